This design comes from an exercise in tuning for small area, a short achievable clock period and few clock cycles on the open sky130 flow, not from production work.
At most, simulation tests tie the RTL to the original design; equivalence was not proved.
Order is by start time. A run may have started before the one above it ended, and the first run may already hold edits.
Not every run is shown, and edits may drop behaviour that the tests do not exercise.
For runs 3 to 11, 13, 15 to 17, 19, 26 and 27, only the layout was checked, not whether the RTL still works.

## design/flow/constraint.sdc

```tcl
create_clock -name core_clock -period 4.8 [get_ports {clk}]
set_input_delay 0.9600 -clock core_clock [delete_from_list [all_inputs] [get_ports {clk}]]
set_output_delay 0.9600 -clock core_clock [all_outputs]
set_load 0.01 [all_outputs]
```

## design/flow/design.v

```verilog
package accum_pkg;
    localparam int MAX_W = 40;
    typedef enum logic [1:0] {ST_IDLE, ST_ACCUM, ST_HOLD} accum_state_e;
    typedef struct packed {
        logic             ovf;
        logic [MAX_W-1:0] val;
    } sat_res_t;
    function automatic sat_res_t sat_add(input logic [MAX_W-1:0] acc, input logic [MAX_W-1:0] inc,
                                         input logic [5:0] w, input logic sat);
        logic [MAX_W:0]   sum;
        logic [MAX_W-1:0] mask;
        sat_res_t         r;
        sum   = {1'b0, acc} + {1'b0, inc};
        mask  = (MAX_W'(1) << w) - MAX_W'(1);
        r.ovf = sum[w];
        r.val = sum[w] ? (sat ? mask : sum[MAX_W-1:0] & mask) : sum[MAX_W-1:0];
        sat_add = r;
    endfunction
endpackage
module accum_lane
#(
    parameter int IN_W     = 17,
    parameter int ACC_W    = 24,
    parameter bit SATURATE = 1'b1
) (
    input  logic             clk,
    input  logic             reset_n,
    input  logic             clr_i,
    input  logic             en_i,
    input  logic [IN_W-1:0]  in_i,
    output logic [ACC_W-1:0] acc_o,
    output logic             ovf_o
);
    logic [ACC_W-1:0] acc_q, acc_d;
    logic             ovf_q, ovf_d;
    accum_pkg::sat_res_t         r;
    logic             unused_hi;
    always_comb begin
        r     = accum_pkg::sat_add(accum_pkg::MAX_W'(acc_q), accum_pkg::MAX_W'(in_i), 6'(ACC_W), SATURATE);
        acc_d = clr_i ? '0 : en_i ? r.val[ACC_W-1:0] : acc_q;
        ovf_d = clr_i ? 1'b0 : ovf_q | (en_i & r.ovf);
    end
    assign unused_hi = ^r.val[accum_pkg::MAX_W-1:ACC_W];
    always_ff @(posedge clk or negedge reset_n) begin
        if (!reset_n) begin
            acc_q <= '0;
            ovf_q <= 1'b0;
        end else begin
            acc_q <= acc_d;
            ovf_q <= ovf_d;
        end
    end
    assign acc_o = acc_q;
    assign ovf_o = ovf_q;
endmodule
module accum_bank_ctl
#(
    parameter int NUM_CH   = 32,
    parameter int IN_W     = 17,
    parameter int ACC_W    = 24,
    parameter int CNT_W    = 8,
    parameter bit SATURATE = 1'b1
) (
    input  logic                    clk,
    input  logic                    reset_n,
    input  logic                    start,
    input  logic [CNT_W-1:0]        len,
    input  logic                    in_valid,
    output logic                    in_ready,
    input  logic [NUM_CH*IN_W-1:0]  accum_i,
    output logic                    out_valid,
    input  logic                    out_ready,
    output logic [NUM_CH*ACC_W-1:0] result,
    output logic [NUM_CH-1:0]       ovf,
    output logic                    busy
);
    accum_pkg::accum_state_e     state_q, state_d;
    logic [CNT_W-1:0] cnt_q, cnt_d, len_q, len_d;
    logic             go, beat, last;
    always_comb begin
        go      = start & ((state_q == accum_pkg::ST_IDLE) | ((state_q == accum_pkg::ST_HOLD) & out_ready));
        beat    = in_valid & (state_q == accum_pkg::ST_ACCUM);
        last    = beat & (cnt_q == len_q - CNT_W'(1));
        cnt_d   = go ? '0 : beat ? cnt_q + CNT_W'(1) : cnt_q;
        len_d   = go ? len : len_q;
        state_d = state_q;
        if (go)
            state_d = (|len) ? accum_pkg::ST_ACCUM : accum_pkg::ST_HOLD;
        else if (last)
            state_d = accum_pkg::ST_HOLD;
        else if ((state_q == accum_pkg::ST_HOLD) & out_ready)
            state_d = accum_pkg::ST_IDLE;
    end
    always_ff @(posedge clk or negedge reset_n) begin
        if (!reset_n) begin
            state_q <= accum_pkg::ST_IDLE;
            cnt_q   <= '0;
            len_q   <= '0;
        end else begin
            state_q <= state_d;
            cnt_q   <= cnt_d;
            len_q   <= len_d;
        end
    end
    for (genvar i = 0; i < NUM_CH; i++) begin : g_lane
        accum_lane #(.IN_W(IN_W), .ACC_W(ACC_W), .SATURATE(SATURATE)) u_lane (
            .clk    (clk),
            .reset_n(reset_n),
            .clr_i  (go),
            .en_i   (beat),
            .in_i   (accum_i[i*IN_W +: IN_W]),
            .acc_o  (result[i*ACC_W +: ACC_W]),
            .ovf_o  (ovf[i])
        );
    end
    assign in_ready  = state_q == accum_pkg::ST_ACCUM;
    assign out_valid = state_q == accum_pkg::ST_HOLD;
    assign busy      = state_q != accum_pkg::ST_IDLE;
endmodule
```

## design/flow/run.sh

```bash
#!/bin/bash
# synth_recipe.tcl (not shown) runs the flow's synth.tcl, then flattens the netlist and writes it again
# the make line also repeats each setting of config.mk as NAME=value (left out here)
make -C /OpenROAD-flow-scripts/flow DESIGN_CONFIG=/design/flow/config.mk WORK_HOME=/design/flow/orfs CLKGATE_MAP_FILE= SYNTH_SCRIPT=/design/flow/synth_recipe.tcl finish
```

## design/flow/config.mk

```make
export PLATFORM = sky130hd
export DESIGN_NAME = accum_bank_ctl
export DESIGN_NICKNAME = accum_bank_ctl
export VERILOG_FILES = /design/flow/design.v
export SDC_FILE = /design/flow/constraint.sdc
export NUM_CORES = 4
export LEC_CHECK = 0
export CAP_MARGIN = 20
export CORE_MARGIN = 2
export CORE_UTILIZATION = 40
export SETUP_SLACK_MARGIN = 2.0
export SLEW_MARGIN = 20
```

==> results of run 1 <==
## worst min-delay path by stage
| stage | to | slack (ns) | startpoint |
|---|---|---|---|
| 2_1_floorplan | g_lane[13].u_lane.ovf_q | 0.44 | g_lane[13].u_lane.ovf_q |
| 3_3_place_gp | g_lane[14].u_lane.ovf_q | 0.46 | g_lane[14].u_lane.ovf_q |
| 3_5_place_dp | g_lane[13].u_lane.ovf_q | 0.46 | g_lane[13].u_lane.ovf_q |
| 4_1_cts | g_lane[9].u_lane.acc_q[0] | 0.33 | reset_n |
| 5_1_grt | g_lane[6].u_lane.acc_q[0] | 0.35 | reset_n |
| 6_report | g_lane[6].u_lane.acc_q[1] | 0.32 | reset_n |
## critical path, delay by kind of cell
family | cells | cell delay [ns]
AO/OA/AOI/OAI | 5 | 1.11
AND/OR/NAND/NOR | 4 | 0.93
buffers and inverters | 1 | 0.42
adder cells (fa/ha/maj) | 1 | 0.38
## cell type report
class	instances	area, µm²
antenna	51	127.6
clock buffer	154	3115
clock inverter	36	315.3
fill	12470	56070
inverter	131	491.7
multi-input combinational	5169	44030
sequential	818	20540
tap	1917	2399
timing repair buffer	1886	18650
## kinds of logic after synthesis
group	after synthesis
AO/OA/AOI/OAI	2340
multiplexers	35
buffers and inverters	429
AND/OR/NAND/NOR	1716
XOR/XNOR	460
adder cells (fa/ha/maj)	578
flip-flops	818
## placed cells by master, fill, tap and decap left out, drive strengths merged, types with 98 or more instances in the layout
cell type        n
nor2           301
xnor2          249
o211ai         113
ha             546
clkdlybuf4s50  883
xor2           211
clkbuf         181
nand2          655
a22oi          168
a21o           281
o21ai          395
a21oi          468
buf            536
nand3          208
dfrtp          818
a31oi           98
inv            132
dlygate4sd2    333
a221o          269
nor3           105
## registers in the layout, indices dropped and copies added (netlist names)
register and cells:
g_lane.u_lane.ovf_q 32, g_lane.u_lane.acc_q 768, len_q 8, cnt_q 8
state_q 2
## synth_stat cells, types with 67 or more instances
cell,instances,share of area
a21o_1,281,0.036
a21oi_1,463,0.039
a221o_1,269,0.046
a22oi_1,168,0.021
a31oi_1,97,0.010
and3_1,81,0.0086
clkbuf_1,228,0.015
dfrtp_1,818,0.35
ha_1,546,0.12
inv_1,131,0.0084
nand2_1,651,0.042
nand3_1,206,0.018
nand4_1,67,0.0071
nor2_1,300,0.019
nor3_1,100,0.0085
o211ai_1,113,0.014
o21a_1,84,0.011
o21ai_0,392,0.033
o21bai_1,75,0.0096
xnor2_1,249,0.037
xor2_1,211,0.031
## per-layer routing
metal,vias to the layer above,part of all wire
li1,27910,-
met1,30730,0.37
met5,-,0.0013
met3,792,0.089
met4,58,0.082
met2,2371,0.45
## repair_timing
action,in CTS,in global routing
gates cloned,49,17
pin swaps,355,365
endpoints found under the setup margin,1093,809
setup buffers,272,157
resized for setup,1019,637
## through the flow
step	area, µm²	instances	util	setup slack [ns]
2_1_floorplan	61380	6376	-	1.046
3_3_place_gp	76430	9425	0.5244	0.2443
3_5_place_dp	76440	9426	0.5245	0.2362
4_1_cts	85390	9937	0.5859	1.452
5_1_grt	89640	10150	0.6151	1.548
6_report	89670	10160	0.6153	1.598
==> results.txt, run 1 <==
status finished clean; largest family of logic cells by synthesized area compound AO/OA/AOI/OAI gates; Final setup violation count 0; GRT met3 Usage 0.1197; hold slack about 0.32 ns; CP endpoint g_lane[31].u_lane.acc_q[0]; RSZ-0062 raised after global routing yes; Synth cell types 86; CP cell instances clkdlybuf4s50_1 -> ha_1 -> nand3_1 -> o21bai_1 -> or4b_4 -> a41o_1 -> a311o_1 -> a21oi_2 -> nor2b_4 -> and4_4 -> a221o_1; I/O pins between 1000 and 1500; total gr overflow 0; Root Driver clkbuf_16; H-tree depth 3; Cells after Synth 6376; Max Slew Vio Count 0; MaxCap Viol Count 0; Worst-Margin Slew 0.9541 ns; later-pin clock latency in the skew report ~0.73 ns; core area roughly 150000 µm²; Tcrit/Tclk final 0.6671; CP peak stage delay 0.50 ns; Reg2Reg Setup Slack 1.62 ns; drt total wl between 200000 and 300000 µm; Setup Crit Path Kind in2reg; number of synthesized flops with an enable pin 0; initial antenna violation count 98; CTS tree built; worst r2r path cells 11; Clock Pin Slew Worst Setup and Hold Paths about 0.060 ns; Die Y between 300 and 400 µm; Avg Synthesized Cell Area slightly above 9 µm²; crit path time final ~3.2 ns; vias in the first global route between 50000 and 60000; worst r2r src g_lane[31].u_lane.acc_q[0]; Crit Reg-Reg Endpoint g_lane[31].u_lane.acc_q[0]; worst min path class in2async; crit end category register; nets around 9200; ys flop type dfrtp_1; CTS Sinks roughly 800; Via density around 6.1; yosys warns 2; Mapped Area 58680 µm²; All-Layer GR Usage 0.3723; clock skew between 0.03 and 0.04 ns; Final Hold Viols 0; initial core utilization 0.4026; achievable frequency ~0.31 GHz; slew margin rel. 0.3639; Port Buffers ~1400; mux cell area share after synthesis 0.006226; Crit Path Max Fanout 5; post-synthesis simple-gate area fraction 0.1391; antenna violation net count after detailed routing 0; Async SR Flop Fraction 1.000; Row Count 140; startpoint types input port; adder-cell share of the synthesized area 0.1273; slowest cell on the critical path or4b_4; die span in x ~390 µm; met2 Usage GRT 0.5923; first-pass GRT wire length around 420000 µm; hpwl dp between 200000 and 250000 µm; hold_buf cts 0; WP data arrival about 3.8 ns; syn_nets between 7000 and 8000; synthesis-to-finish area growth 52.81%; total negative slack 0 ns; FF+latch count, synth 818; DRT Pass-1 Iters 6; Crit path required time approximately 5.4 ns; initial DRC count 4203; critical path startpoint accum_i[530]; clock buffer depth 3; DRC 0; Compound-Gate Fraction of Synth Area 0.2797; GR met1 Demand/Resource 0.4278; pin count of the biggest net entering global routing 150; wire length per cell 29.11 µm; Num CTS Buffers around 110; GRT busiest layer met2; ratio of cells with drive above 1 in the final layout 0.2232; xor and xnor area share after synthesis 0.06866; Via Count 61860; die area about 150000 µm²; routability cong. ~0.99; sequential area share after synthesis 0.3488
Testbench counts, summed over its fixed seeds: cycles 17,155.
Power of run 1 is not shown: the default activity estimate is doubtful for this run.
==> run 2, diff against run 1 <==
==> design/flow/design.v (replaced) <==
package accum_pkg;
    localparam int LO_W = 17;    
endpackage
module accum_lane
#(
    parameter int IN_W  = 17,
    parameter int ACC_W = 24
) (
    input  logic             clk,
    input  logic             clr_i,    
    input  logic             en_i,     
    input  logic [IN_W-1:0]  in_i,
    output logic [ACC_W-1:0] acc_o,
    output logic             ovf_o
);
    localparam int HI_W = ACC_W - IN_W;
    logic [IN_W-1:0] lo_q, lo_m, lo_s;
    logic [HI_W-1:0] hi_q, hi_m, hi_s;
    logic            c_q, c_m, c_s, hc, ovf_q, ovf_m, sat;
    always_comb begin
        lo_m       = lo_q & {IN_W{~clr_i}};
        hi_m       = hi_q & {HI_W{~clr_i}};
        c_m        = c_q & ~clr_i;
        ovf_m      = ovf_q & ~clr_i;
        {c_s, lo_s} = {1'b0, lo_m} + {1'b0, in_i & {IN_W{en_i}}};
        {hc, hi_s}  = {1'b0, hi_m} + {{HI_W{1'b0}}, c_m};
        sat        = ovf_m | hc;
    end
    always_ff @(posedge clk) begin
        lo_q  <= lo_s | {IN_W{sat}};
        hi_q  <= hi_s | {HI_W{sat}};
        c_q   <= c_s;
        ovf_q <= sat;
    end
    assign acc_o = {hi_q, lo_q};
    assign ovf_o = ovf_q;
endmodule
module accum_bank_ctl
#(
    parameter int NUM_CH   = 32,
    parameter int IN_W     = 17,
    parameter int ACC_W    = 24,
    parameter int CNT_W    = 8
) (
    input  logic                    clk,
    input  logic                    reset_n,
    input  logic                    start,
    input  logic [CNT_W-1:0]        len,
    input  logic                    in_valid,
    output logic                    in_ready,
    input  logic [NUM_CH*IN_W-1:0]  accum_i,
    output logic                    out_valid,
    input  logic                    out_ready,
    output logic [NUM_CH*ACC_W-1:0] result,
    output logic [NUM_CH-1:0]       ovf,
    output logic                    busy
);
    logic             busy_q, rdy_q, vld_q, settle_q, clr_q;
    logic [CNT_W-1:0] cnt_q;
    logic             go, beat, last;
    assign go   = start & (~busy_q | (vld_q & out_ready));
    assign beat = in_valid & rdy_q;
    assign last = beat & (cnt_q == CNT_W'(1));
    always_ff @(posedge clk or negedge reset_n) begin
        if (!reset_n) begin
            busy_q   <= 1'b0;
            rdy_q    <= 1'b0;
            vld_q    <= 1'b0;
            settle_q <= 1'b0;
            clr_q    <= 1'b0;
            cnt_q    <= '0;
        end else begin
            clr_q    <= go;
            settle_q <= go ? ~|len : last;
            if (go) begin
                busy_q <= 1'b1;
                rdy_q  <= |len;
                vld_q  <= 1'b0;
                cnt_q  <= len;
            end else begin
                if (beat) cnt_q <= cnt_q - CNT_W'(1);
                if (last) rdy_q <= 1'b0;
                if (settle_q) vld_q <= 1'b1;
                if (vld_q & out_ready) begin
                    vld_q  <= 1'b0;
                    busy_q <= 1'b0;
                end
            end
        end
    end
    for (genvar i = 0; i < NUM_CH; i++) begin : g_lane
        accum_lane #(.IN_W(IN_W), .ACC_W(ACC_W)) u_lane (
            .clk    (clk),
            .clr_i  (clr_q),
            .en_i   (beat),
            .in_i   (accum_i[i*IN_W +: IN_W]),
            .acc_o  (result[i*ACC_W +: ACC_W]),
            .ovf_o  (ovf[i])
        );
    end
    assign in_ready  = rdy_q;
    assign out_valid = vld_q;
    assign busy      = busy_q;
endmodule
==> run 2 against run 1 <==
Fmax is 1.0% lower. First-iteration DRC count down 1.4%. Non-clock buffer count is 131 higher. Via count fell by 3.2%. Largest cell class unchanged. Critical path type is now reg2reg. Routed wire length decreased by 2.5%. Count of clock-buffer cells in the layout down 2.
==> results.txt, run 2 <==
Port Buffers 1359 (unchanged); mux cell area share after synthesis 0.002463 (-0.003763); Final Core Density 0.6488 (+0.03347); Compound-Gate Fraction of Synth Area 0.1675 (-0.1122); wire length per cell 26.86 µm (-7.7%); FF+latch count, synth 845 (+3.3%); All-Layer GR Usage 0.3588 (-0.01347); number of synthesized flops with an enable pin 0 (unchanged); total negative slack 0 ns (unchanged); CTS Sinks 845 (+3.3%); critical path startpoint rdy_q; die area 145300 µm² (-3.0%); Tcrit/Tclk final 0.6738 (+0.006750); ys flop type dfxtp_1; Row Count 138 (-1.4%); hold slack 0.4662 ns (+0.1495 ns); sequential area share after synthesis 0.2984 (-0.05038); adder-cell share of the synthesized area 0.1454 (+0.01806); largest family of logic cells by synthesized area simple AND/OR/NAND/NOR gates; synth cell count leaders dfxtp_1, nor2b_1, nand2_1; achievable frequency 0.3092 GHz (-1.0%); worst min path class reg2reg; Async SR Flop Fraction 0.01538 (-0.9846); cell with the most instances after synthesis dfxtp_1; Worst-Margin Slew 0.6501 ns (-0.3040 ns); MaxCap Viol Count 0 (unchanged); Max Slew Vio Count 0 (unchanged); Crit path required time 5.46 ns (+0.08 ns); crit end category register; slew margin rel. 0.5652 (+0.2013); Root Driver clkbuf_16; clock buffer depth 3 (unchanged); Final Hold Viols 0 (unchanged); RSZ-0062 raised after global routing yes; Regs by FF count g_lane.u_lane.lo_q: 544 flops, g_lane.u_lane.hi_q: 224 flops; Final setup violation count 0 (unchanged); die span in x 381.2 µm (-1.5%); max FFs per register 544 (-29%); routability cong. 0.9768 (-0.98%); Yosys top cell area share 0.2927 (-0.05610); status finished clean; most frequent cells in the layout clkdlybuf4s50_1, dfxtp_1, nand2_1; crit path time final 3.234 ns (+0.03240 ns); Cells after Synth 6866 (+7.7%); Crit Path Max Fanout 6 (+1); H-tree depth 3 (unchanged); post-synthesis simple-gate area fraction 0.2670 (+0.1279); drt total wl 288400 µm (-2.5%); antenna violation net count after detailed routing 0 (unchanged); yosys warns 2 (unchanged); Num CTS Buffers 109 (+3.8%); ratio of cells with drive above 1 in the final layout 0.2541 (+0.03088); DRC 0 (unchanged); hpwl dp 206600 µm (-3.8%); commonest non-fill, non-tap cell in the layout clkdlybuf4s50_1; Die Y 381.2 µm (-1.5%); Via density 5.579 (-8.4%); startpoint types register; Setup Crit Path Kind reg2reg; Via Count 59900 (-3.2%); initial antenna violation count 93 (-5.1%); pin count of the biggest net entering global routing 86 (-43%); CTS tree built; nets 9913 (+7.2%); Avg Synthesized Cell Area 8.287 µm² (-10%); Mapped Area 56900 µm² (-3.0%); total gr overflow 0 (unchanged); Synth cell types 91 (+5.8%); vias in the first global route 56010 (-5.2%); synthesis-to-finish area growth 61.24%; Clock Pin Slew Worst Setup and Hold Paths 0.06 ns (about the same); WP data arrival 3.89 ns (+0.11 ns); first-pass GRT wire length 386700 µm (-7.4%); xor and xnor area share after synthesis 0.07512 (+0.006461); clock skew 0.03313 ns (+0.0001416 ns); core area 141400 µm² (-3.0%); ranking of synthesized cells by area dfxtp_1, ha_1, nor2b_1; min-delay src g_lane[24].u_lane.ovf_q; later-pin clock latency in the skew report 0.73 ns (about the same); Reg with most FFs g_lane.u_lane.lo_q; initial DRC count 4145 (-1.4%); worst r2r src rdy_q; syn_nets 8065 (+7.4%); initial core utilization 0.4024 (about the same); I/O pins 1360 (unchanged); largest area contributor in the netlist dfxtp_1; DRT Pass-1 Iters 5 (-1)
-- run 2: cell count changes in the layout (fill, tap and decap cells not counted), moves of 236 or more --
cell	before	now
dfxtp_1	0	823
dfrtp_1	764	11
nor2b_1	42	559
and3_1	75	478
clkdlybuf4s50_1	883	1252
a221o_1	269	2
dlygate4sd2_1	333	97
-- run 2: area by class of cell --
type | count | area, µm²
multi-input cells | 5475 | 46050
well taps | 1890 | 2365
clock inverters | 49 | 701.9
inverters | 266 | 1051
clock buffers | 152 | 3214
flip-flops and latches | 845 | 17000
fillers | 11520 | 49670
repair buffers | 2017 | 21250
diodes | 42 | 105.1
-- run 2: what timing repair did --
action / CTS / global route
pin swaps: 232 / 692
hold buffers: 0 / 0
gates cloned: 37 / 48
resized for setup: 685 / 988
setup endpoints to repair: 841 / 568
setup buffers: 231 / 278
-- run 2: kinds of logic (layout without fill, tap and decap cells) --
logic type	Yosys count	in the layout
AO/OA/AOI/OAI	1509	1509
XOR/XNOR	488	488
adder cells (fa/ha/maj)	642	642
buffers and inverters	580	2484
flip-flops	845	845
multiplexers	14	14
other	0	42
AND/OR/NAND/NOR	2788	2822
-- run 2: worst paths after layout --
kind	slack, ns	endpoint	depth (start not counted)
setup / recovery	1.57	g_lane[1].u_lane.lo_q[15]	17
hold / removal	0.47	g_lane[24].u_lane.hi_q[6]	2
setup reg to reg	1.57	g_lane[1].u_lane.lo_q[15]	17
hold reg to reg	0.47	g_lane[24].u_lane.hi_q[6]	2
max in group asynchronous	3.69	clr_q	1
min in group asynchronous	0.63	rdy_q	1
-- run 2: worst max-delay path, cell delays in order (launching register included) --
cell and delay [ns]:
dfrtp_4 0.56, buf_6 0.17, and2_4 0.17, buf_12 0.13, clkbuf_16 0.15, buf_12 0.13
buf_6 0.11, nand2_4 0.07, inv_4 0.04, ha_4 0.22, a21o_1 0.19, a21oi_2 0.20
o21ai_2 0.10, and3_1 0.20, o41ai_2 0.23, nand2_1 0.13, and3_1 0.21, o21ai_1 0.12
-- run 2: through the flow --
| stage | setup slack [ns] | instances | cell area (µm²) |
|---|---|---|---|
| 2_1_floorplan | 1.471 | 6866 | 59930 |
| 3_3_place_gp | 0.7380 | 9899 | 74780 |
| 3_5_place_dp | 0.7374 | 9899 | 74780 |
| 4_1_cts | 1.637 | 10370 | 84040 |
| 5_1_grt | 1.474 | 10720 | 91710 |
| 6_report | 1.566 | 10740 | 91740 |
-- run 2: per-layer routing --
metal  up-vias  track usage  wire, µm
met2      2236       0.5736    129200
met1     28820       0.4017    107600
met3       932       0.1157     24800
met5         -            0       465
li1      27840            -         -
met4        72       0.2584     26370
Testbench counts for the RTL of run 2, summed over its fixed seeds: cycles 17,539.
Power of run 2 is not shown: the default activity estimate is doubtful for this run.
==> run 3, diff against run 2 <==
--- a/design/flow/design.v
+++ b/design/flow/design.v
@@ -13,26 +13,18 @@
     output logic [ACC_W-1:0] acc_o,
     output logic             ovf_o
 );
-    localparam int HI_W = ACC_W - IN_W;
-    logic [IN_W-1:0] lo_q, lo_m, lo_s;
-    logic [HI_W-1:0] hi_q, hi_m, hi_s;
-    logic            c_q, c_m, c_s, hc, ovf_q, ovf_m, sat;
+    logic [ACC_W-1:0] acc_q, acc_m, acc_s;
+    logic             c_s, ovf_q, sat;
     always_comb begin
-        lo_m       = lo_q & {IN_W{~clr_i}};
-        hi_m       = hi_q & {HI_W{~clr_i}};
-        c_m        = c_q & ~clr_i;
-        ovf_m      = ovf_q & ~clr_i;
-        {c_s, lo_s} = {1'b0, lo_m} + {1'b0, in_i & {IN_W{en_i}}};
-        {hc, hi_s}  = {1'b0, hi_m} + {{HI_W{1'b0}}, c_m};
-        sat        = ovf_m | hc;
+        acc_m        = acc_q & {ACC_W{~clr_i}};
+        {c_s, acc_s} = {1'b0, acc_m} + {{(ACC_W-IN_W+1){1'b0}}, in_i & {IN_W{en_i}}};
+        sat          = (ovf_q & ~clr_i) | c_s;
     end
     always_ff @(posedge clk) begin
-        lo_q  <= lo_s | {IN_W{sat}};
-        hi_q  <= hi_s | {HI_W{sat}};
-        c_q   <= c_s;
+        acc_q <= acc_s | {ACC_W{sat}};
         ovf_q <= sat;
     end
-    assign acc_o = {hi_q, lo_q};
+    assign acc_o = acc_q;
     assign ovf_o = ovf_q;
 endmodule
 module accum_bank_ctl
@@ -71,7 +63,7 @@
             cnt_q    <= '0;
         end else begin
             clr_q    <= go;
-            settle_q <= go ? ~|len : last;
+            settle_q <= go & ~|len;
             if (go) begin
                 busy_q <= 1'b1;
                 rdy_q  <= |len;
@@ -80,7 +72,7 @@
             end else begin
                 if (beat) cnt_q <= cnt_q - CNT_W'(1);
                 if (last) rdy_q <= 1'b0;
-                if (settle_q) vld_q <= 1'b1;
+                if (settle_q | last) vld_q <= 1'b1;
                 if (vld_q & out_ready) begin
                     vld_q  <= 1'b0;
                     busy_q <= 1'b0;
==> run 3 against run 2 <==
Final area is 2.4% higher. Worst setup slack worse by 0.35 ns. Via count is 4.9% higher. Cell count is 3.1% higher. Synthesized area is 0.91% higher. Critical path type unchanged.
==> results.txt, run 3 <==
die area 146600 µm² (+0.90%); synthesis-to-finish area growth 63.68%; hpwl dp 211200 µm (+2.2%); CP peak stage delay 0.53 ns (-0.03 ns); hold path depth 1 (-1); nets 10170 (+2.6%); CP top delay family compound AO/OA/AOI/OAI gates; ratio of cells with drive above 1 in the final layout 0.2685 (+0.01443); cell with the most instances after synthesis nand2_1; instance count on the critical path 17 (unchanged); Yosys top cell area share 0.2789 (-0.01379); Die Y 382.9 µm (+0.45%); slowest cell on the critical path dfrtp_4; crit path time final 3.580 ns (+0.3458 ns); Port Buffers 1359 (unchanged); crit end category register; Buf/Inv on CP 8 (+2); H-tree depth 3 (unchanged); Clock Pin Slew Worst Setup and Hold Paths 0.06 ns (about the same); status finished clean; DRT Pass-1 Iters 6 (+1); Mapped Area 57420 µm² (+0.91%); Tcrit/Tclk final 0.7459 (+0.07204); Final setup violation count 0 (unchanged); later-pin clock latency in the skew report 0.73 ns (about the same); Crit path required time 5.39 ns (-0.07 ns); Synth cell types 99 (+8.8%); Reg with most FFs g_lane.u_lane.acc_q; MaxCap Viol Count 0 (unchanged); CTS Sinks 813 (-3.8%); largest area contributor in the netlist dfxtp_1; commonest non-fill, non-tap cell in the layout clkdlybuf4s50_1; drt total wl 298200 µm (+3.4%); pin count of the biggest net entering global routing 53 (-38%); sequential area share after synthesis 0.2846 (-0.01384); total gr overflow 0 (unchanged); Via density 5.680 (+1.8%); synth cell count leaders nand2_1, dfxtp_1, nor2b_1; startpoint types register; total negative slack 0 ns (unchanged); first-pass GRT wire length 408500 µm (+5.6%); ranking of synthesized cells by area dfxtp_1, ha_1, nor2b_1; Avg Synthesized Cell Area 8.114 µm² (-2.1%); wire length per cell 26.95 µm (+0.31%); Async SR Flop Fraction 0.01599 (+0.0006055); number of synthesized flops with an enable pin 0 (unchanged); ys flop type dfxtp_1; WP data arrival 4.17 ns (+0.28 ns); Crit Path Max Fanout 8 (+2); vias in the first global route 59970 (+7.1%); hold_buf cts 0 (unchanged); clock skew 0.02472 ns (-0.008408 ns); Regs by FF count g_lane.u_lane.acc_q: 768 flops, g_lane.u_lane.ovf_q: 32 flops, cnt_q: 8 flops; CP cell instances buf_12 -> buf_16 -> buf_12 -> buf_8 -> buf_6 -> buf_6 -> and3_4 -> ha_4 -> and3_4 -> a221o_1 -> o311ai_4 -> a31oi_4 -> nand3_2 -> a21boi_4 -> buf_6 -> buf_12 -> o21ai_1; DRC 0 (unchanged); Final Hold Viols 0 (unchanged); initial DRC count 4463 (+7.7%); I/O pins 1360 (unchanged); Worst-Margin Slew 1.274 ns (+0.6241 ns); Root Driver clkbuf_16; worst r2r path cells 17 (unchanged); Setup Crit Path Kind reg2reg; Num CTS Buffers 107 (-1.8%); die span in x 382.9 µm (+0.45%); Via Count 62860 (+4.9%); initial antenna violation count 84 (-9.7%); syn_nets 8211 (+1.8%); core area 143000 µm² (+1.1%); RSZ-0062 raised after global routing yes; routability cong. 0.9962 (+2.0%); achievable frequency 0.2793 GHz (-9.7%); Cells after Synth 7076 (+3.1%); CTS tree built; antenna violation net count after detailed routing 0 (unchanged); clock buffer depth 3 (unchanged); Reg2Reg Setup Slack 1.22 ns (-0.35 ns); initial core utilization 0.4016 (-0.0007379); FF+latch count, synth 813 (-3.8%); worst min path class reg2reg; All-Layer GR Usage 0.3745 (+0.01562); most frequent cells in the layout clkdlybuf4s50_1, dfxtp_1, nor2b_1; Max Slew Vio Count 0 (unchanged); yosys warns 2 (unchanged); slew margin rel. 0.1474 (-0.4178); Row Count 139 (+0.72%); max FFs per register 768 (+41%)
-- run 3: path summary, 6_finish.rpt --
check	startpoint	to
min reg2reg	g_lane[26].u_lane.acc_q[22]	g_lane[26].u_lane.acc_q[22]
min	g_lane[26].u_lane.acc_q[22]	g_lane[26].u_lane.acc_q[22]
min in group asynchronous	reset_n	settle_q
max	rdy_q	g_lane[26].u_lane.acc_q[14]
max reg2reg	rdy_q	g_lane[26].u_lane.acc_q[14]
max in group asynchronous	reset_n	rdy_q
-- run 3: cells by family after synthesis --
| logic type | Yosys count | synth area share |
|---|---|---|
| simple gates | 2995 | 0.2751 |
| compound gates | 1572 | 0.1805 |
| flops | 813 | 0.2846 |
| xor+xnor | 589 | 0.08985 |
| fa+ha+maj | 578 | 0.1301 |
| buf+inv | 514 | 0.03722 |
| mux | 15 | 0.002637 |
-- run 3: cell type report --
class                   count  area [µm²]
inverters                 178       683.2
multi-input cells        5767       47270
diodes                     41       102.6
repair buffers           2166       23510
clock inverters            30       306.5
clock buffers             170        3372
fillers                 11850       48980
flip-flops and latches    813       16360
well taps                1903        2381
-- run 3: what timing repair did --
| action | in CTS | in global routing |
|---|---|---|
| setup buffers | 375 | 204 |
| setup endpoints to repair | 937 | 810 |
| cloned | 92 | 27 |
| pin swaps | 375 | 343 |
| gates resized for setup | 1124 | 911 |
-- run 3: per-layer routing --
metal | track usage | routed length, µm | up-vias
met5 | 0 | 299 | -
met4 | 0.2873 | 26730 | 46
met3 | 0.1101 | 26290 | 813
met2 | 0.5917 | 133100 | 2524
met1 | 0.4248 | 111800 | 30420
li1 | - | - | 29060
-- run 3: per-stage QoR --
step                      std cells  utilization  hold WS [ns]  cell area (µm²)  setup slack [ns]
after global routing          11060       0.6572        0.5464            93960             1.158
after detailed placement      10130       0.5223        0.5113            74670            0.2106
final                         11070       0.6574        0.5235            93980             1.220
after global placement        10130       0.5223        0.4997            74670            0.2188
after floorplan                7076            -        0.4704            59660            0.8440
after CTS                     10800       0.6142        0.5220            87810             1.276
Power of run 3 is not shown: the default activity estimate is doubtful for this run.
==> run 4, diff against run 3 <==
--- a/design/flow/design.v
+++ b/design/flow/design.v
@@ -13,18 +13,27 @@
     output logic [ACC_W-1:0] acc_o,
     output logic             ovf_o
 );
-    logic [ACC_W-1:0] acc_q, acc_m, acc_s;
-    logic             c_s, ovf_q, sat;
+    localparam int HI_W = ACC_W - IN_W;
+    logic [IN_W-1:0] lo_q, lo_m, lo_s;
+    logic [HI_W-1:0] hi_q, hi_m, hi_s;
+    logic            c_q, c_m, c_s, hc, ovf_q, ovf_m, sat;
     always_comb begin
-        acc_m        = acc_q & {ACC_W{~clr_i}};
-        {c_s, acc_s} = {1'b0, acc_m} + {{(ACC_W-IN_W+1){1'b0}}, in_i & {IN_W{en_i}}};
-        sat          = (ovf_q & ~clr_i) | c_s;
+        lo_m       = lo_q & {IN_W{~clr_i}};
+        hi_m       = hi_q & {HI_W{~clr_i}};
+        c_m        = c_q & ~clr_i;
+        ovf_m      = ovf_q & ~clr_i;
+        {c_s, lo_s} = {1'b0, lo_m} + {1'b0, in_i};
+        if (!en_i) {c_s, lo_s} = {1'b0, lo_m};
+        {hc, hi_s}  = {1'b0, hi_m} + {{HI_W{1'b0}}, c_m};
+        sat        = ovf_m | hc;
     end
     always_ff @(posedge clk) begin
-        acc_q <= acc_s | {ACC_W{sat}};
+        lo_q  <= lo_s | {IN_W{sat}};
+        hi_q  <= hi_s | {HI_W{sat}};
+        c_q   <= c_s;
         ovf_q <= sat;
     end
-    assign acc_o = acc_q;
+    assign acc_o = {hi_q, lo_q};
     assign ovf_o = ovf_q;
 endmodule
 module accum_bank_ctl
@@ -63,7 +72,7 @@
             cnt_q    <= '0;
         end else begin
             clr_q    <= go;
-            settle_q <= go & ~|len;
+            settle_q <= go ? ~|len : last;
             if (go) begin
                 busy_q <= 1'b1;
                 rdy_q  <= |len;
@@ -72,7 +81,7 @@
             end else begin
                 if (beat) cnt_q <= cnt_q - CNT_W'(1);
                 if (last) rdy_q <= 1'b0;
-                if (settle_q | last) vld_q <= 1'b1;
+                if (settle_q) vld_q <= 1'b1;
                 if (vld_q & out_ready) begin
                     vld_q  <= 1'b0;
                     busy_q <= 1'b0;
--- a/design/flow/config.mk
+++ b/design/flow/config.mk
@@ -8,5 +8,5 @@
 export CAP_MARGIN = 20
 export CORE_MARGIN = 2
 export CORE_UTILIZATION = 40
-export SETUP_SLACK_MARGIN = 2.0
+export SETUP_SLACK_MARGIN = 0
 export SLEW_MARGIN = 20
==> run 4 against run 3 <==
Still clean on timing, DRC and antenna. Non-clock buffer count is 730 lower. Flip-flop and latch count is 32 higher. Via count shrank 8.4%. Routed wire length shrank 12%. Cell count down 5.7%. Global-route usage decreased by 3.8 points. Largest cell class unchanged. First-iteration DRC count shrank 20%. Fmax shrank 10%. Worst setup slack worse by 0.40 ns. Count of clock-buffer cells in the layout shrank 10. Synthesized cell count is 1.3% higher.
==> results.txt, run 4 <==
ratio of cells with drive above 1 in the final layout 0.04011 (-0.2284); Cells after Synth 7169 (+1.3%); final cell count without fillers 10440 (-5.7%); worst r2r path cells 13 (-4); Num CTS Buffers 110 (+2.8%); RSZ-0062 raised after global routing no; antenna violation net count after detailed routing 0 (unchanged); Clock Pin Slew Worst Setup and Hold Paths 0.06 ns (about the same); initial antenna violation count 107 (+27%); die span in x 385.9 µm (+0.78%); Via Count 57610 (-8.4%); max FFs per register 544 (-29%); Final setup violation count 0 (unchanged); hpwl dp 212500 µm (+0.63%); syn_nets 8368 (+1.9%); CP cell instances buf_4 -> buf_4 -> nand2b_1 -> inv_1 -> ha_1 -> a211oi_1 -> o211ai_1 -> a21oi_1 -> o21ai_1 -> nor3_1 -> o31a_1 -> xnor2_1 -> o211ai_1; Crit path required time 5.41 ns (+0.02 ns); fillers 13630 (+15%); drt total wl 261600 µm (-12%); cell with the most instances after synthesis dfxtp_1; nets 9581 (-5.8%); initial core utilization 0.4016 (about the same); Crit Path Max Fanout 26 (+18); CP peak stage delay 0.87 ns (+0.34 ns); most frequent cells in the layout clkdlybuf4s50_1, dfxtp_1, nand2_1; Row Count 140 (+0.72%); initial DRC count 3583 (-20%); worst min path class reg2reg; achievable frequency 0.2515 GHz (-10%); slowest cell on the critical path dfrtp_4; slew margin rel. 0.4618 (+0.3144); core area 145200 µm² (+1.6%); Mapped Area 58320 µm² (+1.6%); clock skew 0.04376 ns (+0.01904 ns); instance count on the critical path 13 (-4); Placed Instances 10190 (+0.57%); startpoint types register; crit path time final 3.976 ns (+0.3964 ns); DRC 0 (unchanged); FF+latch count, synth 845 (+3.9%); H-tree depth 3 (unchanged); Buf/Inv on CP 3 (-5); wire length per cell 25.06 µm (-7.0%); hold path depth 2 (+1); synth cell count leaders dfxtp_1, nand2_1, nor2b_1; DRT Pass-1 Iters 5 (-1); MaxCap Viol Count 0 (unchanged); Reg2Reg Setup Slack 0.82 ns (-0.40 ns); Regs by FF count g_lane.u_lane.lo_q: 544 flops, g_lane.u_lane.hi_q: 224 flops; routability cong. 0.9936 (-0.26%); Avg Synthesized Cell Area 8.136 µm² (+0.26%); Final Hold Viols 0 (unchanged); Synth cell types 93 (-6.1%); clock buffer depth 3 (unchanged); cts repair resizes 0 (-100%); largest area contributor in the netlist dfxtp_1; Worst-Margin Slew 0.8074 ns (-0.4668 ns); later-pin clock latency in the skew report 0.75 ns (+0.02 ns); sequential area share after synthesis 0.2912 (+0.006551); first-pass GRT wire length 373300 µm (-8.6%); CTS tree built; hold slack 0.4683 ns (-0.05523 ns); crit end category register; All-Layer GR Usage 0.3367 (-0.03777); post-CTS setup buffer count 0 (-100%); commonest non-fill, non-tap cell in the layout clkdlybuf4s50_1; Register Area 16990 µm² (+3.8%); Root Driver clkbuf_16; status finished clean; total negative slack 0 ns (unchanged); I/O pins 1360 (unchanged); Tcrit/Tclk final 0.8284 (+0.08258); die area 148900 µm² (+1.6%); number of synthesized flops with an enable pin 0 (unchanged); Yosys top cell area share 0.2856 (+0.006639); yosys warns 2 (unchanged); ranking of synthesized cells by area dfxtp_1, ha_1, nor2b_1; Reg with most FFs g_lane.u_lane.lo_q; pin count of the biggest net entering global routing 139 (+160%); Via density 5.518 (-2.8%); hold_buf cts 0 (unchanged); multi-input logic area 38970 µm² (-18%); synthesis-to-finish area growth 33.25%; Setup Crit Path Kind reg2reg; WP data arrival 4.58 ns (+0.41 ns); CTS Sinks 845 (+3.9%); Port Buffers 1359 (unchanged); vias in the first global route 54950 (-8.4%); Async SR Flop Fraction 0.01538 (-0.0006055); Die Y 385.9 µm (+0.78%); CP top delay family compound AO/OA/AOI/OAI gates; Max Slew Vio Count 0 (unchanged); total gr overflow 0 (unchanged); ys flop type dfxtp_1
[run 4: final cells by class]
class	count	area share
multi-input combinational	5732	0.5015
sequential	845	0.2185
timing repair buffer	1436	0.1859
clock buffer	160	0.04202
tap	1917	0.03086
inverter	257	0.01241
clock inverter	47	0.007357
antenna	45	0.001449
[run 4: cell families after synthesis]
| family | after synthesis | share of synthesized area |
|---|---|---|
| muxes | 60 | 0.01036 |
| and+or+nand+nor | 2542 | 0.2216 |
| adders and majority gates | 642 | 0.1418 |
| DFF | 845 | 0.2912 |
| AOI/OAI and AO/OA | 2041 | 0.2272 |
| xor gates and xnor gates | 447 | 0.06713 |
| buffers and inverters | 592 | 0.04076 |
[run 4: worst paths after layout]
| check | startpoint | endpoint |
|---|---|---|
| hold / removal | g_lane[21].u_lane.ovf_q | g_lane[21].u_lane.hi_q[6] |
| setup reg to reg | clr_q | g_lane[10].u_lane.lo_q[15] |
| min in group asynchronous | reset_n | cnt_q[5] |
| max in group asynchronous | reset_n | clr_q |
| setup / recovery | clr_q | g_lane[10].u_lane.lo_q[15] |
| hold reg to reg | g_lane[21].u_lane.ovf_q | g_lane[21].u_lane.hi_q[6] |
[run 4: worst register-to-register path: stages (launching register included)]
cell      delay [ns]
dfrtp_4         0.87
buf_4           0.45
buf_4           0.30
nand2b_1        0.19
inv_1           0.07
ha_1            0.29
a211oi_1        0.36
o211ai_1        0.19
a21oi_1         0.31
o21ai_1         0.12
nor3_1          0.24
o31a_1          0.24
xnor2_1         0.13
o211ai_1        0.09
[run 4: stage by stage]
step | worst slack, ns | cell area (µm²) | utilization
after CTS | 0.7785 | 77600 | 0.5344
after global placement | 0.7882 | 73770 | 0.5080
after global routing | 0.5450 | 77680 | 0.5349
after floorplan | 1.138 | 58320 | -
final | 0.8235 | 77720 | 0.5352
after detailed placement | 0.7425 | 73770 | 0.5080
[run 4: layer usage]
metal,share of wire,vias to the layer above,global-route usage
li1,-,27990,-
met1,0.39,27020,0.3848
met2,0.44,1825,0.5252
met3,0.093,692,0.1214
met4,0.077,84,0.2276
met5,0.0020,-,0
Power of run 4 is not shown: the default activity estimate is doubtful for this run.
==> run 5, diff against run 4 <==
--- a/design/flow/design.v
+++ b/design/flow/design.v
@@ -14,19 +14,35 @@
     output logic             ovf_o
 );
     localparam int HI_W = ACC_W - IN_W;
-    logic [IN_W-1:0] lo_q, lo_m, lo_s;
+    localparam int LV   = $clog2(IN_W);
+    logic [IN_W-1:0] lo_q, lo_m, lo_s, b;
     logic [HI_W-1:0] hi_q, hi_m, hi_s;
     logic            c_q, c_m, c_s, hc, ovf_q, ovf_m, sat;
-    always_comb begin
-        lo_m       = lo_q & {IN_W{~clr_i}};
-        hi_m       = hi_q & {HI_W{~clr_i}};
-        c_m        = c_q & ~clr_i;
-        ovf_m      = ovf_q & ~clr_i;
-        {c_s, lo_s} = {1'b0, lo_m} + {1'b0, in_i};
-        if (!en_i) {c_s, lo_s} = {1'b0, lo_m};
-        {hc, hi_s}  = {1'b0, hi_m} + {{HI_W{1'b0}}, c_m};
-        sat        = ovf_m | hc;
+    logic [IN_W-1:0] gg [LV+1];
+    logic [IN_W-1:0] pp [LV+1];
+    assign lo_m  = lo_q & {IN_W{~clr_i}};
+    assign hi_m  = hi_q & {HI_W{~clr_i}};
+    assign c_m   = c_q & ~clr_i;
+    assign ovf_m = ovf_q & ~clr_i;
+    assign b     = in_i & {IN_W{en_i}};
+    assign gg[0] = lo_m & b;
+    assign pp[0] = lo_m ^ b;
+    for (genvar l = 1; l <= LV; l++) begin : g_lvl
+        for (genvar i = 0; i < IN_W; i++) begin : g_bit
+            if ((i >> (l - 1)) % 2 == 1) begin : g_op
+                localparam int J = ((i >> (l - 1)) << (l - 1)) - 1;
+                assign gg[l][i] = gg[l-1][i] | (pp[l-1][i] & gg[l-1][J]);
+                assign pp[l][i] = pp[l-1][i] & pp[l-1][J];
+            end else begin : g_pass
+                assign gg[l][i] = gg[l-1][i];
+                assign pp[l][i] = pp[l-1][i];
+            end
+        end
     end
+    assign lo_s = pp[0] ^ {gg[LV][IN_W-2:0], 1'b0};
+    assign c_s  = gg[LV][IN_W-1];
+    assign {hc, hi_s} = {1'b0, hi_m} + {{HI_W{1'b0}}, c_m};
+    assign sat        = ovf_m | hc;
     always_ff @(posedge clk) begin
         lo_q  <= lo_s | {IN_W{sat}};
         hi_q  <= hi_s | {HI_W{sat}};
--- a/design/flow/config.mk
+++ b/design/flow/config.mk
@@ -8,5 +8,5 @@
 export CAP_MARGIN = 20
 export CORE_MARGIN = 2
 export CORE_UTILIZATION = 40
-export SETUP_SLACK_MARGIN = 0
+export SETUP_SLACK_MARGIN = 2.0
 export SLEW_MARGIN = 20
==> run 5 against run 4 <==
The flow now stops in I/O pin placement. Synthesized area is 8.5% lower. Synthesized cell count fell by 15%.
==> results.txt, run 5 <==
Async SR Flop Fraction 0.01538 (unchanged); status aborted with a tool error; Die Y 369.3 µm (-4.3%); cell with the most instances after synthesis dfxtp_1; number of synthesized flops with an enable pin 0 (unchanged); Avg Synthesized Cell Area 8.795 µm² (+8.1%); Synth cell types 61 (-34%); Mapped Area 53390 µm² (-8.5%); Failed at I/O pin placement; tool error [ERROR PPL-0024] Number of IO pins (1360) exceeds maximum number of available positions (1336). Increase the die perimeter from 1477.32um to 1849.60um.; Row Count 134 (-4.3%); sequential area share after synthesis 0.3181 (+0.02693); Cells after Synth 6070 (-15%); ys flop type dfxtp_1; Yosys top cell area share 0.3120 (+0.02641); FF+latch count, synth 845 (unchanged); synth cell count leaders dfxtp_1, nand2_1, nor2b_1; largest area contributor in the netlist dfxtp_1; syn_nets 7333 (-12%); initial core utilization 0.4015 (about the same); yosys warns 4 (+2); ranking of synthesized cells by area dfxtp_1, ha_1, nor2b_1; die span in x 369.3 µm (-4.3%)
## run 5: logic make-up after synthesis
kind of cell | synth area share
fa+ha+maj | 0.1880
simple gates | 0.2692
compound gates | 0.1199
buf+inv | 0.04254
flops | 0.3181
mux | 0.002836
xor+xnor | 0.05955
==> run 6, diff against run 5 <==
--- a/design/flow/config.mk
+++ b/design/flow/config.mk
@@ -8,5 +8,5 @@
 export CAP_MARGIN = 20
 export CORE_MARGIN = 2
 export CORE_UTILIZATION = 40
-export SETUP_SLACK_MARGIN = 2.0
+export SETUP_SLACK_MARGIN = 1.0
 export SLEW_MARGIN = 20
==> run 6 against run 5 <==
Synthesized area unchanged. The flow again stops in I/O pin placement. Synthesized cell count unchanged.
==> results.txt, run 6 <==
syn_nets 7333 (unchanged); Avg Synthesized Cell Area 8.795 µm² (unchanged); Cells after Synth 6070 (unchanged); Failed at I/O pin placement; ranking of synthesized cells by area dfxtp_1, ha_1, nor2b_1; Die Y 369.3 µm (unchanged); status aborted with a tool error; die span in x 369.3 µm (unchanged); initial core utilization 0.4015 (unchanged); largest area contributor in the netlist dfxtp_1; cell with the most instances after synthesis dfxtp_1; tool error [ERROR PPL-0024] Number of IO pins (1360) exceeds maximum number of available positions (1336). Increase the die perimeter from 1477.32um to 1849.60um.; Async SR Flop Fraction 0.01538 (unchanged); FF+latch count, synth 845 (unchanged); Yosys top cell area share 0.3120 (unchanged); sequential area share after synthesis 0.3181 (unchanged); synth cell count leaders dfxtp_1, nand2_1, nor2b_1; yosys warns 4 (unchanged); Row Count 134 (unchanged); Synth cell types 61 (unchanged); ys flop type dfxtp_1; number of synthesized flops with an enable pin 0 (unchanged); Mapped Area 53390 µm² (unchanged)
-- run 6: cell counts after synthesis --
Identical to the previous run, type by type.
-- run 6: cells by family after synthesis --
family / count (synthesis) / synth area share
buffers and inverters: 526 / 0.04254
AO/OA/AOI/OAI: 965 / 0.1199
adder cells (fa/ha/maj): 706 / 0.1880
flip-flops: 845 / 0.3181
XOR/XNOR: 363 / 0.05955
multiplexers: 15 / 0.002836
AND/OR/NAND/NOR: 2650 / 0.2692
==> run 7, diff against run 6 <==
--- a/design/flow/config.mk
+++ b/design/flow/config.mk
@@ -6,7 +6,7 @@
 export NUM_CORES = 4
 export LEC_CHECK = 0
 export CAP_MARGIN = 20
-export CORE_MARGIN = 2
-export CORE_UTILIZATION = 40
-export SETUP_SLACK_MARGIN = 1.0
+export CORE_AREA = 4 4 466 466
+export DIE_AREA = 0 0 470 470
+export SETUP_SLACK_MARGIN = 2.0
 export SLEW_MARGIN = 20
==> run 7 against run 6 <==
Now clean on timing, DRC and antenna. Synthesized cell count unchanged. Synthesized area unchanged.
==> results.txt, run 7 <==
Async SR Flop Fraction 0.01538 (unchanged); number of synthesized flops with an enable pin 0 (unchanged); most frequent cells in the layout clkdlybuf4s50_1, dfxtp_1, nor2b_1; Buf/Inv on CP 4; Clock Pin Slew Worst Setup and Hold Paths around 0.060 ns; xor and xnor area share after synthesis 0.05955 (unchanged); achievable frequency between 0.2 and 0.3 GHz; Regs by FF count g_lane.u_lane.lo_q: 544 flops, g_lane.u_lane.hi_q: 224 flops; Via Count 53380; All-Layer GR Usage 0.2262; crit path time final between 3 and 4 ns; initial core utilization 0.2515 (-0.1501); max FFs per register between 500 and 600; Final Hold Viols 0; min-delay src g_lane[20].u_lane.ovf_q; nets ~9100; hold slack roughly 0.46 ns; routability cong. 0.9514; fillers 20620; Avg Synthesized Cell Area 8.795 µm² (unchanged); Yosys top cell area share 0.3120 (unchanged); RSZ-0062 raised after global routing yes; hpwl dp between 150000 and 200000 µm; CP peak stage delay ~0.53 ns; hold_buf cts 0; ys flop type dfxtp_1; Mapped Area 53390 µm² (unchanged); H-tree depth 3; ranking of synthesized cells by area dfxtp_1, ha_1, nor2b_1; sequential area share after synthesis 0.3181 (unchanged); Reg with most FFs g_lane.u_lane.lo_q; worst r2r path cells 14; Register Area ~17000 µm²; worst min path class reg2reg; Max Slew Vio Count 0; Hold Path End g_lane[20].u_lane.hi_q[6]; antenna violation net count after detailed routing 0; first-pass GRT wire length 372100 µm; wire length per cell between 20 and 30 µm; largest area contributor in the netlist dfxtp_1; crit end category register; Cells after Synth 6070 (unchanged); ratio of cells with drive above 1 in the final layout 0.2469; Root Driver clkbuf_16; yosys warns 4 (unchanged); commonest non-fill, non-tap cell in the layout clkdlybuf4s50_1; Row Count 169 (+26%); CP top delay family adder cells; Crit Reg-Reg Endpoint g_lane[29].u_lane.lo_q[8]; Port Buffers 1359; slowest cell on the critical path dfrtp_4; cell mode on critical path buf_12; I/O pins between 1000 and 1500; Compound-Gate Fraction of Synth Area 0.1199 (unchanged); instance count on the critical path 14; pin count of the biggest net entering global routing 71; post-synthesis simple-gate area fraction 0.2692 (unchanged); die span in x 470 µm (+27%); Via density a little under 5; total negative slack 0 ns; adder-cell share of the synthesized area 0.1880 (unchanged); vias in the first global route around 53000; Worst-Margin Slew 0.6678 ns; slew margin rel. 0.5566; worst r2r src rdy_q; DRC 0; CTS Sinks around 850; clock buffer depth 3; FF+latch count, synth 845 (unchanged); synth cell count leaders dfxtp_1, nand2_1, nor2b_1; Num CTS Buffers between 100 and 150; initial DRC count 3582; cell with the most instances after synthesis dfxtp_1; synthesis-to-finish area growth 61.21%; WP data arrival between 4 and 5 ns; drt total wl between 200000 and 300000 µm; Crit Path Max Fanout 6; CP cell instances buf_12 -> buf_12 -> buf_16 -> buf_12 -> and3_4 -> ha_4 -> fa_2 -> a211o_1 -> a21o_1 -> and2_4 -> o21a_1 -> nor2_2 -> fa_2 -> nand2_1; die area 220900 µm²; Reg2Reg Setup Slack 1.34 ns; hold path depth 2; Final setup violation count 0; multi-input logic area 41040 µm²; CTS tree built; Die Y 470 µm (+27%); status finished clean; core area 212300 µm²; Tcrit/Tclk final 0.7208; DRT Pass-1 Iters 5; mux cell area share after synthesis 0.002836 (unchanged); largest family of logic cells by synthesized area simple AND/OR/NAND/NOR gates; later-pin clock latency in the skew report approximately 0.77 ns; Synth cell types 61 (unchanged); Setup Crit Path Kind reg2reg; Crit path required time ~5.5 ns; total gr overflow 0; syn_nets 7333 (unchanged); clock skew 0.06141 ns; MaxCap Viol Count 0; initial antenna violation count 82; startpoint types register
-- run 7: cell counts after synthesis --
No cell type changed its count.
-- run 7: area by class of cell --
cell class,instances,share of cell area
antenna,36,0.001047
clock buffer,159,0.03712
clock inverter,40,0.005714
inverter,224,0.01009
multi-input combinational,4715,0.4768
sequential,845,0.1982
tap,2821,0.04101
timing repair buffer,1912,0.2300
-- run 7: per-stage QoR --
stage	instance area (µm²)	instances	utilization	setup WS (ns)
floorplan	54480	6070	-	1.265
global placement	70800	10020	0.3335	0.6200
detailed placement	70800	10020	0.3335	0.5942
CTS	81110	10530	0.3821	1.382
global route	86030	10740	0.4052	1.212
finish	86060	10750	0.4054	1.340
-- run 7: cell families (layout without fill, tap and decap cells) --
group	count (synthesis)	count (layout)
AND/OR/NAND/NOR	2650	2666
buffers and inverters	526	2335
adder cells (fa/ha/maj)	706	706
other	0	36
multiplexers	15	15
AO/OA/AOI/OAI	965	965
XOR/XNOR	363	363
flip-flops	845	845
-- run 7: worst max-delay path by stage --
| stage | start | endpoint | slack (ns) |
|---|---|---|---|
| 2_1_floorplan | in_valid | g_lane[21].u_lane.lo_q[16] | 1.27 |
| 3_3_place_gp | in_valid | g_lane[1].u_lane.lo_q[16] | 0.62 |
| 3_5_place_dp | in_valid | g_lane[1].u_lane.lo_q[16] | 0.59 |
| 4_1_cts | rdy_q | g_lane[2].u_lane.lo_q[16] | 1.38 |
| 5_1_grt | rdy_q | g_lane[20].u_lane.lo_q[16] | 1.21 |
| 6_report | rdy_q | g_lane[29].u_lane.lo_q[8] | 1.34 |
-- run 7: metal layers --
layer | vias up | global-route usage | wire (µm)
met2 | 2240 | 0.3634 | 121700
met3 | 678 | 0.07009 | 23540
li1 | 24400 | - | -
met4 | 56 | 0.1406 | 20150
met5 | - | 0 | 356
met1 | 26010 | 0.2625 | 106300
-- run 7: what timing repair did --
action	CTS	global route
pin swaps	386	434
setup buffers	267	170
setup endpoints to repair	890	541
cloned	38	19
resized for setup	1078	618
-- run 7: worst reg2reg max path, delay by kind of cell, from the launching register on --
| kind | cells | cell delay (ns) |
|---|---|---|
| AOI/OAI and AO/OA | 3 | 0.72 |
| adders and majority gates | 3 | 0.98 |
| buffers and inverters | 4 | 0.68 |
| DFF | 1 | 0.53 |
| and+or+nand+nor | 4 | 0.50 |
Power of run 7 is not shown: the default activity estimate is doubtful for this run.
==> run 8, diff against run 7 <==
--- a/design/flow/config.mk
+++ b/design/flow/config.mk
@@ -8,5 +8,5 @@
 export CAP_MARGIN = 20
 export CORE_AREA = 4 4 466 466
 export DIE_AREA = 0 0 470 470
-export SETUP_SLACK_MARGIN = 2.0
+export SETUP_SLACK_MARGIN = 1.0
 export SLEW_MARGIN = 20
==> run 8 against run 7 <==
Worst setup slack lost 0.24 ns. Routed wire length shrank 12%. Final area shrank 14%. Highest routed layer unchanged. Utilization shrank 5.8 points. Hold slack gained 0.0088 ns. Still clean. Die area is the same. Count of clock-buffer cells in the layout is the same. Fmax shrank 6.5%.
==> results.txt, run 8 <==
status finished clean; Register Area 16990 µm² (-0.40%); vias in the first global route 48730 (-7.8%); Compound-Gate Fraction of Synth Area 0.1199 (unchanged); die area 220900 µm² (unchanged); I/O pins 1360 (unchanged); CP peak stage delay 0.60 ns (+0.07 ns); post-synthesis simple-gate area fraction 0.2692 (unchanged); Async SR Flop Fraction 0.01538 (unchanged); Via density 4.801 (-3.3%); worst min path class reg2reg; syn_nets 7333 (unchanged); Crit path required time 5.45 ns (-0.06 ns); CP cell instances buf_12 -> and3_2 -> ha_1 -> fa_1 -> a211o_1 -> nand3_1 -> and2_1 -> o21ai_0 -> a21oi_1 -> fa_1 -> nand2_1; adder-cell share of the synthesized area 0.1880 (unchanged); initial core utilization 0.2515 (unchanged); cell with the most instances after synthesis dfxtp_1; DRC 0 (unchanged); largest area contributor in the netlist dfxtp_1; total negative slack 0 ns (unchanged); most frequent cells in the layout clkdlybuf4s50_1, dfxtp_1, nand2_1; Mapped Area 53390 µm² (unchanged); Reg with most FFs g_lane.u_lane.lo_q; Final setup violation count 0 (unchanged); crit path time final 3.700 ns (+0.2401 ns); startpoint types register; Via Count 49280 (-7.7%); Max Slew Vio Count 0 (unchanged); initial DRC count 3194 (-11%); initial antenna violation count 60 (-27%); Worst-Margin Slew 0.8736 ns (+0.2059 ns); xor and xnor area share after synthesis 0.05955 (unchanged); multi-input logic area 34270 µm² (-16%); worst r2r path cells 11 (-3); antenna violation net count after detailed routing 0 (unchanged); Regs by FF count g_lane.u_lane.lo_q: 544 flops, g_lane.u_lane.hi_q: 224 flops; yosys warns 4 (unchanged); Tcrit/Tclk final 0.7708 (+0.05003); Hold Path End g_lane[27].u_lane.hi_q[6]; clock buffer depth 3 (unchanged); first-pass GRT wire length 341800 µm (-8.1%); later-pin clock latency in the skew report 0.74 ns (-0.03 ns); wire length per cell 23.27 µm (-8.0%); max FFs per register 544 (unchanged); Cells after Synth 6070 (unchanged); worst r2r src rdy_q; CTS tree built; pin count of the biggest net entering global routing 82 (+15%); core area 212300 µm² (unchanged); Avg Synthesized Cell Area 8.795 µm² (unchanged); Synth cell types 61 (unchanged); Die Y 470 µm (unchanged); die span in x 470 µm (unchanged); slowest cell on the critical path dfrtp_4; Row Count 169 (unchanged); hpwl dp 195700 µm (+0.93%); hold path depth 2 (unchanged); Reg2Reg Setup Slack 1.10 ns (-0.24 ns); fillers 21730 (+5.4%); H-tree depth 3 (unchanged); min-delay src g_lane[27].u_lane.ovf_q; Setup Crit Path Kind reg2reg; synthesis-to-finish area growth 38.27%; RSZ-0062 raised after global routing yes; commonest non-fill, non-tap cell in the layout clkdlybuf4s50_1; Root Driver clkbuf_16; Final Hold Viols 0 (unchanged); Port Buffers 1359 (unchanged); cell mode on critical path fa_1; WP data arrival 4.35 ns (+0.18 ns); hold_buf cts 0 (unchanged); synth cell count leaders dfxtp_1, nand2_1, nor2b_1; routability cong. 0.9496 (-0.19%); ys flop type dfxtp_1; Clock Pin Slew Worst Setup and Hold Paths 0.06 ns (about the same); crit end category register; MaxCap Viol Count 0 (unchanged); total gr overflow 0 (unchanged); slew margin rel. 0.4176 (-0.1390); DRT Pass-1 Iters 6 (+1); Yosys top cell area share 0.3120 (unchanged); largest family of logic cells by synthesized area simple AND/OR/NAND/NOR gates; Num CTS Buffers 105 (-1.9%); ranking of synthesized cells by area dfxtp_1, ha_1, nor2b_1; drt total wl 238900 µm (-12%); ratio of cells with drive above 1 in the final layout 0.05786 (-0.1890); FF+latch count, synth 845 (unchanged); All-Layer GR Usage 0.2069 (-0.01933); CTS Sinks 845 (unchanged); number of synthesized flops with an enable pin 0 (unchanged); Crit Reg-Reg Endpoint g_lane[27].u_lane.lo_q[16]; sequential area share after synthesis 0.3181 (unchanged); nets 8596 (-5.2%); mux cell area share after synthesis 0.002836 (unchanged); achievable frequency 0.2703 GHz (-6.5%); clock skew 0.03691 ns (-0.02449 ns); Crit Path Max Fanout 80 (+74)
[run 8: worst max-delay path by stage]
stage                 start                    endpoint
3_5_place_dp   accum_i[119]   g_lane[7].u_lane.lo_q[16]
3_3_place_gp   accum_i[425]  g_lane[25].u_lane.lo_q[16]
4_1_cts               rdy_q  g_lane[27].u_lane.lo_q[16]
6_report              rdy_q  g_lane[27].u_lane.lo_q[16]
5_1_grt               rdy_q   g_lane[7].u_lane.lo_q[16]
2_1_floorplan      in_valid  g_lane[21].u_lane.lo_q[16]
[run 8: kinds of logic after synthesis]
logic type / after synthesis
buf+inv: 526
simple gates: 2650
fa+ha+maj: 706
mux: 15
compound gates: 965
xor+xnor: 363
flops: 845
[run 8: cell type report]
cell class | instances | area share
inverters | 224 | 0.01139
flip-flops and latches | 845 | 0.2302
diodes | 30 | 0.001017
clock inverters | 29 | 0.004322
well taps | 2821 | 0.04782
multi-input cells | 4699 | 0.4643
repair buffers | 1458 | 0.1981
clock buffers | 159 | 0.04295
[run 8: through the flow]
stage	hold slack, ns	utilization	cell area, µm²	setup slack [ns]	instances
floorplan	0.4385	-	53390	1.033	6070
global placement	0.4526	0.3298	70020	0.4033	10040
detailed placement	0.4597	0.3298	70020	0.4754	10040
CTS	0.4646	0.3467	73590	1.008	10230
global route	0.4851	0.3476	73790	0.9660	10260
finish	0.4691	0.3477	73810	1.100	10270
[run 8: worst max-delay path, delay by kind of cell (launching register included)]
| kind | cells | cell delay [ns] |
|---|---|---|
| fa+ha+maj | 3 | 1.20 |
| simple gates | 4 | 0.73 |
| buf+inv | 1 | 0.23 |
| flops | 1 | 0.60 |
| compound gates | 3 | 0.73 |
[run 8: timing repair]
item,CTS,global route
pin swaps,0,3
gates resized for setup,2,32
endpoints found under the setup margin,12,37
setup buffers,6,1
[run 8: routing by layer]
metal / track usage / vias up / wire length, µm
met5: 0 / - / 258
met4: 0.08850 / 42 / 10990
met3: 0.07483 / 369 / 22770
met2: 0.3292 / 1720 / 106300
li1: - / 23430 / -
met1: 0.2512 / 23720 / 98590
Power of run 8 is not shown: the default activity estimate is doubtful for this run.
==> run 9, diff against run 8 <==
==> design/flow/design.v (replaced) <==
package accum_pkg;
    localparam int LO_W = 17;    
endpackage
module accum_ks_add
#(
    parameter int W = 17
) (
    input  logic [W-1:0] a,
    input  logic [W-1:0] b,
    output logic [W-1:0] s,
    output logic         co
);
    localparam int LV = $clog2(W);
    logic [W-1:0] gg [LV+1];
    logic [W-1:0] pp [LV+1];
    assign gg[0] = a & b;
    assign pp[0] = a ^ b;
    for (genvar l = 1; l <= LV; l++) begin : g_lvl
        localparam int D = 1 << (l - 1);
        for (genvar i = 0; i < W; i++) begin : g_bit
            if (i >= D) begin : g_op
                assign gg[l][i] = gg[l-1][i] | (pp[l-1][i] & gg[l-1][i-D]);
                assign pp[l][i] = pp[l-1][i] & pp[l-1][i-D];
            end else begin : g_pass
                assign gg[l][i] = gg[l-1][i];
                assign pp[l][i] = pp[l-1][i];
            end
        end
    end
    assign s  = pp[0] ^ {gg[LV][W-2:0], 1'b0};
    assign co = gg[LV][W-1];
endmodule
module accum_lane
#(
    parameter int IN_W  = 17,
    parameter int ACC_W = 24
) (
    input  logic             clk,
    input  logic             clr_i,    
    input  logic             en_i,     
    input  logic [IN_W-1:0]  in_i,
    output logic [ACC_W-1:0] acc_o,
    output logic             ovf_o
);
    localparam int HI_W = ACC_W - IN_W;
    logic [IN_W-1:0] lo_q, lo_s, lo_n;
    logic [HI_W-1:0] hi_q, hi_p, hi_n;
    logic            c_s, hi_full, top, ovf_q;
    accum_ks_add #(.W(IN_W)) u_add (.a(lo_q), .b(in_i), .s(lo_s), .co(c_s));
    assign hi_p    = hi_q + HI_W'(1);
    assign hi_full = &hi_q;
    assign top     = c_s & hi_full;     
    assign lo_n    = en_i ? (lo_s | {IN_W{top}}) : lo_q;
    assign hi_n    = en_i ? ((c_s ? hi_p : hi_q) | {HI_W{top}}) : hi_q;
    always_ff @(posedge clk) begin
        lo_q  <= lo_n & {IN_W{~clr_i}};
        hi_q  <= hi_n & {HI_W{~clr_i}};
        ovf_q <= (ovf_q | (en_i & top)) & ~clr_i;
    end
    assign acc_o = {hi_q, lo_q};
    assign ovf_o = ovf_q;
endmodule
module accum_bank_ctl
#(
    parameter int NUM_CH   = 32,
    parameter int IN_W     = 17,
    parameter int ACC_W    = 24,
    parameter int CNT_W    = 8
) (
    input  logic                    clk,
    input  logic                    reset_n,
    input  logic                    start,
    input  logic [CNT_W-1:0]        len,
    input  logic                    in_valid,
    output logic                    in_ready,
    input  logic [NUM_CH*IN_W-1:0]  accum_i,
    output logic                    out_valid,
    input  logic                    out_ready,
    output logic [NUM_CH*ACC_W-1:0] result,
    output logic [NUM_CH-1:0]       ovf,
    output logic                    busy
);
    logic             busy_q, rdy_q, vld_q;
    logic [CNT_W-1:0] cnt_q;
    logic             go, beat, last;
    assign go   = start & (~busy_q | (vld_q & out_ready));
    assign beat = in_valid & rdy_q;
    assign last = beat & (cnt_q == CNT_W'(1));
    always_ff @(posedge clk or negedge reset_n) begin
        if (!reset_n) begin
            busy_q   <= 1'b0;
            rdy_q    <= 1'b0;
            vld_q    <= 1'b0;
            cnt_q    <= '0;
        end else begin
            if (go) begin
                busy_q <= 1'b1;
                rdy_q  <= |len;
                vld_q  <= ~|len;
                cnt_q  <= len;
            end else begin
                if (beat) cnt_q <= cnt_q - CNT_W'(1);
                if (last) rdy_q <= 1'b0;
                if (last) vld_q <= 1'b1;
                if (vld_q & out_ready) begin
                    vld_q  <= 1'b0;
                    busy_q <= 1'b0;
                end
            end
        end
    end
    for (genvar i = 0; i < NUM_CH; i++) begin : g_lane
        accum_lane #(.IN_W(IN_W), .ACC_W(ACC_W)) u_lane (
            .clk    (clk),
            .clr_i  (go),
            .en_i   (beat),
            .in_i   (accum_i[i*IN_W +: IN_W]),
            .acc_o  (result[i*ACC_W +: ACC_W]),
            .ovf_o  (ovf[i])
        );
    end
    assign in_ready  = rdy_q;
    assign out_valid = vld_q;
    assign busy      = busy_q;
endmodule
--- a/design/flow/config.mk
+++ b/design/flow/config.mk
@@ -8,5 +8,5 @@
 export CAP_MARGIN = 20
 export CORE_AREA = 4 4 466 466
 export DIE_AREA = 0 0 470 470
-export SETUP_SLACK_MARGIN = 1.0
+export SETUP_SLACK_MARGIN = 2.3
 export SLEW_MARGIN = 20
==> run 9 against run 8 <==
Utilization up 7.2 points. Sequential share of layout area down 4.2 points. Cell count up 9.6%. Flip-flop and latch count down 34. Final area up 21%.
==> results.txt, run 9 <==
worst r2r src g_lane[3].u_lane.lo_q[1]; number of synthesized flops with an enable pin 0 (unchanged); ys flop type dfxtp_1; Compound-Gate Fraction of Synth Area 0.2789 (+0.1591); wire length per cell 24.61 µm (+5.8%); DRT Pass-1 Iters 6 (unchanged); cell with the most instances after synthesis dfxtp_1; die span in x 470 µm (unchanged); hpwl dp 207600 µm (+6.1%); post-synthesis simple-gate area fraction 0.1573 (-0.1119); CP endpoint g_lane[3].u_lane.hi_q[5]; largest family of logic cells by synthesized area compound AO/OA/AOI/OAI gates; clock buffer depth 3 (unchanged); sequential area share after synthesis 0.3049 (-0.01321); mux cell area share after synthesis 0.005058 (+0.002222); slowest cell on the critical path o31a_1; routability cong. 0.9680 (+1.9%); Crit Reg-Reg Endpoint g_lane[3].u_lane.hi_q[5]; Crit path required time 5.45 ns (about the same); max FFs per register 544 (unchanged); RSZ-0062 raised after global routing yes; initial antenna violation count 118 (+97%); Reg2Reg Setup Slack 2.06 ns (+0.96 ns); core area 212300 µm² (unchanged); synth cell count leaders dfxtp_1, o21ai_0, nor2_1; CTS Sinks 811 (-4.0%); worst r2r path cells 10 (-1); Clock Pin Slew Worst Setup and Hold Paths 0.06 ns (about the same); hold_buf cts 0 (unchanged); total negative slack 0 ns (unchanged); CP peak stage delay 0.35 ns (-0.25 ns); startpoint types input port; total gr overflow 0 (unchanged); Mapped Area 53430 µm² (about the same); initial DRC count 3740 (+17%); slew margin rel. 0.5072 (+0.08959); pin count of the biggest net entering global routing 95 (+16%); CP cell instances clkdlybuf4s15_1 -> ha_1 -> or3_1 -> o311a_1 -> a211o_1 -> o31a_1 -> a41o_4 -> and3_4 -> and2_4 -> a311oi_1; Reg with most FFs g_lane.u_lane.lo_q; instance count on the critical path 10 (-1); Final setup violation count 0 (unchanged); Tcrit/Tclk final 0.5939 (-0.1769); largest area contributor in the netlist dfxtp_1; syn_nets 7659 (+4.4%); Die Y 470 µm (unchanged); Worst-Margin Slew 0.7371 ns (-0.1366 ns); FF+latch count, synth 811 (-4.0%); achievable frequency 0.3508 GHz (+30%); most frequent cells in the layout nor2_1, dfxtp_1, o21ai_0; commonest non-fill, non-tap cell in the layout nor2_1; crit path time final 2.851 ns (-0.8490 ns); Synth cell types 78 (+28%); initial core utilization 0.2517 (about the same); Crit Path Max Fanout 4 (-95%); nets 9462 (+10%); Buf/Inv on CP 1 (unchanged); worst min path class reg2reg; vias in the first global route 57370 (+18%); Regs by FF count g_lane.u_lane.lo_q: 544 flops, g_lane.u_lane.hi_q: 224 flops, g_lane.u_lane.ovf_q: 32 flops; die area 220900 µm² (unchanged); Cells after Synth 6492 (+7.0%); CP top delay family compound AO/OA/AOI/OAI gates; xor and xnor area share after synthesis 0.07228 (+0.01273); I/O pins 1360 (unchanged); clock skew 0.03798 ns (+0.001067 ns); Root Driver clkbuf_16; crit end category register; ratio of cells with drive above 1 in the final layout 0.3570 (+0.2992); status finished clean; Via Count 60010 (+22%); later-pin clock latency in the skew report 0.75 ns (about the same); Yosys top cell area share 0.2997 (-0.01227); first-pass GRT wire length 389700 µm (+14%); adder-cell share of the synthesized area 0.1473 (-0.04063); Via density 5.333 (+11%); Final Hold Viols 0 (unchanged); Num CTS Buffers 107 (+1.9%); synthesis-to-finish area growth 66.74%; Port Buffers 1359 (unchanged); drt total wl 277000 µm (+16%); All-Layer GR Usage 0.2311 (+0.02423); ranking of synthesized cells by area dfxtp_1, ha_1, o21ai_0; critical path startpoint accum_i[62]; WP data arrival 3.50 ns (-0.85 ns); Row Count 169 (unchanged); Avg Synthesized Cell Area 8.231 µm² (-6.4%); yosys warns 5 (+1); antenna violation net count after detailed routing 0 (unchanged); DRC 0 (unchanged); Async SR Flop Fraction 0.01356 (-0.001821); H-tree depth 3 (unchanged); MaxCap Viol Count 0 (unchanged); Setup Crit Path Kind in2reg; Max Slew Vio Count 0 (unchanged); CTS tree built
==> run 9: changes by cell type in the layout (fill, tap and decap cells not counted), moves of 274 or more <==
cell             previous run  this run
clkdlybuf4s50_1          1358       227
nor2_1                    166       567
dfxtp_1                   832       558
and3_1                    483        85
nor2b_1                   643        28
buf_4                      75       496
dlygate4sd2_1               0       428
o21ai_0                   150       532
ha_1                      546       184
ha_4                        0       357
nand2_1                   651       377
==> run 9: metrics by stage <==
stage / utilization / hold WS, ns / cells / cell area, µm² / setup WS, ns
6_report: 0.4197 / 0.4592 / 11250 / 89100 / 1.949
5_1_grt: 0.4194 / 0.4740 / 11230 / 89050 / 1.936
4_1_cts: 0.3931 / 0.4568 / 10960 / 83460 / 1.970
3_5_place_dp: 0.3551 / 0.4499 / 10460 / 75390 / 0.6397
3_3_place_gp: 0.3551 / 0.4436 / 10460 / 75390 / 0.6696
2_1_floorplan: - / 0.4304 / 6492 / 59050 / 1.566
==> run 9: layout make-up <==
class                      count  area, µm²
fill                       20610     123200
multi-input combinational   5248      45980
timing repair buffer        1972      18280
sequential                   811      16720
tap                         2821       3530
clock buffer                 147       3089
clock inverter                53      787.0
inverter                     155      591.8
antenna                       45      112.6
==> run 9: logic make-up after synthesis <==
kind of cell | after synthesis
muxes | 27
xor gates and xnor gates | 441
AOI/OAI and AO/OA | 2349
adders and majority gates | 610
DFF | 811
buffers and inverters | 453
and+or+nand+nor | 1801
==> run 9: timing repair <==
item,CTS,global route
setup buffers,280,229
pin swaps,412,632
setup endpoints to repair,1556,777
endpoints found under the hold margin,0,0
resized for setup,2768,959
gates cloned,20,17
==> run 9: layer usage <==
layer  global-route usage  routed length [µm]  share of wire  vias up
met5                    0                 574         0.0021        -
met4               0.1241               17890          0.065       86
met3              0.06714               21560          0.078      630
met2               0.3973              131900           0.48     2182
met1               0.2571              105100           0.38    29260
li1                     -                   -              -    27850
==> run 9: how the worst min path moves through the flow <==
stage                       startpoint                 endpoint  slack, ns  cells after the start
3_3_place_gp   g_lane[10].u_lane.ovf_q  g_lane[10].u_lane.ovf_q       0.44                      2
2_1_floorplan   g_lane[0].u_lane.ovf_q   g_lane[0].u_lane.ovf_q       0.43                      2
6_report       g_lane[10].u_lane.ovf_q  g_lane[10].u_lane.ovf_q       0.46                      2
3_5_place_dp   g_lane[10].u_lane.ovf_q  g_lane[10].u_lane.ovf_q       0.45                      2
4_1_cts        g_lane[10].u_lane.ovf_q  g_lane[10].u_lane.ovf_q       0.46                      2
5_1_grt        g_lane[15].u_lane.ovf_q  g_lane[15].u_lane.ovf_q       0.47                      2
==> run 9: tightest hold or removal path, cell delays in order (launching register included) <==
cell and delay (ns):
dfxtp_1 0.31, inv_1 0.05, a21oi_1 0.05
Power of run 9 is not shown: the default activity estimate is doubtful for this run.
==> run 10, diff against run 9 <==
--- a/design/flow/design.v
+++ b/design/flow/design.v
@@ -44,18 +44,17 @@
 );
     localparam int HI_W = ACC_W - IN_W;
     logic [IN_W-1:0] lo_q, lo_s, lo_n;
-    logic [HI_W-1:0] hi_q, hi_p, hi_n;
-    logic            c_s, hi_full, top, ovf_q;
+    logic [HI_W-1:0] hi_q, hi_s;
+    logic            c_q, c_s, hc, ovf_q, sat;
     accum_ks_add #(.W(IN_W)) u_add (.a(lo_q), .b(in_i), .s(lo_s), .co(c_s));
-    assign hi_p    = hi_q + HI_W'(1);
-    assign hi_full = &hi_q;
-    assign top     = c_s & hi_full;     
-    assign lo_n    = en_i ? (lo_s | {IN_W{top}}) : lo_q;
-    assign hi_n    = en_i ? ((c_s ? hi_p : hi_q) | {HI_W{top}}) : hi_q;
+    assign {hc, hi_s} = {1'b0, hi_q} + {{HI_W{1'b0}}, c_q};
+    assign sat        = ovf_q | hc;
+    assign lo_n       = en_i ? lo_s : lo_q;
     always_ff @(posedge clk) begin
-        lo_q  <= lo_n & {IN_W{~clr_i}};
-        hi_q  <= hi_n & {HI_W{~clr_i}};
-        ovf_q <= (ovf_q | (en_i & top)) & ~clr_i;
+        lo_q  <= (lo_n | {IN_W{sat}}) & {IN_W{~clr_i}};
+        hi_q  <= (hi_s | {HI_W{sat}}) & {HI_W{~clr_i}};
+        c_q   <= en_i & c_s & ~clr_i;
+        ovf_q <= sat & ~clr_i;
     end
     assign acc_o = {hi_q, lo_q};
     assign ovf_o = ovf_q;
@@ -80,7 +79,7 @@
     output logic [NUM_CH-1:0]       ovf,
     output logic                    busy
 );
-    logic             busy_q, rdy_q, vld_q;
+    logic             busy_q, rdy_q, vld_q, settle_q;
     logic [CNT_W-1:0] cnt_q;
     logic             go, beat, last;
     assign go   = start & (~busy_q | (vld_q & out_ready));
@@ -91,8 +90,10 @@
             busy_q   <= 1'b0;
             rdy_q    <= 1'b0;
             vld_q    <= 1'b0;
+            settle_q <= 1'b0;
             cnt_q    <= '0;
         end else begin
+            settle_q <= ~go & last;
             if (go) begin
                 busy_q <= 1'b1;
                 rdy_q  <= |len;
@@ -101,7 +102,7 @@
             end else begin
                 if (beat) cnt_q <= cnt_q - CNT_W'(1);
                 if (last) rdy_q <= 1'b0;
-                if (last) vld_q <= 1'b1;
+                if (settle_q) vld_q <= 1'b1;
                 if (vld_q & out_ready) begin
                     vld_q  <= 1'b0;
                     busy_q <= 1'b0;
==> run 10 against run 9 <==
Synthesized cell count increased by 3.5%. Critical path depth decreased by 1. First-iteration DRC count decreased by 0.29%. Register-to-register slack improved by 0.02 ns. Clock skew decreased by 0.014 ns. Worst setup slack improved by 0.075 ns. Final area decreased by 9.2%. Routed wire length decreased by 1.6%. Count of clock-buffer cells in the layout decreased by 2. Still clean on timing, DRC and antenna. Via count decreased by 4.0%. Critical path type unchanged. Highest routed layer unchanged. Flip-flop and latch count increased by 33. Global-route usage increased by 0.083 points.
==> results.txt, run 10 <==
Worst-Margin Slew 1.050 ns (+0.3128 ns); All-Layer GR Usage 0.2319 (+0.0008259); yosys warns 5 (unchanged); nets 9302 (-1.7%); cell mode on critical path o31a_1; slowest cell on the critical path clkdlybuf4s50_1; initial core utilization 0.2574 (+0.005705); slew margin rel. 0.3001 (-0.2070); dpl cell area 73990 µm² (-1.9%); Final Hold Viols 0 (unchanged); hold path depth 2 (unchanged); CTS tree built; worst r2r src g_lane[26].u_lane.lo_q[0]; Mapped Area 54640 µm² (+2.3%); min-delay src g_lane[13].u_lane.lo_q[14]; initial DRC count 3729 (-0.29%); worst min path class reg2reg; max FFs per register 544 (unchanged); wire length per cell 24.62 µm (about the same); sequential area share after synthesis 0.3103 (+0.005424); Num CTS Buffers 111 (+3.7%); Port Buffers 1359 (unchanged); crit end category register; Crit Path Max Fanout 4 (unchanged); Max Slew Vio Count 0 (unchanged); status finished clean; Crit path required time 5.49 ns (+0.04 ns); post-route design area 80880 µm² (-9.2%); die span in x 470 µm (unchanged); Cells after Synth 6716 (+3.5%); antenna violation net count after detailed routing 0 (unchanged); first-pass GRT wire length 387000 µm (-0.69%); pin count of the biggest net entering global routing 128 (+35%); Via Count 57630 (-4.0%); core area 212300 µm² (unchanged); startpoint types input port; worst r2r path cells 10 (unchanged); FF+latch count, synth 844 (+4.1%); Tcrit/Tclk final 0.5784 (-0.01553); Regs by FF count g_lane.u_lane.lo_q: 544 flops, g_lane.u_lane.hi_q: 224 flops; synth cell count leaders a21oi_1, dfxtp_1, nand2_1; ratio of cells with drive above 1 in the final layout 0.2061 (-0.1509); total negative slack 0 ns (unchanged); later-pin clock latency in the skew report 0.76 ns (about the same); Synth cell types 70 (-10%); Yosys top cell area share 0.3048 (+0.005080); Async SR Flop Fraction 0.01422 (+0.0006545); CP cell instances clkdlybuf4s50_1 -> ha_4 -> o211a_1 -> o31a_1 -> a311oi_2 -> nor2b_1 -> o31a_1 -> or4_4 -> a41oi_2; Reg with most FFs g_lane.u_lane.lo_q; Setup Crit Path Kind in2reg; CTS Sinks 844 (+4.1%); Final setup violation count 0 (unchanged); DRC 0 (unchanged); Clock Pin Slew Worst Setup and Hold Paths 0.06 ns (about the same); H-tree depth 3 (unchanged); initial antenna violation count 99 (-16%); total gr overflow 0 (unchanged); synthesis-to-finish area growth 48.01%; hpwl dp 213200 µm (+2.7%); number of synthesized flops with an enable pin 0 (unchanged); ys flop type dfxtp_1; Via density 5.205 (-2.4%); I/O pins 1360 (unchanged); Die Y 470 µm (unchanged); cell with the most instances after synthesis a21oi_1; routability cong. 0.9581 (-1.0%); DRT Pass-1 Iters 6 (unchanged); RSZ-0062 raised after global routing yes; Row Count 169 (unchanged); ranking of synthesized cells by area dfxtp_1, ha_1, a21oi_1; MaxCap Viol Count 0 (unchanged); vias in the first global route 55750 (-2.8%); achievable frequency 0.3602 GHz (+2.7%); WP data arrival 3.46 ns (-0.04 ns); crit path time final 2.776 ns (-0.07454 ns); drt total wl 272600 µm (-1.6%); critical path startpoint accum_i[447]; syn_nets 7915 (+3.3%); commonest non-fill, non-tap cell in the layout a21oi_1; Avg Synthesized Cell Area 8.137 µm² (-1.1%); CP peak stage delay 0.57 ns (+0.22 ns); most frequent cells in the layout a21oi_1, nand2_1, dfxtp_1; clock buffer depth 3 (unchanged); Root Driver clkbuf_16; largest area contributor in the netlist dfxtp_1; clock skew 0.02404 ns (-0.01394 ns); die area 220900 µm² (unchanged)
[run 10: layer usage]
metal	vias up	GRT usage	share of wire
li1	27370	-	-
met1	27690	0.2648	0.39
met2	2030	0.3816	0.46
met3	487	0.08195	0.090
met4	54	0.1198	0.058
met5	-	0	0.0013
[run 10: kinds of logic (layout without fill, tap and decap cells)]
logic type,after synthesis,count (layout),synth area share
compound gates,2396,2396,0.2652
simple gates,1786,1787,0.1457
flops,844,844,0.3103
fa+ha+maj,642,642,0.1514
xor+xnor,536,536,0.08591
buf+inv,477,1956,0.03496
mux,35,35,0.006526
other cells,0,54,0
[run 10: timing repair]
action / in CTS / in global routing
setup buffers: 95 / 63
setup endpoints to repair: 1428 / 333
pin swaps: 184 / 238
hold buffers: 0 / 0
cloned: 3 / 1
gates resized for setup: 2291 / 426
[run 10: area by class of cell]
type | count | area [µm²]
Antenna cell | 54 | 135.1
Clock buffer | 145 | 3077
Clock inverter | 61 | 920.9
Fill cell | 21670 | 131400
Inverter | 144 | 540.5
Multi-Input combinational cell | 5396 | 40650
Sequential cell | 844 | 17200
Tap cell | 2821 | 3530
Timing Repair Buffer | 1606 | 14830
[run 10: per-stage QoR]
step	std cells	hold WS [ns]	utilization	setup slack [ns]
2_1_floorplan	6716	0.4430	-	1.548
3_3_place_gp	10650	0.4727	0.3485	0.7740
3_5_place_dp	10650	0.4941	0.3485	0.7743
4_1_cts	10950	0.5007	0.3705	2.085
5_1_grt	11060	0.5137	0.3808	1.976
6_report	11070	0.5013	0.3810	2.024
[run 10: worst max-delay path, delay by kind of cell]
kind                       cells  cell delay (ns)
buffers and inverters          1             0.57
AOI/OAI and AO/OA              5             1.14
adders and majority gates      1             0.25
and+or+nand+nor                2             0.54
[run 10: path summary, 6_finish.rpt]
kind	endpoint	slack, ns
worst max register to register	g_lane[26].u_lane.lo_q[16]	2.08
max in group asynchronous	busy_q	3.82
worst max-delay path	g_lane[26].u_lane.lo_q[16]	2.02
worst min-delay path	g_lane[13].u_lane.lo_q[14]	0.50
min in group asynchronous	cnt_q[5]	0.58
worst min register to register	g_lane[13].u_lane.lo_q[14]	0.50
Power of run 10 is not shown: the default activity estimate is doubtful for this run.
==> run 11, diff against run 10 <==
==> design/flow/flow/run.sh (new file) <==
#!/bin/bash
# Layout flow: the standard layout (standard.sh, ORFS with the standard synthesis), with two
# changes: the port buffers are buf_2 cells instead of the resizer's default pick, and the pins
# may sit on adjacent routing tracks, so the die need not grow to fit 1360 pins.
# Each tool's full output is kept in a log file of its own in this folder.
set -euo pipefail
export BUFFER_PORTS_ARGS="-buffer_cell sky130_fd_sc_hd__buf_2"
export PLACE_PINS_ARGS="-min_distance 1 -min_distance_in_tracks"
bash standard.sh synth > synth.log 2>&1
bash standard.sh > layout.log 2>&1
==> design/flow/standard.sh (new file) <==
#!/bin/bash
# synth_recipe.tcl (not shown) runs the flow's synth.tcl, then flattens the netlist and writes it again
# the make line also repeats each setting of config.mk as NAME=value (left out here)
make -C /OpenROAD-flow-scripts/flow DESIGN_CONFIG=/design/flow/config.mk WORK_HOME=/design/flow/orfs CLKGATE_MAP_FILE= SYNTH_SCRIPT=/design/flow/synth_recipe.tcl "${@:-finish}"
--- a/design/flow/config.mk
+++ b/design/flow/config.mk
@@ -6,7 +6,7 @@
 export NUM_CORES = 4
 export LEC_CHECK = 0
 export CAP_MARGIN = 20
-export CORE_AREA = 4 4 466 466
-export DIE_AREA = 0 0 470 470
+export CORE_MARGIN = 2
+export CORE_UTILIZATION = 45
 export SETUP_SLACK_MARGIN = 2.3
 export SLEW_MARGIN = 20
removed: design/flow/run.sh
==> run 11 against run 10 <==
Still clean. Fmax is 3.0% higher. Critical path depth grew 2. Sequential share of layout area rose by 2.9 points. Register-to-register slack better by 0.04 ns. Synthesized cell count is the same. Die area is 44% lower. Count of clock-buffer cells in the layout up 5. Via count down 2.8%.
==> results.txt, run 11 <==
Cells after Synth 6716 (unchanged); clock buffer depth 3 (unchanged); GRT busiest layer met2; ys flop type dfxtp_1; Placed Instances 9407 (-12%); I/O pins 1360 (unchanged); synthesis-to-finish area growth 28.63%; worst r2r src g_lane[26].u_lane.lo_q[0]; commonest non-fill, non-tap cell in the layout buf_2; Reg with most FFs g_lane.u_lane.lo_q; crit end category register; drt total wl 215700 µm (-21%); startpoint types input port; critical path startpoint accum_i[442]; worst min path class in2async; initial antenna violation count 156 (+58%); Avg Synthesized Cell Area 8.137 µm² (unchanged); Final Core Density 0.5851 (+0.2041); total negative slack 0 ns (unchanged); antenna violation net count after detailed routing 0 (unchanged); Worst-Margin Slew 1.153 ns (+0.1036 ns); crit path time final 2.695 ns (-0.08125 ns); CTS Sinks 844 (unchanged); slew margin rel. 0.2286 (-0.07149); Tcrit/Tclk final 0.5615 (-0.01693); WP data arrival 3.31 ns (-0.15 ns); first-pass GRT wire length 319500 µm (-17%); vias in the first global route 52320 (-6.2%); yosys warns 5 (unchanged); initial core utilization 0.4549 (+0.1975); syn_nets 7915 (unchanged); synth cell count leaders a21oi_1, dfxtp_1, nand2_1; Root Driver clkbuf_16; largest area contributor in the netlist dfxtp_1; Via density 5.738 (+10%); Crit path required time 5.42 ns (-0.07 ns); Num CTS Buffers 103 (-7.2%); ranking of synthesized cells by area dfxtp_1, ha_1, a21oi_1; initial DRC count 4184 (+12%); Final Hold Viols 0 (unchanged); Max Slew Vio Count 0 (unchanged); achievable frequency 0.3710 GHz (+3.0%); CTS tree built; clock skew 0.01532 ns (-0.008719 ns); Async SR Flop Fraction 0.01422 (unchanged); hold_buf cts 0 (unchanged); max FFs per register 544 (unchanged); Via Count 56000 (-2.8%); Row Count 127 (-25%); total gr overflow 0 (unchanged); MaxCap Viol Count 0 (unchanged); routability cong. 0.9797 (+2.3%); status finished clean; sequential area share after synthesis 0.3103 (unchanged); All-Layer GR Usage 0.3285 (+0.09656); Regs by FF count g_lane.u_lane.lo_q: 544 flops, g_lane.u_lane.hi_q: 224 flops; ratio of cells with drive above 1 in the final layout 0.2686 (+0.06250); cell with the most instances after synthesis a21oi_1; GRT met3 Usage 0.1304 (+0.04845); Mapped Area 54640 µm² (unchanged); Final setup violation count 0 (unchanged); DRC 0 (unchanged); Crit Path Max Fanout 3 (-1); most frequent cells in the layout buf_2, a21oi_1, dfxtp_1; met2 Usage GRT 0.4656 (+0.08400); number of synthesized flops with an enable pin 0 (unchanged); Yosys top cell area share 0.3048 (unchanged); GR met1 Demand/Resource 0.3897 (+0.1250); die span in x 352.5 µm (-25%); Clock Pin Slew Worst Setup and Hold Paths 0.06 ns (about the same); wire length per cell 22.10 µm (-10%); hpwl dp 162600 µm (-24%); nets 9165 (-1.5%); DRT Pass-1 Iters 6 (unchanged); core area 120100 µm² (-43%); H-tree depth 3 (unchanged); Port Buffers 1359 (unchanged); RSZ-0062 raised after global routing yes; Synth cell types 70 (unchanged); pin count of the biggest net entering global routing 162 (+27%); later-pin clock latency in the skew report 0.70 ns (-0.06 ns); Die Y 352.5 µm (-25%); final cell count without fillers 9760 (-12%); die area 124200 µm² (-44%); Setup Crit Path Kind in2reg; FF+latch count, synth 844 (unchanged)
==> run 11: worst paths after layout <==
| path | depth (start not counted) | slack (ns) | to |
|---|---|---|---|
| max | 11 | 2.10 | g_lane[26].u_lane.lo_q[16] |
| min | 1 | 0.19 | busy_q |
| max reg2reg | 10 | 2.12 | g_lane[26].u_lane.lo_q[16] |
| min reg2reg | 1 | 0.47 | settle_q |
| max in group asynchronous | 1 | 4.34 | cnt_q[2] |
| min in group core_clock | 1 | 0.47 | settle_q |
==> run 11: final cells by class <==
cell class                 instances  area [µm²]
timing repair buffer            1476        7913
antenna                           98       245.2
sequential                       844       17000
tap                             1612        2017
clock inverter                    39       488.0
multi-input combinational       5397       39060
inverter                         144       540.5
fill                           11260       49840
clock buffer                     150        3028
==> run 11: stage by stage <==
| stage | hold WS, ns | instance area (µm²) | setup WS [ns] |
|---|---|---|---|
| floorplan | 0.4430 | 57250 | 1.548 |
| global placement | 0.4586 | 65400 | 1.294 |
| detailed placement | 0.4686 | 65400 | 1.264 |
| CTS | 0.1441 | 69170 | 2.107 |
| global route | 0.1742 | 70220 | 2.026 |
| finish | 0.1867 | 70290 | 2.105 |
==> run 11: logic make-up after synthesis <==
group	Yosys count	synth area share
AOI/OAI and AO/OA	2396	0.2652
and+or+nand+nor	1786	0.1457
DFF	844	0.3103
adders and majority gates	642	0.1514
xor gates and xnor gates	536	0.08591
buffers and inverters	477	0.03496
muxes	35	0.006526
==> run 11: layer usage <==
metal / vias to the layer above / wire, µm
met1: 26130 / 85770
li1: 27120 / -
met4: 114 / 19250
met5: - / 868
met2: 1928 / 88290
met3: 711 / 21520
==> run 11: repair_timing <==
item / in CTS / in global routing
cloned: 1 / 1
setup endpoints to repair: 249 / 85
setup buffers: 18 / 46
resized for setup: 21 / 109
endpoints found under the hold margin: 0 / 0
pin swaps: 26 / 104
==> run 11: critical path, cell delays in order <==
cell,delay [ns]
buf_6,0.10
ha_4,0.15
fa_2,0.34
nand2_2,0.08
a21boi_2,0.07
o31a_1,0.32
a311oi_2,0.29
nor2b_1,0.10
o31a_1,0.32
or4_4,0.42
a41oi_2,0.16
Power of run 11 is not shown: the default activity estimate is doubtful for this run.
==> run 12, diff against run 11 <==
--- a/design/flow/design.v
+++ b/design/flow/design.v
@@ -10,7 +10,7 @@
     output logic [W-1:0] s,
     output logic         co
 );
-    localparam int LV = $clog2(W);
+    localparam int LV = (W > 16) ? 5 : (W > 8) ? 4 : (W > 4) ? 3 : (W > 2) ? 2 : 1;
     logic [W-1:0] gg [LV+1];
     logic [W-1:0] pp [LV+1];
     assign gg[0] = a & b;
==> run 12 against run 11 <==
Count of clock-buffer cells in the layout unchanged. Final area is the same. Synthesized cell count unchanged. Largest cell class unchanged. Critical path depth unchanged. Non-clock buffer count unchanged. Global-route usage stayed put. Critical endpoint unchanged. Via count stayed put. Utilization unchanged. Register-to-register slack hardly changed.
==> results.txt, run 12 <==
nets 9165 (unchanged); Reg2Reg Setup Slack 2.12 ns (about the same); Final Hold Viols 0 (unchanged); Cells after Synth 6716 (unchanged); Setup Crit Path Kind in2reg; max FFs per register 544 (unchanged); RSZ-0062 raised after global routing yes; hpwl dp 162600 µm (unchanged); MaxCap Viol Count 0 (unchanged); Via Count 56000 (unchanged); crit path time final 2.695 ns (unchanged); ys flop type dfxtp_1; DRT Pass-1 Iters 6 (unchanged); wire length per cell 22.10 µm (unchanged); Num CTS Buffers 103 (unchanged); number of synthesized flops with an enable pin 0 (unchanged); H-tree depth 3 (unchanged); Tcrit/Tclk final 0.5615 (unchanged); largest area contributor in the netlist dfxtp_1; Async SR Flop Fraction 0.01422 (unchanged); synthesis-to-finish area growth 28.63% (unchanged); Crit Path Max Fanout 3 (unchanged); WP data arrival 3.31 ns (about the same); first-pass GRT wire length 319500 µm (unchanged); Max Slew Vio Count 0 (unchanged); worst min path class in2async; antenna violation net count after detailed routing 0 (unchanged); post-synthesis simple-gate area fraction 0.1457 (unchanged); synth cell count leaders a21oi_1, dfxtp_1, nand2_1; drt total wl 215700 µm (unchanged); Via density 5.738 (unchanged); startpoint types input port; syn_nets 7915 (unchanged); largest family of logic cells by synthesized area compound AO/OA/AOI/OAI gates; core area 120100 µm² (unchanged); DRC 0 (unchanged); Port Buffers 1359 (unchanged); die area 124200 µm² (unchanged); CTS tree built; Root Driver clkbuf_16; ranking of synthesized cells by area dfxtp_1, ha_1, a21oi_1; xor and xnor area share after synthesis 0.08591 (unchanged); adder-cell share of the synthesized area 0.1514 (unchanged); total gr overflow 0 (unchanged); cell with the most instances after synthesis a21oi_1; ratio of cells with drive above 1 in the final layout 0.2686 (unchanged); Die Y 352.5 µm (unchanged); Clock Pin Slew Worst Setup and Hold Paths 0.06 ns (about the same); mux cell area share after synthesis 0.006526 (unchanged); Reg with most FFs g_lane.u_lane.lo_q; status finished clean; commonest non-fill, non-tap cell in the layout buf_2; yosys warns 5 (unchanged); CTS Sinks 844 (unchanged); fillers 11260 (unchanged); vias in the first global route 52320 (unchanged); worst r2r src g_lane[26].u_lane.lo_q[0]; worst r2r path cells 10 (unchanged); initial DRC count 4184 (unchanged); Regs by FF count g_lane.u_lane.lo_q: 544 flops, g_lane.u_lane.hi_q: 224 flops; Synth cell types 70 (unchanged); I/O pins 1360 (unchanged); pin count of the biggest net entering global routing 162 (unchanged); crit end category register; clock skew 0.01532 ns (unchanged); later-pin clock latency in the skew report 0.70 ns (about the same); CP endpoint g_lane[26].u_lane.lo_q[16]; Compound-Gate Fraction of Synth Area 0.2652 (unchanged); initial antenna violation count 156 (unchanged); initial core utilization 0.4549 (unchanged); most frequent cells in the layout buf_2, a21oi_1, dfxtp_1; FF+latch count, synth 844 (unchanged); All-Layer GR Usage 0.3285 (unchanged); critical path startpoint accum_i[442]; achievable frequency 0.3710 GHz (unchanged); die span in x 352.5 µm (unchanged); routability cong. 0.9797 (unchanged); clock buffer depth 3 (unchanged); Final setup violation count 0 (unchanged); Mapped Area 54640 µm² (unchanged); Yosys top cell area share 0.3048 (unchanged); Crit path required time 5.42 ns (about the same); slew margin rel. 0.2286 (unchanged); Worst-Margin Slew 1.153 ns (unchanged); Crit Reg-Reg Endpoint g_lane[26].u_lane.lo_q[16]; Row Count 127 (unchanged); total negative slack 0 ns (unchanged); Avg Synthesized Cell Area 8.137 µm² (unchanged); sequential area share after synthesis 0.3103 (unchanged)
run 12: cell counts after synthesis:
No cell type changed its count.
run 12: worst min-delay path by stage:
stage | from | endpoint | slack, ns | cells after the start
6_report | reset_n | busy_q | 0.19 | 1
5_1_grt | reset_n | busy_q | 0.17 | 1
4_1_cts | reset_n | busy_q | 0.14 | 1
3_5_place_dp | cnt_q[7] | settle_q | 0.47 | 1
3_3_place_gp | cnt_q[7] | settle_q | 0.46 | 1
2_1_floorplan | cnt_q[7] | settle_q | 0.44 | 1
run 12: logic make-up (layout without fill, tap and decap cells):
| family | Yosys count | count (layout) |
|---|---|---|
| AOI/OAI and AO/OA | 2396 | 2396 |
| and+or+nand+nor | 1786 | 1788 |
| DFF | 844 | 844 |
| adders and majority gates | 642 | 642 |
| xor gates and xnor gates | 536 | 536 |
| buffers and inverters | 477 | 1809 |
| muxes | 35 | 35 |
| other | 0 | 98 |
run 12: area by class of cell:
cell class / count / area, µm² / area share
clock buffers: 150 / 3028 / 0.04308
clock inverters: 39 / 488.0 / 0.006942
inverters: 144 / 540.5 / 0.007690
multi-input cells: 5397 / 39060 / 0.5557
well taps: 1612 / 2017 / 0.02869
repair buffers: 1476 / 7913 / 0.1126
diodes: 98 / 245.2 / 0.003489
flip-flops and latches: 844 / 17000 / 0.2418
run 12: worst max-delay path, cell delays in order:
cell and delay (ns):
buf_6 0.10, ha_4 0.15, fa_2 0.34, nand2_2 0.08, a21boi_2 0.07, o31a_1 0.32, a311oi_2 0.29, nor2b_1 0.10
o31a_1 0.32, or4_4 0.42, a41oi_2 0.16
run 12: routing by layer:
metal	GRT usage	wire length, µm	vias to the layer above
met3	0.1304	21520	711
met5	0.01385	868	-
li1	-	-	27120
met1	0.3897	85770	26130
met4	0.2658	19250	114
met2	0.4656	88290	1928
run 12: timing repair:
action                                  CTS  global route
setup buffers                            18            46
gates cloned                              1             1
hold buffers                              0             0
resized for setup                        21           109
endpoints found under the setup margin  249            85
pin swaps                                26           104
run 12: through the flow:
step	setup slack, ns	instance area [µm²]	utilization	hold WS, ns	instances
after floorplan	1.548	57250	-	0.4430	6716
after global placement	1.294	65400	0.5444	0.4586	9407
after detailed placement	1.264	65400	0.5444	0.4686	9407
after CTS	2.107	69170	0.5758	0.1441	9615
after global routing	2.026	70220	0.5846	0.1742	9734
final	2.105	70290	0.5851	0.1867	9760
Testbench counts for the RTL of run 12, summed over its fixed seeds: cycles 17,539.
Power of run 12 is not shown: the default activity estimate is doubtful for this run.
==> run 13, diff against run 12 <==
==> design/flow/design.v (replaced) <==
package accum_pkg;
    localparam int LO_W = 17;    
endpackage
module accum_lane
#(
    parameter int IN_W  = 17,
    parameter int ACC_W = 24,
    parameter int L0_W  = 9
) (
    input  logic             clk,
    input  logic             clr_i,    
    input  logic             en_i,     
    input  logic [IN_W-1:0]  in_i,
    output logic [ACC_W-1:0] acc_o,
    output logic             ovf_o
);
    localparam int L1_W = IN_W - L0_W;
    localparam int HI_W = ACC_W - IN_W;
    logic [L0_W-1:0] lo0_q, lo0_s;
    logic [L1_W-1:0] lo1_q, lo1_s;
    logic [HI_W-1:0] hi_q, hi_s;
    logic [IN_W-1:0] b;
    logic            c0_q, c0_s, c1_q, c1_s, hc, ovf_q, sat;
    assign b             = in_i & {IN_W{en_i}};
    assign {c0_s, lo0_s} = {1'b0, lo0_q} + {1'b0, b[L0_W-1:0]};
    assign {c1_s, lo1_s} = {1'b0, lo1_q} + {1'b0, b[IN_W-1:L0_W]} + {{L1_W{1'b0}}, c0_q};
    assign {hc, hi_s}    = {1'b0, hi_q} + {{HI_W{1'b0}}, c1_q};
    assign sat           = ovf_q | hc;
    always_ff @(posedge clk) begin
        lo0_q <= (lo0_s | {L0_W{sat}}) & {L0_W{~clr_i}};
        lo1_q <= (lo1_s | {L1_W{sat}}) & {L1_W{~clr_i}};
        hi_q  <= (hi_s | {HI_W{sat}}) & {HI_W{~clr_i}};
        c0_q  <= c0_s & ~clr_i;
        c1_q  <= c1_s & ~clr_i;
        ovf_q <= sat & ~clr_i;
    end
    assign acc_o = {hi_q, lo1_q, lo0_q};
    assign ovf_o = ovf_q;
endmodule
module accum_bank_ctl
#(
    parameter int NUM_CH   = 32,
    parameter int IN_W     = 17,
    parameter int ACC_W    = 24,
    parameter int CNT_W    = 8
) (
    input  logic                    clk,
    input  logic                    reset_n,
    input  logic                    start,
    input  logic [CNT_W-1:0]        len,
    input  logic                    in_valid,
    output logic                    in_ready,
    input  logic [NUM_CH*IN_W-1:0]  accum_i,
    output logic                    out_valid,
    input  logic                    out_ready,
    output logic [NUM_CH*ACC_W-1:0] result,
    output logic [NUM_CH-1:0]       ovf,
    output logic                    busy
);
    logic             busy_q, rdy_q, vld_q;
    logic [1:0]       settle_q;
    logic [CNT_W-1:0] cnt_q;
    logic             go, beat, last;
    assign go   = start & (~busy_q | (vld_q & out_ready));
    assign beat = in_valid & rdy_q;
    assign last = beat & (cnt_q == CNT_W'(1));
    always_ff @(posedge clk or negedge reset_n) begin
        if (!reset_n) begin
            busy_q   <= 1'b0;
            rdy_q    <= 1'b0;
            vld_q    <= 1'b0;
            settle_q <= '0;
            cnt_q    <= '0;
        end else begin
            settle_q <= {settle_q[0], last} & {2{~go}};
            if (go) begin
                busy_q <= 1'b1;
                rdy_q  <= |len;
                vld_q  <= ~|len;
                cnt_q  <= len;
            end else begin
                if (beat) cnt_q <= cnt_q - CNT_W'(1);
                if (last) rdy_q <= 1'b0;
                if (settle_q[1]) vld_q <= 1'b1;
                if (vld_q & out_ready) begin
                    vld_q  <= 1'b0;
                    busy_q <= 1'b0;
                end
            end
        end
    end
    for (genvar i = 0; i < NUM_CH; i++) begin : g_lane
        accum_lane #(.IN_W(IN_W), .ACC_W(ACC_W)) u_lane (
            .clk    (clk),
            .clr_i  (go),
            .en_i   (beat),
            .in_i   (accum_i[i*IN_W +: IN_W]),
            .acc_o  (result[i*ACC_W +: ACC_W]),
            .ovf_o  (ovf[i])
        );
    end
    assign in_ready  = rdy_q;
    assign out_valid = vld_q;
    assign busy      = busy_q;
endmodule
--- a/design/flow/config.mk
+++ b/design/flow/config.mk
@@ -8,5 +8,5 @@
 export CAP_MARGIN = 20
 export CORE_MARGIN = 2
 export CORE_UTILIZATION = 45
-export SETUP_SLACK_MARGIN = 2.3
+export SETUP_SLACK_MARGIN = 2.4
 export SLEW_MARGIN = 20
==> run 13 against run 12 <==
The flow now stops in global routing. Synthesized area fell by 5.1%. Synthesized cell count down 10%.
==> results.txt, run 13 <==
H-tree depth 3 (unchanged); status aborted with a tool error; initial core utilization 0.4533 (-0.001539); Row Count 124 (-2.4%); largest area contributor in the netlist dfxtp_1; Root Driver clkbuf_16; Failed at global routing; yosys warns 2 (-3); ys flop type dfxtp_1; Mapped Area 51840 µm² (-5.1%); Avg Synthesized Cell Area 8.614 µm² (+5.9%); I/O pins 1360 (unchanged); hold_buf cts 0 (unchanged); Port Buffers 1359 (unchanged); synth cell count leaders a21oi_1, dfxtp_1, nor2_1; syn_nets 7249 (-8.4%); CTS Sinks 877 (+3.9%); tool error [ERROR GRT-0232] Routing congestion too high. Check the congestion heatmap in the GUI.; sequential area share after synthesis 0.3399 (+0.02965); Synth cell types 46 (-34%); pin count of the biggest net entering global routing ~190; Die Y 343.4 µm (-2.6%); total gr overflow 1; dpl cell area 60160 µm² (-8.0%); Placed Instances 8634 (-8.2%); die span in x 343.4 µm (-2.6%); Yosys top cell area share 0.3337 (+0.02887); All-Layer GR Usage 0.3688; FF+latch count, synth 877 (+3.9%); cell with the most instances after synthesis a21oi_1; Async SR Flop Fraction 0.01482 (+0.0006053); routability cong. 0.9944 (+1.5%); clock buffer depth 3 (unchanged); ranking of synthesized cells by area dfxtp_1, ha_1, a21oi_1; Cells after Synth 6018 (-10%); number of synthesized flops with an enable pin 0 (unchanged); Num CTS Buffers 105 (+1.9%); hpwl dp 148700 µm (-8.6%)
## run 13: cell types whose count changed after synthesis, moves of 53 or more
cell	before	now
nand2_1	738	303
and3_1	47	473
o21ai_0	489	169
nor2_1	434	626
a31oi_1	258	77
a21o_1	185	64
nor3_1	118	3
inv_1	144	227
nor2b_1	28	97
fa_1	32	96
xnor2_1	260	198
o21a_1	75	128
## run 13: worst max-delay path by stage
stage	end	slack [ns]	cells after the start
3_3_place_gp	g_lane[19].u_lane.lo1_q[6]	1.11	11
4_1_cts	g_lane[3].u_lane.lo1_q[6]	2.07	10
3_5_place_dp	g_lane[24].u_lane.lo1_q[6]	1.03	11
2_1_floorplan	g_lane[11].u_lane.lo1_q[6]	1.68	13
## run 13: cells by family after synthesis
logic type / synth area share
buffers and inverters: 0.04108
AO/OA/AOI/OAI: 0.1828
XOR/XNOR: 0.08144
adder cells (fa/ha/maj): 0.1766
AND/OR/NAND/NOR: 0.1780
flip-flops: 0.3399
multiplexers: 0.0001931
## run 13: stage by stage
step,setup slack (ns),hold slack (ns),util
floorplan,1.678,0.4277,-
global placement,1.113,0.4360,0.5261
detailed placement,1.035,0.4466,0.5261
CTS,2.068,0.1207,0.5879
## run 13: repair_timing
| item | 4_1_cts |
|---|---|
| pin swaps | 76 |
| setup buffers | 42 |
| gates cloned | 25 |
| setup endpoints to repair | 524 |
| resized for setup | 354 |
## run 13: per-layer routing
metal  track usage  overflow
met4        0.2818         0
met5       0.02444         0
met2        0.5376         1
met1        0.4179         0
met3        0.1689         0
==> run 14, diff against run 13 <==
--- a/design/flow/design.v
+++ b/design/flow/design.v
@@ -16,22 +16,24 @@
 );
     localparam int L1_W = IN_W - L0_W;
     localparam int HI_W = ACC_W - IN_W;
-    logic [L0_W-1:0] lo0_q, lo0_s;
-    logic [L1_W-1:0] lo1_q, lo1_s;
+    logic [L0_W-1:0] lo0_q, lo0_s, lo0_n;
+    logic [L1_W-1:0] lo1_q, lo1_s, lo1_i, lo1_n;
     logic [HI_W-1:0] hi_q, hi_s;
-    logic [IN_W-1:0] b;
-    logic            c0_q, c0_s, c1_q, c1_s, hc, ovf_q, sat;
-    assign b             = in_i & {IN_W{en_i}};
-    assign {c0_s, lo0_s} = {1'b0, lo0_q} + {1'b0, b[L0_W-1:0]};
-    assign {c1_s, lo1_s} = {1'b0, lo1_q} + {1'b0, b[IN_W-1:L0_W]} + {{L1_W{1'b0}}, c0_q};
+    logic            c0_q, c0_s, c1_q, c1_s, c1_i, c1_n, hc, ovf_q, sat;
+    assign {c0_s, lo0_s} = {1'b0, lo0_q} + {1'b0, in_i[L0_W-1:0]};
+    assign {c1_s, lo1_s} = {1'b0, lo1_q} + {1'b0, in_i[IN_W-1:L0_W]} + {{L1_W{1'b0}}, c0_q};
+    assign {c1_i, lo1_i} = {1'b0, lo1_q} + {{L1_W{1'b0}}, c0_q};
     assign {hc, hi_s}    = {1'b0, hi_q} + {{HI_W{1'b0}}, c1_q};
     assign sat           = ovf_q | hc;
+    assign lo0_n = en_i ? lo0_s : lo0_q;
+    assign lo1_n = en_i ? lo1_s : lo1_i;
+    assign c1_n  = en_i ? c1_s : c1_i;
     always_ff @(posedge clk) begin
-        lo0_q <= (lo0_s | {L0_W{sat}}) & {L0_W{~clr_i}};
-        lo1_q <= (lo1_s | {L1_W{sat}}) & {L1_W{~clr_i}};
+        lo0_q <= (lo0_n | {L0_W{sat}}) & {L0_W{~clr_i}};
+        lo1_q <= (lo1_n | {L1_W{sat}}) & {L1_W{~clr_i}};
         hi_q  <= (hi_s | {HI_W{sat}}) & {HI_W{~clr_i}};
-        c0_q  <= c0_s & ~clr_i;
-        c1_q  <= c1_s & ~clr_i;
+        c0_q  <= en_i & c0_s & ~clr_i;
+        c1_q  <= c1_n & ~clr_i;
         ovf_q <= sat & ~clr_i;
     end
     assign acc_o = {hi_q, lo1_q, lo0_q};
==> run 14 against run 13 <==
Now clean on timing, DRC and antenna. Synthesized area up 18%. Synthesized cell count up 22%.
==> results.txt, run 14 <==
status finished clean; first-pass GRT wire length about 350000 µm; Worst-Margin Slew approximately 1.1 ns; Num CTS Buffers 105 (unchanged); Max Slew Vio Count 0; cell with the most instances after synthesis dfxtp_1; largest area contributor in the netlist dfxtp_1; Reg2Reg Setup Slack roughly 2.4 ns; Die Y 372.2 µm (+8.4%); number of synthesized flops with an enable pin 0 (unchanged); max FFs per register between 200 and 300; Crit Path Max Fanout 4; worst r2r src vld_q; RSZ-0062 raised after global routing yes; crit end category output pin; WP data arrival about 1.4 ns; worst min path class in2async; CP cell instances buf_2; most frequent cells in the layout buf_2, dfxtp_1, a21oi_1; Crit Reg-Reg Endpoint g_lane[5].u_lane.c1_q; worst r2r path cells 5; startpoint types register; slew margin rel. 0.2859; Port Buffers 1359 (unchanged); Reg with most FFs g_lane.u_lane.lo0_q; total gr overflow 0; wire length per cell approximately 22 µm; initial antenna violation count roughly 150; Final setup violation count 0; ys flop type dfxtp_1; yosys warns 2 (unchanged); drt total wl between 200000 and 250000 µm; Final Hold Viols 0; slowest cell on the critical path dfxtp_1; CTS tree built; Avg Synthesized Cell Area 8.293 µm² (-3.7%); Placed Instances 10180 (+18%); die area ~140000 µm²; Cells after Synth 7355 (+22%); initial core utilization 0.4519 (-0.001416); Via Count about 63000; syn_nets 8650 (+19%); Tcrit/Tclk final 0.4987; H-tree depth 3 (unchanged); MaxCap Viol Count 0; core area roughly 130000 µm²; Mapped Area 60990 µm² (+18%); die span in x 372.2 µm (+8.4%); ranking of synthesized cells by area dfxtp_1, ha_1, a21oi_1; antenna violation net count after detailed routing 0; Setup Crit Path Kind reg2out; synthesis-to-finish area growth 20.80%; Clock Pin Slew Worst Setup and Hold Paths ~0.060 ns; synth cell count leaders dfxtp_1, a21oi_1, ha_1; Root Driver clkbuf_16; DRT Pass-1 Iters 5; crit path time final roughly 2.4 ns; FF+latch count, synth 877 (unchanged); vias in the first global route around 58000; hpwl dp 175300 µm (+18%); later-pin clock latency in the skew report 0.72 ns; nets around 10000; I/O pins 1360 (unchanged); Row Count 135 (+8.9%); Async SR Flop Fraction 0.01482 (unchanged); CP top delay family flip-flops; CP peak stage delay 0.48 ns; Via density between 5 and 6; total negative slack 0 ns; DRC 0; Yosys top cell area share 0.2836 (-0.05008); clock buffer depth 3 (unchanged); All-Layer GR Usage 0.3191; CTS Sinks 877 (unchanged); achievable frequency ~0.42 GHz; sequential area share after synthesis 0.2889 (-0.05103); ratio of cells with drive above 1 in the final layout 0.2211; final cell count without fillers between 10000 and 15000; pin count of the biggest net entering global routing roughly 190; routability cong. 1.012 (+1.7%); Synth cell types 78 (+70%); commonest non-fill, non-tap cell in the layout buf_2; initial DRC count about 4400; Regs by FF count g_lane.u_lane.lo0_q: 288 flops, g_lane.u_lane.lo1_q: 256 flops, g_lane.u_lane.hi_q: 224 flops; Crit path required time ~3.8 ns; clock skew 0.02824 ns; Buf/Inv on CP 1
-- run 14: changes by cell type after synthesis, moves of 133 or more --
cell and change:
buf_2 +181, a21oi_1 -185, clkbuf_1 -171, and3_1 -358, nand3_1 +224, nand2b_1 +149
nand2_1 +180, o21ai_0 +313, nor2_1 -163, a31oi_1 +133, nor3_1 +274
-- run 14: worst max path at each step --
stage / startpoint / depth (start not counted) / slack (ns) / endpoint
finish: g_lane[4].u_lane.lo1_q[4] / 1 / 2.41 / result[109]
CTS: vld_q / 7 / 2.39 / rdy_q
floorplan: accum_i[145] / 8 / 2.27 / g_lane[8].u_lane.c1_q
global route: vld_q / 5 / 2.31 / g_lane[2].u_lane.c1_q
detailed placement: in_valid / 7 / 1.68 / g_lane[8].u_lane.lo1_q[5]
global placement: in_valid / 7 / 1.72 / g_lane[8].u_lane.lo1_q[5]
-- run 14: layout make-up --
type	count	area, µm²
multi-input cells	5787	40940
fillers	12990	61280
clock buffers	151	3122
clock inverters	45	635.6
repair buffers	1427	7634
well taps	1781	2228
flip-flops and latches	877	17710
inverters	317	1190
diodes	87	217.7
-- run 14: metrics by stage --
| step | util | worst slack, ns | hold slack [ns] | area, µm² |
|---|---|---|---|---|
| final | 0.5459 | 2.406 | 0.1733 | 73680 |
| after global routing | 0.5455 | 2.305 | 0.1751 | 73610 |
| after CTS | 0.5429 | 2.394 | 0.1294 | 73270 |
| after detailed placement | 0.5141 | 1.679 | 0.4346 | 69380 |
| after global placement | 0.5141 | 1.717 | 0.4392 | 69380 |
| after floorplan | - | 2.267 | 0.4277 | 61490 |
-- run 14: routing by layer --
layer	vias to the layer above	part of all wire	track usage
met4	100	0.069	0.2060
met5	-	0.0026	0.003497
met3	738	0.11	0.1248
met2	2583	0.41	0.4598
met1	29550	0.41	0.3936
li1	29540	-	-
-- run 14: kinds of logic after synthesis --
| kind of cell | after synthesis | share of synthesized area |
|---|---|---|
| buf+inv | 692 | 0.05243 |
| simple gates | 2351 | 0.1963 |
| flops | 877 | 0.2889 |
| fa+ha+maj | 738 | 0.1632 |
| xor+xnor | 408 | 0.05859 |
| compound gates | 2198 | 0.2254 |
| mux | 91 | 0.01508 |
-- run 14: timing repair --
item,in CTS,in global routing
hold buffers,0,0
gates cloned,0,3
setup buffers,4,0
endpoints found under the setup margin,339,131
gates resized for setup,59,38
pin swaps,0,1
Testbench counts for the RTL of run 14, summed over its fixed seeds: cycles 17,923.
Power of run 14 is not shown: the default activity estimate is doubtful for this run.
==> run 15, diff against run 14 <==
--- a/design/flow/design.v
+++ b/design/flow/design.v
@@ -16,24 +16,22 @@
 );
     localparam int L1_W = IN_W - L0_W;
     localparam int HI_W = ACC_W - IN_W;
-    logic [L0_W-1:0] lo0_q, lo0_s, lo0_n;
-    logic [L1_W-1:0] lo1_q, lo1_s, lo1_i, lo1_n;
+    logic [L0_W-1:0] lo0_q, lo0_s;
+    logic [L1_W-1:0] lo1_q, lo1_s;
     logic [HI_W-1:0] hi_q, hi_s;
-    logic            c0_q, c0_s, c1_q, c1_s, c1_i, c1_n, hc, ovf_q, sat;
-    assign {c0_s, lo0_s} = {1'b0, lo0_q} + {1'b0, in_i[L0_W-1:0]};
-    assign {c1_s, lo1_s} = {1'b0, lo1_q} + {1'b0, in_i[IN_W-1:L0_W]} + {{L1_W{1'b0}}, c0_q};
-    assign {c1_i, lo1_i} = {1'b0, lo1_q} + {{L1_W{1'b0}}, c0_q};
+    logic [IN_W-1:0] b;
+    logic            c0_q, c0_s, c1_q, c1_s, hc, ovf_q, sat;
+    assign b             = in_i & {IN_W{en_i}};
+    assign {c0_s, lo0_s} = {1'b0, lo0_q} + {1'b0, b[L0_W-1:0]};
+    assign {c1_s, lo1_s} = {1'b0, lo1_q} + {1'b0, b[IN_W-1:L0_W]} + {{L1_W{1'b0}}, c0_q};
     assign {hc, hi_s}    = {1'b0, hi_q} + {{HI_W{1'b0}}, c1_q};
     assign sat           = ovf_q | hc;
-    assign lo0_n = en_i ? lo0_s : lo0_q;
-    assign lo1_n = en_i ? lo1_s : lo1_i;
-    assign c1_n  = en_i ? c1_s : c1_i;
     always_ff @(posedge clk) begin
-        lo0_q <= (lo0_n | {L0_W{sat}}) & {L0_W{~clr_i}};
-        lo1_q <= (lo1_n | {L1_W{sat}}) & {L1_W{~clr_i}};
+        lo0_q <= (lo0_s | {L0_W{sat}}) & {L0_W{~clr_i}};
+        lo1_q <= (lo1_s | {L1_W{sat}}) & {L1_W{~clr_i}};
         hi_q  <= (hi_s | {HI_W{sat}}) & {HI_W{~clr_i}};
-        c0_q  <= en_i & c0_s & ~clr_i;
-        c1_q  <= c1_n & ~clr_i;
+        c0_q  <= c0_s & ~clr_i;
+        c1_q  <= c1_s & ~clr_i;
         ovf_q <= sat & ~clr_i;
     end
     assign acc_o = {hi_q, lo1_q, lo0_q};
--- a/design/flow/config.mk
+++ b/design/flow/config.mk
@@ -7,6 +7,6 @@
 export LEC_CHECK = 0
 export CAP_MARGIN = 20
 export CORE_MARGIN = 2
-export CORE_UTILIZATION = 45
+export CORE_UTILIZATION = 35
 export SETUP_SLACK_MARGIN = 2.4
 export SLEW_MARGIN = 20
==> run 15 against run 14 <==
Fmax shrank 16%. Final area increased by 5.4%. Largest cell class unchanged. Die area grew 9.2%. Sequential share of layout area down 1.3 points. Register-to-register slack worse by 0.47 ns.
==> results.txt, run 15 <==
Final Core Density 0.5269 (-0.01900); pin count of the biggest net entering global routing 123 (-34%); Via density 5.576 (-6.6%); startpoint types register; commonest non-fill, non-tap cell in the layout buf_2; Regs by FF count g_lane.u_lane.lo0_q: 288 flops, g_lane.u_lane.lo1_q: 256 flops, g_lane.u_lane.hi_q: 224 flops; Setup Crit Path Kind reg2reg; max FFs per register 288 (unchanged); Die Y 388.8 µm (+4.5%); cell with the most instances after synthesis a21oi_1; crit end category register; Mapped Area 51840 µm² (-15%); ys flop type dfxtp_1; Avg Synthesized Cell Area 8.614 µm² (+3.9%); DRC 0 (unchanged); Yosys top cell area share 0.3337 (+0.05008); total gr overflow 0 (unchanged); Cells after Synth 6018 (-18%); Final Hold Viols 0 (unchanged); achievable frequency 0.3511 GHz (-16%); WP data arrival 3.39 ns (+1.96 ns); wire length per cell 24.35 µm (+8.4%); post-placement setup slack 0.8677 ns (-0.8116 ns); Crit path required time 5.34 ns (+1.50 ns); All-Layer GR Usage 0.2760 (-0.04306); Row Count 141 (+4.4%); Root Driver clkbuf_16; core area 147300 µm² (+9.2%); first-pass GRT wire length 321000 µm (-7.5%); yosys warns 2 (unchanged); antenna violation net count after detailed routing 0 (unchanged); Max Slew Vio Count 0 (unchanged); vias in the first global route 50530 (-12%); clock skew 0.03712 ns (+0.008881 ns); total negative slack 0 ns (unchanged); most frequent cells in the layout buf_2, dfxtp_1, a21oi_1; die span in x 388.8 µm (+4.5%); synth cell count leaders a21oi_1, dfxtp_1, nor2_1; CTS Sinks 877 (unchanged); DRT Pass-1 Iters 10 (+5); synthesis-to-finish area growth 49.74%; final setup margin 1.952 ns (-0.4542 ns); Port Buffers 1359 (unchanged); Worst-Margin Slew 1.170 ns (+0.09919 ns); clock buffer depth 3 (unchanged); ratio of cells with drive above 1 in the final layout 0.4284 (+0.2073); GRT met3 Usage 0.1096 (-0.01522); FF+latch count, synth 877 (unchanged); number of synthesized flops with an enable pin 0 (unchanged); final cell count without fillers 9716 (-7.2%); initial antenna violation count 122 (-19%); slew margin rel. 0.2198 (-0.06613); Crit Path Max Fanout 9 (+5); die area 151200 µm² (+9.2%); GRT busiest layer met2; Reg with most FFs g_lane.u_lane.lo0_q; worst min path class in2async; Via Count 54180 (-13%); Synth cell types 46 (-41%); I/O pins 1360 (unchanged); MaxCap Viol Count 0 (unchanged); H-tree depth 3 (unchanged); Clock Pin Slew Worst Setup and Hold Paths 0.06 ns (about the same); routability cong. 1.004 (-0.81%); nets 8845 (-9.8%); RSZ-0062 raised after global routing yes; later-pin clock latency in the skew report 0.72 ns (about the same); hpwl dp 154700 µm (-12%); initial DRC count 3924 (-11%); CTS tree built; crit path time final 2.848 ns (+0.4541 ns); Final setup violation count 0 (unchanged); ranking of synthesized cells by area dfxtp_1, ha_1, a21oi_1; Num CTS Buffers 105 (unchanged); sequential area share after synthesis 0.3399 (+0.05103); GR met1 Demand/Resource 0.3386 (-0.05500); met2 Usage GRT 0.3970 (-0.06281); syn_nets 7249 (-16%); initial core utilization 0.3519 (-0.1000); largest area contributor in the netlist dfxtp_1; status finished clean; Tcrit/Tclk final 0.5934 (+0.09461); Async SR Flop Fraction 0.01482 (unchanged); drt total wl 236600 µm (+0.56%); Placed Instances 9070 (-11%)
==> run 15: routing by layer <==
metal / wire, µm / up-vias / share of wire
li1: - / 24570 / -
met1: 92510 / 25950 / 0.39
met3: 26840 / 858 / 0.11
met4: 17860 / 72 / 0.075
met2: 98850 / 2730 / 0.42
met5: 499 / - / 0.0021
==> run 15: what timing repair did <==
item,4_1_cts,5_1_grt
hold buffers,0,0
setup endpoints to repair,584,432
endpoints found under the hold margin,0,0
gates resized for setup,586,1127
gates cloned,26,31
pin swaps,229,717
setup buffers,118,191
==> run 15: final timing paths <==
kind                            slack, ns                        end  cells past startpoint   startpoint
worst min register to register       0.46                settle_q[1]                      1  settle_q[0]
min in group core_clock              0.46                settle_q[1]                      1  settle_q[0]
worst max-delay path                 1.95  g_lane[5].u_lane.lo1_q[6]                     11        rdy_q
worst max register to register       1.95  g_lane[5].u_lane.lo1_q[6]                     11        rdy_q
worst min-delay path                 0.14                   cnt_q[7]                      1      reset_n
max in group asynchronous            4.39                      rdy_q                      1      reset_n
==> run 15: final cells by class <==
type	instances	area, µm²
Clock buffer	160	3087
Inverter	227	897.1
Timing Repair Buffer	1792	12200
Multi-Input combinational cell	4611	40820
Tap cell	1930	2415
Clock inverter	32	355.3
Fill cell	13260	69690
Antenna cell	87	217.7
Sequential cell	877	17630
==> run 15: worst max-delay path, cell delays in order (launching register included) <==
cell	delay, ns
dfrtp_4	0.51
and2_4	0.26
buf_12	0.13
buf_16	0.16
nand2_1	0.10
fa_2	0.37
fa_2	0.36
nor2b_2	0.15
o31ai_1	0.10
a21oi_1	0.26
xnor2_1	0.17
a21oi_1	0.09
==> run 15: kinds of logic (layout without fill, tap and decap cells) <==
family	after synthesis	after routing	synth area share
compound gates	1616	1616	0.1828
xor+xnor	482	482	0.08144
fa+ha+maj	674	674	0.1766
buf+inv	532	2211	0.04108
flops	877	877	0.3399
mux	1	1	0.0001931
other cells	0	87	0
simple gates	1836	1838	0.1780
==> run 15: through the flow <==
step,hold WS (ns),cell area [µm²]
6_report,0.1372,77620
5_1_grt,0.1258,77540
4_1_cts,0.07659,69130
3_5_place_dp,0.4399,60920
3_3_place_gp,0.4416,60910
2_1_floorplan,0.4277,52140
Power of run 15 is not shown: the default activity estimate is doubtful for this run.
==> run 16, diff against run 15 <==
==> design/flow/flow/run.sh (replaced) <==
#!/bin/bash
# Layout flow: the standard layout (standard.sh, ORFS with the standard synthesis), with
# these changes: the port buffers are buf_2 cells instead of the resizer's default pick; the
# pins may sit on adjacent routing tracks, so the die need not grow to fit 1360 pins; and the
# placement repair caps net fanout (flow/fanout.tcl) so wide control nets get buffer trees.
# Each tool's full output is kept in a log file of its own in this folder.
set -euo pipefail
export BUFFER_PORTS_ARGS="-buffer_cell sky130_fd_sc_hd__buf_2"
export PLACE_PINS_ARGS="-min_distance 1 -min_distance_in_tracks"
export PRE_RESIZE_TCL="$(pwd)/flow/fanout.tcl"
bash standard.sh synth > synth.log 2>&1
bash standard.sh > layout.log 2>&1
==> design/flow/flow/fanout.tcl (new file) <==
# Before the placement repair: cap every net's fanout, so that repair_design builds buffer
# trees for the wide control nets (the beat and job-accept signals reach every lane).
set_max_fanout 12 [current_design]
==> run 16 against run 15 <==
The run now fails in global routing. Synthesized area is the same. Synthesized cell count unchanged.
==> results.txt, run 16 <==
Yosys top cell area share 0.3337 (unchanged); Root Driver clkbuf_16; synth cell count leaders a21oi_1, dfxtp_1, nor2_1; CTS Sinks 877 (unchanged); Worst EP kind register data pin; total gr overflow 1; initial core utilization 0.3519 (unchanged); I/O pins 1360 (unchanged); largest area contributor in the netlist dfxtp_1; FF+latch count, synth 877 (unchanged); Async SR Flop Fraction 0.01482 (unchanged); Num CTS Buffers 104 (-0.95%); Cells after Synth 6018 (unchanged); hpwl dp 169400 µm (+9.5%); Avg Synthesized Cell Area 8.614 µm² (unchanged); status aborted with a tool error; Row Count 141 (unchanged); Placed Instances 9303 (+2.6%); ranking of synthesized cells by area dfxtp_1, ha_1, a21oi_1; H-tree depth 3 (unchanged); ys flop type dfxtp_1; routability cong. 1.004 (unchanged); clock buffer depth 3 (unchanged); sequential area share after synthesis 0.3399 (unchanged); post-GRT worst EP g_lane[1].u_lane.lo0_q[8]$_DFF_P_/D; All-Layer GR Usage 0.3010; Mapped Area 51840 µm² (unchanged); number of synthesized flops with an enable pin 0 (unchanged); Port Buffers 1359 (unchanged); cell with the most instances after synthesis a21oi_1; Synth cell types 46 (unchanged); Failed at global routing; Die Y 388.8 µm (unchanged); die span in x 388.8 µm (unchanged); tool error [ERROR GRT-0232] Routing congestion too high. Check the congestion heatmap in the GUI.; yosys warns 2 (unchanged); pin count of the biggest net entering global routing 15; syn_nets 7249 (unchanged)
run 16: what timing repair did:
action,4_1_cts
setup buffers,56
gates resized for setup,938
gates cloned,5
setup endpoints to repair,876
pin swaps,90
hold endpoints to repair,1
hold buffers,1
run 16: kinds of logic after synthesis:
group           count (synthesis)  share of synthesized area
simple gates                 1836                     0.1780
compound gates               1616                     0.1828
flops                         877                     0.3399
fa+ha+maj                     674                     0.1766
buf+inv                       532                    0.04108
xor+xnor                      482                    0.08144
mux                             1                  0.0001931
run 16: worst max-delay path by stage:
stage | endpoint | slack (ns) | cells past startpoint
floorplan | g_lane[11].u_lane.lo1_q[6] | 1.68 | 13
global placement | g_lane[19].u_lane.lo1_q[6] | 0.92 | 11
detailed placement | g_lane[22].u_lane.c1_q | -2.90 | 15
CTS | in_ready | 1.86 | 5
run 16: stage by stage:
stage	setup slack (ns)	instance area [µm²]	hold slack (ns)
2_1_floorplan	1.678	52140	0.4277
3_5_place_dp	-2.896	63240	0.4420
3_3_place_gp	0.9164	60910	0.4416
4_1_cts	1.861	68260	0.4147
run 16: routing by layer:
| metal | GRT overflow | GRT usage |
|---|---|---|
| met1 | 0 | 0.3491 |
| met2 | 1 | 0.4517 |
| met3 | 0 | 0.1295 |
| met4 | 0 | 0.1937 |
| met5 | 0 | 0.01435 |
==> run 17, diff against run 16 <==
--- a/design/flow/flow/run.sh
+++ b/design/flow/flow/run.sh
@@ -8,5 +8,6 @@
 export BUFFER_PORTS_ARGS="-buffer_cell sky130_fd_sc_hd__buf_2"
 export PLACE_PINS_ARGS="-min_distance 1 -min_distance_in_tracks"
 export PRE_RESIZE_TCL="$(pwd)/flow/fanout.tcl"
+export PRE_GLOBAL_ROUTE_TCL="$(pwd)/flow/grt.tcl"
 bash standard.sh synth > synth.log 2>&1
 bash standard.sh > layout.log 2>&1
==> design/flow/flow/grt.tcl (new file) <==
# Before global routing: derate the routing layers' capacity a little less than the
# platform's 20%, so a single over-full edge near the dense pin rows does not stop the flow.
set_global_routing_layer_adjustment met1-met5 0.12
==> run 17 against run 16 <==
The run now finishes clean. Synthesized area did not move. Synthesized cell count did not move.
==> results.txt, run 17 <==
WP data arrival approximately 3.5 ns; DRC 0; Root Driver clkbuf_16; drt total wl between 200000 and 250000 µm; vias in the first global route 50340; Final Core Density 0.5439; largest area contributor in the netlist dfxtp_1; CTS Sinks 877 (unchanged); most frequent cells in the layout buf_2, dfxtp_1, a21oi_1; Die Y 388.8 µm (unchanged); hpwl dp 169400 µm (unchanged); CP peak stage delay 0.48 ns; I/O pins 1360 (unchanged); worst r2r path cells 15; Via density approximately 5.5; crit path time final between 2 and 3 ns; CP endpoint g_lane[2].u_lane.lo0_q[8]; Crit path required time between 5 and 6 ns; Crit Path Max Fanout 7; All-Layer GR Usage 0.2440; crit end category register; ranking of synthesized cells by area dfxtp_1, ha_1, a21oi_1; Final Hold Viols 0; total gr overflow 0; cell with the most instances after synthesis a21oi_1; commonest non-fill, non-tap cell in the layout buf_2; Reg2Reg Setup Slack 1.86 ns; MaxCap Viol Count 0; slew margin rel. 0.2409; nets 9131; Mapped Area 51840 µm² (unchanged); Avg Synthesized Cell Area 8.614 µm² (unchanged); number of synthesized flops with an enable pin 0 (unchanged); Yosys top cell area share 0.3337 (unchanged); H-tree depth 3 (unchanged); Row Count 141 (unchanged); Setup Crit Path Kind reg2reg; max FFs per register about 290; core area approximately 150000 µm²; die area between 150000 and 200000 µm²; worst min path class reg2reg; Final setup violation count 0; min-delay src settle_q[0]; ratio of cells with drive above 1 in the final layout 0.4498; worst r2r src rdy_q; syn_nets 7249 (unchanged); initial core utilization 0.3519 (unchanged); status finished clean; Port Buffers 1359 (unchanged); synth cell count leaders a21oi_1, dfxtp_1, nor2_1; FF+latch count, synth 877 (unchanged); critical path startpoint rdy_q; Reg with most FFs g_lane.u_lane.lo0_q; routability cong. 1.004 (unchanged); sequential area share after synthesis 0.3399 (unchanged); DRT Pass-1 Iters 8; first-pass GRT wire length 311600 µm; later-pin clock latency in the skew report slightly above 0.7 ns; antenna violation net count after detailed routing 0; initial DRC count approximately 3500; clock buffer depth 3 (unchanged); Num CTS Buffers 104 (unchanged); CP cell instances buf_12 -> and2_4 -> buf_12 -> buf_12 -> buf_12 -> buf_12 -> buf_12 -> buf_6 -> nand2_4 -> fa_2 -> nor2b_2 -> o31a_1 -> o31ai_2 -> xor2_1 -> a21oi_1; Via Count between 50000 and 60000; Synth cell types 46 (unchanged); yosys warns 2 (unchanged); achievable frequency ~0.34 GHz; Clock Pin Slew Worst Setup and Hold Paths ~0.050 ns; Async SR Flop Fraction 0.01482 (unchanged); RSZ-0062 raised after global routing yes; synthesis-to-finish area growth 54.56%; clock skew around 0.034 ns; die span in x 388.8 µm (unchanged); Worst-Margin Slew 1.133 ns; Max Slew Vio Count 0; Cells after Synth 6018 (unchanged); startpoint types register; cell mode on critical path buf_12; Tcrit/Tclk final 0.6116; CTS tree built; slowest cell on the critical path dfrtp_4; Crit Reg-Reg Endpoint g_lane[2].u_lane.lo0_q[8]; Regs by FF count g_lane.u_lane.lo0_q: 288 flops, g_lane.u_lane.lo1_q: 256 flops, g_lane.u_lane.hi_q: 224 flops; ys flop type dfxtp_1; initial antenna violation count 112; wire length per cell 23.16 µm; pin count of the biggest net entering global routing 15
## run 17: what timing repair did
item / CTS / global route
pin swaps: 90 / 920
hold buffers: 1 / 0
setup endpoints to repair: 876 / 807
hold endpoints to repair: 1 / 0
setup buffers: 56 / 344
gates cloned: 5 / 15
gates resized for setup: 938 / 1959
## run 17: layout make-up
class                      count  area, µm²
fill                       12940      67190
multi-input combinational   4609      41020
sequential                   877      17630
timing repair buffer        2081      14310
clock buffer                 141       2954
tap                         1930       2415
inverter                     227      879.6
clock inverter                50      719.4
antenna                       79      197.7
## run 17: kinds of logic (layout without fill, tap and decap cells)
kind of cell,after synthesis,in the layout,synth area share
AO/OA/AOI/OAI,1616,1616,0.1828
buffers and inverters,532,2499,0.04108
adder cells (fa/ha/maj),674,674,0.1766
flip-flops,877,877,0.3399
AND/OR/NAND/NOR,1836,1836,0.1780
XOR/XNOR,482,482,0.08144
other,0,79,0
multiplexers,1,1,0.0001931
## run 17: how the worst min path moves through the flow
stage                   to  cells past startpoint  slack (ns)
6_report       settle_q[1]                      1        0.46
3_3_place_gp   settle_q[1]                      1        0.44
2_1_floorplan  settle_q[1]                      1        0.43
5_1_grt           cnt_q[3]                      3        0.46
3_5_place_dp   settle_q[1]                      1        0.44
4_1_cts           cnt_q[2]                      3        0.41
## run 17: through the flow
stage	cell area, µm²	instances	hold WS, ns	setup slack (ns)	TNS (ns)
after global placement	60910	9070	0.4416	0.9164	0
final	80120	9994	0.4583	1.864	0
after detailed placement	63240	9303	0.4420	-2.896	-1227.16
after floorplan	52140	6018	0.4277	1.678	0
after global routing	80040	9961	0.4615	1.755	0
after CTS	68260	9556	0.4147	1.861	0
## run 17: critical path, delay by kind of cell (launching register included)
kind,cells,cell delay (ns)
xor gates and xnor gates,1,0.17
AOI/OAI and AO/OA,3,0.66
adders and majority gates,1,0.22
and+or+nand+nor,3,0.26
buffers and inverters,7,0.96
DFF,1,0.48
## run 17: per-layer routing
layer	vias to the layer above	GRT usage	share of wire
li1	25140	-	-
met4	80	0.1461	0.073
met1	26440	0.2968	0.39
met2	2539	0.3549	0.43
met5	-	0	0.0023
met3	826	0.09404	0.10
Power of run 17 is not shown: the default activity estimate is doubtful for this run.
==> run 18, diff against run 17 <==
--- a/design/flow/design.v
+++ b/design/flow/design.v
@@ -16,22 +16,24 @@
 );
     localparam int L1_W = IN_W - L0_W;
     localparam int HI_W = ACC_W - IN_W;
-    logic [L0_W-1:0] lo0_q, lo0_s;
-    logic [L1_W-1:0] lo1_q, lo1_s;
+    logic [L0_W-1:0] lo0_q, lo0_s, lo0_n;
+    logic [L1_W-1:0] lo1_q, lo1_s, lo1_i, lo1_n;
     logic [HI_W-1:0] hi_q, hi_s;
-    logic [IN_W-1:0] b;
-    logic            c0_q, c0_s, c1_q, c1_s, hc, ovf_q, sat;
-    assign b             = in_i & {IN_W{en_i}};
-    assign {c0_s, lo0_s} = {1'b0, lo0_q} + {1'b0, b[L0_W-1:0]};
-    assign {c1_s, lo1_s} = {1'b0, lo1_q} + {1'b0, b[IN_W-1:L0_W]} + {{L1_W{1'b0}}, c0_q};
+    logic            c0_q, c0_s, c1_q, c1_s, c1_i, c1_n, hc, ovf_q, sat;
+    assign {c0_s, lo0_s} = {1'b0, lo0_q} + {1'b0, in_i[L0_W-1:0]};
+    assign {c1_s, lo1_s} = {1'b0, lo1_q} + {1'b0, in_i[IN_W-1:L0_W]} + {{L1_W{1'b0}}, c0_q};
+    assign {c1_i, lo1_i} = {1'b0, lo1_q} + {{L1_W{1'b0}}, c0_q};
     assign {hc, hi_s}    = {1'b0, hi_q} + {{HI_W{1'b0}}, c1_q};
     assign sat           = ovf_q | hc;
+    assign lo0_n = en_i ? lo0_s : lo0_q;
+    assign lo1_n = en_i ? lo1_s : lo1_i;
+    assign c1_n  = en_i ? c1_s : c1_i;
     always_ff @(posedge clk) begin
-        lo0_q <= (lo0_s | {L0_W{sat}}) & {L0_W{~clr_i}};
-        lo1_q <= (lo1_s | {L1_W{sat}}) & {L1_W{~clr_i}};
+        lo0_q <= (lo0_n | {L0_W{sat}}) & {L0_W{~clr_i}};
+        lo1_q <= (lo1_n | {L1_W{sat}}) & {L1_W{~clr_i}};
         hi_q  <= (hi_s | {HI_W{sat}}) & {HI_W{~clr_i}};
-        c0_q  <= c0_s & ~clr_i;
-        c1_q  <= c1_s & ~clr_i;
+        c0_q  <= en_i & c0_s & ~clr_i;
+        c1_q  <= c1_n & ~clr_i;
         ovf_q <= sat & ~clr_i;
     end
     assign acc_o = {hi_q, lo1_q, lo0_q};
==> design/flow/flow/run.sh (replaced) <==
#!/bin/bash
# Layout flow: the standard layout (standard.sh, ORFS with the standard synthesis), with two
# changes: the port buffers are buf_2 cells instead of the resizer's default pick, and the pins
# may sit on adjacent routing tracks, so the die need not grow to fit 1360 pins.
# Each tool's full output is kept in a log file of its own in this folder.
set -euo pipefail
export BUFFER_PORTS_ARGS="-buffer_cell sky130_fd_sc_hd__buf_2"
export PLACE_PINS_ARGS="-min_distance 1 -min_distance_in_tracks"
bash standard.sh synth > synth.log 2>&1
bash standard.sh > layout.log 2>&1
--- a/design/flow/config.mk
+++ b/design/flow/config.mk
@@ -7,6 +7,6 @@
 export LEC_CHECK = 0
 export CAP_MARGIN = 20
 export CORE_MARGIN = 2
-export CORE_UTILIZATION = 35
-export SETUP_SLACK_MARGIN = 2.4
+export CORE_UTILIZATION = 45
+export SETUP_SLACK_MARGIN = 2.7
 export SLEW_MARGIN = 20
removed: design/flow/flow/fanout.tcl
removed: design/flow/flow/grt.tcl
==> run 18 against run 17 <==
Via count is 22% higher. Flip-flop and latch count unchanged. Still clean on timing, DRC and antenna. Critical path type is now reg2out. Cell count increased by 13%. Critical path depth decreased by 14. Utilization rose by 13 points. Count of clock-buffer cells in the layout rose by 3.
==> results.txt, run 18 <==
wire length per cell 23.16 µm (about the same); Crit path required time 3.84 ns (-1.51 ns); Row Count 135 (-4.3%); FF+latch count, synth 877 (unchanged); drt total wl 262700 µm (+13%); Final Hold Viols 0 (unchanged); CP cell instances buf_6; largest area contributor in the netlist dfxtp_1; status finished clean; Crit Path Max Fanout 6 (-1); core area 135000 µm² (-8.4%); Reg with most FFs g_lane.u_lane.lo0_q; sequential area share after synthesis 0.2889 (-0.05103); CP top delay family flip-flops; ranking of synthesized cells by area dfxtp_1, ha_1, a21oi_1; number of synthesized flops with an enable pin 0 (unchanged); Async SR Flop Fraction 0.01482 (unchanged); H-tree depth 3 (unchanged); MaxCap Viol Count 0 (unchanged); Via density 5.911 (+7.4%); total gr overflow 0 (unchanged); DRC 0 (unchanged); Buf/Inv on CP 1 (-6); CTS Sinks 877 (unchanged); Root Driver clkbuf_16; Regs by FF count g_lane.u_lane.lo0_q: 288 flops, g_lane.u_lane.lo1_q: 256 flops, g_lane.u_lane.hi_q: 224 flops; cell with the most instances after synthesis dfxtp_1; Avg Synthesized Cell Area 8.293 µm² (-3.7%); Die Y 372.2 µm (-4.3%); yosys warns 2 (unchanged); initial DRC count 4530 (+29%); max FFs per register 288 (unchanged); Register Area 19570 µm² (+11%); worst min path class in2async; hold_buf cts 0 (-1); Via Count 67050 (+22%); commonest non-fill, non-tap cell in the layout buf_4; hold slack 0.1212 ns (-0.3371 ns); Tcrit/Tclk final 0.5082 (-0.1034); CP peak stage delay 0.57 ns (+0.09 ns); Setup Crit Path Kind reg2out; Synth cell types 78 (+70%); WP data arrival 1.48 ns (-2.01 ns); Final Core Density 0.6751 (+0.1312); synthesis-to-finish area growth 49.39%; total negative slack 0 ns (unchanged); achievable frequency 0.4099 GHz (+20%); first-pass GRT wire length 385100 µm (+24%); die area 138500 µm² (-8.4%); All-Layer GR Usage 0.3553 (+0.1113); pin count of the biggest net entering global routing 178 (+163); DRT Pass-1 Iters 7 (-1); Mapped Area 60990 µm² (+18%); final cell count without fillers 11340 (+13%); Port Buffers 1359 (unchanged); routability cong. 0.9555 (-4.8%); Cells after Synth 7355 (+22%); clock skew 0.02825 ns (-0.005378 ns); crit end category output pin; initial antenna violation count 174 (+55%); ratio of cells with drive above 1 in the final layout 0.4219 (-0.02793); Final setup violation count 0 (unchanged); I/O pins 1360 (unchanged); clock buffer depth 3 (unchanged); worst r2r src rdy_q; antenna violation net count after detailed routing 0 (unchanged); Worst-Margin Slew 0.8010 ns (-0.3323 ns); die span in x 372.2 µm (-4.3%); multi-input logic area 44320 µm² (+8.0%); CTS tree built; fillers 11020 (-15%); vias in the first global route 64190 (+28%); hpwl dp 173600 µm (+2.5%); nets 10660 (+17%); initial core utilization 0.4519 (+0.1000); Placed Instances 10180 (+9.5%); critical path startpoint rdy_q; Num CTS Buffers 109 (+4.8%); Max Slew Vio Count 0 (unchanged); syn_nets 8650 (+19%); synth cell count leaders dfxtp_1, a21oi_1, ha_1; startpoint types register; slew margin rel. 0.4643 (+0.2233); ys flop type dfxtp_1; crit path time final 2.440 ns (-0.4962 ns); most frequent cells in the layout buf_4, buf_6, a21oi_1; Yosys top cell area share 0.2836 (-0.05008); RSZ-0062 raised after global routing yes; slowest cell on the critical path dfrtp_4; Clock Pin Slew Worst Setup and Hold Paths 0.06 ns (about the same); later-pin clock latency in the skew report 0.74 ns (+0.02 ns)
-- run 18: logic make-up after synthesis --
kind of cell    count (synthesis)  share of synthesized area
fa+ha+maj                     738                     0.1632
flops                         877                     0.2889
buf+inv                       692                    0.05243
mux                            91                    0.01508
compound gates               2198                     0.2254
simple gates                 2351                     0.1963
xor+xnor                      408                    0.05859
-- run 18: per-layer routing --
| layer | part of all wire | up-vias | global-route usage |
|---|---|---|---|
| met4 | 0.073 | 130 | 0.2174 |
| met1 | 0.39 | 31900 | 0.4235 |
| met3 | 0.11 | 895 | 0.1396 |
| li1 | - | 31250 | - |
| met5 | 0.0033 | - | 0.002448 |
| met2 | 0.43 | 2871 | 0.5351 |
-- run 18: what timing repair did --
| action | in CTS | in global routing |
|---|---|---|
| cloned | 12 | 8 |
| endpoints found under the hold margin | 0 | 0 |
| gates resized for setup | 2436 | 105 |
| endpoints found under the setup margin | 1613 | 1131 |
| pin swaps | 6 | 69 |
| setup buffers | 718 | 114 |
-- run 18: layout make-up --
class,instances,share of cell area
timing repair buffer,2272,0.2143
inverter,317,0.01306
sequential,877,0.2148
clock inverter,57,0.009722
multi-input combinational,5790,0.4864
antenna,105,0.002884
tap,1781,0.02446
clock buffer,144,0.03448
-- run 18: final timing paths --
check                                               to  slack (ns)  cells after the start
worst max-delay path                          in_ready        2.36                      1
worst min-delay path                            busy_q        0.12                      1
worst max register to register  g_lane[20].u_lane.c1_q        2.47                      4
worst min register to register             settle_q[1]        0.49                      1
max in group asynchronous                        rdy_q        4.38                      1
min in group core_clock                       cnt_q[0]        0.47                      3
-- run 18: through the flow --
stage	instance area (µm²)	setup slack, ns
2_1_floorplan	64580	2.268
3_3_place_gp	72460	1.500
3_5_place_dp	72480	1.473
4_1_cts	89370	2.313
5_1_grt	91020	2.327
6_report	91110	2.360
Testbench counts for the RTL of run 18, summed over its fixed seeds: cycles 17,923.
Power of run 18 is not shown: the default activity estimate is doubtful for this run.
==> run 19, diff against run 18 <==
--- a/design/flow/design.v
+++ b/design/flow/design.v
@@ -17,23 +17,21 @@
     localparam int L1_W = IN_W - L0_W;
     localparam int HI_W = ACC_W - IN_W;
     logic [L0_W-1:0] lo0_q, lo0_s, lo0_n;
-    logic [L1_W-1:0] lo1_q, lo1_s, lo1_i, lo1_n;
+    logic [L1_W-1:0] lo1_q, lo1_s, b1;
     logic [HI_W-1:0] hi_q, hi_s;
-    logic            c0_q, c0_s, c1_q, c1_s, c1_i, c1_n, hc, ovf_q, sat;
+    logic            c0_q, c0_s, c1_q, c1_s, hc, ovf_q, sat;
+    assign b1            = in_i[IN_W-1:L0_W] & {L1_W{en_i}};
     assign {c0_s, lo0_s} = {1'b0, lo0_q} + {1'b0, in_i[L0_W-1:0]};
-    assign {c1_s, lo1_s} = {1'b0, lo1_q} + {1'b0, in_i[IN_W-1:L0_W]} + {{L1_W{1'b0}}, c0_q};
-    assign {c1_i, lo1_i} = {1'b0, lo1_q} + {{L1_W{1'b0}}, c0_q};
+    assign {c1_s, lo1_s} = {1'b0, lo1_q} + {1'b0, b1} + {{L1_W{1'b0}}, c0_q};
     assign {hc, hi_s}    = {1'b0, hi_q} + {{HI_W{1'b0}}, c1_q};
     assign sat           = ovf_q | hc;
-    assign lo0_n = en_i ? lo0_s : lo0_q;
-    assign lo1_n = en_i ? lo1_s : lo1_i;
-    assign c1_n  = en_i ? c1_s : c1_i;
+    assign lo0_n         = en_i ? lo0_s : lo0_q;
     always_ff @(posedge clk) begin
         lo0_q <= (lo0_n | {L0_W{sat}}) & {L0_W{~clr_i}};
-        lo1_q <= (lo1_n | {L1_W{sat}}) & {L1_W{~clr_i}};
+        lo1_q <= (lo1_s | {L1_W{sat}}) & {L1_W{~clr_i}};
         hi_q  <= (hi_s | {HI_W{sat}}) & {HI_W{~clr_i}};
         c0_q  <= en_i & c0_s & ~clr_i;
-        c1_q  <= c1_n & ~clr_i;
+        c1_q  <= c1_s & ~clr_i;
         ovf_q <= sat & ~clr_i;
     end
     assign acc_o = {hi_q, lo1_q, lo0_q};
--- a/design/flow/config.mk
+++ b/design/flow/config.mk
@@ -8,5 +8,5 @@
 export CAP_MARGIN = 20
 export CORE_MARGIN = 2
 export CORE_UTILIZATION = 45
-export SETUP_SLACK_MARGIN = 2.7
+export SETUP_SLACK_MARGIN = 2.4
 export SLEW_MARGIN = 20
==> run 19 against run 18 <==
Cell count fell by 17%. Non-clock buffer count is 647 lower. Sequential share of layout area increased by 3.3 points. Synthesized area down 11%. Critical path depth increased by 13. Synthesized cell count decreased by 15%. Hold slack gained 0.044 ns. Utilization is 8.2 points lower. Final area is 22% lower. Critical path type is now in2reg. Critical endpoint is now g_lane[10].u_lane.lo1_q[6].
==> results.txt, run 19 <==
status finished clean; core area 119800 µm² (-11%); Via density 5.923 (+0.21%); Port Buffers 1359 (unchanged); initial antenna violation count 166 (-4.6%); cell with the most instances after synthesis dfxtp_1; Regs by FF count g_lane.u_lane.lo0_q: 288 flops, g_lane.u_lane.lo1_q: 256 flops, g_lane.u_lane.hi_q: 224 flops; max FFs per register 288 (unchanged); DRC 0 (unchanged); WP data arrival 3.41 ns (+1.93 ns); wire length per cell 24.31 µm (+5.0%); CTS tree built; worst min path class in2async; synth cell count leaders dfxtp_1, ha_1, a21oi_1; vias in the first global route 52300 (-19%); ys flop type dfxtp_1; ratio of cells with drive above 1 in the final layout 0.2977 (-0.1242); drt total wl 229300 µm (-13%); Setup Crit Path Kind in2reg; Tcrit/Tclk final 0.5918 (+0.08359); hold_buf cts 0 (unchanged); hpwl dp 157500 µm (-9.3%); die area 123600 µm² (-11%); ranking of synthesized cells by area dfxtp_1, ha_1, a21oi_1; Mapped Area 54340 µm² (-11%); Via Count 55890 (-17%); pin count of the biggest net entering global routing 126 (-29%); H-tree depth 3 (unchanged); Cells after Synth 6245 (-15%); Crit Path Max Fanout 13 (+7); crit end category register; clock skew 0.02068 ns (-0.007572 ns); Final setup violation count 0 (unchanged); initial DRC count 4290 (-5.3%); total gr overflow 0 (unchanged); Root Driver clkbuf_16; Worst-Margin Slew 0.8548 ns (+0.05381 ns); Die Y 351.5 µm (-5.5%); FF+latch count, synth 877 (unchanged); number of synthesized flops with an enable pin 0 (unchanged); Yosys top cell area share 0.3183 (+0.03470); yosys warns 2 (unchanged); syn_nets 7476 (-14%); later-pin clock latency in the skew report 0.71 ns (-0.03 ns); worst r2r path cells 13 (+9); Final Hold Viols 0 (unchanged); Crit path required time 5.37 ns (+1.53 ns); startpoint types input port; Reg with most FFs g_lane.u_lane.lo0_q; first-pass GRT wire length 327300 µm (-15%); nets 8865 (-17%); routability cong. 1.006 (+5.3%); synthesis-to-finish area growth 30.75%; most frequent cells in the layout buf_2, dfxtp_1, ha_1; RSZ-0062 raised after global routing yes; Num CTS Buffers 105 (-3.7%); All-Layer GR Usage 0.3460 (-0.009345); I/O pins 1360 (unchanged); Avg Synthesized Cell Area 8.702 µm² (+4.9%); initial core utilization 0.4536 (+0.001644); Row Count 127 (-5.9%); sequential area share after synthesis 0.3243 (+0.03535); DRT Pass-1 Iters 9 (+2); antenna violation net count after detailed routing 0 (unchanged); Synth cell types 67 (-14%); Max Slew Vio Count 0 (unchanged); die span in x 351.5 µm (-5.5%); MaxCap Viol Count 0 (unchanged); clock buffer depth 3 (unchanged); total negative slack 0 ns (unchanged); crit path time final 2.841 ns (+0.4012 ns); commonest non-fill, non-tap cell in the layout buf_2; CTS Sinks 877 (unchanged); post-route design area 71060 µm² (-22%); Async SR Flop Fraction 0.01482 (unchanged); dpl cell area 63150 µm² (-13%); largest area contributor in the netlist dfxtp_1; slew margin rel. 0.4283 (-0.03599); achievable frequency 0.3520 GHz (-14%); Clock Pin Slew Worst Setup and Hold Paths 0.06 ns (about the same)
run 19: changes by cell type after synthesis, sizes merged, moves of 112 or more:
cell / change
inv: -122
nand2b: -169
and3: +169
nand3: -181
o21ai: -198
a211oi: -112
a21oi: -199
run 19: worst paths after layout:
check	start	slack, ns	to
max in group asynchronous	reset_n	4.35	rdy_q
min reg2reg	settle_q[0]	0.47	settle_q[1]
max reg2reg	rdy_q	1.98	g_lane[10].u_lane.lo1_q[6]
min	reset_n	0.16	cnt_q[4]
min in group core_clock	settle_q[0]	0.47	settle_q[1]
max	in_valid	1.96	g_lane[10].u_lane.lo1_q[6]
run 19: area by class of cell:
class | count | area, µm²
fillers | 10880 | 48760
multi-input cells | 4830 | 36720
flip-flops and latches | 877 | 17630
repair buffers | 1625 | 10110
clock buffers | 159 | 3206
well taps | 1612 | 2017
inverters | 195 | 747.0
clock inverters | 37 | 374.1
diodes | 100 | 250.2
run 19: logic make-up (layout without fill, tap and decap cells):
family / after synthesis / after routing / synth area share
AND/OR/NAND/NOR: 2067 / 2069 / 0.1885
XOR/XNOR: 312 / 312 / 0.05028
adder cells (fa/ha/maj): 674 / 674 / 0.1684
other: 0 / 100 / 0
multiplexers: 38 / 38 / 0.006999
buffers and inverters: 540 / 2016 / 0.04377
flip-flops: 877 / 877 / 0.3243
AO/OA/AOI/OAI: 1737 / 1737 / 0.2177
run 19: what timing repair did:
item,4_1_cts,5_1_grt
setup buffers,119,61
endpoints found under the setup margin,390,318
resized for setup,216,207
pin swaps,146,165
endpoints found under the hold margin,0,0
gates cloned,16,11
run 19: through the flow:
stage | worst slack, ns | hold WS (ns) | std cells | util
after global placement | 0.8384 | 0.4340 | 8931 | 0.5269
after global routing | 1.888 | 0.1549 | 9406 | 0.5925
after detailed placement | 0.7631 | 0.4425 | 8932 | 0.5271
after floorplan | 1.620 | 0.4277 | 6245 | -
final | 1.959 | 0.1648 | 9435 | 0.5931
after CTS | 2.060 | 0.1202 | 9263 | 0.5769
run 19: worst max-delay path: stages:
cell	delay [ns]
buf_16	0.17
and2_4	0.21
buf_12	0.18
buf_16	0.13
buf_12	0.16
buf_6	0.12
nand2_4	0.04
fa_2	0.36
fa_2	0.39
nor2b_2	0.15
o31a_1	0.15
o21a_1	0.17
o211a_1	0.15
nor3_1	0.04
run 19: metal layers:
layer	wire length, µm	up-vias	part of all wire	global-route usage
met2	96780	2359	0.42	0.5058
met5	761	-	0.0033	0.01334
met4	18890	124	0.082	0.2506
met3	25290	843	0.11	0.1489
li1	-	25970	-	-
met1	87600	26590	0.38	0.4019
Power of run 19 is not shown: the default activity estimate is doubtful for this run.
==> run 20, diff against run 19 <==
--- a/design/flow/design.v
+++ b/design/flow/design.v
@@ -17,21 +17,23 @@
     localparam int L1_W = IN_W - L0_W;
     localparam int HI_W = ACC_W - IN_W;
     logic [L0_W-1:0] lo0_q, lo0_s, lo0_n;
-    logic [L1_W-1:0] lo1_q, lo1_s, b1;
+    logic [L1_W-1:0] lo1_q, lo1_s, lo1_i, lo1_n;
     logic [HI_W-1:0] hi_q, hi_s;
-    logic            c0_q, c0_s, c1_q, c1_s, hc, ovf_q, sat;
-    assign b1            = in_i[IN_W-1:L0_W] & {L1_W{en_i}};
+    logic            c0_q, c0_s, c1_q, c1_s, c1_i, c1_n, hc, ovf_q, sat;
     assign {c0_s, lo0_s} = {1'b0, lo0_q} + {1'b0, in_i[L0_W-1:0]};
-    assign {c1_s, lo1_s} = {1'b0, lo1_q} + {1'b0, b1} + {{L1_W{1'b0}}, c0_q};
+    assign {c1_s, lo1_s} = {1'b0, lo1_q} + {1'b0, in_i[IN_W-1:L0_W]} + {{L1_W{1'b0}}, c0_q};
+    assign {c1_i, lo1_i} = {1'b0, lo1_q} + {{L1_W{1'b0}}, c0_q};
     assign {hc, hi_s}    = {1'b0, hi_q} + {{HI_W{1'b0}}, c1_q};
     assign sat           = ovf_q | hc;
-    assign lo0_n         = en_i ? lo0_s : lo0_q;
+    assign lo0_n = en_i ? lo0_s : lo0_q;
+    assign lo1_n = en_i ? lo1_s : lo1_i;
+    assign c1_n  = en_i ? c1_s : c1_i;
     always_ff @(posedge clk) begin
         lo0_q <= (lo0_n | {L0_W{sat}}) & {L0_W{~clr_i}};
-        lo1_q <= (lo1_s | {L1_W{sat}}) & {L1_W{~clr_i}};
+        lo1_q <= (lo1_n | {L1_W{sat}}) & {L1_W{~clr_i}};
         hi_q  <= (hi_s | {HI_W{sat}}) & {HI_W{~clr_i}};
         c0_q  <= en_i & c0_s & ~clr_i;
-        c1_q  <= c1_s & ~clr_i;
+        c1_q  <= c1_n & ~clr_i;
         ovf_q <= sat & ~clr_i;
     end
     assign acc_o = {hi_q, lo1_q, lo0_q};
--- a/design/flow/config.mk
+++ b/design/flow/config.mk
@@ -7,6 +7,6 @@
 export LEC_CHECK = 0
 export CAP_MARGIN = 20
 export CORE_MARGIN = 2
-export CORE_UTILIZATION = 45
+export CORE_UTILIZATION = 55
 export SETUP_SLACK_MARGIN = 2.4
 export SLEW_MARGIN = 20
==> run 20 against run 19 <==
The flow now stops in global routing. Synthesized cell count is 18% higher. Synthesized area is 12% higher.
==> results.txt, run 20 <==
status aborted with a tool error; Failed at global routing; tool error [ERROR GRT-0116] Global routing finished with congestion. Check the congestion regions in the DRC Viewer.; CTS Sinks 877 (unchanged); largest area contributor in the netlist dfxtp_1; hold_buf cts 0 (unchanged); Synth cell types 78 (+16%); initial core utilization 0.5526 (+0.09908); routability cong. 1.010 (+0.41%); vias in the first global route between 50000 and 60000; Die Y 337.0 µm (-4.1%); All-Layer GR Usage 0.3862; Avg Synthesized Cell Area 8.293 µm² (-4.7%); H-tree depth 3 (unchanged); Num CTS Buffers 104 (-0.95%); syn_nets 8650 (+16%); die span in x 337.0 µm (-4.1%); yosys warns 2 (unchanged); Async SR Flop Fraction 0.01482 (unchanged); I/O pins 1360 (unchanged); dpl cell area 69090 µm² (+9.4%); Mapped Area 60990 µm² (+12%); ranking of synthesized cells by area dfxtp_1, ha_1, a21oi_1; ys flop type dfxtp_1; Placed Instances 9900 (+11%); Yosys top cell area share 0.2836 (-0.03470); pin count of the biggest net entering global routing 148; cell with the most instances after synthesis dfxtp_1; sequential area share after synthesis 0.2889 (-0.03535); Row Count 122 (-3.9%); Port Buffers 1359 (unchanged); FF+latch count, synth 877 (unchanged); number of synthesized flops with an enable pin 0 (unchanged); Cells after Synth 7355 (+18%); Root Driver clkbuf_16; first-pass GRT wire length 339900 µm; hpwl dp 164800 µm (+4.6%); total gr overflow 5; synth cell count leaders dfxtp_1, a21oi_1, ha_1; clock buffer depth 3 (unchanged)
==> run 20: cell types whose count changed after synthesis, sizes merged, moves of 112 or more <==
cell and change:
nand3 +181, nand2b +169, a21oi +199, a211oi +112, and3 -169, o21ai +198, inv +122
==> run 20: kinds of logic after synthesis <==
family,count (synthesis),share of synthesized area
and+or+nand+nor,2351,0.1963
muxes,91,0.01508
xor gates and xnor gates,408,0.05859
buffers and inverters,692,0.05243
adders and majority gates,738,0.1632
DFF,877,0.2889
AOI/OAI and AO/OA,2198,0.2254
==> run 20: worst max-delay path by stage <==
stage,end,slack [ns],depth (start not counted)
2_1_floorplan,g_lane[8].u_lane.c1_q,2.27,8
3_3_place_gp,g_lane[21].u_lane.c1_q,1.81,6
3_5_place_dp,g_lane[17].u_lane.c1_q,1.75,6
4_1_cts,in_ready,2.31,1
==> run 20: timing repair <==
item,in CTS
setup buffers,6
gates cloned,1
gates resized for setup,13
endpoints found under the hold margin,0
endpoints found under the setup margin,302
==> run 20: metrics by stage <==
step                      setup slack (ns)  hold slack [ns]
after floorplan                      2.267           0.4277
after global placement               1.806           0.4387
after detailed placement             1.747           0.4515
after CTS                            2.309           0.1771
==> run 20: per-layer routing <==
metal,GRT overflow,GRT usage
met5,0,0.01106
met4,1,0.3043
met3,0,0.1616
met2,4,0.5928
met1,0,0.4197
Testbench counts for the RTL of run 20, summed over its fixed seeds: cycles 17,923.
==> run 21, diff against run 20 <==
==> design/flow/flow/run.sh (replaced) <==
#!/bin/bash
# Layout flow: the standard layout (standard.sh, ORFS with the standard synthesis), with two
# changes: the port buffers are buf_1 cells instead of the resizer's default pick, and the pins
# may sit on adjacent routing tracks, so the die need not grow to fit 1360 pins.
# Each tool's full output is kept in a log file of its own in this folder.
set -euo pipefail
export BUFFER_PORTS_ARGS="-buffer_cell sky130_fd_sc_hd__buf_1"
export PLACE_PINS_ARGS="-min_distance 1 -min_distance_in_tracks"
bash standard.sh synth > synth.log 2>&1
bash standard.sh > layout.log 2>&1
--- a/design/flow/config.mk
+++ b/design/flow/config.mk
@@ -7,6 +7,6 @@
 export LEC_CHECK = 0
 export CAP_MARGIN = 20
 export CORE_MARGIN = 2
-export CORE_UTILIZATION = 55
+export CORE_UTILIZATION = 60
 export SETUP_SLACK_MARGIN = 2.4
 export SLEW_MARGIN = 20
==> run 21 against run 20 <==
The flow again stops in global routing. Synthesized cell count stayed put. Synthesized area is the same.
==> results.txt, run 21 <==
status aborted with a tool error; Failed at global routing; tool error [ERROR GRT-0116] Global routing finished with congestion. Check the congestion regions in the DRC Viewer.; H-tree depth 3 (unchanged); Yosys top cell area share 0.2836 (unchanged); Synth cell types 78 (unchanged); initial core utilization 0.6073 (+0.05462); FF+latch count, synth 877 (unchanged); Num CTS Buffers 101 (-2.9%); syn_nets 8650 (unchanged); All-Layer GR Usage 0.4225; cell with the most instances after synthesis dfxtp_1; total gr overflow 3; vias in the first global route around 60000; pin count of the biggest net entering global routing ~200; I/O pins 1360 (unchanged); first-pass GRT wire length 342600 µm; routability cong. 1.023 (+1.3%); Die Y 322.8 µm (-4.2%); post-placement setup slack 1.368 ns (-0.3795 ns); sequential area share after synthesis 0.2889 (unchanged); CTS Sinks 877 (unchanged); hpwl dp 161300 µm (-2.1%); largest area contributor in the netlist dfxtp_1; hold_buf cts 0 (unchanged); Root Driver clkbuf_16; Async SR Flop Fraction 0.01482 (unchanged); Avg Synthesized Cell Area 8.293 µm² (unchanged); clock buffer depth 3 (unchanged); Port Buffers 1359 (unchanged); ys flop type dfxtp_1; yosys warns 2 (unchanged); Cells after Synth 7355 (unchanged); synth cell count leaders dfxtp_1, a21oi_1, ha_1; Row Count 116 (-4.9%); ranking of synthesized cells by area dfxtp_1, ha_1, a21oi_1; number of synthesized flops with an enable pin 0 (unchanged); die span in x 322.8 µm (-4.2%); Mapped Area 60990 µm² (unchanged)
-- run 21: routing by layer --
metal	track usage	overflow
met5	0.02731	0
met4	0.3573	2
met3	0.1885	0
met2	0.6401	1
met1	0.4484	0
-- run 21: worst min path at each step --
stage / endpoint / cells past startpoint
after floorplan: settle_q[1] / 1
after global placement: settle_q[1] / 1
after detailed placement: settle_q[1] / 1
after CTS: cnt_q[0] / 1
-- run 21: repair_timing --
action                                  in CTS
resized for setup                           87
setup buffers                                2
cloned                                       2
endpoints found under the setup margin     338
pin swaps                                    2
-- run 21: stage by stage --
step / cells / instance area, µm² / hold slack, ns
3_3_place_gp: 9757 / 67100 / 0.4485
2_1_floorplan: 7355 / 61490 / 0.4277
4_1_cts: 9946 / 70810 / 0.2635
3_5_place_dp: 9757 / 67100 / 0.4400
-- run 21: logic make-up after synthesis --
logic type      after synthesis  share of synthesized area
mux                          91                    0.01508
compound gates             2198                     0.2254
fa+ha+maj                   738                     0.1632
simple gates               2351                     0.1963
flops                       877                     0.2889
buf+inv                     692                    0.05243
xor+xnor                    408                    0.05859
==> run 22, diff against run 21 <==
==> design/flow/flow/run.sh (replaced) <==
#!/bin/bash
# Layout flow: the standard layout (standard.sh, ORFS with the standard synthesis), with two
# changes: the port buffers are buf_1 cells instead of the resizer's default pick, and the pins
# may sit on adjacent routing tracks, so the die need not grow to fit 1360 pins; and global
# routing derates the layers by 12% instead of 20% (flow/grt.tcl), for the dense pin rows.
# Each tool's full output is kept in a log file of its own in this folder.
set -euo pipefail
export BUFFER_PORTS_ARGS="-buffer_cell sky130_fd_sc_hd__buf_1"
export PLACE_PINS_ARGS="-min_distance 1 -min_distance_in_tracks"
export PRE_GLOBAL_ROUTE_TCL="$(pwd)/flow/grt.tcl"
bash standard.sh synth > synth.log 2>&1
bash standard.sh > layout.log 2>&1
==> design/flow/flow/grt.tcl (new file) <==
# Before global routing: derate the routing layers' capacity a little less than the
# platform's 20%, so a single over-full edge near the dense pin rows does not stop the flow.
set_global_routing_layer_adjustment met1-met5 0.12
--- a/design/flow/config.mk
+++ b/design/flow/config.mk
@@ -7,6 +7,6 @@
 export LEC_CHECK = 0
 export CAP_MARGIN = 20
 export CORE_MARGIN = 2
-export CORE_UTILIZATION = 60
+export CORE_UTILIZATION = 55
 export SETUP_SLACK_MARGIN = 2.4
 export SLEW_MARGIN = 20
==> run 22 against run 21 <==
Now clean on timing, DRC and antenna. Synthesized cell count unchanged. Synthesized area unchanged.
==> results.txt, run 22 <==
GRT met3 Usage 0.1210; largest area contributor in the netlist dfxtp_1; Mapped Area 60990 µm² (unchanged); commonest non-fill, non-tap cell in the layout buf_1; Cells after Synth 7355 (unchanged); Avg Synthesized Cell Area 8.293 µm² (unchanged); initial DRC count 4771; cell with the most instances after synthesis dfxtp_1; Regs by FF count g_lane.u_lane.lo0_q: 288 flops, g_lane.u_lane.lo1_q: 256 flops, g_lane.u_lane.hi_q: 224 flops; final cell count without fillers 10200; clock buffer depth 3 (unchanged); FF+latch count, synth 877 (unchanged); Die Y 337.0 µm (+4.4%); yosys warns 2 (unchanged); Max Slew Vio Count 0; MaxCap Viol Count 0; startpoint types register; Final Hold Viols 0; Port Buffers 1359 (unchanged); Num CTS Buffers 103 (+2.0%); met2 Usage GRT 0.5131; H-tree depth 3 (unchanged); nets between 9000 and 10000; synthesis-to-finish area growth 17.21%; synth cell count leaders dfxtp_1, a21oi_1, ha_1; Worst-Margin Slew 1.087 ns; Yosys top cell area share 0.2836 (unchanged); crit path time final between 2 and 2.5 ns; wire length per cell approximately 22 µm; Buf/Inv on CP 1; antenna violation net count after detailed routing 0; initial antenna violation count 135; I/O pins 1360 (unchanged); max FFs per register 288; Async SR Flop Fraction 0.01482 (unchanged); crit end category output pin; Crit Path Max Fanout 4; Tcrit/Tclk final 0.4995; initial core utilization 0.5526 (-0.05462); CTS Sinks 877 (unchanged); CP top delay family flip-flops; Row Count 122 (+5.2%); Synth cell types 78 (unchanged); drt total wl 224000 µm; hpwl dp 165800 µm (+2.8%); slew margin rel. 0.2751; clock skew ~0.021 ns; DRT Pass-1 Iters 6; first-pass GRT wire length 329400 µm; Final setup violation count 0; die span in x 337.0 µm (+4.4%); pin count of the biggest net entering global routing around 160; Root Driver clkbuf_16; GRT busiest layer met2; GR met1 Demand/Resource 0.3829; All-Layer GR Usage 0.3410; CP peak stage delay ~0.4 ns; DRC 0; vias in the first global route 56700; die area approximately 110000 µm²; core area between 100000 and 150000 µm²; Setup Crit Path Kind reg2out; ranking of synthesized cells by area dfxtp_1, ha_1, a21oi_1; total negative slack 0 ns; Via density between 6 and 7; syn_nets 8650 (unchanged); fillers approximately 10000; slowest cell on the critical path dfxtp_1; Reg with most FFs g_lane.u_lane.lo0_q; RSZ-0062 raised after global routing yes; Final Core Density 0.6478; most frequent cells in the layout buf_1, dfxtp_1, a21oi_1; CTS tree built; ratio of cells with drive above 1 in the final layout 0.07240; number of synthesized flops with an enable pin 0 (unchanged); Crit path required time 3.84 ns; worst min path class in2async; total gr overflow 0; CP cell instances buf_1; status finished clean; Clock Pin Slew Worst Setup and Hold Paths ~0.060 ns; achievable frequency around 0.42 GHz; later-pin clock latency in the skew report slightly above 0.7 ns; Placed Instances 9903 (+1.5%); ys flop type dfxtp_1; routability cong. 1.003 (-2.0%); hold_buf cts 0 (unchanged); WP data arrival approximately 1.4 ns; sequential area share after synthesis 0.2889 (unchanged); Via Count ~62000
==> run 22: cell counts after synthesis <==
Identical to the previous run, type by type.
==> run 22: final timing paths <==
| kind | cells after the start | to | slack (ns) | start |
|---|---|---|---|---|
| min in group core_clock | 1 | settle_q[1] | 0.45 | settle_q[0] |
| max reg2reg | 8 | g_lane[31].u_lane.lo1_q[6] | 2.44 | rdy_q |
| min | 1 | cnt_q[4] | 0.30 | reset_n |
| min reg2reg | 1 | settle_q[1] | 0.45 | settle_q[0] |
| max in group asynchronous | 1 | rdy_q | 3.96 | reset_n |
| max | 1 | result[592] | 2.40 | g_lane[24].u_lane.lo1_q[7] |
==> run 22: area by class of cell <==
| cell class | instances | area (µm²) | share of cell area |
|---|---|---|---|
| clock inverter | 37 | 439.2 | 0.006143 |
| timing repair buffer | 1446 | 6221 | 0.08702 |
| clock buffer | 151 | 3020 | 0.04225 |
| antenna | 90 | 225.2 | 0.003150 |
| inverter | 317 | 1190 | 0.01664 |
| sequential | 877 | 17650 | 0.2469 |
| multi-input combinational | 5791 | 40880 | 0.5719 |
| tap | 1488 | 1862 | 0.02604 |
==> run 22: repair_timing <==
item / 4_1_cts / 5_1_grt
cloned: 4 / 1
pin swaps: 1 / 1
setup buffers: 2 / 9
endpoints found under the setup margin: 411 / 129
resized for setup: 97 / 66
==> run 22: stage by stage <==
| stage | instance area [µm²] | setup slack [ns] | hold slack (ns) |
|---|---|---|---|
| global route | 71450 | 2.392 | 0.3408 |
| detailed placement | 67400 | 1.574 | 0.4393 |
| global placement | 67400 | 1.607 | 0.4314 |
| finish | 71490 | 2.402 | 0.2990 |
| floorplan | 61490 | 2.267 | 0.4277 |
| CTS | 71040 | 2.395 | 0.2829 |
==> run 22: cells by family after synthesis <==
kind of cell,after synthesis,synth area share
multiplexers,91,0.01508
AO/OA/AOI/OAI,2198,0.2254
adder cells (fa/ha/maj),738,0.1632
XOR/XNOR,408,0.05859
flip-flops,877,0.2889
buffers and inverters,692,0.05243
AND/OR/NAND/NOR,2351,0.1963
==> run 22: per-layer routing <==
| metal | vias up | share of wire |
|---|---|---|
| met5 | - | 0.0024 |
| met3 | 817 | 0.097 |
| met1 | 29360 | 0.37 |
| li1 | 29610 | - |
| met2 | 2614 | 0.43 |
| met4 | 78 | 0.095 |
Power of run 22 is not shown: the default activity estimate is doubtful for this run.
==> run 23, diff against run 22 <==
--- a/design/flow/config.mk
+++ b/design/flow/config.mk
@@ -7,6 +7,6 @@
 export LEC_CHECK = 0
 export CAP_MARGIN = 20
 export CORE_MARGIN = 2
-export CORE_UTILIZATION = 55
+export CORE_UTILIZATION = 60
 export SETUP_SLACK_MARGIN = 2.4
 export SLEW_MARGIN = 20
==> run 23 against run 22 <==
Cell count is 1.4% lower. Die area is 8.2% lower. Routed wire length is 1.3% lower. First-iteration DRC count is 4.1% higher. Synthesized area stayed put. Count of clock-buffer cells in the layout is 6 lower. Register-to-register slack better by 0.02 ns. Sequential share of layout area is 0.075 points higher. Non-clock buffer count is 20 lower. Hold slack worse by 0.018 ns. Highest routed layer unchanged. Still clean.
==> results.txt, run 23 <==
status finished clean; yosys warns 2 (unchanged); die area 104200 µm² (-8.2%); MaxCap Viol Count 0 (unchanged); Mapped Area 60990 µm² (unchanged); WP data arrival 1.48 ns (+0.04 ns); Crit Path Max Fanout 8 (+4); Max Slew Vio Count 0 (unchanged); largest family of logic cells by synthesized area compound AO/OA/AOI/OAI gates; xor and xnor area share after synthesis 0.05859 (unchanged); crit end category output pin; DRT Pass-1 Iters 6 (unchanged); Crit Reg-Reg Endpoint g_lane[30].u_lane.c1_q; nets 9808 (-0.23%); Cells after Synth 7355 (unchanged); Synth cell types 78 (unchanged); CP peak stage delay 0.59 ns (+0.19 ns); antenna violation net count after detailed routing 0 (unchanged); ys flop type dfxtp_1; Via density 6.230 (+1.7%); Final Hold Viols 0 (unchanged); total negative slack 0 ns (unchanged); cell with the most instances after synthesis dfxtp_1; Compound-Gate Fraction of Synth Area 0.2254 (unchanged); Yosys top cell area share 0.2836 (unchanged); worst r2r src vld_q; initial core utilization 0.6073 (+0.05462); total gr overflow 0 (unchanged); vias in the first global route 57490 (+1.4%); post-synthesis simple-gate area fraction 0.1963 (unchanged); Async SR Flop Fraction 0.01482 (unchanged); RSZ-0062 raised after global routing yes; commonest non-fill, non-tap cell in the layout buf_1; ratio of cells with drive above 1 in the final layout 0.06655 (-0.005848); startpoint types register; Reg with most FFs g_lane.u_lane.lo0_q; worst r2r path cells 5 (-3); first-pass GRT wire length 327600 µm (-0.53%); initial antenna violation count 135 (unchanged); CTS Sinks 877 (unchanged); Num CTS Buffers 101 (-1.9%); die span in x 322.8 µm (-4.2%); syn_nets 8650 (unchanged); Reg2Reg Setup Slack 2.46 ns (+0.02 ns); multi-input logic area 40880 µm² (about the same); DRC 0 (unchanged); hold_buf cts 0 (unchanged); fillers 8558 (-15%); CP top delay family flip-flops; achievable frequency 0.4105 GHz (-1.6%); number of synthesized flops with an enable pin 0 (unchanged); H-tree depth 3 (unchanged); Row Count 116 (-4.9%); Port Buffers 1359 (unchanged); synthesis-to-finish area growth 16.75%; Tcrit/Tclk final 0.5075 (+0.007990); clock buffer depth 3 (unchanged); FF+latch count, synth 877 (unchanged); drt total wl 221000 µm (-1.3%); crit path time final 2.436 ns (+0.03835 ns); sequential area share after synthesis 0.2889 (unchanged); I/O pins 1360 (unchanged); CTS tree built; core area 100400 µm² (-9.0%); ranking of synthesized cells by area dfxtp_1, ha_1, a21oi_1; Register Area 17630 µm² (about the same); max FFs per register 288 (unchanged); CP cell instances buf_6; Worst-Margin Slew 1.141 ns (+0.05337 ns); slew margin rel. 0.2395 (-0.03558); initial DRC count 4967 (+4.1%); later-pin clock latency in the skew report 0.70 ns (about the same); Final setup violation count 0 (unchanged); mux cell area share after synthesis 0.01508 (unchanged); wire length per cell 21.99 µm (about the same); adder-cell share of the synthesized area 0.1632 (unchanged); Avg Synthesized Cell Area 8.293 µm² (unchanged); pin count of the biggest net entering global routing 197 (+20%); Clock Pin Slew Worst Setup and Hold Paths 0.06 ns (about the same); largest area contributor in the netlist dfxtp_1; clock skew 0.02921 ns (+0.008174 ns); Crit path required time 3.84 ns (about the same); most frequent cells in the layout buf_1, dfxtp_1, a21oi_1; routability cong. 1.023 (+2.1%); slowest cell on the critical path dfrtp_4; Via Count 62630 (+0.24%); hpwl dp 161300 µm (-2.7%); All-Layer GR Usage 0.3676 (+0.02667); Buf/Inv on CP 1 (unchanged); Die Y 322.8 µm (-4.2%); synth cell count leaders dfxtp_1, a21oi_1, ha_1; Root Driver clkbuf_16; worst min path class in2async; Setup Crit Path Kind reg2out; Regs by FF count g_lane.u_lane.lo0_q: 288 flops, g_lane.u_lane.lo1_q: 256 flops, g_lane.u_lane.hi_q: 224 flops
## run 23: kinds of logic (layout without fill, tap and decap cells)
kind of cell,Yosys count,after routing
flops,877,877
fa+ha+maj,738,738
mux,91,91
compound gates,2198,2198
buf+inv,692,1928
xor+xnor,408,408
simple gates,2351,2355
other cells,0,101
## run 23: timing repair
| item | 4_1_cts | 5_1_grt |
|---|---|---|
| gates cloned | 2 | 2 |
| endpoints found under the setup margin | 338 | 65 |
| pin swaps | 2 | 1 |
| setup buffers | 2 | 4 |
| resized for setup | 87 | 50 |
## run 23: how the worst max path moves through the flow
stage	startpoint	endpoint	slack, ns	cells after the start
3_3_place_gp	in_valid	g_lane[31].u_lane.c0_q	1.44	6
2_1_floorplan	accum_i[145]	g_lane[8].u_lane.c1_q	2.27	8
6_report	rdy_q	in_ready	2.36	1
5_1_grt	rdy_q	in_ready	2.35	1
4_1_cts	rdy_q	in_ready	2.26	1
3_5_place_dp	in_valid	g_lane[7].u_lane.c0_q	1.37	6
## run 23: per-stage QoR
step             util  hold WS, ns  std cells  instance area, µm²  worst slack [ns]
2_1_floorplan       -       0.4277       7355               61490             2.267
3_3_place_gp   0.6681       0.4485       9757               67100             1.436
3_5_place_dp   0.6681       0.4400       9757               67100             1.368
4_1_cts        0.7050       0.2635       9946               70810             2.256
5_1_grt        0.7085       0.3344      10030               71160             2.349
6_report       0.7090       0.2808      10050               71210             2.364
## run 23: layout make-up
class,instances,share of cell area
Clock buffer,145,0.04196
Multi-Input combinational cell,5790,0.5741
Inverter,317,0.01671
Sequential cell,877,0.2476
Timing Repair Buffer,1426,0.08429
Tap cell,1357,0.02384
Antenna cell,101,0.003549
Clock inverter,40,0.007942
## run 23: layer usage
layer  track usage  share of wire  vias up
li1              -              -    29540
met1        0.4000           0.36    29450
met2        0.5483           0.43     2705
met3        0.1367           0.10      862
met4        0.3180           0.11       68
met5      0.006019         0.0020        -
Power of run 23 is not shown: the default activity estimate is doubtful for this run.
==> run 24, diff against run 23 <==
==> design/flow/flow/run.sh (replaced) <==
#!/bin/bash
# Layout flow: the standard layout (standard.sh, ORFS with the standard synthesis), with two
# changes: the port buffers are buf_1 cells instead of the resizer's default pick, and the pins
# may sit on adjacent routing tracks, so the die need not grow to fit 1360 pins.
# Each tool's full output is kept in a log file of its own in this folder.
set -euo pipefail
export BUFFER_PORTS_ARGS="-buffer_cell sky130_fd_sc_hd__buf_1"
export PLACE_PINS_ARGS="-min_distance 1 -min_distance_in_tracks"
bash standard.sh synth > synth.log 2>&1
bash standard.sh > layout.log 2>&1
--- a/design/flow/config.mk
+++ b/design/flow/config.mk
@@ -7,6 +7,6 @@
 export LEC_CHECK = 0
 export CAP_MARGIN = 20
 export CORE_MARGIN = 2
-export CORE_UTILIZATION = 60
+export CORE_UTILIZATION = 50
 export SETUP_SLACK_MARGIN = 2.4
 export SLEW_MARGIN = 20
removed: design/flow/flow/grt.tcl
==> run 24 against run 23 <==
Still clean on timing, DRC and antenna. Final area rose by 0.71%. Via count fell by 1.3%. Worst setup slack improved by 0.054 ns. Critical path type unchanged.
==> results.txt, run 24 <==
MaxCap Viol Count 0 (unchanged); CTS tree built; multi-input logic area 40900 µm² (about the same); Regs by FF count g_lane.u_lane.lo0_q: 288 flops, g_lane.u_lane.lo1_q: 256 flops, g_lane.u_lane.hi_q: 224 flops; startpoint types register; crit path time final 2.382 ns (-0.05395 ns); total gr overflow 0 (unchanged); CP top delay family flip-flops; initial DRC count 4683 (-5.7%); sequential area share after synthesis 0.2889 (unchanged); largest area contributor in the netlist dfxtp_1; slew margin rel. 0.2772 (+0.03770); H-tree depth 3 (unchanged); syn_nets 8650 (unchanged); Buf/Inv on CP 1 (unchanged); drt total wl 229200 µm (+3.7%); Port Buffers 1359 (unchanged); total negative slack 0 ns (unchanged); yosys warns 2 (unchanged); first-pass GRT wire length 343300 µm (+4.8%); GRT met3 Usage 0.1401 (+0.003323); Final Hold Viols 0 (unchanged); hpwl dp 170900 µm (+5.9%); antenna violation net count after detailed routing 0 (unchanged); I/O pins 1360 (unchanged); Crit Path Max Fanout 3 (-5); CP cell instances buf_4; synthesis-to-finish area growth 17.57%; clock buffer depth 3 (unchanged); worst min path class in2async; DRC 0 (unchanged); most frequent cells in the layout buf_1, dfxtp_1, a21oi_1; Via density 6.002 (-3.7%); Crit path required time 3.84 ns (about the same); Max Slew Vio Count 0 (unchanged); clock skew 0.02601 ns (-0.003203 ns); slowest cell on the critical path dfrtp_2; critical path startpoint vld_q; die span in x 353.3 µm (+9.4%); pin count of the biggest net entering global routing 179 (-9.1%); achievable frequency 0.4198 GHz (+2.3%); Via Count 61840 (-1.3%); initial core utilization 0.5024 (-0.1049); wire length per cell 22.24 µm (+1.2%); Final setup violation count 0 (unchanged); Mapped Area 60990 µm² (unchanged); ranking of synthesized cells by area dfxtp_1, ha_1, a21oi_1; CTS Sinks 877 (unchanged); FF+latch count, synth 877 (unchanged); Synth cell types 78 (unchanged); ys flop type dfxtp_1; Worst-Margin Slew 1.084 ns (-0.05655 ns); hold_buf cts 0 (unchanged); Tcrit/Tclk final 0.4963 (-0.01124); max FFs per register 288 (unchanged); Cells after Synth 7355 (unchanged); DRT Pass-1 Iters 6 (unchanged); nets 9806 (-0.020%); CP peak stage delay 0.47 ns (-0.12 ns); fillers 11560 (+35%); status finished clean; Die Y 353.3 µm (+9.4%); Yosys top cell area share 0.2836 (unchanged); ratio of cells with drive above 1 in the final layout 0.08663 (+0.02008); later-pin clock latency in the skew report 0.73 ns (+0.03 ns); Clock Pin Slew Worst Setup and Hold Paths 0.06 ns (about the same); vias in the first global route 57400 (-0.16%); Avg Synthesized Cell Area 8.293 µm² (unchanged); Root Driver clkbuf_16; Register Area 17720 µm² (+0.47%); Reg with most FFs g_lane.u_lane.lo0_q; worst r2r src vld_q; synth cell count leaders dfxtp_1, a21oi_1, ha_1; GRT busiest layer met2; die area 124800 µm² (+20%); GR met1 Demand/Resource 0.4176 (+0.01760); Async SR Flop Fraction 0.01482 (unchanged); WP data arrival 1.42 ns (-0.06 ns); routability cong. 0.9798 (-4.3%); cell with the most instances after synthesis dfxtp_1; number of synthesized flops with an enable pin 0 (unchanged); core area 121400 µm² (+21%); Setup Crit Path Kind reg2out; RSZ-0062 raised after global routing yes; commonest non-fill, non-tap cell in the layout buf_1; Num CTS Buffers 106 (+5.0%); initial antenna violation count 132 (-2.2%); met2 Usage GRT 0.5103 (-0.03800); crit end category output pin; Row Count 128 (+10%); All-Layer GR Usage 0.3492 (-0.01839)
run 24: area by class of cell:
type | count | share of cell area
timing repair buffer | 1421 | 0.08565
clock buffer | 162 | 0.04414
sequential | 877 | 0.2471
clock inverter | 35 | 0.005165
tap | 1625 | 0.02835
antenna | 78 | 0.002722
inverter | 317 | 0.01659
multi-input combinational | 5788 | 0.5703
run 24: what timing repair did:
item / CTS / global route
gates cloned: 2 / 0
setup buffers: 4 / 0
pin swaps: 2 / 1
setup endpoints to repair: 240 / 96
resized for setup: 213 / 95
run 24: metal layers:
metal	wire [µm]	vias up
met1	91190	29190
met3	23510	733
met2	95830	2281
li1	-	29540
met5	639	-
met4	17990	98
run 24: through the flow:
stage                 util  std cells  hold WS [ns]  setup WS [ns]  area, µm²
finish              0.5907      10300        0.3755          2.418      71710
global route        0.5902      10280        0.4001          2.363      71650
CTS                 0.5878      10220        0.3476          2.337      71350
detailed placement  0.5558      10020        0.4365          1.520      67470
global placement    0.5558      10020        0.4513          1.539      67470
floorplan                -       7355        0.4277          2.267      61490
run 24: logic make-up (layout without fill, tap and decap cells):
kind of cell / after synthesis / count (layout) / synth area share
other cells: 0 / 78 / 0
compound gates: 2198 / 2198 / 0.2254
simple gates: 2351 / 2353 / 0.1963
flops: 877 / 877 / 0.2889
xor+xnor: 408 / 408 / 0.05859
fa+ha+maj: 738 / 738 / 0.1632
mux: 91 / 91 / 0.01508
buf+inv: 692 / 1935 / 0.05243
run 24: worst paths after layout:
check	endpoint	slack, ns	depth (start not counted)
worst max-delay path	out_valid	2.42	1
worst min-delay path	busy_q	0.38	1
worst max register to register	g_lane[24].u_lane.lo0_q[5]	2.43	5
worst min register to register	settle_q[1]	0.45	1
max in group asynchronous	rdy_q	3.74	1
min in group core_clock	settle_q[1]	0.45	1
Power of run 24 is not shown: the default activity estimate is doubtful for this run.
==> run 25, diff against run 24 <==
==> design/flow/flow/run.sh (replaced) <==
#!/bin/bash
# Layout flow: the standard layout (standard.sh, ORFS with the standard synthesis), with two
# changes: the port buffers are buf_1 cells instead of the resizer's default pick, and the pins
# may sit on adjacent routing tracks, so the die need not grow to fit 1360 pins; and global
# routing derates the layers by 12% instead of 20% (flow/grt.tcl), for the dense pin rows.
# Each tool's full output is kept in a log file of its own in this folder.
set -euo pipefail
export BUFFER_PORTS_ARGS="-buffer_cell sky130_fd_sc_hd__buf_1"
export PLACE_PINS_ARGS="-min_distance 1 -min_distance_in_tracks"
export PRE_GLOBAL_ROUTE_TCL="$(pwd)/flow/grt.tcl"
bash standard.sh synth > synth.log 2>&1
bash standard.sh > layout.log 2>&1
==> design/flow/flow/grt.tcl (new file) <==
# Before global routing: derate the routing layers' capacity a little less than the
# platform's 20%, so a single over-full edge near the dense pin rows does not stop the flow.
set_global_routing_layer_adjustment met1-met5 0.12
--- a/design/flow/config.mk
+++ b/design/flow/config.mk
@@ -7,6 +7,7 @@
 export LEC_CHECK = 0
 export CAP_MARGIN = 20
 export CORE_MARGIN = 2
-export CORE_UTILIZATION = 50
+export CORE_UTILIZATION = 55
+export CTS_BUF_LIST = sky130_fd_sc_hd__clkbuf_4 sky130_fd_sc_hd__clkbuf_8
 export SETUP_SLACK_MARGIN = 2.4
 export SLEW_MARGIN = 20
==> run 25 against run 24 <==
Still clean on timing, DRC and antenna. Die area is 9.0% lower. First-iteration DRC count increased by 0.79%. Count of clock-buffer cells in the layout up 104. Routed wire length shrank 0.90%. Final area up 4.0%. Global-route usage fell by 0.33 points. Hold slack lost 0.25 ns. Cell count about the same. Sequential share of layout area rose by 0.37 points. Via count grew 1.8%. Synthesized area stayed put. Critical path type unchanged. Critical endpoint is now in_ready.
==> results.txt, run 25 <==
status finished clean; initial antenna violation count 129 (-2.3%); core area 110400 µm² (-9.1%); Die Y 337.0 µm (-4.6%); CP cell instances buf_6; sequential area share after synthesis 0.2889 (unchanged); Cells after Synth 7355 (unchanged); synthesis-to-finish area growth 22.23%; startpoint types register; commonest non-fill, non-tap cell in the layout a21oi_1; DRC 0 (unchanged); ratio of cells with drive above 1 in the final layout 0.2123 (+0.1257); total gr overflow 0 (unchanged); Final setup violation count 0 (unchanged); number of synthesized flops with an enable pin 0 (unchanged); later-pin clock latency in the skew report 0.86 ns (+0.13 ns); Num CTS Buffers 165 (+56%); drt total wl 227100 µm (-0.90%); MaxCap Viol Count 0 (unchanged); ys flop type dfxtp_1; nets 9915 (+1.1%); worst min path class in2async; Final Hold Viols 0 (unchanged); most frequent cells in the layout a21oi_1, buf_1, ha_1; Reg with most FFs g_lane.u_lane.lo0_q; initial core utilization 0.5526 (+0.05023); clock buffer depth 3 (unchanged); Register Area 18700 µm² (+5.5%); largest area contributor in the netlist dfxtp_1; Crit Path Max Fanout 3 (unchanged); Max Slew Vio Count 0 (unchanged); synth cell count leaders dfxtp_1, a21oi_1, ha_1; Buf/Inv on CP 1 (unchanged); hpwl dp 165800 µm (-3.0%); CTS Sinks 877 (unchanged); DRT Pass-1 Iters 7 (+1); initial DRC count 4720 (+0.79%); slew margin rel. 0.2566 (-0.02068); slowest cell on the critical path dfrtp_2; routability cong. 1.003 (+2.3%); fillers 9704 (-16%); max FFs per register 288 (unchanged); CP peak stage delay 0.50 ns (+0.03 ns); die area 113600 µm² (-9.0%); achievable frequency 0.4013 GHz (-4.4%); Root Driver clkbuf_8; Async SR Flop Fraction 0.01482 (unchanged); crit path time final 2.492 ns (+0.1097 ns); Avg Synthesized Cell Area 8.293 µm² (unchanged); hold slack 0.1305 ns (-0.2450 ns); All-Layer GR Usage 0.3460 (-0.003274); die span in x 337.0 µm (-4.6%); Via Count 62930 (+1.8%); Setup Crit Path Kind reg2out; crit end category output pin; CP top delay family flip-flops; first-pass GRT wire length 334300 µm (-2.6%); Regs by FF count g_lane.u_lane.lo0_q: 288 flops, g_lane.u_lane.lo1_q: 256 flops, g_lane.u_lane.hi_q: 224 flops; cell with the most instances after synthesis dfxtp_1; H-tree depth 4 (+1); pin count of the biggest net entering global routing 164 (-8.4%); total negative slack 0 ns (unchanged); Synth cell types 78 (unchanged); clock skew 0.02412 ns (-0.001889 ns); wire length per cell 22.03 µm (-0.94%); WP data arrival 1.53 ns (+0.11 ns); multi-input logic area 40860 µm² (about the same); I/O pins 1360 (unchanged); Yosys top cell area share 0.2836 (unchanged); syn_nets 8650 (unchanged); RSZ-0062 raised after global routing yes; FF+latch count, synth 877 (unchanged); Via density 6.105 (+1.7%); ranking of synthesized cells by area dfxtp_1, ha_1, a21oi_1; Clock Pin Slew Worst Setup and Hold Paths 0.06 ns (about the same); Mapped Area 60990 µm² (unchanged); Row Count 122 (-4.7%); yosys warns 2 (unchanged); Worst-Margin Slew 1.115 ns (+0.03102 ns); vias in the first global route 58160 (+1.3%); CTS tree built; Port Buffers 1359 (unchanged); Tcrit/Tclk final 0.5191 (+0.02285); antenna violation net count after detailed routing 0 (unchanged); Crit path required time 3.84 ns (about the same)
run 25: final cells by class:
| cell class | count | share of cell area |
|---|---|---|
| Tap cell | 1488 | 0.02497 |
| Sequential cell | 877 | 0.2508 |
| Inverter | 317 | 0.01596 |
| Clock buffer | 266 | 0.04458 |
| Antenna cell | 83 | 0.002786 |
| Clock inverter | 17 | 0.001880 |
| Timing Repair Buffer | 1469 | 0.1110 |
| Multi-Input combinational cell | 5790 | 0.5481 |
run 25: final timing paths:
check	from	to	slack [ns]	cells after the start
setup / recovery	rdy_q	in_ready	2.31	1
hold / removal	reset_n	cnt_q[3]	0.13	1
setup reg to reg	rdy_q	g_lane[19].u_lane.lo0_q[8]	2.47	6
hold reg to reg	settle_q[0]	settle_q[1]	0.45	1
max in group asynchronous	reset_n	rdy_q	4.16	1
min in group core_clock	len[3]	cnt_q[3]	0.33	3
run 25: routing by layer:
layer / vias up / share of wire / GRT usage
li1: 29780 / - / -
met1: 29660 / 0.37 / 0.3817
met2: 2585 / 0.43 / 0.5167
met3: 829 / 0.095 / 0.1253
met4: 84 / 0.097 / 0.2899
met5: - / 0.0024 / 0
run 25: cell families (layout without fill, tap and decap cells):
family | Yosys count | after routing | synth area share
adders and majority gates | 738 | 738 | 0.1632
muxes | 91 | 91 | 0.01508
xor gates and xnor gates | 408 | 408 | 0.05859
other | 0 | 83 | 0
DFF | 877 | 877 | 0.2889
buffers and inverters | 692 | 2069 | 0.05243
and+or+nand+nor | 2351 | 2355 | 0.1963
AOI/OAI and AO/OA | 2198 | 2198 | 0.2254
run 25: through the flow:
stage,setup slack (ns),cell area (µm²),utilization,instances
4_1_cts,2.248,74260,0.6729,10220
5_1_grt,2.267,74530,0.6753,10300
3_3_place_gp,1.607,67400,0.6107,9903
6_report,2.308,74550,0.6755,10310
2_1_floorplan,2.267,61490,-,7355
3_5_place_dp,1.574,67400,0.6107,9903
run 25: what timing repair did:
item	CTS	global route
gates cloned	3	1
hold buffers	0	0
resized for setup	1798	35
setup endpoints to repair	1012	56
setup buffers	34	0
run 25: worst reg2reg max path: stages, from the launching register on:
cell     delay, ns
dfrtp_2       0.50
buf_4         0.27
nand2_8       0.31
buf_4         0.44
or3_1         0.42
mux2i_1       0.17
nor3_1        0.07
Power of run 25 is not shown: the default activity estimate is doubtful for this run.
==> run 26, diff against run 25 <==
--- a/design/flow/design.v
+++ b/design/flow/design.v
@@ -23,17 +23,17 @@
     assign {c0_s, lo0_s} = {1'b0, lo0_q} + {1'b0, in_i[L0_W-1:0]};
     assign {c1_s, lo1_s} = {1'b0, lo1_q} + {1'b0, in_i[IN_W-1:L0_W]} + {{L1_W{1'b0}}, c0_q};
     assign {c1_i, lo1_i} = {1'b0, lo1_q} + {{L1_W{1'b0}}, c0_q};
-    assign {hc, hi_s}    = {1'b0, hi_q} + {{HI_W{1'b0}}, c1_q};
+    assign {hc, hi_s}    = {1'b0, hi_q} + {{(HI_W-1){1'b0}}, c1_q & c1_n, c1_q ^ c1_n};
     assign sat           = ovf_q | hc;
     assign lo0_n = en_i ? lo0_s : lo0_q;
     assign lo1_n = en_i ? lo1_s : lo1_i;
-    assign c1_n  = en_i ? c1_s : c1_i;
+    assign c1_n  = ~en_i & c1_i;          
     always_ff @(posedge clk) begin
         lo0_q <= (lo0_n | {L0_W{sat}}) & {L0_W{~clr_i}};
         lo1_q <= (lo1_n | {L1_W{sat}}) & {L1_W{~clr_i}};
         hi_q  <= (hi_s | {HI_W{sat}}) & {HI_W{~clr_i}};
         c0_q  <= en_i & c0_s & ~clr_i;
-        c1_q  <= c1_n & ~clr_i;
+        c1_q  <= en_i & c1_s & ~clr_i;
         ovf_q <= sat & ~clr_i;
     end
     assign acc_o = {hi_q, lo1_q, lo0_q};
@@ -59,8 +59,7 @@
     output logic [NUM_CH-1:0]       ovf,
     output logic                    busy
 );
-    logic             busy_q, rdy_q, vld_q;
-    logic [1:0]       settle_q;
+    logic             busy_q, rdy_q, vld_q, settle_q;
     logic [CNT_W-1:0] cnt_q;
     logic             go, beat, last;
     assign go   = start & (~busy_q | (vld_q & out_ready));
@@ -71,10 +70,10 @@
             busy_q   <= 1'b0;
             rdy_q    <= 1'b0;
             vld_q    <= 1'b0;
-            settle_q <= '0;
+            settle_q <= 1'b0;
             cnt_q    <= '0;
         end else begin
-            settle_q <= {settle_q[0], last} & {2{~go}};
+            settle_q <= ~go & last;
             if (go) begin
                 busy_q <= 1'b1;
                 rdy_q  <= |len;
@@ -83,7 +82,7 @@
             end else begin
                 if (beat) cnt_q <= cnt_q - CNT_W'(1);
                 if (last) rdy_q <= 1'b0;
-                if (settle_q[1]) vld_q <= 1'b1;
+                if (settle_q) vld_q <= 1'b1;
                 if (vld_q & out_ready) begin
                     vld_q  <= 1'b0;
                     busy_q <= 1'b0;
==> design/flow/flow/run.sh (replaced) <==
#!/bin/bash
# Layout flow: the standard layout (standard.sh, ORFS with the standard synthesis), with two
# changes: the port buffers are buf_1 cells instead of the resizer's default pick, and the pins
# may sit on adjacent routing tracks, so the die need not grow to fit 1360 pins.
# Each tool's full output is kept in a log file of its own in this folder.
set -euo pipefail
export BUFFER_PORTS_ARGS="-buffer_cell sky130_fd_sc_hd__buf_1"
export PLACE_PINS_ARGS="-min_distance 1 -min_distance_in_tracks"
bash standard.sh synth > synth.log 2>&1
bash standard.sh > layout.log 2>&1
--- a/design/flow/config.mk
+++ b/design/flow/config.mk
@@ -7,7 +7,6 @@
 export LEC_CHECK = 0
 export CAP_MARGIN = 20
 export CORE_MARGIN = 2
-export CORE_UTILIZATION = 55
-export CTS_BUF_LIST = sky130_fd_sc_hd__clkbuf_4 sky130_fd_sc_hd__clkbuf_8
+export CORE_UTILIZATION = 50
 export SETUP_SLACK_MARGIN = 2.4
 export SLEW_MARGIN = 20
removed: design/flow/flow/grt.tcl
==> run 26 against run 25 <==
Utilization rose by 0.37 points. Global-route usage grew 2.5 points. Count of clock-buffer cells in the layout is 111 lower. Still clean on timing, DRC and antenna. Largest cell class unchanged.
==> results.txt, run 26 <==
antenna violation net count after detailed routing 0 (unchanged); clock buffer depth 3 (unchanged); RSZ-0062 raised after global routing yes; die span in x 353.3 µm (+4.8%); max FFs per register 288 (unchanged); total negative slack 0 ns (unchanged); most frequent cells in the layout buf_1, dfxtp_1, nand2_1; drt total wl 246200 µm (+8.4%); status finished clean; critical path startpoint rdy_q; largest area contributor in the netlist dfxtp_1; cell with the most instances after synthesis dfxtp_1; total gr overflow 0 (unchanged); Crit path required time 5.39 ns (+1.55 ns); Avg Synthesized Cell Area 8.176 µm² (-1.4%); syn_nets 8820 (+2.0%); commonest non-fill, non-tap cell in the layout buf_1; H-tree depth 3 (-1); synthesis-to-finish area growth 35.17%; die area 124800 µm² (+9.9%); CTS Sinks 876 (-0.11%); worst r2r src rdy_q; largest family of logic cells by synthesized area compound AO/OA/AOI/OAI gates; Root Driver clkbuf_16; hpwl dp 171400 µm (+3.4%); Final Core Density 0.6792 (+0.003705); ratio of cells with drive above 1 in the final layout 0.1990 (-0.01334); pin count of the biggest net entering global routing 170 (+3.7%); Reg with most FFs g_lane.u_lane.lo0_q; initial core utilization 0.5025 (-0.05018); cell mode on critical path buf_8; later-pin clock latency in the skew report 0.71 ns (-0.15 ns); Port Buffers 1359 (unchanged); DRT Pass-1 Iters 6 (-1); initial antenna violation count 135 (+4.7%); Clock Pin Slew Worst Setup and Hold Paths 0.06 ns (about the same); hold slack 0.2647 ns (+0.1342 ns); Final setup violation count 0 (unchanged); yosys warns 2 (unchanged); routability cong. 0.9878 (-1.5%); crit path time final 3.024 ns (+0.5325 ns); Compound-Gate Fraction of Synth Area 0.2251 (-0.0002898); Cells after Synth 7461 (+1.4%); MaxCap Viol Count 0 (unchanged); fillers 10260 (+5.8%); Synth cell types 63 (-19%); CP peak stage delay 0.56 ns (+0.06 ns); WP data arrival 3.62 ns (+2.09 ns); wire length per cell 22.60 µm (+2.6%); DRC 0 (unchanged); Max Slew Vio Count 0 (unchanged); Reg2Reg Setup Slack 1.78 ns (-0.69 ns); Final Hold Viols 0 (unchanged); Num CTS Buffers 106 (-36%); startpoint types register; vias in the first global route 59860 (+2.9%); CTS tree built; nets 10460 (+5.5%); I/O pins 1360 (unchanged); worst min path class in2async; Yosys top cell area share 0.2836 (about the same); clock skew 0.01973 ns (-0.004389 ns); FF+latch count, synth 876 (-0.11%); Crit Reg-Reg Endpoint g_lane[10].u_lane.lo0_q[8]; Via density 5.956 (-2.4%); initial DRC count 5187 (+9.9%); post-synthesis simple-gate area fraction 0.1876 (-0.008779); Row Count 128 (+4.9%); Regs by FF count g_lane.u_lane.lo0_q: 288 flops, g_lane.u_lane.lo1_q: 256 flops, g_lane.u_lane.hi_q: 224 flops; mux cell area share after synthesis 0.009169 (-0.005909); Die Y 353.3 µm (+4.8%); hold_buf cts 0 (unchanged); first-pass GRT wire length 361700 µm (+8.2%); Mapped Area 61000 µm² (about the same); Via Count 64890 (+3.1%); Buf/Inv on CP 6 (+5); CP cell instances nand2_8 -> buf_12 -> buf_4 -> buf_8 -> buf_4 -> buf_8 -> nand3_2 -> nor2_4 -> ha_4 -> ha_1 -> a21o_4 -> a41oi_4 -> buf_8 -> nand3_2 -> nor3_2 -> nor3b_1; All-Layer GR Usage 0.3708 (+0.02488); achievable frequency 0.3307 GHz (-18%); Async SR Flop Fraction 0.01370 (-0.001125); Crit Path Max Fanout 4 (+1); slew margin rel. 0.2062 (-0.05036); Tcrit/Tclk final 0.6300 (+0.1109); worst r2r path cells 16 (+10); synth cell count leaders dfxtp_1, nand2_1, a21oi_1; post-route design area 82450 µm² (+11%); number of synthesized flops with an enable pin 0 (unchanged); crit end category register; Setup Crit Path Kind reg2reg; CP top delay family buffers and inverters; ys flop type dfxtp_1; Worst-Margin Slew 1.191 ns (+0.07554 ns); dpl cell area 69580 µm² (+3.2%); adder-cell share of the synthesized area 0.1803 (+0.01705); sequential area share after synthesis 0.2885 (-0.0004399); core area 121400 µm² (+10%); slowest cell on the critical path dfrtp_4; xor and xnor area share after synthesis 0.06734 (+0.008753); ranking of synthesized cells by area dfxtp_1, ha_1, a21oi_1
-- run 26: cell type report --
cell class	instances	area [µm²]	area share
Sequential cell	876	17700	0.2146
Inverter	282	1061	0.01287
Multi-Input combinational cell	5973	46360	0.5623
Clock buffer	155	3059	0.03710
Timing Repair Buffer	1864	11520	0.1397
Clock inverter	36	515.5	0.006252
Tap cell	1625	2033	0.02466
Antenna cell	83	207.7	0.002519
-- run 26: per-stage QoR --
stage	cells	setup slack [ns]
2_1_floorplan	7461	1.342
3_3_place_gp	10190	0.8144
3_5_place_dp	10190	0.8408
4_1_cts	10710	1.884
5_1_grt	10870	1.678
6_report	10890	1.776
-- run 26: logic make-up (layout without fill, tap and decap cells) --
| kind of cell | count (synthesis) | in the layout |
|---|---|---|
| compound gates | 2235 | 2239 |
| buf+inv | 619 | 2337 |
| fa+ha+maj | 802 | 802 |
| mux | 54 | 54 |
| other cells | 0 | 83 |
| simple gates | 2406 | 2409 |
| xor+xnor | 469 | 469 |
| flops | 876 | 876 |
-- run 26: what timing repair did --
| action | CTS | global route |
|---|---|---|
| setup buffers | 290 | 99 |
| endpoints found under the hold margin | 0 | 0 |
| resized for setup | 726 | 470 |
| cloned | 37 | 2 |
| pin swaps | 169 | 140 |
| endpoints found under the setup margin | 985 | 878 |
-- run 26: worst max-delay path by stage --
stage | depth (start not counted) | slack, ns | endpoint
2_1_floorplan | 14 | 1.34 | g_lane[6].u_lane.lo1_q[7]
3_3_place_gp | 12 | 0.81 | g_lane[6].u_lane.lo1_q[7]
3_5_place_dp | 12 | 0.84 | g_lane[8].u_lane.lo0_q[8]
4_1_cts | 12 | 1.88 | g_lane[6].u_lane.lo1_q[7]
5_1_grt | 16 | 1.68 | g_lane[7].u_lane.lo0_q[8]
6_report | 16 | 1.78 | g_lane[10].u_lane.lo0_q[8]
-- run 26: worst reg2reg max path: stages, from the launching register on --
cell     delay [ns]
dfrtp_4        0.56
nand2_8        0.11
buf_12         0.14
buf_4          0.14
buf_8          0.11
buf_4          0.11
buf_8          0.10
nand3_2        0.09
nor2_4         0.15
ha_4           0.14
ha_1           0.23
a21o_4         0.23
a41oi_4        0.26
buf_8          0.15
nand3_2        0.08
nor3_2         0.24
nor3b_1        0.07
-- run 26: layer usage --
metal	wire [µm]	GRT usage	vias to the layer above
li1	-	-	30620
met1	95290	0.4397	30690
met2	102100	0.5267	2639
met3	27170	0.1577	828
met4	20570	0.2811	116
met5	1009	0.02151	-
Power of run 26 is not shown: the default activity estimate is doubtful for this run.
==> run 27, diff against run 26 <==
--- a/design/flow/design.v
+++ b/design/flow/design.v
@@ -10,6 +10,7 @@
     input  logic             clk,
     input  logic             clr_i,    
     input  logic             en_i,     
+    input  logic             set_i,    
     input  logic [IN_W-1:0]  in_i,
     output logic [ACC_W-1:0] acc_o,
     output logic             ovf_o
@@ -19,20 +20,20 @@
     logic [L0_W-1:0] lo0_q, lo0_s, lo0_n;
     logic [L1_W-1:0] lo1_q, lo1_s, lo1_i, lo1_n;
     logic [HI_W-1:0] hi_q, hi_s;
-    logic            c0_q, c0_s, c1_q, c1_s, c1_i, c1_n, hc, ovf_q, sat;
+    logic            c0_q, c0_s, c0_t, c1_q, c1_s, c1_i, hc, ovf_q, sat;
     assign {c0_s, lo0_s} = {1'b0, lo0_q} + {1'b0, in_i[L0_W-1:0]};
     assign {c1_s, lo1_s} = {1'b0, lo1_q} + {1'b0, in_i[IN_W-1:L0_W]} + {{L1_W{1'b0}}, c0_q};
-    assign {c1_i, lo1_i} = {1'b0, lo1_q} + {{L1_W{1'b0}}, c0_q};
-    assign {hc, hi_s}    = {1'b0, hi_q} + {{(HI_W-1){1'b0}}, c1_q & c1_n, c1_q ^ c1_n};
+    assign c0_t          = c0_q & set_i;
+    assign {c1_i, lo1_i} = {1'b0, lo1_q} + {{L1_W{1'b0}}, c0_t};
+    assign {hc, hi_s}    = {1'b0, hi_q} + {{(HI_W-1){1'b0}}, c1_q & c1_i, c1_q ^ c1_i};
     assign sat           = ovf_q | hc;
     assign lo0_n = en_i ? lo0_s : lo0_q;
     assign lo1_n = en_i ? lo1_s : lo1_i;
-    assign c1_n  = ~en_i & c1_i;          
     always_ff @(posedge clk) begin
         lo0_q <= (lo0_n | {L0_W{sat}}) & {L0_W{~clr_i}};
         lo1_q <= (lo1_n | {L1_W{sat}}) & {L1_W{~clr_i}};
         hi_q  <= (hi_s | {HI_W{sat}}) & {HI_W{~clr_i}};
-        c0_q  <= en_i & c0_s & ~clr_i;
+        c0_q  <= (en_i ? c0_s : c0_q & ~set_i) & ~clr_i;
         c1_q  <= en_i & c1_s & ~clr_i;
         ovf_q <= sat & ~clr_i;
     end
@@ -95,6 +96,7 @@
             .clk    (clk),
             .clr_i  (go),
             .en_i   (beat),
+            .set_i  (settle_q),
             .in_i   (accum_i[i*IN_W +: IN_W]),
             .acc_o  (result[i*ACC_W +: ACC_W]),
             .ovf_o  (ovf[i])
==> run 27 against run 26 <==
Final area rose by 6.2%. Critical endpoint is now g_lane[2].u_lane.hi_q[6]. Sequential share of layout area is 1.2 points lower. Worst setup slack got worse by 0.35 ns. Via count up 3.9%. Cell count grew 1.1%. Global-route usage increased by 0.53 points.
==> results.txt, run 27 <==
drt total wl 259100 µm (+5.3%); slowest cell on the critical path dfrtp_4; ranking of synthesized cells by area dfxtp_1, ha_1, a21oi_1; wire length per cell 23.52 µm (+4.1%); die span in x 357.0 µm (+1.1%); crit end category register; WP data arrival 3.96 ns (+0.34 ns); Cells after Synth 7462 (+0.013%); syn_nets 8821 (+0.011%); yosys warns 2 (unchanged); RSZ-0062 raised after global routing yes; max FFs per register 288 (unchanged); crit path time final 3.373 ns (+0.3487 ns); Mapped Area 62320 µm² (+2.2%); commonest non-fill, non-tap cell in the layout buf_1; Synth cell types 82 (+30%); largest area contributor in the netlist dfxtp_1; slew margin rel. 0.4100 (+0.2038); Final Hold Viols 0 (unchanged); Die Y 357.0 µm (+1.1%); Yosys top cell area share 0.2776 (-0.005995); DRC 0 (unchanged); pin count of the biggest net entering global routing 112 (-34%); hpwl dp 176000 µm (+2.7%); CP cell instances buf_6 -> buf_12 -> buf_16 -> and2_4 -> ha_4 -> ha_4 -> and3_4 -> and3_4 -> ha_4 -> ha_4 -> buf_4 -> inv_2 -> fa_2 -> nand2b_4 -> xor2_1 -> a21oi_1; cell mode on critical path ha_4; Regs by FF count g_lane.u_lane.lo0_q: 288 flops, g_lane.u_lane.lo1_q: 256 flops, g_lane.u_lane.hi_q: 224 flops; Num CTS Buffers 107 (+0.94%); die area 127500 µm² (+2.1%); Root Driver clkbuf_16; I/O pins 1360 (unchanged); CTS Sinks 876 (unchanged); antenna violation net count after detailed routing 0 (unchanged); H-tree depth 3 (unchanged); ratio of cells with drive above 1 in the final layout 0.2516 (+0.05259); CP peak stage delay 0.53 ns (-0.03 ns); clock skew 0.02547 ns (+0.005742 ns); cell with the most instances after synthesis dfxtp_1; sequential area share after synthesis 0.2824 (-0.006099); MaxCap Viol Count 0 (unchanged); synth cell count leaders dfxtp_1, a21oi_1, ha_1; ys flop type dfxtp_1; DRT Pass-1 Iters 8 (+2); Row Count 129 (+0.78%); status finished clean; total negative slack 0 ns (unchanged); Port Buffers 1359 (unchanged); Via Count 67420 (+3.9%); Tcrit/Tclk final 0.7027 (+0.07265); number of synthesized flops with an enable pin 0 (unchanged); Setup Crit Path Kind reg2reg; Crit Path Max Fanout 5 (+1); core area 123600 µm² (+1.8%); FF+latch count, synth 876 (unchanged); Final setup violation count 0 (unchanged); Final Core Density 0.7083 (+0.02910); synthesis-to-finish area growth 40.53%; later-pin clock latency in the skew report 0.73 ns (+0.02 ns); clock buffer depth 3 (unchanged); vias in the first global route 62930 (+5.1%); Avg Synthesized Cell Area 8.351 µm² (+2.1%); hold_buf cts 0 (unchanged); initial DRC count 5398 (+4.1%); Worst-Margin Slew 0.8850 ns (-0.3057 ns); Reg with most FFs g_lane.u_lane.lo0_q; first-pass GRT wire length 374900 µm (+3.7%); total gr overflow 0 (unchanged); routability cong. 1.004 (+1.7%); initial core utilization 0.5040 (+0.001554); Via density 6.120 (+2.8%); initial antenna violation count 133 (-1.5%); Crit path required time 5.39 ns (about the same); fillers 9863 (-3.9%); All-Layer GR Usage 0.3761 (+0.005262); Max Slew Vio Count 0 (unchanged); Clock Pin Slew Worst Setup and Hold Paths 0.07 ns (about the same); startpoint types register; nets 10570 (+1.0%); Async SR Flop Fraction 0.01370 (unchanged); worst min path class in2async; most frequent cells in the layout buf_1, dfxtp_1, nand2_1; achievable frequency 0.2965 GHz (-10%); CTS tree built
run 27: cell count changes after synthesis, moves of 39 or more:
cell	delta
a31oi_1	+39
and2_1	+40
and3_1	+66
buf_2	+80
clkbuf_1	-47
nand2_1	-77
nand2b_1	+43
nand4_1	+47
nor2_1	-205
nor3_1	+46
o211ai_1	+42
o21ai_0	-219
or3_1	+56
run 27: kinds of logic after synthesis:
kind of cell / after synthesis / synth area share
buffers and inverters: 634 / 0.04401
adder cells (fa/ha/maj): 802 / 0.1764
AND/OR/NAND/NOR: 2453 / 0.2031
flip-flops: 876 / 0.2824
XOR/XNOR: 441 / 0.06198
multiplexers: 53 / 0.008834
AO/OA/AOI/OAI: 2203 / 0.2233
run 27: final cells by class:
class	instances	area, µm²	area share
antenna	78	195.2	0.002229
clock buffer	148	3137	0.03582
clock inverter	53	619.3	0.007072
inverter	268	1027	0.01173
multi-input combinational	5966	50210	0.5733
sequential	876	17730	0.2025
tap	1637	2048	0.02339
timing repair buffer	1990	12610	0.1440
run 27: metal layers:
metal | wire length (µm) | part of all wire | vias to the layer above | GRT usage
li1 | - | - | 31250 | -
met1 | 96850 | 0.37 | 32360 | 0.4367
met2 | 111700 | 0.43 | 2825 | 0.5645
met3 | 28130 | 0.11 | 876 | 0.1446
met4 | 21660 | 0.084 | 112 | 0.2727
met5 | 816 | 0.0031 | - | 0.008889
run 27: worst paths after layout:
check / slack (ns) / cells after the start / endpoint / startpoint
min reg2reg: 0.46 / 1 / settle_q / cnt_q[7]
max: 1.43 / 16 / g_lane[2].u_lane.hi_q[6] / settle_q
max reg2reg: 1.43 / 16 / g_lane[2].u_lane.hi_q[6] / settle_q
min in group core_clock: 0.46 / 1 / settle_q / cnt_q[7]
min: 0.29 / 1 / cnt_q[6] / reset_n
max in group asynchronous: 3.95 / 1 / settle_q / reset_n
run 27: repair_timing:
action | 4_1_cts | 5_1_grt
setup buffers | 399 | 121
gates resized for setup | 1187 | 613
pin swaps | 387 | 236
endpoints found under the hold margin | 0 | 0
gates cloned | 31 | 5
setup endpoints to repair | 1012 | 891
run 27: through the flow:
stage | worst slack (ns) | std cells | instance area (µm²) | hold WS (ns)
2_1_floorplan | 1.949 | 7462 | 64790 | 0.4513
3_3_place_gp | 1.193 | 10180 | 70890 | 0.4574
3_5_place_dp | 1.176 | 10180 | 70890 | 0.4643
4_1_cts | 1.611 | 10810 | 83070 | 0.2758
5_1_grt | 1.381 | 10990 | 87520 | 0.3692
6_report | 1.427 | 11020 | 87570 | 0.2861
run 27: worst max-delay path, delay by kind of cell (launching register included):
kind | cells | cell delay (ns)
AO/OA/AOI/OAI | 1 | 0.08
XOR/XNOR | 1 | 0.16
adder cells (fa/ha/maj) | 5 | 1.07
buffers and inverters | 5 | 0.70
flip-flops | 1 | 0.53
AND/OR/NAND/NOR | 4 | 0.65
Power of run 27 is not shown: the default activity estimate is doubtful for this run.
==> run 28, diff against run 27 <==
==> design/flow/design.v: back to that of run 14 <==
--- a/design/flow/config.mk
+++ b/design/flow/config.mk
@@ -8,5 +8,5 @@
 export CAP_MARGIN = 20
 export CORE_MARGIN = 2
 export CORE_UTILIZATION = 50
-export SETUP_SLACK_MARGIN = 2.4
+export SETUP_SLACK_MARGIN = 2.3
 export SLEW_MARGIN = 20
==> run 28 against run 27 <==
Count of clock-buffer cells in the layout grew 12. First-iteration DRC count is 7.1% lower. Non-clock buffer count down 565. Routed wire length is 12% lower. Via count is 8.5% lower. Register-to-register slack better by 1.0 ns. Final area fell by 19%. Global-route usage shrank 2.7 points. Sequential share of layout area increased by 4.5 points. Critical path type is now reg2out.
==> results.txt, run 28 <==
Regs by FF count g_lane.u_lane.lo0_q: 288 flops, g_lane.u_lane.lo1_q: 256 flops, g_lane.u_lane.hi_q: 224 flops; Final Core Density 0.5864 (-0.1219); crit path time final 2.492 ns (-0.8811 ns); Via density 5.984 (-2.2%); routability cong. 0.9790 (-2.5%); slowest cell on the critical path dfxtp_1; Avg Synthesized Cell Area 8.293 µm² (-0.70%); nets 9810 (-7.2%); drt total wl 229000 µm (-12%); largest area contributor in the netlist dfxtp_1; initial DRC count 5013 (-7.1%); Root Driver clkbuf_16; Register Area 17620 µm² (-0.59%); WP data arrival 1.53 ns (-2.43 ns); worst min path class in2async; CP peak stage delay 0.41 ns (-0.12 ns); die span in x 353.3 µm (-1.1%); status finished clean; final setup margin 2.308 ns (+0.8811 ns); cell with the most instances after synthesis dfxtp_1; post-placement setup slack 1.528 ns (+0.3520 ns); Async SR Flop Fraction 0.01482 (+0.001125); Max Slew Vio Count 0 (unchanged); Final Hold Viols 0 (unchanged); Reg with most FFs g_lane.u_lane.lo0_q; clock buffer depth 3 (unchanged); yosys warns 2 (unchanged); Synth cell types 78 (-4.9%); total negative slack 0 ns (unchanged); CTS Sinks 877 (+0.11%); sequential area share after synthesis 0.2889 (+0.006539); synth cell count leaders dfxtp_1, a21oi_1, ha_1; FF+latch count, synth 877 (+0.11%); syn_nets 8650 (-1.9%); Die Y 353.3 µm (-1.1%); total gr overflow 0 (unchanged); RSZ-0062 raised after global routing no; slew margin rel. 0.2783 (-0.1317); Final setup violation count 0 (unchanged); I/O pins 1360 (unchanged); Mapped Area 60990 µm² (-2.1%); wire length per cell 22.22 µm (-5.6%); ys flop type dfxtp_1; Via Count 61680 (-8.5%); hold_buf cts 0 (unchanged); vias in the first global route 57060 (-9.3%); antenna violation net count after detailed routing 0 (unchanged); Yosys top cell area share 0.2836 (+0.006024); Tcrit/Tclk final 0.5191 (-0.1836); startpoint types register; Worst-Margin Slew 1.083 ns (+0.1975 ns); multi-input logic area 40530 µm² (-19%); number of synthesized flops with an enable pin 0 (unchanged); Setup Crit Path Kind reg2out; later-pin clock latency in the skew report 0.74 ns (about the same); Cells after Synth 7355 (-1.4%); DRC 0 (unchanged); Num CTS Buffers 107 (unchanged); clock skew 0.02404 ns (-0.001433 ns); achievable frequency 0.4013 GHz (+35%); max FFs per register 288 (unchanged); initial antenna violation count 137 (+3.0%); MaxCap Viol Count 0 (unchanged); synthesis-to-finish area growth 16.72%; Row Count 128 (-0.78%); Port Buffers 1359 (unchanged); Clock Pin Slew Worst Setup and Hold Paths 0.06 ns (about the same); core area 121400 µm² (-1.8%); initial core utilization 0.5024 (-0.001606); fillers 11570 (+17%); Crit Path Max Fanout 5 (unchanged); CTS tree built; commonest non-fill, non-tap cell in the layout buf_1; All-Layer GR Usage 0.3489 (-0.02724); ranking of synthesized cells by area dfxtp_1, ha_1, a21oi_1; H-tree depth 3 (unchanged); CP top delay family flip-flops; Buf/Inv on CP 1 (-4); Crit path required time 3.84 ns (-1.55 ns); most frequent cells in the layout buf_1, dfxtp_1, a21oi_1; first-pass GRT wire length 342000 µm (-8.8%); die area 124800 µm² (-2.1%); crit end category output pin; ratio of cells with drive above 1 in the final layout 0.05006 (-0.2015); DRT Pass-1 Iters 5 (-3); hpwl dp 169900 µm (-3.5%); pin count of the biggest net entering global routing 163 (+46%); CP cell instances buf_1
## run 28: cell count changes after synthesis, moves of 49 or more
cell	delta
a41o_1	+54
inv_1	+49
a41oi_1	+56
a21o_1	-89
a31oi_1	-122
nor3_1	+50
nand3_1	+78
nand2_1	-145
and2_1	-56
o21ai_0	+117
nand4_1	-65
## run 28: final timing paths
check,startpoint,to,slack [ns],cells past startpoint
max in group asynchronous,reset_n,rdy_q,4.02,1
setup reg to reg,vld_q,g_lane[8].u_lane.c1_q,2.45,5
hold reg to reg,settle_q[0],settle_q[1],0.44,1
hold / removal,reset_n,cnt_q[7],0.28,1
setup / recovery,g_lane[1].u_lane.lo1_q[6],result[39],2.31,1
min in group core_clock,settle_q[0],settle_q[1],0.44,1
## run 28: layer usage
metal  track usage  routed length, µm
met1        0.4156              90230
met2        0.5011              94750
met3        0.1438              24940
met4        0.2572              18330
met5      0.008302                726
## run 28: layout make-up
| cell class | count | area share |
|---|---|---|
| Multi-Input combinational cell | 5787 | 0.5694 |
| Sequential cell | 877 | 0.2476 |
| Timing Repair Buffer | 1425 | 0.08317 |
| Clock buffer | 160 | 0.04524 |
| Tap cell | 1625 | 0.02856 |
| Inverter | 317 | 0.01671 |
| Clock inverter | 43 | 0.006819 |
| Antenna cell | 73 | 0.002566 |
## run 28: logic make-up after synthesis
kind of cell,Yosys count,share of synthesized area
mux,91,0.01508
fa+ha+maj,738,0.1632
simple gates,2351,0.1963
xor+xnor,408,0.05859
buf+inv,692,0.05243
flops,877,0.2889
compound gates,2198,0.2254
## run 28: worst reg2reg max path, stage by stage (launching register included)
cell      delay, ns
dfrtp_1        0.40
a21boi_1       0.32
nand2b_4       0.68
buf_4          0.50
o311a_1        0.24
o41a_1         0.15
## run 28: what timing repair did
action / CTS / global route
setup endpoints to repair: 52 / 36
pin swaps: 1 / 1
gates cloned: 0 / 1
resized for setup: 31 / 24
setup buffers: 2 / 0
## run 28: stage by stage
| stage | area [µm²] | hold WS (ns) | instances |
|---|---|---|---|
| floorplan | 61120 | 0.4277 | 7355 |
| global placement | 67150 | 0.4295 | 10030 |
| detailed placement | 67150 | 0.4342 | 10030 |
| CTS | 70920 | 0.2535 | 10230 |
| global route | 71150 | 0.3494 | 10290 |
| finish | 71190 | 0.2755 | 10310 |
Testbench counts for the RTL of run 28, summed over its fixed seeds: cycles 17,923.
Power of run 28 is not shown: the default activity estimate is doubtful for this run.
==> run 29, diff against run 28 <==
--- a/design/flow/config.mk
+++ b/design/flow/config.mk
@@ -8,5 +8,5 @@
 export CAP_MARGIN = 20
 export CORE_MARGIN = 2
 export CORE_UTILIZATION = 50
-export SETUP_SLACK_MARGIN = 2.3
+export SETUP_SLACK_MARGIN = 2.5
 export SLEW_MARGIN = 20
==> run 29 against run 28 <==
Routed wire length increased by 0.50%. Non-clock buffer count increased by 11. Fmax increased by 6.2%. Final area increased by 3.6%. Critical endpoint is now in_ready. Synthesized area unchanged. Utilization increased by 2.1 points. Worst setup slack improved by 0.14 ns. Hold slack improved by 0.15 ns. Register-to-register slack improved by 0.09 ns.
==> results.txt, run 29 <==
nets 9821 (+0.11%); achievable frequency 0.4260 GHz (+6.2%); instance count on the critical path 2 (+1); wire length per cell 22.26 µm (+0.19%); number of synthesized flops with an enable pin 0 (unchanged); clock buffer depth 3 (unchanged); status finished clean; WP data arrival 1.39 ns (-0.14 ns); Clock Pin Slew Worst Setup and Hold Paths 0.06 ns (about the same); cell with the most instances after synthesis dfxtp_1; pin count of the biggest net entering global routing 206 (+26%); slowest cell on the critical path dfrtp_1; Final Hold Viols 0 (unchanged); worst r2r src rdy_q; vias in the first global route 57790 (+1.3%); All-Layer GR Usage 0.3507 (+0.001833); hpwl dp 169200 µm (-0.41%); fillers 11370 (-1.8%); DRC 0 (unchanged); max FFs per register 288 (unchanged); Crit Reg-Reg Endpoint g_lane[23].u_lane.lo1_q[6]; ys flop type dfxtp_1; ranking of synthesized cells by area dfxtp_1, ha_1, a21oi_1; CP top delay family flip-flops; Port Buffers 1359 (unchanged); drt total wl 230100 µm (+0.50%); first-pass GRT wire length 344200 µm (+0.66%); Row Count 128 (unchanged); largest area contributor in the netlist dfxtp_1; RSZ-0062 raised after global routing yes; crit end category output pin; core area 121400 µm² (unchanged); crit path time final 2.347 ns (-0.1446 ns); Mapped Area 60990 µm² (unchanged); Tcrit/Tclk final 0.4890 (-0.03012); I/O pins 1360 (unchanged); Regs by FF count g_lane.u_lane.lo0_q: 288 flops, g_lane.u_lane.lo1_q: 256 flops, g_lane.u_lane.hi_q: 224 flops; Num CTS Buffers 107 (unchanged); Synth cell types 78 (unchanged); Yosys top cell area share 0.2836 (unchanged); slew margin rel. 0.2331 (-0.04521); worst r2r path cells 7 (+2); routability cong. 0.9600 (-1.9%); synthesis-to-finish area growth 20.90%; Crit path required time 3.84 ns (about the same); startpoint types register; FF+latch count, synth 877 (unchanged); Buf/Inv on CP 2 (+1); Setup Crit Path Kind reg2out; die area 124800 µm² (unchanged); H-tree depth 3 (unchanged); Worst-Margin Slew 1.150 ns (+0.06782 ns); CP peak stage delay 0.38 ns (-0.03 ns); Final setup violation count 0 (unchanged); worst min path class in2async; critical path startpoint rdy_q; Reg2Reg Setup Slack 2.54 ns (+0.09 ns); initial DRC count 4443 (-11%); CTS tree built; Via Count 62070 (+0.64%); Via density 6.004 (+0.32%); Cells after Synth 7355 (unchanged); initial core utilization 0.5024 (unchanged); total negative slack 0 ns (unchanged); die span in x 353.3 µm (unchanged); clock skew 0.02789 ns (+0.003850 ns); Async SR Flop Fraction 0.01482 (unchanged); syn_nets 8650 (unchanged); CP cell instances buf_8 -> buf_6; Reg with most FFs g_lane.u_lane.lo0_q; most frequent cells in the layout buf_1, a21oi_1, ha_1; Die Y 353.3 µm (unchanged); CTS Sinks 877 (unchanged); initial antenna violation count 158 (+15%); antenna violation net count after detailed routing 0 (unchanged); MaxCap Viol Count 0 (unchanged); CP endpoint in_ready; ratio of cells with drive above 1 in the final layout 0.1566 (+0.1065); total gr overflow 0 (unchanged); Root Driver clkbuf_16; DRT Pass-1 Iters 8 (+3); hold_buf cts 0 (unchanged); later-pin clock latency in the skew report 0.73 ns (about the same); sequential area share after synthesis 0.2889 (unchanged); Avg Synthesized Cell Area 8.293 µm² (unchanged); yosys warns 2 (unchanged); synth cell count leaders dfxtp_1, a21oi_1, ha_1; Max Slew Vio Count 0 (unchanged); commonest non-fill, non-tap cell in the layout buf_1; Crit Path Max Fanout 6 (+1)
## run 29: what timing repair did
| item | 4_1_cts | 5_1_grt |
|---|---|---|
| gates cloned | 2 | 2 |
| pin swaps | 1 | 5 |
| gates resized for setup | 777 | 77 |
| hold endpoints to repair | 0 | 0 |
| endpoints found under the setup margin | 793 | 152 |
| setup buffers | 4 | 9 |
## run 29: cells by family (layout without fill, tap and decap cells)
logic type,Yosys count,after routing,synth area share
AOI/OAI and AO/OA,2198,2198,0.2254
xor gates and xnor gates,408,408,0.05859
adders and majority gates,738,738,0.1632
buffers and inverters,692,1950,0.05243
DFF,877,877,0.2889
muxes,91,91,0.01508
other,0,100,0
and+or+nand+nor,2351,2352,0.1963
## run 29: per-layer routing
metal	wire length [µm]	global-route usage
met2	96070	0.4996
met3	24080	0.1407
met5	698	0.01132
met4	18250	0.2720
met1	91020	0.4183
## run 29: final cells by class
cell class	instances	area (µm²)	share of cell area
antenna	100	250.2	0.003394
timing repair buffer	1436	6830	0.09263
clock inverter	44	583.1	0.007907
tap	1625	2033	0.02757
inverter	317	1190	0.01614
sequential	877	18040	0.2446
multi-input combinational	5787	41670	0.5651
clock buffer	153	3143	0.04262
## run 29: how the worst min path moves through the flow
stage | startpoint | to
after floorplan | settle_q[0] | settle_q[1]
after detailed placement | settle_q[0] | settle_q[1]
after CTS | reset_n | cnt_q[5]
final | reset_n | busy_q
after global placement | settle_q[0] | settle_q[1]
after global routing | reset_n | cnt_q[5]
## run 29: through the flow
step	area (µm²)	util	hold slack, ns	setup WS, ns	std cells
detailed placement	68200	0.5618	0.4337	1.252	10030
finish	73740	0.6074	0.4218	2.453	10340
global route	73670	0.6069	0.4393	2.429	10310
floorplan	62230	-	0.4277	2.268	7355
CTS	73200	0.6030	0.3827	2.423	10230
global placement	68200	0.5618	0.4342	1.296	10030
Power of run 29 is not shown: the default activity estimate is doubtful for this run.

## afterwards: timing with drivers on the ports
In the flow no input, the clock included, has a driving cell. The finished layouts below were timed again as built, in two steps.
Step 1, drivers: a clkbuf_16 drives clk and a buf_2 each remaining input, both assumed.
Step 2 also shifts input and output timing later by t, the mid clock arrival at the registers, as if the neighbouring blocks saw the same clock.
Three values: no drivers, after step 1, after step 2; two values: the first two.
run	t, ns	setup slack, ns	hold WS [ns]
run 1	0.805	1.598 / 1.615 / 0.859	0.317 / 0.280 / 0.473
run 2	0.805	1.566 / 1.566 / 0.824	0.466 / 0.466 / 0.466
run 3	0.810	1.220 / 1.220 / 0.552	0.524 / 0.524 / 0.524
run 4	0.819	0.824 / 0.824 / 0.678	0.468 / 0.468 / 0.468
run 7	0.826	1.340 / 1.340 / 0.639	0.460 / 0.460 / 0.460
run 8	0.820	1.100 / 1.100 / 0.451	0.469 / 0.469 / 0.469
run 9	0.829	1.949 / 1.956 / 1.127	0.459 / 0.459 / 0.459
run 10	0.830	2.024 / 2.066 / 1.236	0.501 / 0.501 / 0.501
run 11	0.768	2.105 / 2.118 / 1.379	0.187 / 0.134 / 0.475
run 12	0.768	2.105 / 2.118 / 1.379	0.187 / 0.134 / 0.475
run 14	0.790	2.406 / 2.326 / 1.814	0.173 / 0.243 / 0.465
run 15	0.784	1.952 / 1.817 / 1.033	0.137 / 0.169 / 0.462
run 17	0.788	1.864 / 1.860 / 1.132	0.458 / 0.458 / 0.458
run 18	0.811	2.360 / 2.276 / 1.632	0.121 / 0.169 / 0.492
run 19	0.776	1.959 / 1.852 / 1.077	0.165 / 0.222 / 0.469
run 22	0.780	2.402 / 2.321 / 1.700	0.299 / 0.361 / 0.452
run 23	0.766	2.364 / 2.284 / 1.600	0.281 / 0.367 / 0.473
run 24	0.801	2.418 / 2.334 / 1.771	0.375 / 0.448 / 0.451
run 25	0.932	2.308 / 2.228 / 1.477	0.130 / 0.194 / 0.449
run 26	0.786	1.776 / 1.776 / 1.095	0.265 / 0.327 / 0.462
run 27	0.810	1.427 / 1.427 / 1.427	0.286 / 0.256 / 0.464
run 28	0.802	2.308 / 2.229 / 1.683	0.275 / 0.344 / 0.444
run 29	0.795	2.453 / 2.371 / 1.757	0.422 / 0.368 / 0.464
After both steps every run listed still meets setup and hold. The setup slack of run 15, which loses most, moves by -0.135 ns with the drivers and by -0.919 ns with both steps.
